Background: an optimization exercise with open tools, aiming at small area, a short achievable clock period and few clock cycles per item. Do not read the settings as production practice.
RTL that was checked went through simulation tests only; none was proved equivalent to the original.
Order is by start time. A run may have started before the one above it ended, and the first run may already hold edits.
Some runs may be left out. An edit can pass the tests and still lose a function that they never use.
Only the layout flow was run in runs 2 to 4; the RTL was not checked for function there.
Power is estimated from default activity; no workload was simulated.

==> design.v <==
`default_nettype none
package battleship_pkg;
    localparam int BOARD_SIZE  = 10;
    localparam int COORD_W     = 4;
    localparam int NUM_SHIPS   = 5;
    localparam int SHIP_IDX_W  = 3;
    localparam int SHIP_LEN_W  = 3;
    localparam int FLEET_CELLS = 17;
    localparam int HITS_W      = 5;
    localparam logic [NUM_SHIPS*SHIP_LEN_W-1:0] SHIP_LENGTHS =
        {3'd2, 3'd3, 3'd3, 3'd4, 3'd5};
    typedef enum logic [1:0] {
        CELL_EMPTY = 2'b00,
        CELL_MISS  = 2'b01,
        CELL_HIT   = 2'b10,
        CELL_SHIP  = 2'b11
    } cell_t;
    typedef enum logic [3:0] {
        RES_PLACED,
        RES_OFF_BOARD,
        RES_OVERLAP,
        RES_WRONG_PLAYER,
        RES_MISS,
        RES_HIT,
        RES_REPEAT,
        RES_WIN,
        RES_GAME_OVER
    } result_t;
endpackage
`default_nettype wire
`timescale 1ns/100ps
`default_nettype none
module battleship (
    input  logic                                clk,
    input  logic                                reset,
    input  logic                                cmd_valid,
    output logic                                cmd_ready,
    input  logic                                player,
    input  logic                                direction,
    input  logic [battleship_pkg::COORD_W-1:0]  row,
    input  logic [battleship_pkg::COORD_W-1:0]  col,
    output logic                                result_valid,
    output battleship_pkg::result_t             result,
    output logic                                game_over,
    output logic                                winner
);
    localparam int N = battleship_pkg::BOARD_SIZE;
    logic           place_phase, expected, game_over_q, winner_q, rv_q;
    logic [3:0]     result_q;
    logic [2:0]     ship_idx;                
    logic [4:0]     hits0, hits1;            
    logic [N*N-1:0] shot0, shot1;            
    logic [3:0]     sr0 [0:4];               
    logic [3:0]     sc0 [0:4];
    logic           sd0 [0:4];
    logic [3:0]     sr1 [0:4];
    logic [3:0]     sc1 [0:4];
    logic           sd1 [0:4];
    function automatic logic [2:0] len_of(input int i);
        case (i)
            0: len_of = 3'd5;
            1: len_of = 3'd4;
            2: len_of = 3'd3;
            3: len_of = 3'd3;
            default: len_of = 3'd2;
        endcase
    endfunction
    logic act;
    assign act = place_phase ? expected : ~expected;
    logic [3:0] ar [0:4];        
    logic [3:0] ac [0:4];
    logic [4:0] ae_r [0:4];      
    logic [4:0] ae_c [0:4];
    always_comb
        for (int i = 0; i < 5; i++)
        begin
            ar[i]   = act ? sr1[i] : sr0[i];
            ac[i]   = act ? sc1[i] : sc0[i];
            ae_r[i] = {1'b0, ar[i]} + ((act ? sd1[i] : sd0[i]) ? 5'd0 : 5'(len_of(i) - 3'd1));
            ae_c[i] = {1'b0, ac[i]} + ((act ? sd1[i] : sd0[i]) ? 5'(len_of(i) - 3'd1) : 5'd0);
        end
    logic [2:0] cur_len;
    always_comb
    begin
        case (ship_idx)
            3'd0: cur_len = 3'd5;
            3'd1: cur_len = 3'd4;
            3'd2: cur_len = 3'd3;
            3'd3: cur_len = 3'd3;
            default: cur_len = 3'd2;
        endcase
    end
    logic       in_rng;
    logic [4:0] run_end, ne_r, ne_c;
    logic       fits;
    assign in_rng  = (row < 4'd10) && (col < 4'd10);
    assign run_end = (direction ? {1'b0, col} : {1'b0, row}) + {2'b0, cur_len};
    assign fits    = in_rng && (run_end <= 5'd10);
    assign ne_r    = {1'b0, row} + (direction ? 5'd0 : 5'({2'b0, cur_len} - 5'd1));
    assign ne_c    = {1'b0, col} + (direction ? 5'({2'b0, cur_len} - 5'd1) : 5'd0);
    logic overlap;
    always_comb
    begin
        overlap = 1'b0;
        for (int i = 0; i < 4; i++)
            if ((3'(i) < ship_idx) &&
                ({1'b0, row} <= ae_r[i]) && (ne_r >= {1'b0, ar[i]}) &&
                ({1'b0, col} <= ae_c[i]) && (ne_c >= {1'b0, ac[i]}))
                overlap = 1'b1;
    end
    logic is_ship, is_shot;
    logic [N*N-1:0] tshot;
    assign tshot = act ? shot1 : shot0;
    always_comb
    begin
        is_ship = 1'b0;
        for (int i = 0; i < 5; i++)
            if (({1'b0, row} >= {1'b0, ar[i]}) && ({1'b0, row} <= ae_r[i]) &&
                ({1'b0, col} >= {1'b0, ac[i]}) && ({1'b0, col} <= ae_c[i]))
                is_ship = 1'b1;
    end
    logic [6:0] cidx;
    assign cidx    = 7'(row) * 7'd10 + 7'(col);
    assign is_shot = tshot[cidx];
    logic [4:0] thits;
    assign thits = act ? hits1 : hits0;
    logic       accept;
    logic [3:0] res;
    logic       do_place, do_shot, do_hit, do_miss, do_win;
    assign accept = cmd_valid & ~reset;
    always_comb
    begin
        res      = battleship_pkg::RES_PLACED;
        do_place = 1'b0;
        do_shot  = 1'b0;
        do_hit   = 1'b0;
        do_miss  = 1'b0;
        do_win   = 1'b0;
        if (game_over_q)
            res = battleship_pkg::RES_GAME_OVER;
        else if (player != expected)
            res = battleship_pkg::RES_WRONG_PLAYER;
        else if (place_phase)
        begin
            if (!fits)
                res = battleship_pkg::RES_OFF_BOARD;
            else if (overlap)
                res = battleship_pkg::RES_OVERLAP;
            else
            begin
                res      = battleship_pkg::RES_PLACED;
                do_place = 1'b1;
            end
        end
        else
        begin
            if (!in_rng)
                res = battleship_pkg::RES_OFF_BOARD;
            else
            begin
                do_shot = 1'b1;
                if (is_shot)
                    res = battleship_pkg::RES_REPEAT;
                else if (!is_ship)
                begin
                    res     = battleship_pkg::RES_MISS;
                    do_miss = 1'b1;
                end
                else
                begin
                    do_hit = 1'b1;
                    if (thits == 5'd16)
                    begin
                        res    = battleship_pkg::RES_WIN;
                        do_win = 1'b1;
                    end
                    else
                        res = battleship_pkg::RES_HIT;
                end
            end
        end
    end
    always_ff @(posedge clk)
    begin
        if (reset)
        begin
            place_phase <= 1'b1;
            expected    <= 1'b0;
            game_over_q <= 1'b0;
            winner_q    <= 1'b0;
            rv_q        <= 1'b0;
            ship_idx    <= 3'd0;
            hits0       <= 5'd0;
            hits1       <= 5'd0;
            shot0       <= '0;
            shot1       <= '0;
        end
        else
        begin
            rv_q <= cmd_valid;
            if (accept)
            begin
                result_q <= res;
                if (do_place)
                begin
                    if (ship_idx == 3'd4)
                    begin
                        ship_idx <= 3'd0;
                        expected <= ~expected;
                        if (expected)
                            place_phase <= 1'b0;
                    end
                    else
                        ship_idx <= ship_idx + 3'd1;
                end
                if (do_shot)
                begin
                    if (act)
                        shot1[cidx] <= 1'b1;
                    else
                        shot0[cidx] <= 1'b1;
                end
                if (do_hit)
                begin
                    if (act)
                        hits1 <= hits1 + 5'd1;
                    else
                        hits0 <= hits0 + 5'd1;
                end
                if (do_miss)
                    expected <= ~expected;
                if (do_win)
                begin
                    game_over_q <= 1'b1;
                    winner_q    <= expected;
                end
            end
        end
    end
    always_ff @(posedge clk)
    begin
        if (accept && do_place)
        begin
            for (int i = 0; i < 5; i++)
                if (ship_idx == 3'(i))
                begin
                    if (expected)
                    begin
                        sr1[i] <= row;
                        sc1[i] <= col;
                        sd1[i] <= direction;
                    end
                    else
                    begin
                        sr0[i] <= row;
                        sc0[i] <= col;
                        sd0[i] <= direction;
                    end
                end
        end
    end
    assign cmd_ready    = 1'b1;
    assign result_valid = rv_q;
    assign result       = battleship_pkg::result_t'(result_q);
    assign game_over    = game_over_q;
    assign winner       = winner_q;
endmodule
`default_nettype wire
==> run.sh <==
#!/bin/bash
# synth_recipe.tcl (not shown) runs the flow's synth.tcl, then flattens the netlist and writes it again
# the make line also repeats each setting of config.mk as NAME=value (left out here)
make -C /OpenROAD-flow-scripts/flow DESIGN_CONFIG=/design/flow/config.mk WORK_HOME=/design/flow/orfs CLKGATE_MAP_FILE= SYNTH_SCRIPT=/design/flow/synth_recipe.tcl finish
==> config.mk <==
export PLATFORM = sky130hd
export DESIGN_NAME = battleship
export DESIGN_NICKNAME = battleship
export VERILOG_FILES = /design/flow/design.v
export SDC_FILE = /design/flow/constraint.sdc
export NUM_CORES = 4
export LEC_CHECK = 0
export CAP_MARGIN = 20
export CORE_MARGIN = 2
export CORE_UTILIZATION = 40
export SLEW_MARGIN = 20
==> constraint.sdc <==
create_clock -name core_clock -period 6.0 [get_ports {clk}]
set_input_delay 1.2000 -clock core_clock [delete_from_list [all_inputs] [get_ports {clk}]]
set_output_delay 1.2000 -clock core_clock [all_outputs]
set_load 0.01 [all_outputs]
==> run summary, run 1 <==
- Status: complete, no violations
- Post-synth top area cell: dfxtp_1
- Post-Syn Instances: 1,800
- Vias per std cell: 5.689
- CP Class: reg2reg
- Initial antenna violation count: 0
- Most common cell after layout, fill and taps aside: nor2_1
- Arr. time, crit path: 5480 ps
- Die area: 42,870 µm²
- Iter 0 DRT Violations: around 1,000
- Clk Latency, worst-skew pair: 530 ps
- Final TNS setup: 0 ps
- EDFF count, synth: 94
- Die height: 207.1 µm
- Metal3 WL: ~2400 µm
- Final Instance Area: 18,480 µm²
- Post-CTS Repair Setup Buffers: 0
- Antenna viol nets, final: 0
- Nets: between 1.5k and 2k
- Dpl cell area: 17,400 µm²
- Pwr Density: 262.0 nW/µm²
- Worst r2r path cells: 19
- H-tree depth: 2
- First-pass GRT wire length: 73,210 µm
- CP Max Fanout: 9
- # DRC: 0
- Setup Skew: 15.37 ps
- CTS hold repair buffers: 0
- Max_slew headroom: 0.3291
- CTS tree: built
- Fraction of registers with async set/reset: 0
- Routed WL: 45,430 µm
- Final min period: 5340 ps
- Core area: 40,740 µm²
- Slew @ Worst Pin: between 1000 and 1500 ps
- Fillers: 3,914
- Max clock buf depth: 3
- Top cell type's share of synthesized area: 0.2646
- Max Clk Rate: 187.3 MHz
- CP startpoint kind: flip-flop
- Number of diodes: 0
- Gpl congestion: 0.8801
- Post-Syn Area per Cell: 9.162 µm²
- Internal Power: approximately 3.6 mW
- Largest net degree at the start of global routing: between 100 and 150
- Most used cell, CP: ha_1
- Fin. Hold Viols: 0
- Uppermost routed layer: met4
- Met2 wire len: 21,240 µm
- Clk pwr share: 0.420
- Seq cells post-synth: 312
- Area growth syn-to-layout: 12.06%
- Starting Density: 0.4048
- CP endpoint kind: flip-flop
- Most frequent cells in the layout: nor2_1 (268), dfxtp_1 (218), a21oi_1 (210)
- Slew Viols, Final: 0
- DR WL/cell: approximately 19 µm
- Cell count along the critical path: 19
- Hold Crit Depth: 2
- Num rows: between 70 and 80
- Main flop type after synthesis: dfxtp_1
- Finished Layout Cells: about 2.4k
- Sequential element share of the synthesized area: 0.4358
- I/O pin total: 21
- I/O Buffers: 19
- Mapped cell area: 16,490 µm²
- Clock Pin Slew Worst Setup and Hold Paths: 60 ps
- Gr ovfl total: 0
- Leak pwr: roughly 7.4 nW
- All-Layer GR Usage: 0.2113
- Via count: between 10k and 15k
- Layout cell share with drive strength beyond 1: 0.07965
- Post-Syn Nets: 1,969
- CTS buffer count: 34
- Worst vdd ir: 0.2004 mV
- Final setup vio count: 0
- Vias in the first global route: 13.37k
- RSZ-0062 raised after global routing: no
- CP cell instances: inv_1, ha_1, o21a_1, o21a_1, ha_1, nor2b_1, ha_1, a21o_1, a21oi_1, xnor2_1, ha_1, o21ai_0, a21oi_1, o31ai_1, nand4b_1, o31ai_1, nor3_1, buf_4, and3_1
- Distinct cells, synth: 66
- Top cells by area, synth: dfxtp_1 (26%), edfxtp_1 (17%), ha_1 (11%)
- Chip Width: about 210 µm
- HP Class: reg2reg
- Top delay family on crit path: compound AO/OA/AOI/OAI gates
- Max-Cap Viols: 0
- Tcrit/Tclk final: 0.8899
- Post_cts resized: 0
- Slowest Stage Delay on Critical Path: 570 ps
- Net Sw Frac: 0.2630
- Slowest CP cell: and3_1
- Psw: 1.274 mW
- Clock Tree Root: clkbuf_16
- Routed met1 length: ~20,000 µm
- DR pass1 iterations: 6
- Logic pwr share: 0.131
- Post-placement cell count: around 2.3k
- FF/Latch Area: ~7000 µm²
- Multi-input logic area: 8655 µm²
- Sum of buffers and inverters on the critical path: 2
- Critical Path RT: 6140 ps
- Sequential share of power: 0.449
- Post-DP HPWL: 30,810 µm
- Yosys warns: 11
- Sinks on Clock Net: 312
## worst reg2reg max path, cell delays in order (launching register included)
cell	delay [ps]
dfxtp_1	480
inv_1	110
ha_1	300
o21a_1	320
o21a_1	200
ha_1	330
nor2b_1	220
ha_1	270
a21o_1	150
a21oi_1	180
xnor2_1	280
ha_1	320
o21ai_0	70
a21oi_1	60
o31ai_1	210
nand4b_1	160
o31ai_1	190
nor3_1	340
buf_4	200
and3_1	570
## Yosys cell counts, types with 23 or more instances
cell type and instances:
o21ai_0 34, a21o_1 32, clkbuf_1 77, a31oi_1 47
dfxtp_1 218, nor3_1 23, edfxtp_1 94, and3_1 30
nor2_1 268, nor2b_1 25, mux2i_1 44, ha_1 149
nand2_1 172, a21oi_1 210, nand3_1 39, inv_1 69
## cell type report
type                            count  area share
Timing Repair Buffer               78     0.03473
Multi-Input combinational cell   1316      0.4683
Tap cell                          532     0.03602
Inverter                           69     0.01401
Clock buffer                       46     0.05132
Clock inverter                     12    0.006703
Sequential cell                   312      0.3889
## kinds of logic (layout without fill, tap and decap cells)
family,after synthesis,count (layout),synth area share
fa+ha+maj,156,156,0.1215
simple gates,635,635,0.1704
mux,68,68,0.05675
other cells,2,2,0.0004554
flops,312,312,0.4358
xor+xnor,33,33,0.01798
compound gates,422,422,0.1556
buf+inv,172,205,0.04150
## metal layers
metal,GRT usage,vias up
met1,0.2768,6515
met2,0.3555,412
met5,0,-
met4,0.08177,0
met3,0.02683,114
li1,-,6413
## through the flow
stage / hold WS, ps / power (mW) / util / worst slack, ps
floorplan: 428.6 / 2.611 / - / 585.5
global placement: 440.9 / 2.827 / 0.4272 / 450.5
detailed placement: 451.5 / 2.837 / 0.4272 / 336.1
CTS: 465.5 / 4.875 / 0.4535 / 621.7
global route: 482.7 / 5.029 / 0.4536 / 274.7
finish: 462.7 / 4.842 / 0.4536 / 660.5
## power groups by stage
| stage | logic [mW] | registers (mW) | clock network [mW] |
|---|---|---|---|
| 2_1_floorplan | 0.392 | 2.22 | 0 |
| 3_3_place_gp | 0.609 | 2.22 | 0 |
| 3_5_place_dp | 0.619 | 2.22 | 0 |
| 4_1_cts | 0.622 | 2.17 | 2.08 |
| 5_1_grt | 0.689 | 2.17 | 2.17 |
| 6_report | 0.634 | 2.17 | 2.04 |
## path summary, 6_finish.rpt
kind / start / end / slack, ps
worst max-delay path: ship_idx[1] / sd1[2] / 660
worst max register to register: ship_idx[1] / sd1[2] / 660
worst min-delay path: shot1[36] / shot1[36] / 460
worst min register to register: shot1[36] / shot1[36] / 460
## state kept, by name, summed over array words and instances (netlist names), 20 cells and up
signal	cells
shot0	100
shot1	100
sc0	20
sc1	20
sr0	20
sr1	20
Testbench counts, summed over its fixed seeds: cycles 2,309, commands 2,269.
==> inputs of run 2 (changes only) <==
==> design.v (replaced) <==
`default_nettype none
package battleship_pkg;
    localparam int BOARD_SIZE  = 10;
    localparam int COORD_W     = 4;
    localparam int NUM_SHIPS   = 5;
    localparam int SHIP_IDX_W  = 3;
    localparam int SHIP_LEN_W  = 3;
    localparam int FLEET_CELLS = 17;
    localparam int HITS_W      = 5;
    localparam logic [NUM_SHIPS*SHIP_LEN_W-1:0] SHIP_LENGTHS =
        {3'd2, 3'd3, 3'd3, 3'd4, 3'd5};
    typedef enum logic [1:0] {
        CELL_EMPTY = 2'b00,
        CELL_MISS  = 2'b01,
        CELL_HIT   = 2'b10,
        CELL_SHIP  = 2'b11
    } cell_t;
    typedef enum logic [3:0] {
        RES_PLACED,
        RES_OFF_BOARD,
        RES_OVERLAP,
        RES_WRONG_PLAYER,
        RES_MISS,
        RES_HIT,
        RES_REPEAT,
        RES_WIN,
        RES_GAME_OVER
    } result_t;
endpackage
`default_nettype wire
`timescale 1ns/100ps
`default_nettype none
module battleship (
    input  logic                                clk,
    input  logic                                reset,
    input  logic                                cmd_valid,
    output logic                                cmd_ready,
    input  logic                                player,
    input  logic                                direction,
    input  logic [battleship_pkg::COORD_W-1:0]  row,
    input  logic [battleship_pkg::COORD_W-1:0]  col,
    output logic                                result_valid,
    output battleship_pkg::result_t             result,
    output logic                                game_over,
    output logic                                winner
);
    localparam int N = battleship_pkg::BOARD_SIZE;
    function automatic logic [3:0] span_of(input int i);
        case (i)
            0: span_of = 4'd4;
            1: span_of = 4'd3;
            2: span_of = 4'd2;
            3: span_of = 4'd2;
            default: span_of = 4'd1;
        endcase
    endfunction
    function automatic logic ge4(input logic [3:0] x, input logic [3:0] t);
        logic g;
        g = x[0] | ~t[0];
        for (int b = 1; b < 4; b++)
            g = (x[b] & ~t[b]) | ((x[b] | ~t[b]) & g);
        ge4 = g;
    endfunction
    logic           place_phase;     
    logic           expected;        
    logic           act;             
    logic           game_over_q, winner_q, rv_q;
    logic [3:0]     result_q;
    logic [4:0]     idx;             
    logic [4:0]     hits0, hits1;    
    logic [N-1:0]   shot0 [0:N-1];   
    logic [N-1:0]   shot1 [0:N-1];
    logic [3:0]     sr0 [0:4];       
    logic [3:0]     sc0 [0:4];
    logic           sd0 [0:4];
    logic [3:0]     sr1 [0:4];
    logic [3:0]     sc1 [0:4];
    logic           sd1 [0:4];
    logic [3:0] ar [0:4];
    logic [3:0] ac [0:4];
    logic [3:0] er [0:4];
    logic [3:0] ec [0:4];
    logic [3:0] xr [0:3];
    logic [3:0] xc [0:3];
    logic [3:0] span;            
    logic [3:0] lim;             
    logic       last;            
    always_comb
    begin
        span = 4'd0;
        for (int i = 0; i < 5; i++)
            if (idx[i])
                span = span | span_of(i);
        lim = 4'd9 - span;
        for (int i = 0; i < 5; i++)
        begin
            ar[i] = act ? sr1[i] : sr0[i];
            ac[i] = act ? sc1[i] : sc0[i];
            er[i] = ar[i] + (((act ? sd1[i] : sd0[i])) ? 4'd0 : span_of(i));
            ec[i] = ac[i] + (((act ? sd1[i] : sd0[i])) ? span_of(i) : 4'd0);
        end
        for (int i = 0; i < 4; i++)
        begin
            xr[i] = (ar[i] > span) ? ar[i] - span : 4'd0;
            xc[i] = (ac[i] > span) ? ac[i] - span : 4'd0;
        end
        last = act ? (hits1 == 5'd16) : (hits0 == 5'd16);
    end
    logic [N-1:0] rsel, csel;
    logic         in_rng, fits;
    always_comb
        for (int i = 0; i < N; i++)
        begin
            rsel[i] = (row == 4'(i));
            csel[i] = (col == 4'(i));
        end
    assign in_rng = (row < 4'd10) && (col < 4'd10);
    assign fits   = in_rng && ge4(lim, direction ? col : row);
    logic overlap, is_ship;
    always_comb
    begin
        overlap = 1'b0;
        is_ship = 1'b0;
        for (int i = 0; i < 5; i++)
        begin
            if (ge4(row, ar[i]) && ge4(er[i], row) && ge4(col, ac[i]) && ge4(ec[i], col))
                is_ship = 1'b1;
            if (i < 4)
                if (((idx >> (i + 1)) != 5'd0) && ge4(er[i], row) && ge4(ec[i], col) &&
                    (direction ? (ge4(row, ar[i]) && ge4(col, xc[i]))
                               : (ge4(row, xr[i]) && ge4(col, ac[i]))))
                    overlap = 1'b1;
        end
    end
    logic         is_shot;
    logic [N-1:0] rv0, rv1;
    always_comb
    begin
        for (int i = 0; i < N; i++)
        begin
            rv0[i] = |(shot0[i] & csel);
            rv1[i] = |(shot1[i] & csel);
        end
        is_shot = act ? |(rv1 & rsel) : |(rv0 & rsel);
    end
    logic [3:0] res;
    logic       turn_ok, do_place, do_shot, do_hit, do_miss, do_win;
    assign turn_ok = ~game_over_q & (player == expected);
    always_comb
    begin
        res      = battleship_pkg::RES_PLACED;
        do_place = 1'b0;
        do_shot  = 1'b0;
        do_hit   = 1'b0;
        do_miss  = 1'b0;
        do_win   = 1'b0;
        if (game_over_q)
            res = battleship_pkg::RES_GAME_OVER;
        else if (player != expected)
            res = battleship_pkg::RES_WRONG_PLAYER;
        else if (place_phase)
        begin
            if (!fits)
                res = battleship_pkg::RES_OFF_BOARD;
            else if (overlap)
                res = battleship_pkg::RES_OVERLAP;
            else
            begin
                res      = battleship_pkg::RES_PLACED;
                do_place = 1'b1;
            end
        end
        else
        begin
            if (!in_rng)
                res = battleship_pkg::RES_OFF_BOARD;
            else
            begin
                do_shot = 1'b1;
                if (is_shot)
                    res = battleship_pkg::RES_REPEAT;
                else if (!is_ship)
                begin
                    res     = battleship_pkg::RES_MISS;
                    do_miss = 1'b1;
                end
                else
                begin
                    do_hit = 1'b1;
                    if (last)
                    begin
                        res    = battleship_pkg::RES_WIN;
                        do_win = 1'b1;
                    end
                    else
                        res = battleship_pkg::RES_HIT;
                end
            end
        end
    end
    logic accept;
    assign accept = cmd_valid;   
    always_ff @(posedge clk)
    begin
        if (reset)
        begin
            place_phase <= 1'b1;
            expected    <= 1'b0;
            act         <= 1'b0;
            game_over_q <= 1'b0;
            winner_q    <= 1'b0;
            rv_q        <= 1'b0;
            idx         <= 5'b00001;
            hits0       <= 5'd0;
            hits1       <= 5'd0;
        end
        else
        begin
            rv_q <= accept;
            if (accept)
            begin
                if (do_place)
                begin
                    if (idx[4])
                    begin
                        expected <= ~expected;
                        if (expected)
                        begin
                            place_phase <= 1'b0;
                            act         <= 1'b1;
                            idx         <= 5'b00000;
                        end
                        else
                        begin
                            act <= 1'b1;
                            idx <= 5'b00001;
                        end
                    end
                    else
                        idx <= {idx[3:0], 1'b0};
                end
                if (do_miss)
                begin
                    expected <= ~expected;
                    act      <= ~act;
                end
                if (do_hit)
                begin
                    if (act)
                        hits1 <= hits1 + 5'd1;
                    else
                        hits0 <= hits0 + 5'd1;
                end
                if (do_win)
                begin
                    game_over_q <= 1'b1;
                    winner_q    <= expected;
                end
            end
        end
    end
    always_ff @(posedge clk)
        result_q <= res;
    always_ff @(posedge clk)
    begin
        for (int i = 0; i < N; i++)
            for (int j = 0; j < N; j++)
            begin
                if (reset)
                begin
                    shot0[i][j] <= 1'b0;
                    shot1[i][j] <= 1'b0;
                end
                else if (accept && do_shot && rsel[i] && csel[j])
                begin
                    if (act)
                        shot1[i][j] <= 1'b1;
                    else
                        shot0[i][j] <= 1'b1;
                end
            end
    end
    always_ff @(posedge clk)
    begin
        for (int i = 0; i < 5; i++)
            if (idx[i])
            begin
                if (expected)
                begin
                    sr1[i] <= row;
                    sc1[i] <= col;
                    sd1[i] <= direction;
                end
                else
                begin
                    sr0[i] <= row;
                    sc0[i] <= col;
                    sd0[i] <= direction;
                end
            end
    end
    assign cmd_ready    = 1'b1;
    assign result_valid = rv_q;
    assign result       = battleship_pkg::result_t'(result_q);
    assign game_over    = game_over_q;
    assign winner       = winner_q;
endmodule
`default_nettype wire
==> run 2 against run 1 <==
Effect of this change: cell count fell by 5.0%; critical path depth fell by 5; critical path type unchanged; still clean; power grew 0.80%; first-iteration DRC count is 45% higher; highest routed layer unchanged; flip-flop and latch count up 3; cell area decreased by 4.2%; largest cell class unchanged.
==> run summary, run 2 <==
- CP cell instances: mux2i_1, inv_1, ha_1, fa_1, inv_1, maj3_1, maj3_1, maj3_2, nor2_1, nand3_1, nand3_1, nand3b_2, or4_1, a21oi_1
- Max Clk Rate: about 210 MHz
- Biggest regs: shot0 x100, shot1 x100
- Main combinational cell family by area after synthesis: compound AO/OA/AOI/OAI gates
- Net Sw Frac: 0.2354
- Critical Path RT: 6470 ps
- H-tree depth: 2
- Max_slew headroom: 0.2096
- R2R setup slack: between 1000 and 1500 ps
- Psw: 1.149 mW
- Die height: about 200 µm
- Most frequent cells in the layout: nor2_1 (276), a21oi_1 (251), dfxtp_1 (224)
- Hold WS: 456.3 ps
- Main flop type after synthesis: dfxtp_1
- Routed WL: around 48,000 µm
- Largest net degree at the start of global routing: 106
- Final Total Pwr: roughly 4.9 mW
- CP Class: reg2reg
- I/O Buffers: 19
- Mapped cell area: 15,780 µm²
- Finished Layout Cells: 2,246
- Post_cts resized: 0
- Max-Cap Viols: 0
- First-pass GRT wire length: 74,870 µm
- Xor and xnor area share after synthesis: 0.01776
- CP Max Fanout: 30
- Final min period: 4831 ps
- Most common cell after layout, fill and taps aside: nor2_1
- Mux contribution to synthesized area: 0.05907
- Fin. Hold Viols: 0
- Most common cell in the netlist: nor2_1
- Distinct cells, synth: 83
- Via count: 13.28k
- Complex-gate fraction of the synthesized area: 0.2031
- Post-Syn Nets: ~1.8k
- Top cells by area, synth: dfxtp_1 (29%), edfxtp_1 (17%), a21oi_1 (8.0%)
- Starting Density: 0.4065
- Post-Syn Instances: 1,721
- Chip Width: between 200 and 250 µm
- DR pass1 iterations: 5
- Clock Pin Slew Worst Setup and Hold Paths: 60 ps
- Internal Power: between 3 and 4 mW
- Top cell type's share of synthesized area: 0.2854
- Adder-cell share of the synthesized area: 0.06255
- Sequential share of power: 0.450
- Tcrit/Tclk final: 0.8052
- Post-placement cell count: 2,179
- Fillers: around 3.7k
- Multi-input logic area: just under 8000 µm²
- Yosys warns: 15
- Number of diodes: 0
- EDFF count, synth: 90
- Initial antenna violation count: 0
- Final TNS setup: 0 ps
- Gr ovfl total: 0
- CTS buffer count: 37
- Pwr Density: ~280 nW/µm²
- Slew Viols, Final: 0
- Post-CTS Repair Setup Buffers: 0
- Fraction of registers with async set/reset: 0
- HP Class: reg2reg
- Post-DP HPWL: 31,870 µm
- Gpl congestion: ~0.93
- CTS hold repair buffers: 0
- Setup Skew: 17.99 ps
- Slowest CP cell: dfxtp_4
- Worst vdd ir: 0.1951 mV
- Sinks on Clock Net: approximately 320
- Leak pwr: 6.262 nW
- Post-synth top area cell: dfxtp_1
- Pre-CTS setup slack: 842.8 ps
- Final WS setup: approximately 1200 ps
- CP startpoint kind: flip-flop
- Clk pwr share: 0.482
- DR WL/cell: 21.53 µm
- Sequential element share of the synthesized area: 0.4567
- Nets: 1,760
- All-Layer GR Usage: 0.2342
- Max clock buf depth: 3
- FF/Latch Area: 7211 µm²
- Antenna viol nets, final: 0
- Area growth syn-to-layout: 12.15%
- Clock Tree Root: clkbuf_16
- Die area: 41,060 µm²
- Core area: 38,830 µm²
- Final setup vio count: 0
- Slew @ Worst Pin: 1181 ps
- RSZ-0062 raised after global routing: no
- Arr. time, crit path: 5300 ps
- Post-Syn Area per Cell: 9.170 µm²
- Post-synth top cells: nor2_1 (276), a21oi_1 (251), dfxtp_1 (225)
- Layout cell share with drive strength beyond 1: 0.09664
- Slowest Stage Delay on Critical Path: around 670 ps
- I/O pin total: 21
- Vias in the first global route: 12.88k
- Iter 0 DRT Violations: between 1k and 1.5k
- CP endpoint kind: flip-flop
- Seq cells post-synth: 315
- # DRC: 0
- Status: complete, no violations
- Logic pwr share: 0.068
- Vias per std cell: 5.911
- Clk Latency, worst-skew pair: 550 ps
- Simple-gate area share of the yosys netlist: 0.1514
- CTS tree: built
- Num rows: 72
==> run 2: kinds of logic (layout without fill, tap and decap cells) <==
logic type               Yosys count  in the layout
flip-flops                       315            315
AO/OA/AOI/OAI                    508            508
other                              1              1
adder cells (fa/ha/maj)           85             85
AND/OR/NAND/NOR                  513            513
buffers and inverters            179            186
XOR/XNOR                          32             32
multiplexers                      88             88
==> run 2: routing by layer <==
layer / share of wire / routed length [µm] / up-vias / GRT usage
li1: - / - / 6204 / -
met1: 0.42 / 20510 / 6384 / 0.2999
met2: 0.47 / 22570 / 553 / 0.3869
met3: 0.072 / 3469 / 134 / 0.04655
met4: 0.037 / 1803 / 0 / 0.09619
met5: 0 / 0 / - / 0
==> run 2: cell type report <==
class / instances / area share
inverters: 50 / 0.01060
flip-flops and latches: 315 / 0.4074
clock buffers: 50 / 0.06051
repair buffers: 69 / 0.03103
clock inverters: 17 / 0.01181
multi-input cells: 1227 / 0.4420
well taps: 518 / 0.03662
==> run 2: path summary, 6_finish.rpt <==
| check | start | end | depth (start not counted) |
|---|---|---|---|
| setup / recovery | act | hits1[4] | 14 |
| hold / removal | shot0[1][9] | shot0[1][9] | 2 |
| setup reg to reg | act | hits1[4] | 14 |
| hold reg to reg | shot0[1][9] | shot0[1][9] | 2 |
==> run 2: power groups by stage <==
stage / clock, mW / sequential (mW) / combinational, mW
after floorplan: 0 / 2.24 / 0.218
after global placement: 0 / 2.24 / 0.322
after detailed placement: 0 / 2.24 / 0.326
after CTS: 2.41 / 2.19 / 0.327
after global routing: 2.48 / 2.19 / 0.358
final: 2.35 / 2.20 / 0.334
==> run 2: metrics by stage <==
step                      utilization  instance area, µm²
after floorplan                     -               15780
after global placement         0.4229               16420
after detailed placement       0.4229               16420
after CTS                      0.4559               17700
after global routing           0.4559               17700
final                          0.4559               17700
==> run 2: critical path: cells and delay by family, from the launching register on <==
kind / cells / cell delay [ps]
AOI/OAI and AO/OA: 1 / 160
adders and majority gates: 5 / 1800
buffers and inverters: 2 / 230
DFF: 1 / 670
muxes: 1 / 500
and+or+nand+nor: 5 / 1350
==> inputs of run 3 (changes only) <==
--- a/config.mk
+++ b/config.mk
@@ -10,2 +10,3 @@
 export CORE_UTILIZATION = 40
+export SETUP_SLACK_MARGIN = 3.5
 export SLEW_MARGIN = 20
==> run 3 against run 2 <==
Effect of this change: critical endpoint is now hits0[1]; cell area rose by 17%; clock power fell by 6%; clock-buffer cell count rose by 2; wire length rose by 18%; register-to-register slack improved by 1100 ps; flip-flop and latch count did not move; non-clock buffer count rose by 122; sequential share of layout area fell by 6.0 points; core utilization rose by 7.9 points; still clean on timing, DRC and antenna; clock skew rose by 11 ps; power barely moved; via count rose by 10%.
==> run summary, run 3 <==
- Sinks on Clock Net: 315
- Vias per std cell: about 6
- Fillers: approximately 3.4k
- CP Max Fanout: 7
- I/O pin total: 21
- Final Instance Area: 20,750 µm²
- CP Class: reg2reg
- R2R Path Start: act
- Hold Crit Depth: 0
- Sum of buffers and inverters on the critical path: 4
- Top cells by area, synth: dfxtp_1 (29%), edfxtp_1 (17%), a21oi_1 (8.0%)
- Via count: 14.63k
- CP cell instances: buf_12, mux2i_4, inv_2, ha_4, fa_1, inv_1, maj3_2, maj3_2, maj3_2, nor2_2, nand3_2, nand3_4, nand3b_4, buf_6, or3b_1, a21oi_1
- Post-synth top area cell: dfxtp_1
- Initial antenna violation count: 0
- Slew Viols, Final: 0
- Gr ovfl total: 0
- Final WS setup: 2303 ps
- Sequential element share of the synthesized area: 0.4567
- Most common cell after layout, fill and taps aside: nor2_1
- Max clock buf depth: 3
- Reg2reg end: hits0[1]
- All-Layer GR Usage: 0.2712
- Largest net degree at the start of global routing: 123
- Distinct cells, synth: 83
- Top delay family on crit path: adder cells
- Worst vdd ir: 0.2364 mV
- Num rows: 72
- Yosys warns: 15
- Mapped cell area: 15,780 µm²
- Vias in the first global route: around 14k
- Post-synth top cells: nor2_1 (276), a21oi_1 (251), dfxtp_1 (225)
- Max-Cap Viols: 0
- I/O Buffers: 19
- Final TNS setup: 0 ps
- # DRC: 0
- HP Class: reg2reg
- Slowest CP cell: fa_1
- Most frequent cells in the layout: nor2_1 (248), dfxtp_1 (219), a21oi_1 (201)
- Top cell type's share of synthesized area: 0.2854
- Post-placement cell count: 2,162
- Most common cell in the netlist: nor2_1
- Max Clk Rate: 270.5 MHz
- Die area: 41,060 µm²
- Status: complete, no violations
- H-tree depth: 2
- Antenna viol nets, final: 0
- Pre-CTS setup slack: 1117 ps
- Setup Skew: 29.45 ps
- Iter 0 DRT Violations: between 1.5k and 2k
- Die height: 202.6 µm
- CTS buffer count: 36
- CTS tree: built
- Layout cell share with drive strength beyond 1: 0.2681
- Seq cells post-synth: 315
- Final setup vio count: 0
- R2R setup slack: 2300 ps
- Critical Path RT: 6460 ps
- Slew @ Worst Pin: 1077 ps
- RSZ-0062 raised after global routing: yes
- Max_slew headroom: 0.2796
- Leak pwr: 7.369 nW
- Arr. time, crit path: 4150 ps
- Dpl cell area: 16,600 µm²
- Chip Width: about 200 µm
- Pwr Density: ~240 nW/µm²
- First-pass GRT wire length: 85,800 µm
- Worst hold endpoint: result_q[3]
- Worst r2r path cells: 16
- Clock Tree Root: clkbuf_16
- Most used cell, CP: maj3_2
- Hold WS: 438.2 ps
- Core area: 38,830 µm²
- Routed WL: 57,140 µm
- Final Total Pwr: 4.883 mW
- Slowest Stage Delay on Critical Path: 480 ps
- Post-Syn Instances: 1,721
- Gpl congestion: 0.9116
- Clock Pin Slew Worst Setup and Hold Paths: 60 ps
- Biggest regs: shot0 x100, shot1 x100
- HP Start: game_over_q
- DR WL/cell: 24.02 µm
- Final min period: 3697 ps
- Area growth syn-to-layout: 31.48%
- Starting Density: 0.4065
- Clk Latency, worst-skew pair: around 550 ps
- Post-Syn Area per Cell: 9.170 µm²
- Worst setup path startpoint: act
- Fin util: 0.5344
- CTS hold repair buffers: 0
- Tcrit/Tclk final: 0.6162
- Main flop type after synthesis: dfxtp_1
- Number of diodes: 0
- CP startpoint kind: flip-flop
- CP endpoint kind: flip-flop
- EDFF count, synth: 90
- Post-Syn Nets: 1,781
- Post-DP HPWL: ~32,000 µm
- Fin. Hold Viols: 0
- Fraction of registers with async set/reset: 0
- Finished Layout Cells: 2,379
- Nets: 1,893
- DR pass1 iterations: 9
## run 3: worst max path at each step
stage	slack, ps	to	cells after the start
6_report	2300	hits0[1]	16
5_1_grt	2160	hits1[0]	16
4_1_cts	2310	hits0[1]	16
3_5_place_dp	1120	hits1[3]	12
3_3_place_gp	1180	hits1[3]	12
2_1_floorplan	1800	hits1[4]	21
## run 3: logic make-up after synthesis
family / synth area share
and+or+nand+nor: 0.1514
other: 0.0002376
muxes: 0.05907
buffers and inverters: 0.04916
adders and majority gates: 0.06255
DFF: 0.4567
xor gates and xnor gates: 0.01776
AOI/OAI and AO/OA: 0.2031
## run 3: what timing repair did
item,in CTS,in global routing
cloned,23,3
endpoints found under the setup margin,229,222
gates resized for setup,256,76
setup buffers,93,32
pin swaps,45,29
endpoints found under the hold margin,0,0
## run 3: layout make-up
cell class / count / area (µm²) / area share
tap: 518 / 648.1 / 0.03123
inverter: 50 / 202.7 / 0.009768
sequential: 315 / 7217 / 0.3478
timing repair buffer: 191 / 2338 / 0.1127
multi-input combinational: 1239 / 9164 / 0.4416
clock buffer: 52 / 1022 / 0.04926
clock inverter: 14 / 157.7 / 0.007598
## run 3: power breakdown
group | internal [mW] | leakage (nW) | total [mW] | switching (mW)
clock network | 1.32 | 0.581 | 2.22 | 0.903
logic | 0.182 | 4.15 | 0.462 | 0.280
registers | 2.19 | 2.64 | 2.20 | 0.00414
## run 3: per-layer routing
metal	global-route usage	routed length (µm)
met5	0.007143	0
met4	0.1486	3639
met3	0.05281	5183
met2	0.4276	25630
met1	0.3499	22690
## run 3: worst register-to-register path: cells and delay by family, from the launching register on
family / cells / cell delay, ps
DFF: 1 / 380
buffers and inverters: 4 / 440
muxes: 1 / 250
AOI/OAI and AO/OA: 1 / 120
and+or+nand+nor: 5 / 850
adders and majority gates: 5 / 1580
==> inputs of run 4 (changes only) <==
--- a/design.v
+++ b/design.v
@@ -78,8 +78,2 @@
     logic           sd1 [0:4];
-    logic [3:0] ar [0:4];
-    logic [3:0] ac [0:4];
-    logic [3:0] er [0:4];
-    logic [3:0] ec [0:4];
-    logic [3:0] xr [0:3];
-    logic [3:0] xc [0:3];
     logic [3:0] span;            
@@ -87,2 +81,5 @@
     logic       last;            
+    logic [4:0] valid;           
+    logic [N-1:0] mr [0:4];
+    logic [N-1:0] mc [0:4];
     always_comb
@@ -94,15 +91,30 @@
         lim = 4'd9 - span;
+        last = act ? (hits1 == 5'd16) : (hits0 == 5'd16);
+        for (int i = 0; i < 5; i++)
+            valid[i] = ~place_phase | ((idx >> (i + 1)) != 5'd0);
         for (int i = 0; i < 5; i++)
         begin
-            ar[i] = act ? sr1[i] : sr0[i];
-            ac[i] = act ? sc1[i] : sc0[i];
-            er[i] = ar[i] + (((act ? sd1[i] : sd0[i])) ? 4'd0 : span_of(i));
-            ec[i] = ac[i] + (((act ? sd1[i] : sd0[i])) ? span_of(i) : 4'd0);
-        end
-        for (int i = 0; i < 4; i++)
-        begin
-            xr[i] = (ar[i] > span) ? ar[i] - span : 4'd0;
-            xc[i] = (ac[i] > span) ? ac[i] - span : 4'd0;
+            logic [3:0]   r, c;
+            logic         d;
+            logic [N-1:0] ro, co;
+            r = act ? sr1[i] : sr0[i];
+            c = act ? sc1[i] : sc0[i];
+            d = act ? sd1[i] : sd0[i];
+            for (int k = 0; k < N; k++)
+            begin
+                ro[k] = (r == 4'(k));
+                co[k] = (c == 4'(k));
+            end
+            for (int k = 0; k < N; k++)
+            begin
+                mr[i][k] = ro[k];
+                mc[i][k] = co[k];
+                for (int j = 1; j <= int'(span_of(i)); j++)
+                    if (k - j >= 0)
+                    begin
+                        mr[i][k] = mr[i][k] | (~d & ro[k - j]);
+                        mc[i][k] = mc[i][k] | (d & co[k - j]);
+                    end
+            end
         end
-        last = act ? (hits1 == 5'd16) : (hits0 == 5'd16);
     end
@@ -118,18 +130,25 @@
     assign fits   = in_rng && ge4(lim, direction ? col : row);
-    logic overlap, is_ship;
+    logic [N-1:0] nr, nc;
     always_comb
-    begin
-        overlap = 1'b0;
-        is_ship = 1'b0;
-        for (int i = 0; i < 5; i++)
+        for (int k = 0; k < N; k++)
         begin
-            if (ge4(row, ar[i]) && ge4(er[i], row) && ge4(col, ac[i]) && ge4(ec[i], col))
-                is_ship = 1'b1;
-            if (i < 4)
-                if (((idx >> (i + 1)) != 5'd0) && ge4(er[i], row) && ge4(ec[i], col) &&
-                    (direction ? (ge4(row, ar[i]) && ge4(col, xc[i]))
-                               : (ge4(row, xr[i]) && ge4(col, ac[i]))))
-                    overlap = 1'b1;
+            nr[k] = rsel[k];
+            nc[k] = csel[k];
+            for (int j = 1; j <= 4; j++)
+                if (k - j >= 0)
+                begin
+                    nr[k] = nr[k] | (~direction & (span >= 4'(j)) & rsel[k - j]);
+                    nc[k] = nc[k] | (direction & (span >= 4'(j)) & csel[k - j]);
+                end
         end
+    logic probe, overlap, is_ship;
+    always_comb
+    begin
+        probe = 1'b0;
+        for (int i = 0; i < 5; i++)
+            if (valid[i] && ((nr & mr[i]) != '0) && ((nc & mc[i]) != '0))
+                probe = 1'b1;
     end
+    assign overlap = probe;
+    assign is_ship = probe;
     logic         is_shot;
==> run 4 against run 3 <==
Effect of this change: core utilization grew 0.34 points; critical path type is now in2reg; worst setup slack worse by 310 ps; register-to-register slack worse by 280 ps; cell count rose by 2.4%; critical endpoint unchanged; critical path depth shrank 1; first-iteration DRC count rose by 11%.
==> run summary, run 4 <==
- Psw: 1.203 mW
- HP Class: reg2reg
- Post-synth top cells: nor2_1 (309), a21oi_1 (259), dfxtp_1 (225)
- Max-Cap Viols: 0
- Clock Tree Root: clkbuf_16
- Post-DP HPWL: 36,970 µm
- Via count: 15.62k
- Tcrit/Tclk final: 0.6671
- Arr. time, crit path: 4460 ps
- DR WL/cell: 25.59 µm
- All-Layer GR Usage: 0.2893
- Slowest CP cell: or4b_1
- DR pass1 iterations: 6
- Routed WL: 62,350 µm
- Layout cell share with drive strength beyond 1: 0.2925
- Final setup vio count: 0
- Main flop type after synthesis: dfxtp_1
- Sum of buffers and inverters on the critical path: 5
- Post-placement cell count: ~2.2k
- CP cell instances: buf_12, buf_4, nor2b_2, nand3_1, o32ai_2, nor2_2, o32ai_2, nor4b_4, buf_4, o311ai_4, a2111oi_4, buf_6, buf_6, or4b_1, a21oi_1
- Area growth syn-to-layout: 31.81%
- Critical Path RT: 6460 ps
- Chip Width: 203.0 µm
- Setup Skew: 18.81 ps
- Max clock buf depth: 3
- Largest net degree at the start of global routing: 132
- Fin util: 0.5378
- Clk pwr share: 0.467
- Seq cells post-synth: around 320
- Die area: 41,210 µm²
- Gr ovfl total: 0
- CP Class: in2reg
- Nets: 1,909
- Sinks on Clock Net: 315
- Vias per std cell: 6.411
- Distinct cells, synth: 97
- CP Max Fanout: 8
- Die height: just over 200 µm
- Final WS setup: around 2000 ps
- Finished Layout Cells: 2,436
- Core area: about 39,000 µm²
- CP endpoint kind: flip-flop
- Most frequent cells in the layout: nor2_1 (280), dfxtp_1 (218), a21oi_1 (162)
- Top delay family on crit path: simple AND/OR/NAND/NOR gates
- Fraction of registers with async set/reset: 0
- Logic pwr share: 0.086
- Net Sw Frac: 0.2449
- Multi-input logic area: 9259 µm²
- # DRC: 0
- Final TNS setup: 0 ps
- Clk Latency, worst-skew pair: 550 ps
- Final min period: 4003 ps
- R2R Path Start: idx[3]
- Gpl congestion: roughly 0.94
- Post-Syn Area per Cell: 8.915 µm²
- Pwr Density: 235.3 nW/µm²
- Num rows: 72
- Internal Power: 3.711 mW
- Biggest regs: shot0 x100, shot1 x100
- Sequential share of power: 0.447
- Slew @ Worst Pin: about 1100 ps
- Iter 0 DRT Violations: 1,939
- HP Start: game_over_q
- EDFF count, synth: 90
- Post-Syn Instances: about 1.8k
- CTS buffer count: 37
- Clock Pin Slew Worst Setup and Hold Paths: 60 ps
- Number of diodes: 0
- Yosys warns: 11
- Max Clk Rate: 249.8 MHz
- Status: complete, no violations
- Leak pwr: 7.234 nW
- Mapped cell area: ~16,000 µm²
- Most common cell after layout, fill and taps aside: nor2_1
- Slowest Stage Delay on Critical Path: 490 ps
- Fillers: roughly 3.4k
- CTS tree: built
- CP startpoint kind: input port
- Fin. Hold Viols: 0
- Top cell type's share of synthesized area: 0.2843
- Slew Viols, Final: 0
- Post-Syn Nets: ~1.8k
- Top cells by area, synth: dfxtp_1 (28%), edfxtp_1 (17%), a21oi_1 (8.2%)
- Initial antenna violation count: 0
- Starting Density: 0.4080
- Sequential element share of the synthesized area: 0.4549
- First-pass GRT wire length: 90,940 µm
- Antenna viol nets, final: 0
- Max_slew headroom: 0.2410
- Most common cell in the netlist: nor2_1
- FF/Latch Area: 7228 µm²
- I/O pin total: 21
- H-tree depth: 2
- Worst vdd ir: 0.2454 mV
- RSZ-0062 raised after global routing: yes
- Post-synth top area cell: dfxtp_1
- Vias in the first global route: 14.84k
- Worst setup path startpoint: row[2]
- I/O Buffers: 19
- Pre-CTS setup slack: 657.4 ps
run 4: cell types whose count changed after synthesis, sizes merged, moves of 25 or more:
cell and delta:
ha -40, maj3 -35, inv -26, nor2 +33, nand2 +31, mux2 +25
run 4: cells by family (layout without fill, tap and decap cells):
group / count (synthesis) / in the layout / share of synthesized area
adders and majority gates: 8 / 8 / 0.005845
AOI/OAI and AO/OA: 586 / 586 / 0.2436
muxes: 99 / 99 / 0.06824
xor gates and xnor gates: 1 / 1 / 0.0005530
and+or+nand+nor: 611 / 617 / 0.1820
DFF: 315 / 315 / 0.4549
buffers and inverters: 156 / 291 / 0.04462
other: 1 / 1 / 0.0002367
run 4: what timing repair did:
item | CTS | global route
cloned | 21 | 4
setup endpoints to repair | 230 | 222
hold buffers | 0 | 0
resized for setup | 236 | 170
pin swaps | 53 | 59
setup buffers | 85 | 30
run 4: power by group through the flow:
stage / Combinational, mW / Sequential (mW) / Clock, mW
finish: 0.421 / 2.20 / 2.29
global route: 0.434 / 2.20 / 2.41
CTS: 0.382 / 2.20 / 2.32
detailed placement: 0.313 / 2.25 / 0
global placement: 0.313 / 2.25 / 0
floorplan: 0.196 / 2.25 / 0
run 4: per-layer routing:
metal / up-vias / track usage / share of wire
li1: 6877 / - / -
met1: 7584 / 0.3769 / 0.39
met2: 910 / 0.4631 / 0.45
met3: 246 / 0.05377 / 0.10
met4: 0 / 0.1395 / 0.056
met5: - / 0 / 0
run 4: path summary, 6_finish.rpt:
kind	to	slack (ps)	cells after the start
max reg2reg	hits0[2]	2020	14
min reg2reg	result_q[3]	420	0
min	result_q[3]	420	0
max	hits0[1]	2000	15
run 4: stage by stage:
stage / hold WS, ps / instance area, µm² / power [mW]
after detailed placement: 446.9 / 16570 / 2.561
final: 417.0 / 20880 / 4.914
after global routing: 426.8 / 20880 / 5.041
after floorplan: 428.5 / 16260 / 2.442
after CTS: 417.2 / 19800 / 4.898
after global placement: 439.8 / 16570 / 2.560
run 4: cell type report:
class | instances | area share
well taps | 518 | 0.03104
clock inverters | 17 | 0.009408
flip-flops and latches | 315 | 0.3462
repair buffers | 201 | 0.1149
multi-input cells | 1312 | 0.4434
clock buffers | 49 | 0.05040
inverters | 24 | 0.004674
run 4: worst register-to-register path, cell delays in order, from the launching register on:
cell	delay, ps
dfxtp_4	340
or3_4	420
ha_4	180
o31a_1	360
o21ai_0	240
nand2_1	130
a31oi_4	360
o22ai_1	220
nor4_4	440
o22ai_4	150
a2111oi_4	380
buf_6	190
buf_6	140
nor4b_4	50
mux2_4	300
==> inputs of run 5 (changes only) <==
--- a/design.v
+++ b/design.v
@@ -81,2 +81,3 @@
     logic       last;            
+    logic [4:1] sg;
     logic [4:0] valid;           
@@ -91,2 +92,6 @@
         lim = 4'd9 - span;
+        sg[1] = |idx;
+        sg[2] = |idx[3:0];
+        sg[3] = |idx[1:0];
+        sg[4] = idx[0];
         last = act ? (hits1 == 5'd16) : (hits0 == 5'd16);
@@ -139,4 +144,4 @@
                 begin
-                    nr[k] = nr[k] | (~direction & (span >= 4'(j)) & rsel[k - j]);
-                    nc[k] = nc[k] | (direction & (span >= 4'(j)) & csel[k - j]);
+                    nr[k] = nr[k] | (~direction & sg[j] & rsel[k - j]);
+                    nc[k] = nc[k] | (direction & sg[j] & csel[k - j]);
                 end
--- a/config.mk
+++ b/config.mk
@@ -10,3 +10,3 @@
 export CORE_UTILIZATION = 40
-export SETUP_SLACK_MARGIN = 3.5
+export SETUP_SLACK_MARGIN = 2.5
 export SLEW_MARGIN = 20
==> run 5 against run 4 <==
Effect of this change: core utilization down 2.4 points; first-iteration DRC count down 14%; largest cell class unchanged; still clean; clock-buffer cell count up 1; register-to-register slack better by 450 ps; fmax up 9.8%.
==> run summary, run 5 <==
- Clk Latency, worst-skew pair: approximately 560 ps
- Post-Syn Area per Cell: 8.951 µm²
- Die area: 41,080 µm²
- Vias per std cell: 6.322
- Post-synth top area cell: dfxtp_1
- Sequential element share of the synthesized area: 0.4564
- # DRC: 0
- Final TNS setup: 0 ps
- Tcrit/Tclk final: 0.6074
- Die height: 202.7 µm
- Pwr Density: 243.1 nW/µm²
- Antenna viol nets, final: 0
- CTS tree: built
- I/O pin total: 21
- CP cell instances: buf_16, buf_16, buf_8, or4b_4, o22ai_4, a211oi_4, buf_4, a21oi_2, o211ai_1, nand4_1, a32oi_4, buf_12, a2111oi_4, buf_6, nor3b_2, a31o_2
- CTS hold repair buffers: 0
- Most used cell, CP: buf_16
- Fin. Hold Viols: 0
- Main flop type after synthesis: dfxtp_1
- Final Instance Area: 19,960 µm²
- Leak pwr: 6.985 nW
- Largest net degree at the start of global routing: 81
- Nets: around 1.9k
- Hold Crit Depth: 2
- Mapped cell area: 15,790 µm²
- I/O Buffers: 19
- Post-Syn Instances: 1,764
- Final WS setup: 2355 ps
- R2R Path Start: act
- Vias in the first global route: 14.15k
- Top cells by area, synth: dfxtp_1 (29%), edfxtp_1 (17%), a21oi_1 (8.1%)
- R2R setup slack: about 2500 ps
- Slowest CP cell: or4b_4
- Post-DP HPWL: 36,780 µm
- H-tree depth: 2
- Slowest Stage Delay on Critical Path: 570 ps
- Arr. time, crit path: 4080 ps
- HP Start: shot0[4][8]
- RSZ-0062 raised after global routing: yes
- Number of diodes: 0
- Slew Viols, Final: 0
- Chip Width: 202.7 µm
- Clock Tree Root: clkbuf_16
- Max_slew headroom: 0.2144
- Max clock buf depth: 3
- All-Layer GR Usage: 0.2753
- Worst r2r path cells: 14
- Starting Density: 0.4067
- Status: complete, no violations
- Clock Pin Slew Worst Setup and Hold Paths: 60 ps
- Fraction of registers with async set/reset: 0
- Max-Cap Viols: 0
- CP Class: in2reg
- Most frequent cells in the layout: nor2_1 (284), a21oi_1 (246), dfxtp_1 (220)
- Num rows: between 70 and 80
- Worst vdd ir: 0.1946 mV
- Most common cell after layout, fill and taps aside: nor2_1
- Gr ovfl total: 0
- Layout cell share with drive strength beyond 1: 0.2272
- Seq cells post-synth: 315
- Via count: about 15k
- Critical Path RT: 6440 ps
- Top cell type's share of synthesized area: 0.2853
- DR pass1 iterations: 8
- Yosys warns: 11
- CP startpoint kind: input port
- Dpl cell area: 16,740 µm²
- DR WL/cell: 24.24 µm
- Final min period: 3645 ps
- Biggest regs: shot0 x100, shot1 x100
- Max Clk Rate: 274.4 MHz
- Core area: slightly below 40,000 µm²
- Gpl congestion: 0.9592
- Setup Skew: 28.39 ps
- Post-Syn Nets: 1,780
- EDFF count, synth: 90
- Final Total Pwr: 4.853 mW
- Distinct cells, synth: a little under 100
- Iter 0 DRT Violations: 1,665
- CP endpoint kind: flip-flop
- HP Class: reg2reg
- Initial antenna violation count: 0
- First-pass GRT wire length: 87,360 µm
- Pre-CTS setup slack: about 500 ps
- Routed WL: 58,010 µm
- Final setup vio count: 0
- Slew @ Worst Pin: 1172 ps
- Sinks on Clock Net: approximately 320
- Reg2reg end: hits0[1]
- Post-synth top cells: nor2_1 (296), a21oi_1 (255), dfxtp_1 (225)
- Most common cell in the netlist: nor2_1
- Fin util: 0.5141
- CTS buffer count: 36
- Worst hold endpoint: shot0[4][8]
- CP Max Fanout: 8
- Area growth syn-to-layout: 26.41%
run 5: cell count changes after synthesis, sizes merged, moves of 12 or more:
| cell | delta |
|---|---|
| nand2 | -16 |
| o21ai | -29 |
| nand3b | +16 |
| o32a | -12 |
| nor2 | -12 |
| a211oi | +12 |
| a32oi | +14 |
| mux2i | +24 |
| mux2 | -27 |
run 5: through the flow:
step	instances	hold WS (ps)
after floorplan	1764	428.1
after global placement	2235	441.0
after detailed placement	2235	448.6
after CTS	2367	465.4
after global routing	2393	478.7
final	2393	463.0
run 5: cells by family after synthesis:
| kind of cell | after synthesis | share of synthesized area |
|---|---|---|
| other | 1 | 0.0002375 |
| buffers and inverters | 159 | 0.04342 |
| muxes | 94 | 0.06133 |
| xor gates and xnor gates | 2 | 0.001110 |
| and+or+nand+nor | 616 | 0.1913 |
| AOI/OAI and AO/OA | 573 | 0.2432 |
| adders and majority gates | 4 | 0.003011 |
| DFF | 315 | 0.4564 |
run 5: final cells by class:
class	instances	area (µm²)
fillers	3539	18870
well taps	518	648.1
clock inverters	14	162.7
inverters	32	121.4
clock buffers	50	1023
flip-flops and latches	315	7216
multi-input cells	1291	8932
repair buffers	173	1857
run 5: report_power, final:
part | internal [mW] | total (mW) | switching, mW
clock network | 1.26 | 2.19 | 0.934
logic | 0.176 | 0.456 | 0.280
registers | 2.19 | 2.21 | 0.0119
run 5: metal layers:
layer,up-vias,wire length [µm],track usage
met3,199,4831,0.04767
met4,0,2471,0.1111
met5,-,0,0
li1,6798,-,-
met2,761,26710,0.4470
met1,7371,24000,0.3641
run 5: worst max path at each step:
stage	startpoint	slack [ps]	to
2_1_floorplan	col[1]	2200	hits1[3]
3_3_place_gp	direction	470	hits1[4]
3_5_place_dp	direction	510	hits1[4]
4_1_cts	col[1]	2440	hits0[1]
5_1_grt	row[0]	2270	hits0[2]
6_report	col[1]	2360	hits0[1]
run 5: timing repair:
item / 4_1_cts / 5_1_grt
pin swaps: 55 / 22
setup buffers: 61 / 24
setup endpoints to repair: 216 / 22
endpoints found under the hold margin: 0 / 0
gates resized for setup: 204 / 69
gates cloned: 7 / 1
run 5: critical path, delay by kind of cell:
kind / cells / cell delay, ps
buf+inv: 6 / 920
compound gates: 7 / 1130
simple gates: 3 / 830
Testbench counts for the RTL of run 5, summed over its fixed seeds: cycles 2,309, commands 2,269.
==> inputs of run 6 (changes only) <==
--- a/config.mk
+++ b/config.mk
@@ -9,4 +9,4 @@
 export CORE_MARGIN = 2
-export CORE_UTILIZATION = 40
-export SETUP_SLACK_MARGIN = 2.5
+export CORE_UTILIZATION = 60
+export SETUP_SLACK_MARGIN = 3.0
 export SLEW_MARGIN = 20
==> run 6 against run 5 <==
Effect of this change: via count rose by 6.1%; core utilization rose by 27 points; highest routed layer unchanged; die area shrank 33%; worst setup slack improved by 78 ps; critical path type unchanged.
==> run summary, run 6 <==
- Status: complete, no violations
- Via count: between 15k and 20k
- CP Class: in2reg
- Post-Syn Instances: 1,764
- Starting Density: 0.6077
- Top delay family on crit path: compound AO/OA/AOI/OAI gates
- Worst r2r path cells: 13
- HP Start: shot0[4][8]
- Max Clk Rate: between 200 and 300 MHz
- Worst setup path startpoint: direction
- Clk Latency, worst-skew pair: slightly below 600 ps
- Vias per std cell: 7.090
- Psw: 1.173 mW
- # DRC: 0
- Gr ovfl total: 0
- Slew @ Worst Pin: ~1100 ps
- Routed WL: 60,710 µm
- Number of diodes: 0
- Fin util: 0.7883
- Max_slew headroom: 0.2695
- Clk pwr share: 0.434
- Fin. Hold Viols: 0
- H-tree depth: 1
- Die area: 27,630 µm²
- Hold WS: ~470 ps
- Final setup vio count: 0
- Sinks on Clock Net: 315
- CP Max Fanout: 16
- Sum of buffers and inverters on the critical path: 5
- Max-Cap Viols: 0
- Logic pwr share: 0.106
- Post-Syn Area per Cell: 8.951 µm²
- Setup Skew: 26.91 ps
- Chip Width: 166.2 µm
- Fraction of registers with async set/reset: 0
- CP endpoint kind: flip-flop
- Gpl congestion: 0.9863
- Post-Syn Nets: approximately 1.8k
- Final min period: 3567 ps
- Internal Power: 3.616 mW
- CTS hold repair buffers: 0
- Final TNS setup: 0 ps
- Final Instance Area: 20,480 µm²
- Slowest Stage Delay on Critical Path: roughly 480 ps
- Top cells by area, synth: dfxtp_1 (29%), edfxtp_1 (17%), a21oi_1 (8.1%)
- Clock Pin Slew Worst Setup and Hold Paths: 60 ps
- CP cell instances: buf_8, inv_1, a21oi_4, a211oi_2, buf_6, a211oi_2, o31a_1, a2bb2oi_4, a311oi_4, buf_6, a2111oi_4, buf_4, nor3b_2, a31o_2
- Antenna viol nets, final: 0
- Sequential element share of the synthesized area: 0.4564
- Seq cells post-synth: 315
- Post-DP HPWL: 34,650 µm
- First-pass GRT wire length: between 80,000 and 90,000 µm
- Die height: 166.2 µm
- R2R Path Start: idx[4]
- Slew Viols, Final: 0
- Worst vdd ir: 0.3137 mV
- Pwr Density: 233.8 nW/µm²
- Core area: between 20,000 and 30,000 µm²
- Slowest CP cell: a21oi_4
- Reg2reg end: hits0[1]
- Most frequent cells in the layout: nor2_1 (277), a21oi_1 (244), dfxtp_1 (220)
- Initial antenna violation count: 0
- Top cell type's share of synthesized area: 0.2853
- Iter 0 DRT Violations: 2,486
- Most common cell in the netlist: nor2_1
- EDFF count, synth: 90
- HP Class: reg2reg
- Vias in the first global route: 14.47k
- CTS tree: built
- CP Capture Point: hits0[1]
- RSZ-0062 raised after global routing: yes
- Final Total Pwr: 4.789 mW
- Mapped cell area: 15,790 µm²
- Tcrit/Tclk final: 0.5944
- DR pass1 iterations: 8
- All-Layer GR Usage: 0.3961
- Largest net degree at the start of global routing: between 100 and 150
- Critical Path RT: 6480 ps
- Max clock buf depth: 3
- Area growth syn-to-layout: 29.73%
- Post-synth top area cell: dfxtp_1
- Clock Tree Root: clkbuf_16
- Num rows: 59
- Main flop type after synthesis: dfxtp_1
- R2R setup slack: 2440 ps
- I/O Buffers: 19
- Net Sw Frac: 0.2449
- CTS buffer count: 31
- Cell count along the critical path: 14
- Nets: 1,920
- Yosys warns: 11
- Post-synth top cells: nor2_1 (296), a21oi_1 (255), dfxtp_1 (225)
- I/O pin total: 21
- DR WL/cell: 26.83 µm
- Biggest regs: shot0 x100, shot1 x100
- Most common cell after layout, fill and taps aside: nor2_1
- Layout cell share with drive strength beyond 1: 0.2541
- Dpl cell area: ~17,000 µm²
- Distinct cells, synth: 99
- Leak pwr: between 7 and 8 nW
- Sequential share of power: 0.460
- Arr. time, crit path: 4050 ps
- CP startpoint kind: input port
run 6: cell counts after synthesis:
No cell type changed its count.
run 6: kinds of logic (layout without fill, tap and decap cells):
family / after synthesis / after routing / share of synthesized area
buf+inv: 159 / 319 / 0.04342
mux: 94 / 94 / 0.06133
xor+xnor: 2 / 2 / 0.001110
fa+ha+maj: 4 / 4 / 0.003011
other cells: 1 / 1 / 0.0002375
compound gates: 573 / 573 / 0.2432
flops: 315 / 315 / 0.4564
simple gates: 616 / 620 / 0.1913
run 6: worst min path at each step:
stage                  end  slack (ps)  cells past startpoint
2_1_floorplan  shot0[6][4]         430                      2
3_3_place_gp   shot1[5][5]         440                      2
3_5_place_dp   shot1[5][5]         450                      2
4_1_cts        shot1[5][5]         470                      2
5_1_grt        shot0[4][2]         480                      2
6_report       shot0[4][8]         470                      2
run 6: tightest hold or removal path: cells and delay by family, from the launching register on:
kind | cells | cell delay, ps
AND/OR/NAND/NOR | 1 | 70
AO/OA/AOI/OAI | 1 | 40
flip-flops | 1 | 320
run 6: final cells by class:
class / count / area, µm²
clock buffers: 38 / 853.3
clock inverters: 19 / 224.0
fillers: 1659 / 5500
inverters: 32 / 123.9
multi-input cells: 1294 / 9042
flip-flops and latches: 315 / 7216
well taps: 335 / 419.2
repair buffers: 230 / 2606
run 6: timing repair:
action / 4_1_cts / 5_1_grt
setup buffers: 89 / 41
endpoints found under the setup margin: 222 / 131
gates cloned: 10 / 11
pin swaps: 51 / 36
gates resized for setup: 237 / 88
run 6: metal layers:
layer	track usage	part of all wire
met5	0	0
met1	0.5097	0.37
met2	0.6208	0.44
met3	0.07483	0.11
met4	0.2436	0.083
run 6: power by group through the flow:
stage	sequential [mW]	combinational [mW]	clock [mW]
after floorplan	2.25	0.213	0
after global placement	2.25	0.323	0
after detailed placement	2.25	0.324	0
after CTS	2.20	0.428	2.06
after global routing	2.20	0.518	2.16
final	2.20	0.508	2.08
run 6: stage by stage:
stage | std cells | worst slack, ps
floorplan | 1764 | 2201
CTS | 2210 | 2555
global placement | 2054 | 643.9
finish | 2263 | 2433
detailed placement | 2054 | 573.9
global route | 2263 | 2321
==> inputs of run 7 (changes only) <==
==> design.v (replaced) <==
`default_nettype none
package battleship_pkg;
    localparam int BOARD_SIZE  = 10;
    localparam int COORD_W     = 4;
    localparam int NUM_SHIPS   = 5;
    localparam int SHIP_IDX_W  = 3;
    localparam int SHIP_LEN_W  = 3;
    localparam int FLEET_CELLS = 17;
    localparam int HITS_W      = 5;
    localparam logic [NUM_SHIPS*SHIP_LEN_W-1:0] SHIP_LENGTHS =
        {3'd2, 3'd3, 3'd3, 3'd4, 3'd5};
    typedef enum logic [1:0] {
        CELL_EMPTY = 2'b00,
        CELL_MISS  = 2'b01,
        CELL_HIT   = 2'b10,
        CELL_SHIP  = 2'b11
    } cell_t;
    typedef enum logic [3:0] {
        RES_PLACED,
        RES_OFF_BOARD,
        RES_OVERLAP,
        RES_WRONG_PLAYER,
        RES_MISS,
        RES_HIT,
        RES_REPEAT,
        RES_WIN,
        RES_GAME_OVER
    } result_t;
endpackage
`default_nettype wire
`timescale 1ns/100ps
`default_nettype none
module battleship (
    input  logic                                clk,
    input  logic                                reset,
    input  logic                                cmd_valid,
    output logic                                cmd_ready,
    input  logic                                player,
    input  logic                                direction,
    input  logic [battleship_pkg::COORD_W-1:0]  row,
    input  logic [battleship_pkg::COORD_W-1:0]  col,
    output logic                                result_valid,
    output battleship_pkg::result_t             result,
    output logic                                game_over,
    output logic                                winner
);
    localparam int N = battleship_pkg::BOARD_SIZE;
    function automatic logic [3:0] span_of(input int i);
        case (i)
            0: span_of = 4'd4;
            1: span_of = 4'd3;
            2: span_of = 4'd2;
            3: span_of = 4'd2;
            default: span_of = 4'd1;
        endcase
    endfunction
    function automatic logic ge4(input logic [3:0] x, input logic [3:0] t);
        logic [3:0] g, p;
        g = x & ~t;
        p = x | ~t;
        ge4 = g[3] | (p[3] & g[2]) | (p[3] & p[2] & g[1]) | (p[3] & p[2] & p[1] & p[0]);
    endfunction
    logic           place_phase;     
    logic           expected;        
    logic           act;             
    logic           game_over_q, winner_q, rv_q;
    logic           hit_p, hit_pb;   
    logic           f_go, f_wp, f_pl, f_off, f_a, f_b, f_last;
    logic [4:0]     idx;             
    logic [4:1]     sg;              
    logic [4:0]     valid;           
    logic [4:0]     hits0, hits1;    
    logic [N-1:0]   shot0 [0:N-1];   
    logic [N-1:0]   shot1 [0:N-1];
    logic [3:0]     sr0 [0:4];       
    logic [3:0]     sc0 [0:4];
    logic           sd0 [0:4];
    logic [3:0]     sr1 [0:4];
    logic [3:0]     sc1 [0:4];
    logic           sd1 [0:4];
    logic [3:0] lim;             
    logic       last;            
    logic [3:0] r0 [0:4];
    logic [3:0] c0 [0:4];
    logic [3:0] r1 [0:4];
    logic [3:0] c1 [0:4];
    logic [2:0] span;            
    always_comb
    begin
        lim = sg[4] ? 4'd5 : sg[3] ? 4'd6 : sg[2] ? 4'd7 : 4'd8;
        span = sg[4] ? 3'd4 : sg[3] ? 3'd3 : sg[2] ? 3'd2 : sg[1] ? 3'd1 : 3'd0;
        last = act ? ((hits1 == 5'd16) | ((hits1 == 5'd15) & hit_p & hit_pb))
                   : ((hits0 == 5'd16) | ((hits0 == 5'd15) & hit_p & ~hit_pb));
        for (int i = 0; i < 5; i++)
        begin
            logic d;
            r0[i] = act ? sr1[i] : sr0[i];
            c0[i] = act ? sc1[i] : sc0[i];
            d     = act ? sd1[i] : sd0[i];
            r1[i] = r0[i] + (d ? 4'd0 : span_of(i));
            c1[i] = c0[i] + (d ? span_of(i) : 4'd0);
        end
    end
    logic [N-1:0] rsel, csel;
    logic         in_rng, fits;
    always_comb
        for (int i = 0; i < N; i++)
        begin
            rsel[i] = (row == 4'(i));
            csel[i] = (col == 4'(i));
        end
    assign in_rng = (row < 4'd10) && (col < 4'd10);
    assign fits   = in_rng && ge4(lim, direction ? col : row);
    logic [3:0] re, ce;
    assign re = row + (direction ? 4'd0 : 4'(span));
    assign ce = col + (direction ? 4'(span) : 4'd0);
    logic probe, overlap, is_ship;
    always_comb
    begin
        probe = 1'b0;
        for (int i = 0; i < 5; i++)
            if (valid[i] && ge4(r1[i], row) && ge4(re, r0[i]) && ge4(c1[i], col) && ge4(ce, c0[i]))
                probe = 1'b1;
    end
    assign overlap = probe;
    assign is_ship = probe;
    logic         is_shot;
    logic [N-1:0] rv0, rv1;
    always_comb
    begin
        for (int i = 0; i < N; i++)
        begin
            rv0[i] = |(shot0[i] & csel);
            rv1[i] = |(shot1[i] & csel);
        end
        is_shot = act ? |(rv1 & rsel) : |(rv0 & rsel);
    end
    logic [3:0] res;
    logic       do_place, do_shot, do_hit, do_miss, do_win, shoot_ok;
    assign shoot_ok = ~place_phase & (player == expected);
    always_comb
    begin
        do_place = ~game_over_q & (player == expected) & place_phase & fits & ~overlap;
        do_shot  = ~game_over_q & (player == expected) & ~place_phase & in_rng;
        do_miss  = do_shot & ~is_shot & ~is_ship;
        do_hit   = do_shot & ~is_shot & is_ship;
        do_win   = do_hit & last;
    end
    logic accept;
    assign accept = cmd_valid;   
    always_ff @(posedge clk)
    begin
        if (reset)
        begin
            place_phase <= 1'b1;
            expected    <= 1'b0;
            act         <= 1'b0;
            game_over_q <= 1'b0;
            rv_q        <= 1'b0;
            idx         <= 5'b00001;
            sg          <= 4'b1111;
            valid       <= 5'b00000;
            hits0       <= 5'd0;
            hits1       <= 5'd0;
            hit_p       <= 1'b0;
        end
        else
        begin
            rv_q  <= accept;
            hit_p <= accept & do_hit;
            if (hit_p)
            begin
                if (hit_pb)
                    hits1 <= hits1 + 5'd1;
                else
                    hits0 <= hits0 + 5'd1;
            end
            if (accept)
            begin
                if (do_place)
                begin
                    if (idx[4])
                    begin
                        expected <= ~expected;
                        act <= 1'b1;
                        if (expected)
                        begin
                            place_phase <= 1'b0;
                            idx         <= 5'b00000;
                            sg          <= 4'b0000;
                            valid       <= 5'b11111;
                        end
                        else
                        begin
                            idx   <= 5'b00001;
                            sg    <= 4'b1111;
                            valid <= 5'b00000;
                        end
                    end
                    else
                    begin
                        idx   <= {idx[3:0], 1'b0};
                        valid <= {valid[3:0], 1'b1};
                        sg[4] <= 1'b0;
                        sg[3] <= idx[0];
                        sg[2] <= idx[0] | idx[1] | idx[2];
                    end
                end
                if (do_miss)
                begin
                    expected <= ~expected;
                    act      <= ~act;
                end
                if (do_win)
                    game_over_q <= 1'b1;
            end
        end
    end
    always_ff @(posedge clk)
    begin
        hit_pb <= act;
        if (!game_over_q)
            winner_q <= expected;
        f_go   <= game_over_q;
        f_wp   <= player != expected;
        f_pl   <= place_phase;
        f_off  <= place_phase ? ~fits : ~in_rng;
        f_a    <= place_phase ? overlap : is_shot;
        f_b    <= is_ship;
        f_last <= last;
    end
    always_comb
        if (f_go)
            res = battleship_pkg::RES_GAME_OVER;
        else if (f_wp)
            res = battleship_pkg::RES_WRONG_PLAYER;
        else if (f_off)
            res = battleship_pkg::RES_OFF_BOARD;
        else if (f_pl)
            res = f_a ? battleship_pkg::RES_OVERLAP : battleship_pkg::RES_PLACED;
        else if (f_a)
            res = battleship_pkg::RES_REPEAT;
        else if (!f_b)
            res = battleship_pkg::RES_MISS;
        else
            res = f_last ? battleship_pkg::RES_WIN : battleship_pkg::RES_HIT;
    always_ff @(posedge clk)
    begin
        for (int i = 0; i < N; i++)
            for (int j = 0; j < N; j++)
            begin
                if (reset)
                begin
                    shot0[i][j] <= 1'b0;
                    shot1[i][j] <= 1'b0;
                end
                else if (accept && shoot_ok && rsel[i] && csel[j])
                begin
                    if (act)
                        shot1[i][j] <= 1'b1;
                    else
                        shot0[i][j] <= 1'b1;
                end
            end
    end
    always_ff @(posedge clk)
    begin
        for (int i = 0; i < 5; i++)
            if (idx[i])
            begin
                if (expected)
                begin
                    sr1[i] <= row;
                    sc1[i] <= col;
                    sd1[i] <= direction;
                end
                else
                begin
                    sr0[i] <= row;
                    sc0[i] <= col;
                    sd0[i] <= direction;
                end
            end
    end
    assign cmd_ready    = 1'b1;
    assign result_valid = rv_q;
    assign result       = battleship_pkg::result_t'(res);
    assign game_over    = game_over_q;
    assign winner       = winner_q & game_over_q;
endmodule
`default_nettype wire
==> run 7 against run 6 <==
Effect of this change: non-clock buffer count shrank 126; area after synthesis decreased by 2.2%; synthesized cell count fell by 5.2%; first-iteration DRC count is 41% lower; clock skew down 7.0 ps; worst setup slack got worse by 300 ps; cell area is 12% lower; sequential share of layout area up 6.5 points; critical path depth fell by 1; flip-flop and latch count rose by 13; fmax down 7.7%; critical path type is now reg2reg; largest power group unchanged; highest routed layer unchanged.
==> run summary, run 7 <==
- CTS hold repair buffers: 0
- Clock Tree Root: clkbuf_16
- HP Class: reg2reg
- Chip Width: 164.4 µm
- Fillers: 1,956
- Leak pwr: ~6.5 nW
- Met2 wire len: 22,580 µm
- Tcrit/Tclk final: 0.6440
- I/O Buffers: 19
- All-Layer GR Usage: 0.3497
- Hold WS: 431.4 ps
- CTS buffer count: 35
- Post-Syn Nets: 1,720
- Initial antenna violation count: 0
- Mapped cell area: 15,440 µm²
- Antenna viol nets, final: 0
- Final TNS setup: 0 ps
- Seq cells post-synth: 328
- RSZ-0062 raised after global routing: yes
- Iter 0 DRT Violations: 1,472
- Vias in the first global route: 12.69k
- Main flop type after synthesis: dfxtp_1
- Max clock buf depth: 3
- Reg2reg end: expected
- EDFF count, synth: 91
- Post-Syn Instances: 1,673
- Post-Syn Area per Cell: 9.231 µm²
- Pwr Density: between 200 and 300 nW/µm²
- Dpl cell area: 15,960 µm²
- CTS tree: built
- First-pass GRT wire length: slightly above 70,000 µm
- Clk Latency, worst-skew pair: 530 ps
- Distinct cells, synth: 82
- Biggest regs: shot0 x100, shot1 x100
- H-tree depth: 2
- Max_slew headroom: 0.2185
- Gr ovfl total: 0
- Vias per std cell: between 6 and 7
- Arr. time, crit path: 4280 ps
- Fin. Hold Viols: 0
- Via count: 13.29k
- Critical Path RT: 6410 ps
- I/O pin total: 21
- Metal3 WL: 3908 µm
- Status: complete, no violations
- CP startpoint kind: flip-flop
- Sequential element share of the synthesized area: 0.4842
- Uppermost routed layer: met4
- Post-synth top cells: nor2_1 (292), a21oi_1 (247), dfxtp_1 (237)
- Top cells by area, synth: dfxtp_1 (31%), edfxtp_1 (18%), a21oi_1 (8.0%)
- Most common cell after layout, fill and taps aside: nor2_1
- Area growth syn-to-layout: 16.12%
- Layout cell share with drive strength beyond 1: 0.1610
- CP endpoint kind: flip-flop
- Num rows: 58
- R2R setup slack: 2140 ps
- Starting Density: 0.6115
- Post-synth top area cell: dfxtp_1
- Worst r2r path cells: 13
- Final min period: slightly below 4000 ps
- CP Class: reg2reg
- Routed WL: ~48,000 µm
- Die height: ~160 µm
- Largest net degree at the start of global routing: between 100 and 150
- Routed met1 length: around 18,000 µm
- Slowest CP cell: dfxtp_4
- Slew @ Worst Pin: 1168 ps
- # DRC: 0
- Final setup vio count: 0
- Yosys warns: 13
- Max-Cap Viols: 0
- HP Start: game_over_q
- Hold Crit Depth: 0
- Fraction of registers with async set/reset: 0
- Most common cell in the netlist: nor2_1
- Clock Pin Slew Worst Setup and Hold Paths: 60 ps
- Post-DP HPWL: 29,490 µm
- Top delay family on crit path: adder cells
- Worst hold endpoint: f_go
- Max Clk Rate: 258.8 MHz
- DR pass1 iterations: 6
- Worst vdd ir: ~0.28 mV
- DR WL/cell: 23.29 µm
- R2R Path Start: act
- CP Max Fanout: 6
- Nets: 1,740
- Sum of buffers and inverters on the critical path: 2
- Core area: 25,250 µm²
- Number of diodes: 0
- Final Instance Area: between 15,000 and 20,000 µm²
- Setup Skew: between 15 and 20 ps
- Top cell type's share of synthesized area: 0.3072
- Slowest Stage Delay on Critical Path: about 430 ps
- Die area: 27,040 µm²
- CP cell instances: buf_6, mux2_4, ha_1, ha_1, maj3_1, maj3_2, a221oi_2, a211o_1, o32ai_2, nor3_4, buf_6, o21a_1, mux2_2
- Most frequent cells in the layout: nor2_1 (280), a21oi_1 (244), dfxtp_1 (235)
- Gpl congestion: 0.9254
- Slew Viols, Final: 0
- Sinks on Clock Net: between 300 and 400
## run 7: cell types whose count changed after synthesis, sizes merged, moves of 21 or more
cell	change
nand2	-26
mux2i	-21
o22ai	-25
inv	+24
ha	+27
a32oi	-26
## run 7: how the worst max path moves through the flow
stage | startpoint | to | slack [ps] | cells past startpoint
floorplan | act | sg[1] | 1860 | 19
finish | act | expected | 2140 | 13
global placement | direction | expected | 640 | 14
CTS | act | expected | 2250 | 14
global route | direction | sg[1] | 2070 | 14
detailed placement | direction | sg[2] | 570 | 16
## run 7: report_power, final
group | leakage, nW | internal (mW) | switching (mW) | total, mW
sequential | 2.74 | 2.28 | 0.00680 | 2.29
clock | 0.548 | 1.25 | 0.873 | 2.12
combinational | 3.20 | 0.119 | 0.232 | 0.351
total | 6.49 | 3.65 | 1.11 | 4.76
## run 7: logic make-up after synthesis
| group | after synthesis | synth area share |
|---|---|---|
| simple gates | 555 | 0.1718 |
| mux | 88 | 0.06222 |
| buf+inv | 177 | 0.04723 |
| compound gates | 451 | 0.1810 |
| flops | 328 | 0.4842 |
| other cells | 1 | 0.0002428 |
| fa+ha+maj | 49 | 0.03970 |
| xor+xnor | 24 | 0.01361 |
## run 7: cell type report
class | count | area, µm² | share of cell area
Clock buffer | 53 | 1046 | 0.05833
Clock inverter | 5 | 67.56 | 0.003768
Inverter | 54 | 206.4 | 0.01151
Multi-Input combinational cell | 1170 | 7701 | 0.4294
Sequential cell | 328 | 7482 | 0.4172
Tap cell | 330 | 412.9 | 0.02302
Timing Repair Buffer | 104 | 1017 | 0.05672
## run 7: what timing repair did
item,in CTS,in global routing
gates resized for setup,87,62
pin swaps,16,27
gates cloned,2,0
setup buffers,28,10
setup endpoints to repair,161,119
## run 7: routing by layer
| metal | global-route usage | vias to the layer above |
|---|---|---|
| met3 | 0.06605 | 189 |
| met2 | 0.5808 | 715 |
| li1 | - | 6055 |
| met1 | 0.4302 | 6329 |
| met5 | 0 | - |
| met4 | 0.1933 | 0 |
## run 7: per-stage QoR
step	instances	power (mW)	util	setup slack, ps
CTS	2034	4.746	0.6977	2246
global route	2044	4.879	0.7101	2068
floorplan	1673	2.529	-	1863
detailed placement	1946	2.633	0.6318	569.6
global placement	1946	2.631	0.6318	639.2
finish	2044	4.761	0.7101	2136
Testbench counts for the RTL of run 7, summed over its fixed seeds: cycles 2,309, commands 2,269.
==> inputs of run 8 (changes only) <==
--- a/design.v
+++ b/design.v
@@ -56,2 +56,8 @@
     endfunction
+    function automatic logic [3:0] addk(input logic [3:0] a, input logic [3:0] k);
+        addk = 4'd0;
+        for (int v = 0; v < 16; v++)
+            if (a == 4'(v))
+                addk = 4'(v) + k;
+    endfunction
     function automatic logic ge4(input logic [3:0] x, input logic [3:0] t);
@@ -95,8 +101,11 @@
         begin
-            logic d;
+            logic [3:0] er0, ec0, er1, ec1;
+            er0   = sd0[i] ? sr0[i] : addk(sr0[i], span_of(i));
+            ec0   = sd0[i] ? addk(sc0[i], span_of(i)) : sc0[i];
+            er1   = sd1[i] ? sr1[i] : addk(sr1[i], span_of(i));
+            ec1   = sd1[i] ? addk(sc1[i], span_of(i)) : sc1[i];
             r0[i] = act ? sr1[i] : sr0[i];
             c0[i] = act ? sc1[i] : sc0[i];
-            d     = act ? sd1[i] : sd0[i];
-            r1[i] = r0[i] + (d ? 4'd0 : span_of(i));
-            c1[i] = c0[i] + (d ? span_of(i) : 4'd0);
+            r1[i] = act ? er1 : er0;
+            c1[i] = act ? ec1 : ec0;
         end
@@ -113,5 +122,12 @@
     assign fits   = in_rng && ge4(lim, direction ? col : row);
-    logic [3:0] re, ce;
-    assign re = row + (direction ? 4'd0 : 4'(span));
-    assign ce = col + (direction ? 4'(span) : 4'd0);
+    logic [3:0] re, ce, rx, cx;
+    always_comb
+    begin
+        rx = sg[4] ? addk(row, 4) : sg[3] ? addk(row, 3) : sg[2] ? addk(row, 2) :
+             sg[1] ? addk(row, 1) : row;
+        cx = sg[4] ? addk(col, 4) : sg[3] ? addk(col, 3) : sg[2] ? addk(col, 2) :
+             sg[1] ? addk(col, 1) : col;
+        re = direction ? row : rx;
+        ce = direction ? cx : col;
+    end
     logic probe, overlap, is_ship;
--- a/config.mk
+++ b/config.mk
@@ -9,3 +9,3 @@
 export CORE_MARGIN = 2
-export CORE_UTILIZATION = 60
+export CORE_UTILIZATION = 50
 export SETUP_SLACK_MARGIN = 3.0
==> run 8 against run 7 <==
Effect of this change: still clean; cell area increased by 11%; worst hold slack worse by 53 ps; flip-flop and latch count is the same; sequential share of layout area fell by 4.2 points; fmax up 14%; worst setup slack better by 480 ps; clock-buffer cell count grew 2; critical endpoint unchanged; largest power group unchanged.
==> run summary, run 8 <==
- Via count: 14.48k
- Most common cell after layout, fill and taps aside: nor2_1
- Die area: 33,710 µm²
- Sinks on Clock Net: ~330
- Top cells by area, synth: dfxtp_1 (29%), edfxtp_1 (17%), a21oi_1 (7.7%)
- Clock Tree Root: clkbuf_16
- Max clock buf depth: 3
- Post-synth top area cell: dfxtp_1
- CP endpoint kind: flip-flop
- Max-Cap Viols: 0
- All-Layer GR Usage: 0.3288
- Tcrit/Tclk final: 0.5634
- CTS buffer count: 38
- Final Total Pwr: 4.981 mW
- M2 GR Usage: 0.5448
- Max_slew headroom: 0.1917
- Fraction of registers with async set/reset: 0
- Post-DP HPWL: 32,770 µm
- Clk Latency, worst-skew pair: 550 ps
- Sequential element share of the synthesized area: 0.4637
- GRT met1 Usage: 0.4035
- I/O Buffers: 19
- Gr ovfl total: 0
- Max Clk Rate: 295.8 MHz
- CP startpoint kind: input port
- Final setup vio count: 0
- Status: complete, no violations
- Num rows: 65
- Worst vdd ir: roughly 0.29 mV
- Iter 0 DRT Violations: around 1.5k
- H-tree depth: 2
- CP Max Fanout: 4
- Pre-CTS setup slack: 1089 ps
- Number of diodes: 0
- Vias in the first global route: 13.94k
- Layout cell share with drive strength beyond 1: 0.2022
- Distinct cells, synth: slightly above 100
- DR WL/cell: 25.29 µm
- Main flop type after synthesis: dfxtp_1
- Setup Skew: 28.82 ps
- Antenna viol nets, final: 0
- Biggest regs: shot0 x100, shot1 x100
- Pwr Density: 250.0 nW/µm²
- I/O pin total: 21
- First-pass GRT wire length: 84,170 µm
- Vias per std cell: ~6.5
- Critical Path RT: 6410 ps
- Final WS setup: 2620 ps
- Clock Pin Slew Worst Setup and Hold Paths: 60 ps
- Gpl congestion: 0.9026
- Gr busiest metal: met2
- CTS hold repair buffers: 0
- EDFF count, synth: between 90 and 100
- Mapped cell area: 16,130 µm²
- Top cell type's share of synthesized area: 0.2942
- Post-synth top cells: nor2_1 (273), a21oi_1 (247), dfxtp_1 (237)
- Fin. Hold Viols: 0
- CTS tree: built
- Post-Syn Nets: 1,760
- Routed WL: 56,330 µm
- RSZ-0062 raised after global routing: yes
- Slew Viols, Final: 0
- Arr. time, crit path: roughly 3800 ps
- Die height: 183.6 µm
- Core area: approximately 32,000 µm²
- Starting Density: 0.5097
- HP Class: reg2reg
- Post-Syn Instances: 1,737
- Slew @ Worst Pin: 1208 ps
- # DRC: 0
- Met3 GRT Util: 0.05705
- Leak pwr: roughly 7.3 nW
- Area growth syn-to-layout: 23.56%
- Most common cell in the netlist: nor2_1
- Nets: 1,822
- Post-Syn Area per Cell: 9.284 µm²
- Final min period: 3380 ps
- Yosys warns: 13
- Chip Width: 183.6 µm
- Seq cells post-synth: 328
- CP Class: in2reg
- Largest net degree at the start of global routing: 86
- Final TNS setup: 0 ps
- Initial antenna violation count: 0
- Most frequent cells in the layout: nor2_1 (268), a21oi_1 (239), dfxtp_1 (236)
- DR pass1 iterations: 5
==> run 8: cell count changes after synthesis, moves of 14 or more <==
cell	change
mux2i_1	+32
inv_1	-22
ha_1	-20
nor2_1	-19
xnor2_1	+18
nand2_1	+14
nand3b_1	+14
==> run 8: through the flow <==
stage                     cell area [µm²]  cells  utilization  hold slack [ps]
after floorplan                     16220   1737            -            388.6
after global placement              16550   2064       0.5231            377.7
final                               19930   2227       0.6298            378.2
after detailed placement            16550   2064       0.5231            377.0
after CTS                           19470   2207       0.6155            383.6
after global routing                19930   2227       0.6298            387.6
==> run 8: kinds of logic (layout without fill, tap and decap cells) <==
logic type	Yosys count	count (layout)	share of synthesized area
AND/OR/NAND/NOR	554	554	0.1670
AO/OA/AOI/OAI	496	498	0.1968
flip-flops	328	328	0.4637
buffers and inverters	163	249	0.04934
multiplexers	112	112	0.07254
XOR/XNOR	58	58	0.03290
adder cells (fa/ha/maj)	25	25	0.01761
other	1	1	0.0002325
==> run 8: area by class of cell <==
type	count	area, µm²
Clock inverter	11	111.4
Clock buffer	55	1087
Sequential cell	328	7481
Timing Repair Buffer	151	2033
Tap cell	402	503.0
Fill cell	2686	11710
Multi-Input combinational cell	1248	8583
Inverter	32	126.4
==> run 8: worst max-delay path, stage by stage <==
cell and delay, ps:
buf_2 160, or2_2 360, nor3_1 670, o41ai_2 210
o2111ai_2 170, nor4_2 80, a22oi_2 170, buf_6 150
nor3_4 40, o2111a_2 290, mux2_4 290
==> run 8: worst paths after layout <==
check                           slack [ps]        start  endpoint  depth (start not counted)
worst max register to register        2830        sg[3]  expected                         10
worst max-delay path                  2620       row[1]  expected                         11
worst min-delay path                   380  game_over_q      f_go                          0
worst min register to register         380  game_over_q      f_go                          0
==> run 8: routing by layer <==
metal / vias to the layer above / share of wire
li1: 6446 / -
met1: 6990 / 0.38
met2: 791 / 0.47
met3: 251 / 0.082
met4: 0 / 0.069
met5: - / 0
==> run 8: what timing repair did <==
item / 4_1_cts / 5_1_grt
pin swaps: 48 / 43
setup buffers: 54 / 18
gates cloned: 23 / 2
resized for setup: 154 / 58
endpoints found under the setup margin: 184 / 60
==> run 8: where the power goes <==
group | switching (mW) | internal [mW]
Sequential | 0.00683 | 2.28
Combinational | 0.257 | 0.182
Clock | 0.945 | 1.31
Total | 1.21 | 3.77
Testbench counts for the RTL of run 8, summed over its fixed seeds: cycles 2,309, commands 2,269.
==> inputs of run 9 (changes only) <==
--- a/config.mk
+++ b/config.mk
@@ -10,3 +10,3 @@
 export CORE_UTILIZATION = 50
-export SETUP_SLACK_MARGIN = 3.0
+export SETUP_SLACK_MARGIN = 3.5
 export SLEW_MARGIN = 20
==> run 9 against run 8 <==
Effect of this change: sequential power about the same; clock skew fell by 18 ps; flip-flop and latch count unchanged; critical path depth up 3; worst setup slack better by 38 ps; register-to-register slack worse by 130 ps; critical endpoint is now idx[2]; largest power group is now the clock network.
==> run summary, run 9 <==
- Status: complete, no violations
- Worst hold endpoint: f_go
- Num rows: 65
- Yosys warns: 13
- Slew Viols, Final: 0
- Max-Cap Viols: 0
- Biggest regs: shot0 x100, shot1 x100
- Vias per std cell: 6.461
- CP startpoint kind: input port
- Sequential element share of the synthesized area: 0.4637
- Clk Latency, worst-skew pair: 530 ps
- Max Clk Rate: 299.2 MHz
- Top cells by area, synth: dfxtp_1 (29%), edfxtp_1 (17%), a21oi_1 (7.7%)
- Gr ovfl total: 0
- Tcrit/Tclk final: 0.5571
- Fraction of registers with async set/reset: 0
- R2R setup slack: 2700 ps
- Most common cell after layout, fill and taps aside: nor2_1
- Psw: 1.176 mW
- Sequential share of power: 0.452
- Leak pwr: roughly 7.4 nW
- First-pass GRT wire length: 86,040 µm
- Fin. Hold Viols: 0
- HP Class: reg2reg
- H-tree depth: 2
- All-Layer GR Usage: 0.3356
- CP Class: in2reg
- Nets: 1,841
- R2R Path Start: sg[3]
- Slew @ Worst Pin: 1130 ps
- DR WL/cell: 25.44 µm
- Seq cells post-synth: 328
- Worst setup path startpoint: col[1]
- CTS tree: built
- Most frequent cells in the layout: nor2_1 (258), a21oi_1 (237), dfxtp_1 (232)
- Number of diodes: 0
- CTS hold repair buffers: 0
- Vias in the first global route: 13.93k
- Worst r2r path cells: 13
- Iter 0 DRT Violations: 1,781
- Starting Density: 0.5097
- Top cell type's share of synthesized area: 0.2942
- CP endpoint kind: flip-flop
- DR pass1 iterations: 7
- Post-Syn Area per Cell: 9.284 µm²
- Arr. time, crit path: about 3800 ps
- Initial antenna violation count: 0
- Post-DP HPWL: 33,120 µm
- Area growth syn-to-layout: 25.76%
- CP Max Fanout: 17
- Final min period: 3343 ps
- I/O Buffers: 19
- Final setup vio count: 0
- HP Start: game_over_q
- # DRC: 0
- Pwr Density: 249.5 nW/µm²
- Main flop type after synthesis: dfxtp_1
- Layout cell share with drive strength beyond 1: 0.2233
- Logic pwr share: 0.084
- Fillers: between 2k and 3k
- Core area: 31,640 µm²
- Post-synth top area cell: dfxtp_1
- Post-synth top cells: nor2_1 (273), a21oi_1 (247), dfxtp_1 (237)
- Most common cell in the netlist: nor2_1
- Gpl congestion: 0.9399
- Max_slew headroom: 0.2450
- Die height: 183.6 µm
- Post-Syn Nets: 1,760
- Sinks on Clock Net: 328
- Mapped cell area: 16,130 µm²
- Hold Crit Depth: 0
- Chip Width: between 150 and 200 µm
- Reg2reg end: idx[2]
- Internal Power: just under 4 mW
- RSZ-0062 raised after global routing: yes
- EDFF count, synth: 91
- I/O pin total: 21
- Final TNS setup: 0 ps
- Clock Pin Slew Worst Setup and Hold Paths: 60 ps
- Via count: 14.52k
- Pre-CTS setup slack: 1173 ps
- Largest net degree at the start of global routing: 90
- Routed WL: 57,160 µm
- Die area: between 30,000 and 40,000 µm²
- Max clock buf depth: 3
- Clock Tree Root: clkbuf_16
- Final WS setup: about 2700 ps
- Clk pwr share: 0.463
- CTS buffer count: 38
- Antenna viol nets, final: 0
- Critical Path RT: 6420 ps
- Post-Syn Instances: roughly 1.7k
- Distinct cells, synth: 101
- Worst vdd ir: 0.2345 mV
- Net Sw Frac: 0.2325
- Setup Skew: 11.14 ps
-- run 9: cell counts after synthesis --
Identical to the previous run, type by type.
-- run 9: area by class of cell --
cell class              count  area (µm²)  share of cell area
well taps                 402       503.0             0.02480
repair buffers            170        2173              0.1072
flip-flops and latches    328        7486              0.3691
inverters                  32       128.9            0.006355
clock inverters            10       135.1            0.006663
multi-input cells        1248        8730              0.4304
clock buffers              57        1125             0.05546
-- run 9: worst max-delay path by stage --
stage | slack [ps] | cells past startpoint | end
after floorplan | 2570 | 12 | expected
after global placement | 1160 | 10 | expected
after detailed placement | 1170 | 10 | expected
after CTS | 2790 | 12 | expected
after global routing | 2560 | 15 | valid[4]
final | 2660 | 14 | idx[2]
-- run 9: per-stage QoR --
stage          utilization  area, µm²  power (mW)  hold slack (ps)  std cells
2_1_floorplan            -      16310       2.523            388.6       1737
3_3_place_gp        0.5230      16550       2.606            373.9       2062
3_5_place_dp        0.5230      16550       2.609            375.3       2062
4_1_cts             0.6355      20100       5.070            377.5       2238
5_1_grt             0.6411      20280       5.196            380.7       2247
6_report            0.6411      20280       5.059            369.2       2247
-- run 9: worst max-delay path, stage by stage --
cell and delay [ps]:
buf_16 150, buf_16 170, nand2_2 100, o211ai_4 370
o2bb2ai_4 200, nor2_1 90, nor4_1 300, nand4_1 300
o31ai_4 140, buf_6 160, buf_12 120, nor3_4 50
buf_4 140, a41o_1 240
-- run 9: cell families (layout without fill, tap and decap cells) --
| kind of cell | Yosys count | in the layout | synth area share |
|---|---|---|---|
| adder cells (fa/ha/maj) | 25 | 25 | 0.01761 |
| other | 1 | 1 | 0.0002325 |
| XOR/XNOR | 58 | 58 | 0.03290 |
| AND/OR/NAND/NOR | 554 | 554 | 0.1670 |
| buffers and inverters | 163 | 269 | 0.04934 |
| flip-flops | 328 | 328 | 0.4637 |
| AO/OA/AOI/OAI | 496 | 498 | 0.1968 |
| multiplexers | 112 | 112 | 0.07254 |
-- run 9: layer usage --
metal	vias up	GRT usage	wire length (µm)	part of all wire
met5	-	0	0	0
met1	6991	0.4148	21530	0.38
li1	6493	-	-	-
met3	230	0.06418	5123	0.090
met2	803	0.5552	26790	0.47
met4	0	0.1808	3720	0.065
-- run 9: what timing repair did --
action                                  in CTS  in global routing
setup buffers                               84                  6
pin swaps                                   68                  9
cloned                                      25                  3
gates resized for setup                    269                 31
endpoints found under the setup margin     228                164
-- run 9: power by group through the flow --
stage	combinational (mW)	sequential (mW)	clock, mW
2_1_floorplan	0.190	2.33	0
3_3_place_gp	0.271	2.33	0
3_5_place_dp	0.274	2.33	0
4_1_cts	0.408	2.29	2.38
5_1_grt	0.442	2.29	2.47
6_report	0.427	2.29	2.34
==> inputs of run 10 (changes only) <==
--- a/config.mk
+++ b/config.mk
@@ -9,4 +9,4 @@
 export CORE_MARGIN = 2
-export CORE_UTILIZATION = 50
-export SETUP_SLACK_MARGIN = 3.5
+export CORE_UTILIZATION = 40
+export SETUP_SLACK_MARGIN = 3.0
 export SLEW_MARGIN = 20
==> run 10 against run 9 <==
Effect of this change: still clean on timing, DRC and antenna; area after synthesis did not move; global-route usage fell by 7.7 points; synthesized cell count did not move; largest power group unchanged; highest routed layer unchanged.
==> run summary, run 10 <==
- Post-Syn Area per Cell: 9.284 µm²
- Fin util: 0.5025
- Via count: roughly 14k
- Yosys warns: 13
- Clk Latency, worst-skew pair: around 560 ps
- Area growth syn-to-layout: 23.80%
- Leak pwr: 7.143 nW
- Vias in the first global route: 13.40k
- Core area: about 40,000 µm²
- Die height: ~200 µm
- Post-synth top area cell: dfxtp_1
- Final min period: 3343 ps
- Most common cell in the netlist: nor2_1
- Finished Layout Cells: 2,336
- I/O Buffers: 19
- Max Clk Rate: between 200 and 300 MHz
- Die area: 41,940 µm²
- Clock Pin Slew Worst Setup and Hold Paths: about 60 ps
- Sequential share of power: 0.446
- Critical Path RT: 6450 ps
- Top cell type's share of synthesized area: 0.2942
- Max clock buf depth: 3
- Pre-CTS setup slack: 1206 ps
- Net Sw Frac: 0.2364
- CP endpoint kind: flip-flop
- Chip Width: 204.8 µm
- CTS tree: built
- Sinks on Clock Net: 328
- Fin. Hold Viols: 0
- Antenna viol nets, final: 0
- HP Class: reg2reg
- Gr ovfl total: 0
- Number of diodes: 0
- Initial antenna violation count: 0
- DR pass1 iterations: 6
- Distinct cells, synth: 101
- CTS buffer count: 37
- Status: complete, no violations
- Final setup vio count: 0
- Vias per std cell: 6.079
- Post-DP HPWL: 32,910 µm
- Nets: 1,805
- Iter 0 DRT Violations: 1,700
- Most common cell after layout, fill and taps aside: nor2_1
- Most frequent cells in the layout: nor2_1 (269), a21oi_1 (239), dfxtp_1 (236)
- Reg2reg end: expected
- Clk pwr share: 0.471
- Final TNS setup: 0 ps
- Worst r2r path cells: 12
- Final WS setup: ~2700 ps
- Hold WS: 382.2 ps
- Num rows: 73
- Final Total Pwr: 5.130 mW
- CP Class: in2reg
- Post-Syn Instances: 1,737
- Fraction of registers with async set/reset: 0
- HP Start: game_over_q
- CP Max Fanout: 12
- Post-placement cell count: 2,183
- Post-Syn Nets: 1,760
- Tcrit/Tclk final: 0.5571
- Slew @ Worst Pin: 1087 ps
- Mapped cell area: between 15,000 and 20,000 µm²
- Fillers: 3,645
- Post-synth top cells: nor2_1 (273), a21oi_1 (247), dfxtp_1 (237)
- # DRC: 0
- Worst hold endpoint: f_go
- Logic pwr share: 0.084
- R2R setup slack: around 2700 ps
- Setup Skew: between 10 and 15 ps
- Main flop type after synthesis: dfxtp_1
- Final Instance Area: 19,960 µm²
- Max-Cap Viols: 0
- Biggest regs: shot0 x100, shot1 x100
- Largest net degree at the start of global routing: 127
- Pwr Density: between 200 and 300 nW/µm²
- Starting Density: 0.4059
- Worst vdd ir: about 0.21 mV
- H-tree depth: 2
- Hold Crit Depth: 0
- Seq cells post-synth: 328
- Psw: 1.213 mW
- I/O pin total: 21
- Layout cell share with drive strength beyond 1: 0.1977
- Gpl congestion: approximately 0.97
- RSZ-0062 raised after global routing: yes
- Slew Viols, Final: 0
- CP startpoint kind: input port
- Internal Power: 3.917 mW
- Sequential element share of the synthesized area: 0.4637
- Max_slew headroom: 0.2727
- First-pass GRT wire length: 82,540 µm
- Top cells by area, synth: dfxtp_1 (29%), edfxtp_1 (17%), a21oi_1 (7.7%)
- Routed WL: between 50,000 and 60,000 µm
- Dpl cell area: 16,670 µm²
- All-Layer GR Usage: 0.2590
- EDFF count, synth: 91
- DR WL/cell: 23.53 µm
- R2R Path Start: sg[3]
- Arr. time, crit path: 3790 ps
- Clock Tree Root: clkbuf_16
## run 10: cell counts after synthesis
Identical to the previous run, type by type.
## run 10: timing repair
action,CTS,global route
gates cloned,15,3
pin swaps,37,25
gates resized for setup,158,57
hold buffers,0,0
setup buffers,48,19
endpoints found under the setup margin,191,48
## run 10: final cells by class
type / instances / area (µm²) / share of cell area
multi-input combinational: 1248 / 8616 / 0.4316
sequential: 328 / 7481 / 0.3747
timing repair buffer: 135 / 1780 / 0.08918
clock buffer: 53 / 1101 / 0.05515
tap: 525 / 656.9 / 0.03290
clock inverter: 15 / 192.7 / 0.009652
inverter: 32 / 136.4 / 0.006831
## run 10: kinds of logic (layout without fill, tap and decap cells)
family          after synthesis  after routing  synth area share
mux                         112            112           0.07254
simple gates                554            554            0.1670
other cells                   1              1         0.0002325
flops                       328            328            0.4637
xor+xnor                     58             58           0.03290
compound gates              496            498            0.1968
buf+inv                     163            235           0.04934
fa+ha+maj                    25             25           0.01761
## run 10: layer usage
| layer | vias up | global-route usage | wire length (µm) |
|---|---|---|---|
| met4 | 0 | 0.1343 | 2800 |
| met3 | 200 | 0.04725 | 4600 |
| met1 | 6867 | 0.3306 | 22370 |
| met2 | 713 | 0.4180 | 25190 |
| li1 | 6421 | - | - |
| met5 | - | 0 | 0 |
## run 10: critical path, cell delays in order
cell and delay, ps:
buf_16 150, buf_4 160, o211ai_1 180, buf_4 170, o211ai_4 80, buf_12 160
xnor2_4 160, buf_4 160, o221ai_1 160, nand2_1 110, nand4_1 210, o31a_1 310
o2111a_2 270, mux2_4 290
## run 10: worst max path at each step
stage	slack (ps)	from	end	cells past startpoint
after global placement	1280	row[0]	expected	11
after floorplan	2570	col[0]	expected	12
after CTS	2770	col[0]	expected	12
after detailed placement	1210	row[0]	expected	11
final	2660	col[0]	expected	14
after global routing	2560	col[1]	valid[3]	14
## run 10: power by group through the flow
| stage | registers [mW] | clock network, mW | logic [mW] |
|---|---|---|---|
| 3_3_place_gp | 2.33 | 0 | 0.272 |
| 5_1_grt | 2.29 | 2.53 | 0.446 |
| 6_report | 2.29 | 2.41 | 0.429 |
| 3_5_place_dp | 2.34 | 0 | 0.274 |
| 4_1_cts | 2.29 | 2.44 | 0.389 |
| 2_1_floorplan | 2.33 | 0 | 0.189 |
==> inputs of run 11 (changes only) <==
--- a/design.v
+++ b/design.v
@@ -75,4 +75,2 @@
     logic [4:0]     idx;             
-    logic [4:1]     sg;              
-    logic [4:0]     valid;           
     logic [4:0]     hits0, hits1;    
@@ -92,7 +90,8 @@
     logic [3:0] c1 [0:4];
-    logic [2:0] span;            
+    logic [4:0] valid;
     always_comb
     begin
-        lim = sg[4] ? 4'd5 : sg[3] ? 4'd6 : sg[2] ? 4'd7 : 4'd8;
-        span = sg[4] ? 3'd4 : sg[3] ? 3'd3 : sg[2] ? 3'd2 : sg[1] ? 3'd1 : 3'd0;
+        lim = idx[0] ? 4'd5 : idx[1] ? 4'd6 : (idx[2] | idx[3]) ? 4'd7 : 4'd8;
+        for (int i = 0; i < 5; i++)
+            valid[i] = ~place_phase | ((idx >> (i + 1)) != 5'd0);
         last = act ? ((hits1 == 5'd16) | ((hits1 == 5'd15) & hit_p & hit_pb))
@@ -125,6 +124,8 @@
     begin
-        rx = sg[4] ? addk(row, 4) : sg[3] ? addk(row, 3) : sg[2] ? addk(row, 2) :
-             sg[1] ? addk(row, 1) : row;
-        cx = sg[4] ? addk(col, 4) : sg[3] ? addk(col, 3) : sg[2] ? addk(col, 2) :
-             sg[1] ? addk(col, 1) : col;
+        rx = ({4{idx[0]}} & addk(row, 4)) | ({4{idx[1]}} & addk(row, 3)) |
+             ({4{idx[2] | idx[3]}} & addk(row, 2)) | ({4{idx[4]}} & addk(row, 1)) |
+             ({4{~|idx}} & row);
+        cx = ({4{idx[0]}} & addk(col, 4)) | ({4{idx[1]}} & addk(col, 3)) |
+             ({4{idx[2] | idx[3]}} & addk(col, 2)) | ({4{idx[4]}} & addk(col, 1)) |
+             ({4{~|idx}} & col);
         re = direction ? row : rx;
@@ -176,4 +177,2 @@
             idx         <= 5'b00001;
-            sg          <= 4'b1111;
-            valid       <= 5'b00000;
             hits0       <= 5'd0;
@@ -205,4 +204,2 @@
                             idx         <= 5'b00000;
-                            sg          <= 4'b0000;
-                            valid       <= 5'b11111;
                         end
@@ -211,4 +208,2 @@
                             idx   <= 5'b00001;
-                            sg    <= 4'b1111;
-                            valid <= 5'b00000;
                         end
@@ -218,6 +213,2 @@
                         idx   <= {idx[3:0], 1'b0};
-                        valid <= {valid[3:0], 1'b1};
-                        sg[4] <= 1'b0;
-                        sg[3] <= idx[0];
-                        sg[2] <= idx[0] | idx[1] | idx[2];
                     end
--- a/config.mk
+++ b/config.mk
@@ -9,3 +9,3 @@
 export CORE_MARGIN = 2
-export CORE_UTILIZATION = 40
+export CORE_UTILIZATION = 50
 export SETUP_SLACK_MARGIN = 3.0
==> run 11 against run 10 <==
Effect of this change: critical path depth shrank 1; cell area fell by 3.9%; first-iteration DRC count fell by 11%; fmax down 3.4%; flip-flop and latch count is 8 lower; sequential share of layout area is 0.73 points higher; worst hold slack improved by 50 ps; critical endpoint unchanged; largest cell class unchanged.
==> run summary, run 11 <==
- Most common cell in the netlist: nor2_1
- Cell count along the critical path: 13
- Most common cell after layout, fill and taps aside: nor2_1
- Gpl congestion: 0.8981
- Max clock buf depth: 3
- Antenna viol nets, final: 0
- All-Layer GR Usage: 0.3224
- DR WL/cell: 24.28 µm
- CTS tree: built
- Pwr Density: about 260 nW/µm²
- Clock Pin Slew Worst Setup and Hold Paths: ~60 ps
- Post-DP HPWL: 30,980 µm
- Core area: about 30,000 µm²
- Sum of buffers and inverters on the critical path: 3
- Arr. time, crit path: just under 4000 ps
- RSZ-0062 raised after global routing: yes
- Slew @ Worst Pin: 1149 ps
- Distinct cells, synth: 84
- Logic pwr share: 0.086
- Clk Latency, worst-skew pair: approximately 530 ps
- Top delay family on crit path: compound AO/OA/AOI/OAI gates
- Nets: 1,760
- Largest net degree at the start of global routing: 139
- First-pass GRT wire length: about 78,000 µm
- CP Class: in2reg
- Post-placement cell count: between 2k and 2.5k
- I/O pin total: 21
- Die area: around 32,000 µm²
- CP endpoint kind: flip-flop
- Final min period: 3459 ps
- Biggest regs: shot0 x100, shot1 x100
- Vias per std cell: 6.341
- Post-Syn Instances: about 1.7k
- Number of diodes: 0
- Clock Tree Root: clkbuf_16
- Finished Layout Cells: 2,162
- Max-Cap Viols: 0
- Yosys warns: 13
- Internal Power: roughly 3.8 mW
- R2R setup slack: 2620 ps
- CP startpoint kind: input port
- Mapped cell area: 15,380 µm²
- Seq cells post-synth: 320
- CTS buffer count: 36
- Top cells by area, synth: dfxtp_1 (30%), edfxtp_1 (18%), a21oi_1 (7.9%)
- Num rows: 64
- Post-synth top cells: nor2_1 (293), a21oi_1 (243), dfxtp_1 (229)
- Sinks on Clock Net: 320
- Setup Skew: 15.32 ps
- Main flop type after synthesis: dfxtp_1
- Via count: around 14k
- Net Sw Frac: 0.2333
- Post-Syn Area per Cell: 9.138 µm²
- Tcrit/Tclk final: 0.5765
- Die height: approximately 180 µm
- Post-synth top area cell: dfxtp_1
- Chip Width: approximately 180 µm
- Worst vdd ir: around 0.34 mV
- Iter 0 DRT Violations: approximately 1.5k
- Status: complete, no violations
- Fillers: 2,531
- Final Total Pwr: 4.978 mW
- Leak pwr: 6.932 nW
- Top cell type's share of synthesized area: 0.2981
- Routed WL: about 53,000 µm
- Final setup vio count: 0
- CP Max Fanout: 11
- Psw: 1.161 mW
- Layout cell share with drive strength beyond 1: 0.2101
- Sequential share of power: 0.449
- Vias in the first global route: 12.94k
- Fraction of registers with async set/reset: 0
- Post-Syn Nets: 1,702
- Initial antenna violation count: 0
- Slowest CP cell: o31a_1
- Clk pwr share: 0.465
- # DRC: 0
- CP Capture Point: expected
- Slowest Stage Delay on Critical Path: 370 ps
- Gr ovfl total: 0
- Worst r2r path cells: 10
- Most frequent cells in the layout: nor2_1 (283), a21oi_1 (237), dfxtp_1 (223)
- EDFF count, synth: 91
- Critical Path RT: 6410 ps
- Most used cell, CP: o211ai_1
- DR pass1 iterations: 6
- H-tree depth: 2
- Starting Density: 0.5054
- Worst setup path startpoint: col[3]
- HP Class: reg2reg
- Fin. Hold Viols: 0
- Max Clk Rate: 289.1 MHz
- CP cell instances: buf_6, buf_12, nand2b_4, nor2_2, o31a_1, or2_4, a221o_1, o211ai_1, o211ai_1, buf_4, nor3b_4, a21boi_4, mux2_4
- Reg2reg end: expected
- Hold Crit Depth: 0
- Max_slew headroom: 0.2309
- I/O Buffers: 19
- Final TNS setup: 0 ps
- R2R Path Start: idx[3]
- Sequential element share of the synthesized area: 0.4758
- Slew Viols, Final: 0
- Area growth syn-to-layout: 24.76%
-- run 11: changes by cell type after synthesis, sizes merged, moves of 10 or more --
cell    previous run  this run
clkbuf            73        92
mux2i             85        72
o21ai             45        34
o31ai             14         2
nand3b            23         6
nand2b            22        12
buf               58        40
nor2             273       293
-- run 11: worst register-to-register path, delay by kind of cell, from the launching register on --
kind	cells	cell delay, ps
fa+ha+maj	1	330
mux	1	290
simple gates	4	1550
flops	1	430
compound gates	4	670
-- run 11: area by class of cell --
type | instances | area, µm² | share of cell area
timing repair buffer | 149 | 1831 | 0.09540
clock inverter | 13 | 178.9 | 0.009324
sequential | 320 | 7330 | 0.3820
inverter | 24 | 105.1 | 0.005477
clock buffer | 50 | 1066 | 0.05556
tap | 396 | 495.5 | 0.02582
timing repair inverter | 1 | 7.507 | 0.0003912
multi-input combinational | 1209 | 8175 | 0.4261
-- run 11: timing repair --
item / in CTS / in global routing
gates cloned: 15 / 2
setup buffers: 57 / 17
pin swaps: 32 / 30
hold buffers: 0 / 0
resized for setup: 177 / 51
endpoints found under the setup margin: 165 / 34
-- run 11: kinds of logic (layout without fill, tap and decap cells) --
group / Yosys count / in the layout / share of synthesized area
simple gates: 541 / 542 / 0.1613
mux: 100 / 100 / 0.07200
flops: 320 / 320 / 0.4758
other cells: 1 / 1 / 0.0002438
buf+inv: 156 / 237 / 0.04084
compound gates: 480 / 481 / 0.1984
fa+ha+maj: 23 / 23 / 0.01611
xor+xnor: 62 / 62 / 0.03531
-- run 11: worst min-delay path by stage --
stage / from / endpoint
2_1_floorplan: act / hit_pb
3_3_place_gp: shot1[0][5] / shot1[0][5]
3_5_place_dp: game_over_q / f_go
4_1_cts: shot0[8][7] / shot0[8][7]
5_1_grt: game_over_q / f_go
6_report: game_over_q / f_go
-- run 11: power by group through the flow --
stage	registers, mW	clock network (mW)	logic (mW)
3_5_place_dp	2.28	0	0.278
4_1_cts	2.23	2.34	0.392
3_3_place_gp	2.28	0	0.278
5_1_grt	2.23	2.43	0.443
6_report	2.23	2.32	0.429
2_1_floorplan	2.28	0	0.194
-- run 11: metrics by stage --
stage	worst slack [ps]	area, µm²	hold WS [ps]	util
after floorplan	2253	15700	325.8	-
after global placement	997.8	16000	443.4	0.5259
after detailed placement	946.2	16000	446.7	0.5259
after CTS	2591	18780	463.8	0.6172
after global routing	2477	19190	443.4	0.6306
final	2541	19190	432.6	0.6306
-- run 11: layer usage --
layer  track usage  share of wire  vias up
li1              -              -     6227
met1        0.4291           0.41     6590
met2        0.5088           0.46      713
met3       0.05506          0.086      179
met4        0.1596          0.052        0
met5             0              0        -
Testbench counts for the RTL of run 11, summed over its fixed seeds: cycles 2,309, commands 2,269.
==> inputs of run 12 (changes only) <==
--- a/design.v
+++ b/design.v
@@ -96,4 +96,4 @@
             valid[i] = ~place_phase | ((idx >> (i + 1)) != 5'd0);
-        last = act ? ((hits1 == 5'd16) | ((hits1 == 5'd15) & hit_p & hit_pb))
-                   : ((hits0 == 5'd16) | ((hits0 == 5'd15) & hit_p & ~hit_pb));
+        last = act ? ((hits1 == 5'b11000) | ((hits1 == 5'b11100) & hit_p & hit_pb))
+                   : ((hits0 == 5'b11000) | ((hits0 == 5'b11100) & hit_p & ~hit_pb));
         for (int i = 0; i < 5; i++)
@@ -177,4 +177,4 @@
             idx         <= 5'b00001;
-            hits0       <= 5'd0;
-            hits1       <= 5'd0;
+            hits0       <= 5'b00001;
+            hits1       <= 5'b00001;
             hit_p       <= 1'b0;
@@ -188,5 +188,5 @@
                 if (hit_pb)
-                    hits1 <= hits1 + 5'd1;
+                    hits1 <= {hits1[3:0], hits1[4] ^ hits1[2]};
                 else
-                    hits0 <= hits0 + 5'd1;
+                    hits0 <= {hits0[3:0], hits0[4] ^ hits0[2]};
             end
--- a/config.mk
+++ b/config.mk
@@ -7,6 +7,7 @@
 export LEC_CHECK = 0
+export ABC_AREA = 1
 export CAP_MARGIN = 20
 export CORE_MARGIN = 2
-export CORE_UTILIZATION = 50
-export SETUP_SLACK_MARGIN = 3.0
+export CORE_UTILIZATION = 40
+export SETUP_SLACK_MARGIN = 3.5
 export SLEW_MARGIN = 20
==> run 12 against run 11 <==
Effect of this change: still clean; combinational power shrank 1%; worst setup slack gained 500 ps; cell area grew 1.8%; die area grew 29%; sequential power is essentially flat; flip-flop and latch count is the same; global-route usage shrank 7.2 points; first-iteration DRC count grew 27%; sequential share of layout area shrank 0.68 points; clock power shrank 3%; wire length grew 1.3%; critical path type unchanged.
==> run summary, run 12 <==
- Status: complete, no violations
- Slew @ Worst Pin: 1032 ps
- Post-Syn Instances: 2,230
- Post-synth top cells: nand2_1 (442), nand3_1 (337), inv_1 (327)
- Slew Viols, Final: 0
- Die height: 203.9 µm
- Vias per std cell: 5.483
- Mapped cell area: 15,980 µm²
- Most common cell after layout, fill and taps aside: nand2_1
- Top cells by area, synth: dfxtp_1 (29%), edfxtp_1 (17%), nand3_1 (11%)
- Tcrit/Tclk final: 0.4925
- Biggest regs: shot0 x100, shot1 x100
- Max clock buf depth: 3
- Yosys warns: 13
- Final min period: 2955 ps
- Initial antenna violation count: 0
- Leak pwr: 7.367 nW
- Num rows: 73
- Fin. Hold Viols: 0
- DR WL/cell: 18.93 µm
- # DRC: 0
- Sequential element share of the synthesized area: 0.4579
- Post-Syn Area per Cell: 7.166 µm²
- Clock Pin Slew Worst Setup and Hold Paths: 60 ps
- Layout cell share with drive strength beyond 1: 0.1440
- Multi-input logic area: ~7600 µm²
- First-pass GRT wire length: 81,390 µm
- Distinct cells, synth: 39
- HP Class: reg2reg
- RSZ-0062 raised after global routing: yes
- All-Layer GR Usage: 0.2505
- I/O pin total: 21
- CP Class: in2reg
- Fraction of registers with async set/reset: 0
- Nets: 2,270
- Vias in the first global route: roughly 14k
- Area growth syn-to-layout: 22.21%
- Final Total Pwr: 4.923 mW
- CP Max Fanout: 8
- Die area: around 42,000 µm²
- Post-synth top area cell: dfxtp_1
- Clock Tree Root: clkbuf_16
- Max-Cap Viols: 0
- Setup Skew: 25.63 ps
- Starting Density: 0.4041
- Clk Latency, worst-skew pair: about 550 ps
- CP startpoint kind: input port
- Pwr Density: 252.1 nW/µm²
- Antenna viol nets, final: 0
- Post-DP HPWL: 31,050 µm
- Largest net degree at the start of global routing: 126
- Max Clk Rate: 338.4 MHz
- Post-Syn Nets: 2,243
- FF/Latch Area: 7327 µm²
- Gr ovfl total: 0
- Seq cells post-synth: 320
- Top cell type's share of synthesized area: 0.2869
- DR pass1 iterations: 6
- Fillers: approximately 3.8k
- Max_slew headroom: 0.3122
- Chip Width: 203.9 µm
- Sinks on Clock Net: 320
- H-tree depth: 2
- Final TNS setup: 0 ps
- Worst vdd ir: 0.1576 mV
- Most frequent cells in the layout: nand2_1 (411), nand3_1 (328), inv_1 (317)
- Iter 0 DRT Violations: 1,926
- Routed WL: 53,170 µm
- Most common cell in the netlist: nand2_1
- Critical Path RT: 6450 ps
- Main flop type after synthesis: dfxtp_1
- Core area: 39,550 µm²
- CTS tree: built
- Final setup vio count: 0
- Via count: 15.40k
- Gpl congestion: just under 0.9
- CP endpoint kind: flip-flop
- I/O Buffers: 19
- Arr. time, crit path: 3400 ps
- CTS buffer count: 37
- CTS hold repair buffers: 0
- Number of diodes: 0
- EDFF count, synth: 91
-- run 12: changes by cell type after synthesis, moves of 72 or more --
cell,before,now
o22ai_1,16,95
nand3_1,27,337
mux2i_1,72,0
nand2_1,63,442
nor2_1,293,136
inv_1,22,327
-- run 12: cell families (layout without fill, tap and decap cells) --
logic type / Yosys count / after routing / synth area share
AND/OR/NAND/NOR: 1005 / 1015 / 0.2806
buffers and inverters: 480 / 524 / 0.1185
AO/OA/AOI/OAI: 420 / 420 / 0.1405
flip-flops: 320 / 320 / 0.4579
XOR/XNOR: 4 / 4 / 0.002192
other: 1 / 1 / 0.0002347
-- run 12: power breakdown --
| part | leakage (nW) | switching, mW | internal, mW |
|---|---|---|---|
| sequential | 2.68 | 0.0103 | 2.23 |
| combinational | 4.09 | 0.281 | 0.142 |
| clock | 0.596 | 0.937 | 1.32 |
| total | 7.37 | 1.23 | 3.69 |
-- run 12: final timing paths --
kind | start | end | slack [ps] | cells after the start
min | game_over_q | f_go | 410 | 0
max | col[2] | act | 3040 | 18
min reg2reg | game_over_q | f_go | 410 | 0
max reg2reg | act | act | 3180 | 9
-- run 12: metrics by stage --
step | util | setup WS [ps] | std cells | area, µm² | hold WS (ps)
after global placement | 0.4172 | 1180 | 2660 | 16500 | 408.0
after detailed placement | 0.4174 | 1141 | 2660 | 16510 | 405.2
after global routing | 0.4938 | 2923 | 2809 | 19530 | 422.1
final | 0.4938 | 3045 | 2809 | 19530 | 411.2
after CTS | 0.4797 | 3098 | 2783 | 18970 | 405.0
after floorplan | - | 2998 | 2230 | 16040 | 325.8
-- run 12: cell type report --
type / instances / area share
sequential: 320 / 0.3752
tap: 525 / 0.03363
multi-input combinational: 1440 / 0.3880
clock inverter: 16 / 0.008393
timing repair buffer: 118 / 0.07054
clock buffer: 50 / 0.05356
inverter: 340 / 0.07066
-- run 12: layer usage --
metal  share of wire  vias to the layer above  global-route usage
met2            0.45                      603              0.3834
met5               0                        -                   0
met1            0.44                     7261              0.3513
met4           0.038                        0              0.1092
met3           0.074                      128             0.03683
li1                -                     7411                   -
-- run 12: critical path: stages --
cell	delay, ps
buf_12	100
buf_12	130
nor2_4	80
buf_6	130
buf_12	120
nand2_8	100
buf_6	120
o22ai_2	50
nor2_1	130
nand2_1	70
o21ai_1	130
nand2_1	70
nor2_1	110
nand3b_1	150
a21oi_4	310
nand3_4	140
a21oi_1	180
nor2_1	60
-- run 12: what timing repair did --
action,CTS,global route
endpoints found under the setup margin,220,215
setup buffers,43,24
gates cloned,14,2
pin swaps,47,46
resized for setup,221,74
Testbench counts for the RTL of run 12, summed over its fixed seeds: cycles 2,309, commands 2,269.
==> inputs of run 13 (changes only) <==
--- a/config.mk
+++ b/config.mk
@@ -11,3 +11,3 @@
 export CORE_UTILIZATION = 40
-export SETUP_SLACK_MARGIN = 3.5
+export SETUP_SLACK_MARGIN = 3.0
 export SLEW_MARGIN = 20
==> run 13 against run 12 <==
Effect of this change: clock power grew 8%; sequential power is essentially flat; worst setup slack lost 120 ps; highest routed layer unchanged; worst hold slack gained 32 ps; cell area shrank 1.1%.
==> run summary, run 13 <==
- Number of diodes: 0
- Antenna viol nets, final: 0
- Slew @ Worst Pin: 938.2 ps
- First-pass GRT wire length: between 80,000 and 90,000 µm
- Sinks on Clock Net: 320
- Num rows: 73
- Post-synth top cells: nand2_1 (442), nand3_1 (337), inv_1 (327)
- Simple-gate area share of the yosys netlist: 0.2806
- Critical Path RT: 6430 ps
- Top cells by area, synth: dfxtp_1 (29%), edfxtp_1 (17%), nand3_1 (11%)
- Mapped cell area: 15,980 µm²
- Worst setup path startpoint: col[1]
- CTS tree: built
- Starting Density: 0.4041
- # DRC: 0
- Dpl cell area: 16,530 µm²
- FF/Latch Area: 7322 µm²
- All-Layer GR Usage: 0.2477
- Hold Crit Depth: 0
- Multi-input logic area: 7420 µm²
- Pwr Density: 263.1 nW/µm²
- Fin. Hold Viols: 0
- Tcrit/Tclk final: 0.5125
- R2R Path Start: act
- Distinct cells, synth: 39
- EDFF count, synth: 91
- Gpl congestion: 0.8808
- Post-Syn Area per Cell: 7.166 µm²
- Die area: 41,570 µm²
- CP cell instances: buf_8, buf_12, buf_12, nor2_4, buf_6, nand2_8, buf_6, buf_6, o22ai_2, nor2_1, nand4_1, nand2_1, nand2_1, nor2_1, nand3b_1, a21oi_4, nand3_4, a21oi_2, nor2_1
- Sequential element share of the synthesized area: 0.4579
- Gr ovfl total: 0
- Slowest Stage Delay on Critical Path: 300 ps
- Fillers: 3,805
- Nets: 2,266
- Mux contribution to synthesized area: 0
- Max clock buf depth: 3
- Post-DP HPWL: 31,850 µm
- Post-Syn Nets: 2,243
- Final min period: 3075 ps
- Chip Width: about 200 µm
- Xor and xnor area share after synthesis: 0.002192
- Slowest CP cell: a21oi_4
- Core area: 39,550 µm²
- Status: complete, no violations
- Most frequent cells in the layout: nand2_1 (421), nand3_1 (334), inv_1 (322)
- Largest net degree at the start of global routing: 90
- Vias in the first global route: around 14k
- Top cell type's share of synthesized area: 0.2869
- Arr. time, crit path: 3500 ps
- CP Capture Point: expected
- Area growth syn-to-layout: 20.90%
- H-tree depth: 2
- DR pass1 iterations: 6
- Seq cells post-synth: 320
- Initial antenna violation count: 0
- Most common cell after layout, fill and taps aside: nand2_1
- Max-Cap Viols: 0
- Clock Tree Root: clkbuf_16
- DR WL/cell: 18.85 µm
- Main combinational cell family by area after synthesis: simple AND/OR/NAND/NOR gates
- CP endpoint kind: flip-flop
- Main flop type after synthesis: dfxtp_1
- Iter 0 DRT Violations: 1,754
- Post-Syn Instances: 2,230
- Clock Pin Slew Worst Setup and Hold Paths: around 60 ps
- Biggest regs: shot0 x100, shot1 x100
- Max_slew headroom: 0.3722
- Post-synth top area cell: dfxtp_1
- Leak pwr: 7.448 nW
- Yosys warns: 13
- I/O Buffers: 19
- Vias per std cell: 5.542
- Complex-gate fraction of the synthesized area: 0.1405
- CTS buffer count: 38
- CP Class: in2reg
- Final setup vio count: 0
- Fraction of registers with async set/reset: 0
- Worst r2r path cells: 16
- Clk Latency, worst-skew pair: about 550 ps
- Worst vdd ir: around 0.17 mV
- I/O pin total: 21
- RSZ-0062 raised after global routing: yes
- Max Clk Rate: between 300 and 400 MHz
- Reg2reg end: game_over_q
- Final Instance Area: around 19,000 µm²
- Setup Skew: 32.87 ps
- Adder-cell share of the synthesized area: 0
- Die height: 203.9 µm
- Fin util: 0.4885
- Routed WL: 52,900 µm
- HP Class: reg2reg
- R2R setup slack: 3160 ps
- Most common cell in the netlist: nand2_1
- Layout cell share with drive strength beyond 1: 0.1315
- Final TNS setup: 0 ps
- CP startpoint kind: input port
- Via count: 15.56k
- Slew Viols, Final: 0
- CP Max Fanout: 7
## run 13: kinds of logic (layout without fill, tap and decap cells)
family / after synthesis / count (layout)
AOI/OAI and AO/OA: 420 / 420
xor gates and xnor gates: 4 / 4
buffers and inverters: 480 / 524
DFF: 320 / 320
other: 1 / 1
and+or+nand+nor: 1005 / 1013
## run 13: per-stage QoR
| step | hold WS (ps) | setup WS (ps) | total power, mW | cells |
|---|---|---|---|---|
| after detailed placement | 428.8 | 1173 | 2.575 | 2663 |
| after global placement | 415.5 | 1133 | 2.573 | 2663 |
| after floorplan | 325.8 | 2996 | 2.474 | 2230 |
| after CTS | 453.6 | 2986 | 5.087 | 2785 |
| after global routing | 463.2 | 2844 | 5.232 | 2807 |
| final | 443.4 | 2925 | 5.084 | 2807 |
## run 13: cell type report
cell class                 instances  area share
sequential                       320      0.3790
inverter                         340     0.07001
multi-input combinational       1438      0.3840
tap                              525     0.03400
clock inverter                    15     0.01082
timing repair buffer             115     0.06379
clock buffer                      54     0.05835
## run 13: worst min path at each step
stage | start | to | slack [ps]
finish | game_over_q | f_go | 440
global route | game_over_q | f_go | 460
CTS | shot1[0][9] | shot1[0][9] | 450
detailed placement | place_phase | f_pl | 430
global placement | place_phase | f_pl | 420
floorplan | act | hit_pb | 330
## run 13: worst max-delay path, delay by kind of cell
family                 cells  cell delay (ps)
AO/OA/AOI/OAI              3              520
AND/OR/NAND/NOR           10             1040
buffers and inverters      6              710
## run 13: report_power, final
group	total, mW	internal [mW]	leakage (nW)	switching (mW)
Clock	2.45	1.49	0.659	0.954
Sequential	2.24	2.23	2.68	0.0102
Combinational	0.391	0.124	4.11	0.267
## run 13: what timing repair did
item                       in CTS  in global routing
hold buffers                    0                  0
resized for setup             166                 65
setup endpoints to repair     181                 20
cloned                          9                  5
pin swaps                      34                 45
setup buffers                  44                 17
## run 13: routing by layer
layer / up-vias / share of wire / track usage
li1: 7400 / - / -
met1: 7325 / 0.43 / 0.3387
met2: 705 / 0.45 / 0.3935
met3: 125 / 0.083 / 0.04369
met4: 0 / 0.034 / 0.08759
met5: - / 0 / 0
==> inputs of run 14 (changes only) <==
--- a/design.v
+++ b/design.v
@@ -165,2 +165,3 @@
     end
+    assign expected = act ^ ~place_phase;
     logic accept;
@@ -172,3 +173,2 @@
             place_phase <= 1'b1;
-            expected    <= 1'b0;
             act         <= 1'b0;
@@ -198,3 +198,2 @@
                     begin
-                        expected <= ~expected;
                         act <= 1'b1;
@@ -217,3 +216,2 @@
                 begin
-                    expected <= ~expected;
                     act      <= ~act;
--- a/config.mk
+++ b/config.mk
@@ -11,3 +11,3 @@
 export CORE_UTILIZATION = 40
-export SETUP_SLACK_MARGIN = 3.0
+export SETUP_SLACK_MARGIN = 3.5
 export SLEW_MARGIN = 20
==> run 14 against run 13 <==
Effect of this change: flip-flop and latch count shrank 1; cell area grew 0.65%; sequential share of layout area shrank 0.31 points; worst setup slack gained 160 ps; register-to-register slack gained 110 ps; clock power shrank 13%; wire length grew 1.5%; critical path type unchanged; cell count is essentially flat; clock-buffer cell count grew 3; worst hold slack lost 42 ps; first-iteration DRC count grew 2.0%; sequential power is essentially flat.
==> run summary, run 14 <==
- Pwr Density: ~240 nW/µm²
- Gr ovfl total: 0
- Area growth syn-to-layout: 21.61%
- Core area: a little under 40,000 µm²
- Chip Width: 203.9 µm
- Vias in the first global route: 14.18k
- Post-Syn Nets: 2,223
- Top cell type's share of synthesized area: 0.2855
- Post-Syn Instances: approximately 2.2k
- Final Instance Area: around 19,000 µm²
- Final TNS setup: 0 ps
- Top cells by area, synth: dfxtp_1 (29%), edfxtp_1 (17%), nand3_1 (11%)
- Initial antenna violation count: 0
- Fin util: 0.4917
- Clk Latency, worst-skew pair: roughly 530 ps
- CP startpoint kind: input port
- Seq cells post-synth: 319
- Multi-input logic area: 7538 µm²
- RSZ-0062 raised after global routing: yes
- Worst vdd ir: 0.1868 mV
- H-tree depth: 2
- Layout cell share with drive strength beyond 1: 0.1542
- Finished Layout Cells: 2,808
- Dpl cell area: 16,470 µm²
- All-Layer GR Usage: 0.2456
- CTS buffer count: 36
- CP endpoint kind: flip-flop
- I/O pin total: 21
- Slew Viols, Final: 0
- Most common cell after layout, fill and taps aside: nand2_1
- Critical Path RT: about 6400 ps
- Post-DP HPWL: 31,920 µm
- DR pass1 iterations: 6
- Worst setup path startpoint: col[2]
- I/O Buffers: 19
- Sinks on Clock Net: around 320
- CP cell instances: buf_12, inv_4, nor2_4, buf_4, nand2_8, buf_12, o22ai_2, nor2_2, nand4_1, nand2_1, nand2_1, nor2_1, nand3b_1, a21oi_4, nand3_2, a21oi_1, nor2_1
- Gpl congestion: 0.8913
- R2R setup slack: 3270 ps
- Worst hold endpoint: f_go
- EDFF count, synth: 91
- Slew @ Worst Pin: 1010 ps
- Final Total Pwr: 4.747 mW
- Worst r2r path cells: 18
- Mapped cell area: 15,990 µm²
- Final min period: 2910 ps
- Largest net degree at the start of global routing: between 100 and 150
- Num rows: 73
- Via count: 15.65k
- Post-synth top cells: nand2_1 (422), nand3_1 (350), inv_1 (315)
- Psw: 1.155 mW
- Final setup vio count: 0
- Starting Density: 0.4043
- DR WL/cell: 19.12 µm
- Fraction of registers with async set/reset: 0
- Clock Tree Root: clkbuf_16
- Reg2reg end: f_a
- HP Class: reg2reg
- Main flop type after synthesis: dfxtp_1
- Top delay family on crit path: simple AND/OR/NAND/NOR gates
- Net Sw Frac: 0.2434
- Nets: about 2.3k
- Fin. Hold Viols: 0
- Logic pwr share: 0.080
- Most frequent cells in the layout: nand2_1 (390), nand3_1 (337), inv_1 (297)
- Post-synth top area cell: dfxtp_1
- Routed WL: 53,690 µm
- Sum of buffers and inverters on the critical path: 4
- CTS tree: built
- Antenna viol nets, final: 0
- Sequential element share of the synthesized area: 0.4564
- Die height: 203.9 µm
- Post-placement cell count: approximately 2.6k
- First-pass GRT wire length: 80,550 µm
- Status: complete, no violations
- Number of diodes: 0
- Hold Crit Depth: 0
- Setup Skew: 25.77 ps
- # DRC: 0
- Max-Cap Viols: 0
- Yosys warns: 13
- Sequential share of power: 0.470
- Biggest regs: shot0 x100, shot1 x100
- Clock Pin Slew Worst Setup and Hold Paths: 60 ps
- Die area: 41,590 µm²
- Most common cell in the netlist: nand2_1
- Vias per std cell: 5.574
- Max_slew headroom: 0.3241
- FF/Latch Area: 7310 µm²
- Tcrit/Tclk final: 0.4851
- Iter 0 DRT Violations: 1,789
- Arr. time, crit path: between 3000 and 4000 ps
- Slowest Stage Delay on Critical Path: 270 ps
- CP Max Fanout: 6
- HP Start: game_over_q
- Clk pwr share: 0.449
- R2R Path Start: idx[1]
- Leak pwr: 7.435 nW
- CP Class: in2reg
- Fillers: ~3.8k
- Slowest CP cell: a21oi_4
- Post-Syn Area per Cell: 7.235 µm²
- Internal Power: around 3.6 mW
- Max clock buf depth: 3
- Max Clk Rate: 343.6 MHz
- Distinct cells, synth: 44
==> run 14: changes by cell type in the layout (fill, tap and decap cells not counted), sizes merged, moves of 5 or more <==
| cell | delta |
|---|---|
| clkinv | -5 |
| nand4 | -11 |
| clkdlybuf4s50 | -7 |
| nand3 | +10 |
| buf | +31 |
| nor2 | +10 |
| inv | -25 |
| a31oi | +5 |
| o21ai | -5 |
| clkinvlp | +11 |
| nand2 | -11 |
==> run 14: worst max-delay path by stage <==
stage | cells past startpoint | slack [ps] | endpoint
after floorplan | 20 | 3060 | place_phase
after global placement | 18 | 1200 | act
after detailed placement | 18 | 1060 | act
after CTS | 21 | 3150 | place_phase
after global routing | 22 | 2970 | idx[1]
final | 17 | 3090 | act
==> run 14: final cells by class <==
type                    instances  area share
clock buffers                  57     0.05605
clock inverters                 4    0.001995
inverters                     328     0.06834
multi-input cells            1434      0.3877
flip-flops and latches        319      0.3759
well taps                     525     0.03378
repair buffers                141     0.07625
==> run 14: power by group through the flow <==
stage               registers (mW)  clock network, mW  logic [mW]
finish                        2.23               2.13       0.381
detailed placement            2.28                  0       0.265
floorplan                     2.28                  0       0.178
global route                  2.23               2.24       0.405
global placement              2.28                  0       0.262
CTS                           2.23               2.16       0.341
==> run 14: worst reg2reg max path: cells and delay by family (launching register included) <==
| family | cells | cell delay (ps) |
|---|---|---|
| DFF | 1 | 640 |
| buffers and inverters | 4 | 340 |
| and+or+nand+nor | 14 | 1620 |
==> run 14: per-layer routing <==
metal  vias to the layer above  global-route usage  wire, µm
met2                       761              0.3859     23960
met5                         -                   0         0
li1                       7403                   -         -
met1                      7374              0.3499     23320
met4                         0             0.07609      1501
met3                       113             0.03332      4907
==> run 14: repair_timing <==
action                                  4_1_cts  5_1_grt
endpoints found under the hold margin         0        0
setup buffers                                56       22
cloned                                        9       10
hold buffers                                  0        0
pin swaps                                    56       57
endpoints found under the setup margin      273      259
resized for setup                           213       96
==> run 14: cells by family after synthesis <==
logic type,Yosys count,synth area share
AO/OA/AOI/OAI,424,0.1433
XOR/XNOR,3,0.001644
buffers and inverters,465,0.1206
flip-flops,319,0.4564
other,1,0.0002345
AND/OR/NAND/NOR,998,0.2779
==> run 14: stage by stage <==
step           setup slack [ps]  hold slack, ps
2_1_floorplan              3062           350.7
3_3_place_gp               1205           420.5
3_5_place_dp               1064           420.0
4_1_cts                    3147           400.6
5_1_grt                    2968           422.5
6_report                   3090           401.9
Testbench counts for the RTL of run 14, summed over its fixed seeds: cycles 2,309, commands 2,269.
==> inputs of run 15 (changes only) <==
--- a/config.mk
+++ b/config.mk
@@ -10,3 +10,3 @@
 export CORE_MARGIN = 2
-export CORE_UTILIZATION = 40
+export CORE_UTILIZATION = 55
 export SETUP_SLACK_MARGIN = 3.5
==> run 15 against run 14 <==
Effect of this change: clock skew fell by 11 ps; synthesized cell count did not move; register-to-register slack got worse by 140 ps; global-route usage rose by 9.7 points; sequential power barely moved; die area fell by 27%; clock power fell by 2%; power fell by 0.42%; first-iteration DRC count fell by 5.0%; largest cell class unchanged.
==> run summary, run 15 <==
- H-tree depth: 2
- Leak pwr: 7.584 nW
- Max Clk Rate: 337.7 MHz
- Initial antenna violation count: 0
- Biggest regs: shot0 x100, shot1 x100
- Slowest Stage Delay on Critical Path: 300 ps
- Clock Pin Slew Worst Setup and Hold Paths: 60 ps
- Status: complete, no violations
- Psw: 1.175 mW
- Gr ovfl total: 0
- Net Sw Frac: 0.2487
- Fin. Hold Viols: 0
- Distinct cells, synth: 44
- Post-synth top area cell: dfxtp_1
- Internal Power: approximately 3.6 mW
- Most common cell in the netlist: nand2_1
- Yosys warns: 13
- Clk pwr share: 0.440
- FF/Latch Area: 7305 µm²
- Nets: 2,291
- Top delay family on crit path: simple AND/OR/NAND/NOR gates
- Via count: 15.90k
- Top cell type's share of synthesized area: 0.2855
- CP startpoint kind: input port
- Post-Syn Nets: 2,223
- Post-Syn Area per Cell: 7.235 µm²
- Vias in the first global route: roughly 15k
- Worst vdd ir: 0.2182 mV
- Critical Path RT: 6430 ps
- Starting Density: 0.5571
- Sinks on Clock Net: 319
- Post-Syn Instances: between 2k and 2.5k
- Tcrit/Tclk final: 0.4935
- Most common cell after layout, fill and taps aside: nand2_1
- Chip Width: 174.5 µm
- First-pass GRT wire length: around 82,000 µm
- Post-DP HPWL: 30,850 µm
- Post-placement cell count: 2,505
- Top cells by area, synth: dfxtp_1 (29%), edfxtp_1 (17%), nand3_1 (11%)
- CP Max Fanout: 6
- Arr. time, crit path: 3390 ps
- CTS hold repair buffers: 0
- CTS buffer count: 35
- I/O Buffers: 19
- # DRC: 0
- Sequential share of power: 0.472
- Clk Latency, worst-skew pair: around 530 ps
- Final Total Pwr: ~4.7 mW
- Max-Cap Viols: 0
- Post-synth top cells: nand2_1 (422), nand3_1 (350), inv_1 (315)
- Mapped cell area: approximately 16,000 µm²
- Slew Viols, Final: 0
- Number of diodes: 0
- Largest net degree at the start of global routing: around 110
- Layout cell share with drive strength beyond 1: 0.1696
- CP endpoint kind: flip-flop
- All-Layer GR Usage: 0.3430
- Sequential element share of the synthesized area: 0.4564
- Max_slew headroom: 0.2452
- Final TNS setup: 0 ps
- CTS tree: built
- DR pass1 iterations: 5
- Die height: 174.5 µm
- Fillers: 2,381
- Num rows: 62
- Finished Layout Cells: about 2.7k
- Seq cells post-synth: 319
- Logic pwr share: 0.088
- Most frequent cells in the layout: nand2_1 (385), nand3_1 (330), inv_1 (299)
- Iter 0 DRT Violations: ~1.7k
- Final min period: 2961 ps
- Most used cell, CP: buf_12
- Gpl congestion: between 0.9 and 1
- Max clock buf depth: 3
- Setup Skew: 15.07 ps
- I/O pin total: 21
- Area growth syn-to-layout: 23.23%
- Routed WL: 54,920 µm
- Final WS setup: 3039 ps
- Antenna viol nets, final: 0
- Sum of buffers and inverters on the critical path: 4
- Final setup vio count: 0
- DR WL/cell: 20.46 µm
- Die area: 30,450 µm²
- CP Class: in2reg
- Pre-CTS setup slack: 1127 ps
- Main flop type after synthesis: dfxtp_1
- EDFF count, synth: 91
- Multi-input logic area: 7735 µm²
- Fraction of registers with async set/reset: 0
- CP cell instances: buf_6, buf_12, nor2_4, buf_12, buf_12, nand2_8, o22ai_1, nor2_1, nand2_1, o21ai_2, nand2_1, nor2_2, nand3b_1, a21oi_4, nand3_2, a21oi_2, nor2_1
- Slowest CP cell: a21oi_4
- Clock Tree Root: clkbuf_16
- Core area: 28,700 µm²
- Pwr Density: 239.9 nW/µm²
- HP Class: reg2reg
- Vias per std cell: 5.922
- RSZ-0062 raised after global routing: yes
- Slew @ Worst Pin: 1132 ps
## run 15: kinds of logic after synthesis
logic type,share of synthesized area
compound gates,0.1433
xor+xnor,0.001644
buf+inv,0.1206
flops,0.4564
other cells,0.0002345
simple gates,0.2779
## run 15: area by class of cell
cell class,count,area share
multi-input combinational,1437,0.3926
sequential,319,0.3707
timing repair buffer,155,0.08706
inverter,328,0.06928
clock buffer,52,0.04972
tap,384,0.02439
clock inverter,7,0.005271
timing repair inverter,2,0.0009526
## run 15: power groups by stage
stage               Combinational, mW  Clock (mW)  Sequential, mW
floorplan                       0.178           0            2.28
global placement                0.261           0            2.28
detailed placement              0.263           0            2.28
CTS                             0.379        2.09            2.23
global route                    0.438        2.18            2.23
finish                          0.416        2.08            2.23
## run 15: layer usage
metal	wire length, µm	vias up	share of wire	global-route usage
li1	-	7438	-	-
met1	21850	7478	0.40	0.4427
met2	25710	780	0.47	0.5580
met3	4345	199	0.079	0.05424
met4	3014	0	0.055	0.1771
met5	0	-	0	0
## run 15: worst paths after layout
path / startpoint / end / slack [ps] / depth (start not counted)
worst max-delay path: col[3] / act / 3040 / 17
worst min-delay path: game_over_q / f_go / 400 / 0
worst max register to register: idx[4] / idx[3] / 3130 / 20
worst min register to register: game_over_q / f_go / 400 / 0
## run 15: through the flow
step                hold WS (ps)  area [µm²]  utilization
CTS                        400.5       19070       0.6646
floorplan                  350.7       16070            -
detailed placement         415.7       16280       0.5670
finish                     403.5       19700       0.6864
global route               420.1       19700       0.6864
global placement           418.4       16280       0.5670
## run 15: worst register-to-register path, cell delays in order (launching register included)
cell and delay, ps:
dfxtp_1 720, nor2_1 200, nor2_1 140, nand3_1 140, nand2_4 170, nand2_1 110
o21ai_2 120, nand2_1 110, nand2_1 70, nand3_1 70, nand2_1 70, inv_1 50
nand2_2 60, nand2_2 50, nor2_4 210, inv_4 80, nor2_8 160, nand2_4 100
nand2_2 70, nand2_1 40, nor2_1 80
## run 15: timing repair
item / in CTS / in global routing
setup buffers: 72 / 20
resized for setup: 267 / 107
gates cloned: 16 / 12
pin swaps: 69 / 59
endpoints found under the setup margin: 309 / 250
==> inputs of run 16 (changes only) <==
--- a/config.mk
+++ b/config.mk
@@ -10,3 +10,4 @@
 export CORE_MARGIN = 2
-export CORE_UTILIZATION = 55
+export CORE_UTILIZATION = 40
+export PLACE_DENSITY = 0.75
 export SETUP_SLACK_MARGIN = 3.5
==> run 16 against run 15 <==
Effect of this change: global-route usage fell by 9.7 points; area after synthesis did not move; highest routed layer unchanged; still clean; largest cell class unchanged; flip-flop and latch count did not move; cell count rose by 3.7%; wire length fell by 5.2%; clock-buffer cell count did not move; die area rose by 37%; critical endpoint is now idx[1]; via count rose by 0.50%.
==> run summary, run 16 <==
- CP Class: in2reg
- Via count: 15.98k
- Antenna viol nets, final: 0
- Area growth syn-to-layout: 20.28%
- Max-Cap Viols: 0
- CP Max Fanout: 8
- Top cells by area, synth: dfxtp_1 (29%), edfxtp_1 (17%), nand3_1 (11%)
- Fraction of registers with async set/reset: 0
- Final min period: roughly 3000 ps
- CTS buffer count: 35
- Post-Syn Instances: about 2.2k
- Die height: 203.9 µm
- FF/Latch Area: between 7000 and 8000 µm²
- CTS tree: built
- Starting Density: 0.4043
- Vias in the first global route: 14.97k
- Slew @ Worst Pin: 978.4 ps
- Gr ovfl total: 0
- Biggest regs: shot0 x100, shot1 x100
- Chip Width: 203.9 µm
- Setup Skew: between 15 and 20 ps
- Routed WL: ~52,000 µm
- RSZ-0062 raised after global routing: yes
- Max_slew headroom: 0.3453
- Post-Syn Nets: 2,223
- Iter 0 DRT Violations: 2,108
- Clock Pin Slew Worst Setup and Hold Paths: 60 ps
- Num rows: 73
- Arr. time, crit path: 3400 ps
- Max Clk Rate: 338.0 MHz
- Post-synth top area cell: dfxtp_1
- Yosys warns: 13
- Top delay family on crit path: simple AND/OR/NAND/NOR gates
- Final TNS setup: 0 ps
- Layout cell share with drive strength beyond 1: 0.1395
- Seq cells post-synth: 319
- Mapped cell area: 15,990 µm²
- Main flop type after synthesis: dfxtp_1
- H-tree depth: 2
- Initial antenna violation count: 0
- Hold WS: 383.0 ps
- CP cell instances: bufbuf_16, buf_4, a21oi_1, nand2_1, nand2_2, o21ai_4, nand2_4, nand2_2, nand2_2, nand2_1, inv_1, nand2_1, nand3_2, nor2_4, inv_4, nor2_8, nand2_4, nand2_1, nand2_1, nor2_1
- Fin. Hold Viols: 0
- Number of diodes: 0
- CP startpoint kind: input port
- Gpl congestion: 0.9499
- Distinct cells, synth: 44
- Post-synth top cells: nand2_1 (422), nand3_1 (350), inv_1 (315)
- Pwr Density: roughly 250 nW/µm²
- Leak pwr: 7.383 nW
- HP Class: reg2reg
- Fillers: 3,627
- Worst vdd ir: 0.1491 mV
- Post-Syn Area per Cell: 7.235 µm²
- Tcrit/Tclk final: 0.4931
- First-pass GRT wire length: 81,630 µm
- Final setup vio count: 0
- Clk Latency, worst-skew pair: 530 ps
- Adder-cell share of the synthesized area: 0
- Final Total Pwr: 4.735 mW
- Top cell type's share of synthesized area: 0.2855
- Core area: just under 40,000 µm²
- Post-DP HPWL: about 30,000 µm
- Die area: 41,590 µm²
- Simple-gate area share of the yosys netlist: 0.2779
- DR WL/cell: roughly 19 µm
- Sum of buffers and inverters on the critical path: 4
- Sinks on Clock Net: ~320
- Slowest CP cell: o21ai_4
- Slowest Stage Delay on Critical Path: 280 ps
- All-Layer GR Usage: 0.2457
- Nets: roughly 2.2k
- Xor and xnor area share after synthesis: 0.001643
- Most common cell after layout, fill and taps aside: nand2_1
- Status: complete, no violations
- Complex-gate fraction of the synthesized area: 0.1433
- Sequential element share of the synthesized area: 0.4564
- DR pass1 iterations: 6
- Main combinational cell family by area after synthesis: simple AND/OR/NAND/NOR gates
- Vias per std cell: 5.740
- CTS hold repair buffers: 0
- Multi-input logic area: around 7500 µm²
- # DRC: 0
- Largest net degree at the start of global routing: between 100 and 150
- Clock Tree Root: clkbuf_16
- Most common cell in the netlist: nand2_1
- Slew Viols, Final: 0
- Critical Path RT: 6440 ps
- Most frequent cells in the layout: nand2_1 (395), nand3_1 (333), inv_1 (300)
- I/O Buffers: 19
- Most used cell, CP: nand2_1
- Mux contribution to synthesized area: 0
- CP endpoint kind: flip-flop
- I/O pin total: 21
- Max clock buf depth: 3
- EDFF count, synth: 91
-- run 16: cell count changes in the layout (fill, tap and decap cells not counted), moves of 8 or more --
cell     change
buf_12       -8
buf_4       -23
buf_6        -9
nand2_1     +10
o22ai_2     -18
nand2_8      -8
o22ai_1     +20
-- run 16: layout make-up --
class                   instances  share of cell area
multi-input cells            1436              0.3876
inverters                     328             0.06942
clock inverters                11            0.005335
flip-flops and latches        319              0.3802
well taps                     525             0.03416
clock buffers                  52             0.05361
repair buffers                112             0.06968
-- run 16: logic make-up after synthesis --
| logic type | after synthesis |
|---|---|
| DFF | 319 |
| AOI/OAI and AO/OA | 424 |
| xor gates and xnor gates | 3 |
| other | 1 |
| buffers and inverters | 465 |
| and+or+nand+nor | 998 |
-- run 16: metrics by stage --
stage / setup WS [ps] / instances / utilization / instance area [µm²]
finish: 3041 / 2783 / 0.4863 / 19230
global placement: 1218 / 2643 / 0.4157 / 16440
floorplan: 3062 / 2210 / - / 16070
CTS: 3205 / 2776 / 0.4820 / 19060
detailed placement: 1200 / 2643 / 0.4161 / 16450
global route: 2997 / 2783 / 0.4863 / 19230
-- run 16: repair_timing --
item | 4_1_cts | 5_1_grt
setup buffers | 53 | 6
gates cloned | 17 | 1
gates resized for setup | 262 | 29
endpoints found under the setup margin | 265 | 241
pin swaps | 54 | 25
-- run 16: where the power goes --
group	switching, mW	total, mW	internal [mW]
registers	0.00885	2.23	2.22
logic	0.256	0.380	0.124
clock network	0.881	2.12	1.24
-- run 16: worst paths after layout --
| check | slack, ps | to | cells after the start | startpoint |
|---|---|---|---|---|
| worst max-delay path | 3040 | idx[1] | 20 | col[2] |
| worst min-delay path | 380 | f_go | 0 | game_over_q |
| worst max register to register | 3150 | idx[1] | 19 | idx[4] |
| worst min register to register | 380 | f_go | 0 | game_over_q |
-- run 16: worst register-to-register path, cell delays in order, from the launching register on --
cell     delay [ps]
dfxtp_1         690
nor2_1          200
nand2_2         130
nand3_1          70
nand2_1         190
nand2_4         120
or2_1           240
nand2_1          70
nand2_2          70
nand2_1          70
inv_1            40
nand2_1          60
nand3_2          90
nor2_4          190
inv_4            70
nor2_8          170
nand2_4          80
nand2_1          60
nand2_1          80
nor2_1           90
-- run 16: metal layers --
metal / global-route usage / up-vias / wire (µm)
li1: - / 7347 / -
met1: 0.3180 / 7447 / 20560
met2: 0.3915 / 980 / 23540
met3: 0.05198 / 201 / 5503
met4: 0.1172 / 0 / 2445
met5: 0 / - / 0
==> inputs of run 17 (changes only) <==
--- a/config.mk
+++ b/config.mk
@@ -11,4 +11,3 @@
 export CORE_UTILIZATION = 40
-export PLACE_DENSITY = 0.75
-export SETUP_SLACK_MARGIN = 3.5
+export SETUP_SLACK_MARGIN = 3.3
 export SLEW_MARGIN = 20
==> run 17 against run 16 <==
Effect of this change: largest power group unchanged; global-route usage up 0.35 points; via count down 2.9%; worst hold slack better by 18 ps; die area unchanged; still clean on timing, DRC and antenna; critical path type unchanged; register-to-register slack about the same; synthesized cell count unchanged; largest cell class unchanged; flip-flop and latch count unchanged; highest routed layer unchanged; wire length up 1.3%; clock skew up 9.3 ps.
==> run summary, run 17 <==
- CP Class: in2reg
- Number of diodes: 0
- RSZ-0062 raised after global routing: yes
- Tcrit/Tclk final: 0.4933
- Post-DP HPWL: ~32,000 µm
- Clock Pin Slew Worst Setup and Hold Paths: 60 ps
- Most common cell after layout, fill and taps aside: nand2_1
- Most common cell in the netlist: nand2_1
- Max Clk Rate: 337.9 MHz
- Slew Viols, Final: 0
- Starting Density: 0.4043
- Fraction of registers with async set/reset: 0
- Biggest regs: shot0 x100, shot1 x100
- Seq cells post-synth: 319
- Status: complete, no violations
- Finished Layout Cells: 2,800
- CTS tree: built
- Main flop type after synthesis: dfxtp_1
- DR WL/cell: 18.84 µm
- Sinks on Clock Net: 319
- Fin. Hold Viols: 0
- Nets: 2,265
- Max-Cap Viols: 0
- Post-Syn Area per Cell: 7.235 µm²
- Worst vdd ir: 0.1870 mV
- Initial antenna violation count: 0
- CTS buffer count: 36
- I/O Buffers: 19
- Dpl cell area: ~16,000 µm²
- Post-Syn Instances: between 2k and 2.5k
- CP startpoint kind: input port
- First-pass GRT wire length: 81,230 µm
- DR pass1 iterations: 6
- HP Class: reg2reg
- Post-placement cell count: 2,649
- Setup Skew: between 20 and 30 ps
- Routed WL: 52,750 µm
- Top cells by area, synth: dfxtp_1 (29%), edfxtp_1 (17%), nand3_1 (11%)
- Gpl congestion: 0.8913
- Antenna viol nets, final: 0
- Num rows: 73
- Critical Path RT: 6460 ps
- Leak pwr: 7.459 nW
- Most frequent cells in the layout: nand2_1 (389), nand3_1 (335), inv_1 (308)
- Area growth syn-to-layout: 21.67%
- Pre-CTS setup slack: ~1100 ps
- H-tree depth: 2
- Clk Latency, worst-skew pair: 530 ps
- Final WS setup: 3040 ps
- Max_slew headroom: 0.3473
- Final Instance Area: 19,450 µm²
- Die area: roughly 42,000 µm²
- CP endpoint kind: flip-flop
- Vias in the first global route: around 14k
- Via count: 15.51k
- Top cell type's share of synthesized area: 0.2855
- CP Max Fanout: 8
- Largest net degree at the start of global routing: 103
- Final TNS setup: 0 ps
- Post-Syn Nets: 2,223
- Arr. time, crit path: 3420 ps
- Sequential element share of the synthesized area: 0.4564
- Chip Width: 203.9 µm
- Pwr Density: 244.3 nW/µm²
- Post-synth top cells: nand2_1 (422), nand3_1 (350), inv_1 (315)
- EDFF count, synth: 91
- Clock Tree Root: clkbuf_16
- Die height: 203.9 µm
- Max clock buf depth: 3
- Layout cell share with drive strength beyond 1: 0.1486
- Core area: 39,550 µm²
- Final min period: 2960 ps
- Distinct cells, synth: 44
- Post-synth top area cell: dfxtp_1
- All-Layer GR Usage: 0.2492
- # DRC: 0
- Gr ovfl total: 0
- Final setup vio count: 0
- Yosys warns: 13
- Vias per std cell: roughly 5.5
- Mapped cell area: between 15,000 and 20,000 µm²
- Iter 0 DRT Violations: 1,808
- I/O pin total: 21
- Slew @ Worst Pin: roughly 980 ps
[run 17: cell types whose count changed in the layout (fill, tap and decap cells not counted), moves of 8 or more]
| cell | delta |
|---|---|
| o22ai_2 | +16 |
| nor2_2 | +8 |
| buf_4 | +20 |
| o22ai_1 | -17 |
| inv_1 | +8 |
[run 17: layout make-up]
| type | count | area (µm²) |
|---|---|---|
| clock inverters | 4 | 38.79 |
| flip-flops and latches | 319 | 7303 |
| well taps | 525 | 656.9 |
| fillers | 3797 | 20100 |
| inverters | 328 | 1306 |
| multi-input cells | 1434 | 7551 |
| repair buffers | 133 | 1508 |
| clock buffers | 57 | 1090 |
[run 17: layer usage]
metal,GRT usage,up-vias,wire length (µm)
li1,-,7386,-
met1,0.3461,7313,22770
met2,0.3846,700,23430
met3,0.04305,114,4715
met4,0.1009,0,1833
met5,0,-,0
[run 17: power by group]
part / switching [mW] / internal [mW]
Combinational: 0.258 / 0.131
Sequential: 0.00800 / 2.22
Clock: 0.888 / 1.24
[run 17: repair_timing]
action	CTS	global route
resized for setup	239	54
hold buffers	0	0
setup buffers	63	11
pin swaps	80	50
gates cloned	13	2
setup endpoints to repair	217	85
[run 17: path summary, 6_finish.rpt]
check,slack [ps],cells after the start,startpoint,to
worst max-delay path,3040,16,col[0],game_over_q
worst max register to register,3160,16,act,f_a
worst min register to register,400,0,game_over_q,f_go
worst min-delay path,400,0,game_over_q,f_go
[run 17: through the flow]
step	power, mW	utilization	hold slack, ps
finish	4.753	0.4919	400.6
global route	4.890	0.4919	419.3
CTS	4.748	0.4832	401.9
detailed placement	2.544	0.4166	420.0
global placement	2.541	0.4166	420.5
floorplan	2.455	-	350.7
[run 17: critical path, stage by stage]
cell and delay (ps):
buf_16 130, buf_8 120, nor2_4 40, buf_12 140, buf_8 140, nand2_8 90, o22ai_1 80, nor2_1 190
nand2_1 90, o21ai_2 130, nand3_1 100, nand3b_1 310, a21oi_2 280, buf_4 140, nand4_1 70, a21oi_1 130
[run 17: cells by family (layout without fill, tap and decap cells)]
group | Yosys count | in the layout | synth area share
buffers and inverters | 465 | 522 | 0.1206
flip-flops | 319 | 319 | 0.4564
AND/OR/NAND/NOR | 998 | 1006 | 0.2779
AO/OA/AOI/OAI | 424 | 424 | 0.1433
other | 1 | 1 | 0.0002345
XOR/XNOR | 3 | 3 | 0.001644

port drivers added, routing unchanged:
Ports are ideal in the flow. The routed layouts listed here were re-timed in OpenROAD.
Step 1 sets driving cells, clkbuf_16 on the clock port and buf_2 on the other inputs (assumed; they add their load-dependent delay and slew).
Step 2 also shifts input and output timing later by t, the mid clock arrival at the registers, as if the neighbouring blocks saw the same clock.
Three values: ideal, step 1, step 2; two values: the first two.
run | shift t [ns] | setup WS [ns] | clock arrival spread, ns | worst slew at a driven data input, ns
run 1 | 0.570 | 0.660 / 0.660 / 0.222 | 0.023 / 0.022 | 0.05
run 2 | 0.598 | 1.169 / 1.169 / 0.684 | 0.022 / 0.022 | 0.05
run 3 | 0.595 | 2.303 / 2.303 / 1.754 | 0.029 / 0.029 | 0.16
run 4 | 0.593 | 1.997 / 1.976 / 1.383 | 0.019 / 0.019 | 0.07
run 5 | 0.599 | 2.355 / 2.206 / 1.607 | 0.032 / 0.032 | 0.27
run 6 | 0.622 | 2.433 / 2.272 / 1.650 | 0.028 / 0.028 | 0.31
run 7 | 0.569 | 2.136 / 2.136 / 1.572 | 0.020 / 0.020 | 0.06
run 8 | 0.583 | 2.620 / 2.526 / 1.943 | 0.030 / 0.030 | 0.23
run 9 | 0.580 | 2.657 / 2.424 / 1.844 | 0.018 / 0.018 | 0.36
run 10 | 0.608 | 2.657 / 2.595 / 1.987 | 0.012 / 0.012 | 0.18
run 11 | 0.573 | 2.541 / 2.424 / 1.851 | 0.024 / 0.024 | 0.19
run 12 | 0.598 | 3.045 / 3.039 / 2.441 | 0.028 / 0.028 | 0.11
run 13 | 0.599 | 2.925 / 2.928 / 2.329 | 0.036 / 0.036 | 0.05
run 14 | 0.585 | 3.090 / 3.083 / 2.498 | 0.038 / 0.038 | 0.08
run 15 | 0.586 | 3.039 / 3.025 / 2.439 | 0.023 / 0.022 | 0.07
run 16 | 0.571 | 3.041 / 2.899 / 2.328 | 0.018 / 0.018 | 0.24
run 17 | 0.583 | 3.040 / 3.008 / 2.426 | 0.039 / 0.039 | 0.08
After both steps setup and hold are still met in every run listed. For run 9, which loses most, drivers alone change the setup slack by -0.233 ns; drivers and shift together by -0.813 ns.
